Source: an optimization exercise on an open RTL-to-GDS flow (aim: small area and a short achievable clock period). Production flows keep margins and buffers that such runs may drop. Function was checked by simulation only, so behaviour that the tests miss may differ from the original. Runs are listed by start time; runs that overlapped did not see each other's results, and the first one shown may already differ from the original design. Some runs may be left out. An edit can pass the tests and still lose a function that they never use. Power and IR drop assume default switching activity.

==> flow/run.sh <==
#!/bin/bash
# synth_recipe.tcl (not shown) runs the flow's synth.tcl, then flattens the netlist and writes it again
# the make line also repeats each setting of config.mk as NAME=value (left out here)
make -C /OpenROAD-flow-scripts/flow DESIGN_CONFIG=/design/flow/config.mk WORK_HOME=/design/flow/orfs CLKGATE_MAP_FILE= SYNTH_SCRIPT=/design/flow/synth_recipe.tcl finish
==> flow/config.mk <==
export PLATFORM = sky130hd
export DESIGN_NAME = processor
export DESIGN_NICKNAME = processor
export VERILOG_FILES = /design/flow/design.v
export SDC_FILE = /design/flow/constraint.sdc
export NUM_CORES = 4
export LEC_CHECK = 0
export CAP_MARGIN = 20
export CORE_MARGIN = 2
export CORE_UTILIZATION = 40
export SLEW_MARGIN = 20
==> flow/constraint.sdc <==
create_clock -name core_clock -period 7.0 [get_ports {clk}]
set_input_delay 1.4000 -clock core_clock [delete_from_list [all_inputs] [get_ports {clk}]]
set_output_delay 1.4000 -clock core_clock [all_outputs]
set_load 0.01 [all_outputs]
==> flow/design.v <==
package consolite_pkg;
   localparam int word_bits   = 16;
   localparam int addr_bits   = 16;
   localparam int instr_bits  = 32;
   localparam int instr_bytes = 4;
   localparam int num_regs    = 16;
   localparam int status_bits = 12;
   typedef logic [word_bits-1:0]        word_t;
   typedef logic [addr_bits-1:0]        addr_t;
   typedef logic [instr_bits-1:0]       instr_t;
   typedef logic [$clog2(num_regs)-1:0] reg_idx_t;
   localparam logic [status_bits-1:0] status_default      = 12'h000;
   localparam logic [status_bits-1:0] status_invalid_base = 12'h800;
   typedef enum logic [7:0] {
      op_nop, op_load, op_loadi, op_mov, op_movi,
      op_add, op_sub, op_and, op_or, op_xor,
      op_shl, op_shra, op_shrl, op_cmp, op_tst,
      op_stor, op_stori,
      op_jmp, op_jmpi,
      op_jeq, op_jne, op_jg, op_jge, op_ja, op_jae,
      op_jl, op_jle, op_jb, op_jbe, op_jo, op_jno,
      op_js, op_jns
   } opcode_t;
   typedef struct packed {
      logic overflow;
      logic carry;
      logic zero;
      logic sign;
   } flags_t;
   typedef enum logic [2:0] {
      st_pre_boot,
      st_executing,
      st_wr_wait,
      st_rd_wait,
      st_halt
   } ctrl_state_t;
endpackage
`timescale 1ns/1ps
module register_file (
   input  logic                    clk,
   input  logic                    rst_n,
   input  consolite_pkg::reg_idx_t rd_idx_a,
   input  consolite_pkg::reg_idx_t rd_idx_b,
   output consolite_pkg::word_t    rd_data_a,
   output consolite_pkg::word_t    rd_data_b,
   input  logic                    wr_en,
   input  consolite_pkg::reg_idx_t wr_idx,
   input  consolite_pkg::word_t    wr_data
);
   consolite_pkg::word_t regs [consolite_pkg::num_regs];
   always_ff @(posedge clk or negedge rst_n) begin
      if (!rst_n) begin
         for (int i = 0; i < consolite_pkg::num_regs; i++) begin
            regs[i] <= '0;
         end
      end else if (wr_en) begin
         regs[wr_idx] <= wr_data;
      end
   end
   assign rd_data_a = regs[rd_idx_a];
   assign rd_data_b = regs[rd_idx_b];
endmodule
`timescale 1ns/1ps
module alu (
   input  consolite_pkg::opcode_t opcode,
   input  consolite_pkg::word_t   dest,
   input  consolite_pkg::word_t   src,
   output consolite_pkg::word_t   result,
   output consolite_pkg::flags_t  flags_next
);
   localparam int msb = consolite_pkg::word_bits - 1;
   logic [consolite_pkg::word_bits:0] wide;
   consolite_pkg::word_t              shra_val;
   assign shra_val = $signed(dest) >>> src;
   always_comb begin
      case (opcode)
         consolite_pkg::op_add:  wide = {1'b0, dest} + {1'b0, src};
         consolite_pkg::op_sub,
         consolite_pkg::op_cmp:  wide = {1'b0, dest} - {1'b0, src};
         consolite_pkg::op_and,
         consolite_pkg::op_tst:  wide = {1'b0, dest & src};
         consolite_pkg::op_or:   wide = {1'b0, dest | src};
         consolite_pkg::op_xor:  wide = {1'b0, dest ^ src};
         consolite_pkg::op_shl:  wide = {1'b0, dest << src};
         consolite_pkg::op_shra: wide = {1'b0, shra_val};
         consolite_pkg::op_shrl: wide = {1'b0, dest >> src};
         default:                wide = '0;
      endcase
   end
   assign result = wide[msb:0];
   always_comb begin
      if (opcode == consolite_pkg::op_add) begin
         flags_next.overflow = (dest[msb] & src[msb] & ~wide[msb]) |
                               (~dest[msb] & ~src[msb] & wide[msb]);
      end else if (opcode == consolite_pkg::op_sub ||
                   opcode == consolite_pkg::op_cmp) begin
         flags_next.overflow = (dest[msb] & ~src[msb] & ~wide[msb]) |
                               (~dest[msb] & src[msb] & wide[msb]);
      end else begin
         flags_next.overflow = 1'b0;
      end
      flags_next.carry = wide[consolite_pkg::word_bits];
      flags_next.zero  = (wide[msb:0] == '0);
      flags_next.sign  = wide[msb];
   end
endmodule
`timescale 1ns/1ps
module flag_unit (
   input  logic                   clk,
   input  logic                   rst_n,
   input  logic                   accept,
   input  consolite_pkg::opcode_t opcode,
   input  consolite_pkg::flags_t  flags_next,
   output logic                   branch_taken
);
   consolite_pkg::flags_t flags_q;
   always_ff @(posedge clk or negedge rst_n) begin
      if (!rst_n) begin
         flags_q <= '0;
      end else if (accept) begin
         case (opcode)
            consolite_pkg::op_add, consolite_pkg::op_sub,
            consolite_pkg::op_cmp, consolite_pkg::op_tst: flags_q <= flags_next;
            default:                                      flags_q <= '0;
         endcase
      end
   end
   always_comb begin
      case (opcode)
         consolite_pkg::op_jmp,
         consolite_pkg::op_jmpi: branch_taken = 1'b1;
         consolite_pkg::op_jeq:  branch_taken = flags_q.zero;
         consolite_pkg::op_jne:  branch_taken = !flags_q.zero;
         consolite_pkg::op_jg:   branch_taken = !flags_q.zero && (flags_q.sign == flags_q.overflow);
         consolite_pkg::op_jge:  branch_taken = (flags_q.sign == flags_q.overflow);
         consolite_pkg::op_ja:   branch_taken = !flags_q.carry && !flags_q.zero;
         consolite_pkg::op_jae:  branch_taken = !flags_q.carry;
         consolite_pkg::op_jl:   branch_taken = (flags_q.sign != flags_q.overflow);
         consolite_pkg::op_jle:  branch_taken = (flags_q.sign != flags_q.overflow) || flags_q.zero;
         consolite_pkg::op_jb:   branch_taken = flags_q.carry;
         consolite_pkg::op_jbe:  branch_taken = flags_q.carry || flags_q.zero;
         consolite_pkg::op_jo:   branch_taken = flags_q.overflow;
         consolite_pkg::op_jno:  branch_taken = !flags_q.overflow;
         consolite_pkg::op_js:   branch_taken = flags_q.sign;
         consolite_pkg::op_jns:  branch_taken = !flags_q.sign;
         default:                branch_taken = 1'b0;
      endcase
   end
endmodule
`timescale 1ns/1ps
module control_unit (
   input  logic                                   clk,
   input  logic                                   rst_n,
   input  logic                                   boot_done,
   input  logic                                   instr_valid,
   input  consolite_pkg::instr_t                  cur_instr,
   output consolite_pkg::addr_t                   instr_ptr,
   output logic [consolite_pkg::status_bits-1:0]  status,
   output logic                                   cache_wr_en,
   output consolite_pkg::addr_t                   cache_wr_addr,
   output consolite_pkg::word_t                   cache_wr_data,
   input  logic                                   cache_wr_done,
   output logic                                   cache_rd_en,
   output consolite_pkg::addr_t                   cache_rd_addr,
   input  consolite_pkg::word_t                   cache_rd_data,
   input  logic                                   cache_rd_done,
   output consolite_pkg::opcode_t                 opcode,
   output consolite_pkg::reg_idx_t                rd_idx_a,
   output consolite_pkg::reg_idx_t                rd_idx_b,
   input  consolite_pkg::word_t                   dest,
   input  consolite_pkg::word_t                   src,
   input  consolite_pkg::word_t                   alu_result,
   output logic                                   accept,
   input  logic                                   branch_taken,
   output logic                                   reg_wr_en,
   output consolite_pkg::reg_idx_t                reg_wr_idx,
   output consolite_pkg::word_t                   reg_wr_data
);
   consolite_pkg::ctrl_state_t state;
   consolite_pkg::reg_idx_t    reg1;
   consolite_pkg::reg_idx_t    load_reg;
   consolite_pkg::word_t       arg_a;
   consolite_pkg::word_t       arg_b;
   consolite_pkg::addr_t       next_ptr;
   logic wr_req, rd_req, wr_issue, rd_issue, stall, invalid, rd_finish;
   assign opcode   = consolite_pkg::opcode_t'(cur_instr[31:24]);
   assign reg1     = cur_instr[19:16];
   assign rd_idx_a = reg1;
   assign rd_idx_b = cur_instr[11:8];
   assign arg_a    = cur_instr[23:8];
   assign arg_b    = cur_instr[15:0];
   assign accept  = (state == consolite_pkg::st_executing) && instr_valid;
   assign invalid = accept && (cur_instr[31:24] > 8'(consolite_pkg::op_jns));
   assign wr_req   = accept && (opcode == consolite_pkg::op_stor ||
                                opcode == consolite_pkg::op_stori);
   assign rd_req   = accept && (opcode == consolite_pkg::op_load ||
                                opcode == consolite_pkg::op_loadi);
   assign wr_issue = wr_req && cache_wr_done;
   assign rd_issue = rd_req && cache_rd_done;
   assign stall    = (wr_req && !cache_wr_done) || (rd_req && !cache_rd_done);
   assign rd_finish = (state == consolite_pkg::st_rd_wait) && cache_rd_done && !cache_rd_en;
   always_comb begin
      if (!branch_taken) begin
         next_ptr = instr_ptr + consolite_pkg::addr_t'(consolite_pkg::instr_bytes);
      end else if (opcode == consolite_pkg::op_jmp) begin
         next_ptr = dest;
      end else begin
         next_ptr = arg_a;
      end
   end
   always_comb begin
      reg_wr_en   = 1'b0;
      reg_wr_idx  = reg1;
      reg_wr_data = alu_result;
      if (rd_finish) begin
         reg_wr_en   = 1'b1;
         reg_wr_idx  = load_reg;
         reg_wr_data = cache_rd_data;
      end else if (accept) begin
         case (opcode)
            consolite_pkg::op_mov: begin
               reg_wr_en   = 1'b1;
               reg_wr_data = src;
            end
            consolite_pkg::op_movi: begin
               reg_wr_en   = 1'b1;
               reg_wr_data = arg_b;
            end
            consolite_pkg::op_add, consolite_pkg::op_sub, consolite_pkg::op_and,
            consolite_pkg::op_or, consolite_pkg::op_xor, consolite_pkg::op_shl,
            consolite_pkg::op_shra, consolite_pkg::op_shrl: reg_wr_en = 1'b1;
            default: reg_wr_en = 1'b0;
         endcase
      end
   end
   always_ff @(posedge clk or negedge rst_n) begin
      if (!rst_n) begin
         state       <= consolite_pkg::st_pre_boot;
         instr_ptr   <= '0;
         status      <= consolite_pkg::status_default;
         cache_wr_en <= 1'b0;
         cache_rd_en <= 1'b0;
      end else begin
         cache_wr_en <= 1'b0;
         cache_rd_en <= 1'b0;
         case (state)
            consolite_pkg::st_pre_boot: begin
               if (boot_done) begin
                  state <= consolite_pkg::st_executing;
               end
            end
            consolite_pkg::st_executing: begin
               if (invalid) begin
                  status <= consolite_pkg::status_invalid_base | {4'h0, cur_instr[31:24]};
                  state  <= consolite_pkg::st_halt;
               end else if (accept && !stall) begin
                  instr_ptr <= next_ptr;
                  if (wr_issue) begin
                     cache_wr_en <= 1'b1;
                     state       <= consolite_pkg::st_wr_wait;
                  end else if (rd_issue) begin
                     cache_rd_en <= 1'b1;
                     state       <= consolite_pkg::st_rd_wait;
                  end
               end
            end
            consolite_pkg::st_wr_wait: begin
               if (cache_wr_done && !cache_wr_en) begin
                  state <= consolite_pkg::st_executing;
               end
            end
            consolite_pkg::st_rd_wait: begin
               if (rd_finish) begin
                  state <= consolite_pkg::st_executing;
               end
            end
            default: state <= consolite_pkg::st_halt;
         endcase
      end
   end
   always_ff @(posedge clk) begin
      if (wr_issue) begin
         cache_wr_data <= dest;
         cache_wr_addr <= (opcode == consolite_pkg::op_stori) ? arg_b : src;
      end
      if (rd_issue) begin
         cache_rd_addr <= (opcode == consolite_pkg::op_loadi) ? arg_b : src;
         load_reg      <= reg1;
      end
   end
endmodule
`timescale 1ns/1ps
module processor (
   input  logic                                   clk,
   input  logic                                   rst_n,
   input  logic                                   boot_done,
   output logic [consolite_pkg::status_bits-1:0]  status,
   output consolite_pkg::addr_t                   instr_ptr,
   input  logic                                   instr_valid,
   input  consolite_pkg::instr_t                  cur_instr,
   output logic                                   cache_wr_en,
   output consolite_pkg::addr_t                   cache_wr_addr,
   output consolite_pkg::word_t                   cache_wr_data,
   input  logic                                   cache_wr_done,
   output logic                                   cache_rd_en,
   output consolite_pkg::addr_t                   cache_rd_addr,
   input  consolite_pkg::word_t                   cache_rd_data,
   input  logic                                   cache_rd_done
);
   consolite_pkg::opcode_t  opcode;
   consolite_pkg::reg_idx_t rd_idx_a;
   consolite_pkg::reg_idx_t rd_idx_b;
   consolite_pkg::word_t    dest;
   consolite_pkg::word_t    src;
   consolite_pkg::word_t    alu_result;
   consolite_pkg::flags_t   flags_next;
   logic                    accept;
   logic                    branch_taken;
   logic                    reg_wr_en;
   consolite_pkg::reg_idx_t reg_wr_idx;
   consolite_pkg::word_t    reg_wr_data;
   control_unit i_control_unit (
      .clk           (clk),
      .rst_n         (rst_n),
      .boot_done     (boot_done),
      .instr_valid   (instr_valid),
      .cur_instr     (cur_instr),
      .instr_ptr     (instr_ptr),
      .status        (status),
      .cache_wr_en   (cache_wr_en),
      .cache_wr_addr (cache_wr_addr),
      .cache_wr_data (cache_wr_data),
      .cache_wr_done (cache_wr_done),
      .cache_rd_en   (cache_rd_en),
      .cache_rd_addr (cache_rd_addr),
      .cache_rd_data (cache_rd_data),
      .cache_rd_done (cache_rd_done),
      .opcode        (opcode),
      .rd_idx_a      (rd_idx_a),
      .rd_idx_b      (rd_idx_b),
      .dest          (dest),
      .src           (src),
      .alu_result    (alu_result),
      .accept        (accept),
      .branch_taken  (branch_taken),
      .reg_wr_en     (reg_wr_en),
      .reg_wr_idx    (reg_wr_idx),
      .reg_wr_data   (reg_wr_data)
   );
   register_file i_register_file (
      .clk       (clk),
      .rst_n     (rst_n),
      .rd_idx_a  (rd_idx_a),
      .rd_idx_b  (rd_idx_b),
      .rd_data_a (dest),
      .rd_data_b (src),
      .wr_en     (reg_wr_en),
      .wr_idx    (reg_wr_idx),
      .wr_data   (reg_wr_data)
   );
   alu i_alu (
      .opcode     (opcode),
      .dest       (dest),
      .src        (src),
      .result     (alu_result),
      .flags_next (flags_next)
   );
   flag_unit i_flag_unit (
      .clk          (clk),
      .rst_n        (rst_n),
      .accept       (accept),
      .opcode       (opcode),
      .flags_next   (flags_next),
      .branch_taken (branch_taken)
   );
endmodule
==> metrics.md, run 1 <==
| Metric | Value |
|---|---|
| IO Pins | `132` |
| Max Cap Violations | `0` |
| Final WL | `approximately 120,000 um` |
| CTS tree | `built` |
| Clock latency on the worst-skew pair | `between 600 and 700 ps` |
| Die H | `245 um` |
| Die extent in x | `approximately 240 um` |
| Pre-CTS WS | `slightly below 70 ps` |
| Die ar. | `roughly 60,000 um2` |
| Post-Syn Area | `around 23,000 um2` |
| Placed instance count | `3,668` |
| Clock sinks | `342` |
| Dominant cells by area after synthesis | `dfrtp_1 31%, o21ai_0 7.9%, nand2_1 7.3%, edfxtp_1 6.7%, mux2i_1 3.1%` |
| VDD IR max | `0.000190 V` |
| Max reg flops | `256` |
| Hold path depth | `1` |
| CTS clk-pin slew, worst paths | `60 ps` |
| Placer Congestion | `about 1.0` |
| Largest net degree at the start of global routing | `between 100 and 150` |
| Outcome | `complete, no violations` |
| Commonest non-fill, non-tap cells in the layout | `439 x nand2_1, 360 x o21ai_0, 290 x dfrtp_1` |
| Setup bufs post-CTS | `0` |
| Setup crit start kind | `input port` |
| Share of layout cells above drive strength 1 | `16.2%` |
| FF-to-FF End | `i_register_file.regs[11][14]` |
| Yosys cell types | `108` |
| Vias | `24,097` |
| CTS hold repair buffers | `0` |
| Worst min path class | `flop to flop` |
| Yosys warns | `5` |
| Final setup viols | `0` |
| H-tree depth | `2` |
| Crit path capture type | `flop` |
| First DRT Iteration DRCs | `~2,700` |
| Post-cts resize count | `0` |
| RSZ-0062 raised after global routing | `false` |
| Leak | `11.4 nW` |
| Slew @ Worst Pin | `1130 ps` |
| Top_reg_cell synth | `dfrtp_1` |
| Slew margin rel. | `24.3%` |
| Most common cell after layout, fill and taps aside | `nand2_1` |
| Cts bufs inserted | `41` |
| Final Util | `48.9%` |
| Area growth syn-to-layout | `21.0%` |
| Top reg by flops | `i_register_file.regs` |
| Largest area contributor in the synthesized netlist | `dfrtp_1` |
| Final #Nets | `roughly 3,100` |
| Setup Skew | `41.8 ps` |
| # rows | `88` |
| CTS max path bufs | `3` |
| Worst reg-to-reg path cell count | `23` |
| GRT Overall Usage | `39.5%` |
| Tcrit/Tclk final | `92.5%` |
| Power per Cell Area | `roughly 190 nW/um2` |
| Gr ovfl total | `0` |
| Routed Antenna Nets | `0` |
| Final Non-Filler Cells | `3,741` |
| Syn Inst Count | `2,720` |
| Starting Density | `40.4%` |
| Async set-or-reset flop fraction in the synthesized netlist | `84.8%` |
| Number of port buffers | `between 100 and 150` |
| Syn Area/Cell | `8.53 um2` |
| Number of synthesized flops with an enable pin | `52` |
| First-pass GRT wire length | `171,000 um` |
| Post-route DRC | `0` |
| Reg2Reg Setup Slack | `1590 ps` |
| WHS Endpoint | `i_control_unit.status[11]` |
| Data required, critical path | `7440 ps` |
| Setup tns final | `0 ps` |
| Root buffer cell | `clkbuf_16` |
| Vias per cell | `6.44` |
| Fmax | `154 MHz` |
| Final min period | `6480 ps` |
| Core area | `57,500 um2` |
| Slew Viols, Final | `0` |
| Reg2reg start | `i_register_file.regs[7][1]` |
| Avg WL per Cell | `32.0 um` |
| Crit path DAT | `6920 ps` |
| Pre-antenna DRT Iters | `6` |
| CP Max Fanout | `24` |
| Hold slack | `around 480 ps` |
| Post-route setup slack | `523 ps` |
| Seq/Total Area, Yosys | `between 30% and 40%` |
| Worst hold start | `i_control_unit.status[11]` |
| Post-synth top area share | `between 30 and 40%` |
| Crit path kind | `input port to flop` |
| Final Hold Fails | `0` |
| Initial antenna violation count | `4` |
| Vias in the first global route | `23,783` |
| Hpwl dp | `about 89,000 um` |
| Yosys reg bits | `342` |
-- cell usage after synthesis, drive strengths merged, types with 41 or more instances --
master	count
a21oi	121
a22oi	64
buf	113
clkbuf	118
dfrtp	290
edfxtp	52
ha	52
inv	51
mux2	43
mux2i	72
nand2	453
nand3	68
nor2	133
nor2b	41
o211ai	55
o21ai	403
-- worst max-delay path by stage --
stage / startpoint / end / slack, ps
after global placement: cur_instr[8] / i_register_file.regs[13][14] / 60
after detailed placement: cur_instr[10] / i_register_file.regs[7][15] / 70
after CTS: cur_instr[10] / i_register_file.regs[7][15] / 650
after global routing: cur_instr[10] / i_register_file.regs[7][15] / 210
after floorplan: cur_instr[9] / i_flag_unit.flags_q[1] / 130
final: cur_instr[10] / i_register_file.regs[7][15] / 520
-- cell families after synthesis --
kind of cell / Yosys count / synth area share (%)
AND/OR/NAND/NOR: 955 / 20.2
other: 1 / 0.0162
XOR/XNOR: 27 / 1.02
flip-flops: 342 / 38.0
adder cells (fa/ha/maj): 53 / 2.89
multiplexers: 118 / 5.48
AO/OA/AOI/OAI: 940 / 26.1
buffers and inverters: 284 / 6.32
-- where the power goes --
part / internal (mW) / switching (mW)
logic: 0.399 / 0.637
registers: 2.07 / 0.0489
clock network: 1.27 / 0.939
-- critical path: stages --
cell	delay (ps)
buf_2	430
buf_4	400
inv_4	160
a32oi_2	220
o22ai_1	150
o32ai_4	550
nand4_4	270
nor2_1	320
a41oi_1	190
xnor2_1	170
ha_1	350
a21oi_1	140
o22a_1	160
o22ai_1	70
a2111oi_0	440
o21ai_0	160
a211oi_1	300
o21ai_1	160
or3_1	380
o21ai_1	160
buf_12	190
o21ai_0	120
-- routing by layer --
layer / wire, um / up-vias / track usage, %
li1: - / 10475 / -
met1: 46400 / 11828 / 49.0
met2: 54900 / 1370 / 64.0
met3: 9140 / 420 / 6.02
met4: 9300 / 4 / 26.0
met5: 32 / - / 0
-- metrics by stage --
step | instance area, um2 | power, mW
6_report | 28100 | 5.36
5_1_grt | 28100 | 5.53
4_1_cts | 28000 | 5.35
3_5_place_dp | 26700 | 3.16
3_3_place_gp | 26700 | 3.16
2_1_floorplan | 23200 | 2.64
-- cell type report --
cell class                 instances  area [um2]
inverter                          53         204
fill                            5558       29400
sequential                       342        8820
clock buffer                      55        1180
clock inverter                    15         185
tap                              765         957
timing repair buffer             413        3700
antenna                            2        5.00
multi-input combinational       2096       13000
==> inputs of run 2 (changes only) <==
==> flow/design.v (replaced) <==
package consolite_pkg;
   localparam int word_bits   = 16;
   localparam int addr_bits   = 16;
   localparam int instr_bits  = 32;
   localparam int instr_bytes = 4;
   localparam int num_regs    = 16;
   localparam int status_bits = 12;
   typedef logic [word_bits-1:0]        word_t;
   typedef logic [addr_bits-1:0]        addr_t;
   typedef logic [instr_bits-1:0]       instr_t;
   typedef logic [$clog2(num_regs)-1:0] reg_idx_t;
   localparam logic [status_bits-1:0] status_default      = 12'h000;
   localparam logic [status_bits-1:0] status_invalid_base = 12'h800;
   typedef enum logic [7:0] {
      op_nop, op_load, op_loadi, op_mov, op_movi,
      op_add, op_sub, op_and, op_or, op_xor,
      op_shl, op_shra, op_shrl, op_cmp, op_tst,
      op_stor, op_stori,
      op_jmp, op_jmpi,
      op_jeq, op_jne, op_jg, op_jge, op_ja, op_jae,
      op_jl, op_jle, op_jb, op_jbe, op_jo, op_jno,
      op_js, op_jns
   } opcode_t;
   typedef struct packed {
      logic overflow;
      logic carry;
      logic zero;
      logic sign;
   } flags_t;
   typedef enum logic [2:0] {
      st_pre_boot,
      st_executing,
      st_wr_wait,
      st_rd_wait,
      st_halt
   } ctrl_state_t;
endpackage
`timescale 1ns/1ps
module processor (
   input  logic        clk,
   input  logic        rst_n,
   input  logic        boot_done,
   output logic [11:0] status,
   output logic [15:0] instr_ptr,
   input  logic        instr_valid,
   input  logic [31:0] cur_instr,
   output logic        cache_wr_en,
   output logic [15:0] cache_wr_addr,
   output logic [15:0] cache_wr_data,
   input  logic        cache_wr_done,
   output logic        cache_rd_en,
   output logic [15:0] cache_rd_addr,
   input  logic [15:0] cache_rd_data,
   input  logic        cache_rd_done
);
   logic ex, ww, rw, hl;
   logic [7:0]  bad_op;
   logic        f_o, f_c, f_z, f_s;
   logic [15:0] vld;
   logic [15:0] regs [16];
   logic [15:0] addr_q;    
   logic [15:0] data_q;    
   wire [7:0]  op  = cur_instr[31:24];
   wire [3:0]  r1  = cur_instr[19:16];
   wire [3:0]  r2  = cur_instr[11:8];
   wire [15:0] imm = cur_instr[15:0];
   wire [15:0] tgt = cur_instr[23:8];
   wire accept   = ex & instr_valid;
   wire op_hi0   = (op[7:5] == 3'b000);
   wire invalid  = op[7] | op[6] | (op[5] & (op[4:0] != 5'd0));
   wire is_load  = op_hi0 & ((op[4:0] == 5'd1) | (op[4:0] == 5'd2));
   wire is_store = op_hi0 & ((op[4:0] == 5'd15) | (op[4:0] == 5'd16));
   wire is_wop   = op_hi0 & ~op[4] & (op[3:0] >= 4'd3) & (op[3:0] <= 4'd12);
   wire is_fop   = op_hi0 & ~op[4] & ((op[3:0] == 4'd5) | (op[3:0] == 4'd6) |
                                      (op[3:0] == 4'd13) | (op[3:0] == 4'd14));
   wire wr_issue = accept & is_store & cache_wr_done;
   wire rd_issue = accept & is_load & cache_rd_done;
   wire stall    = accept & ((is_store & ~cache_wr_done) | (is_load & ~cache_rd_done));
   wire rd_fin   = rw & cache_rd_done & ~cache_rd_en;
   wire wr_fin   = ww & cache_wr_done & ~cache_wr_en;
   wire [15:0] ra = regs[r1] & {16{vld[r1]}};
   wire [15:0] rb = regs[r2] & {16{vld[r2]}};
   wire [3:0] ol = op[3:0];
   wire sub_m = (ol == 4'd6) | (ol == 4'd13);
   wire add_m = (ol == 4'd5);
   wire tst_m = (ol == 4'd14);
   wire [15:0] bx  = rb ^ {16{sub_m}};
   wire [16:0] sum = {1'b0, ra} + {1'b0, bx} + {16'd0, sub_m};
   wire [15:0] v_and = ra & rb;
   wire [15:0] v_or  = ra | rb;
   wire [15:0] v_xor = ra ^ rb;
   wire shl_m  = (ol == 4'd10);
   wire shra_m = (ol == 4'd11);
   wire fill   = shra_m & ra[15];
   logic [15:0] ra_rev, sh_in, s1, s2, s4, s8, sh_out, sh_rev;
   always_comb begin
      for (int i = 0; i < 16; i++) ra_rev[i] = ra[15-i];
      sh_in = shl_m ? ra_rev : ra;
      s1 = rb[0] ? {fill, sh_in[15:1]} : sh_in;
      s2 = rb[1] ? {{2{fill}}, s1[15:2]} : s1;
      s4 = rb[2] ? {{4{fill}}, s2[15:4]} : s2;
      s8 = rb[3] ? {{8{fill}}, s4[15:8]} : s4;
      sh_out = (rb[15:4] != 12'd0) ? {16{fill}} : s8;
      for (int i = 0; i < 16; i++) sh_rev[i] = sh_out[15-i];
   end
   logic [15:0] alu_res;
   always_comb begin
      case (ol)
         4'd3:    alu_res = rb;
         4'd4:    alu_res = imm;
         4'd7:    alu_res = v_and;
         4'd8:    alu_res = v_or;
         4'd9:    alu_res = v_xor;
         4'd10:   alu_res = sh_rev;
         4'd11,
         4'd12:   alu_res = sh_out;
         default: alu_res = sum[15:0];
      endcase
   end
   logic n_o, n_c, n_z, n_s;
   always_comb begin
      if (tst_m) begin
         n_o = 1'b0;
         n_c = 1'b0;
         n_z = (v_and == 16'd0);
         n_s = v_and[15];
      end else begin
         n_o = (ra[15] == bx[15]) & (sum[15] != ra[15]);
         n_c = sum[16] ^ sub_m;
         n_z = add_m ? (v_xor == {v_or[14:0], 1'b0}) : (v_xor == 16'd0);
         n_s = sum[15];
      end
   end
   logic taken;
   always_comb begin
      case (op[4:0])
         5'd17, 5'd18: taken = 1'b1;
         5'd19: taken = f_z;
         5'd20: taken = ~f_z;
         5'd21: taken = ~f_z & (f_s == f_o);
         5'd22: taken = (f_s == f_o);
         5'd23: taken = ~f_c & ~f_z;
         5'd24: taken = ~f_c;
         5'd25: taken = (f_s != f_o);
         5'd26: taken = (f_s != f_o) | f_z;
         5'd27: taken = f_c;
         5'd28: taken = f_c | f_z;
         5'd29: taken = f_o;
         5'd30: taken = ~f_o;
         5'd31: taken = f_s;
         5'd0:  taken = op[5] & ~f_s;    
         default: taken = 1'b0;
      endcase
   end
   wire [15:0] ip_inc = {instr_ptr[15:2] + 14'd1, instr_ptr[1:0]};
   wire [15:0] ip_nxt = ~taken ? ip_inc : ((op[4:0] == 5'd17) ? ra : tgt);
   wire        we_any = rd_fin | (accept & is_wop);
   wire [3:0]  widx   = rw ? data_q[3:0] : r1;
   wire [15:0] wdata  = rw ? cache_rd_data : alu_res;
   always_ff @(posedge clk) begin
      for (int i = 0; i < 16; i++) begin
         if (we_any && widx == 4'(i)) regs[i] <= wdata;
      end
   end
   always_ff @(posedge clk or negedge rst_n) begin
      if (!rst_n) begin
         vld <= '0;
      end else if (we_any) begin
         vld[widx] <= 1'b1;
      end
   end
   always_ff @(posedge clk or negedge rst_n) begin
      if (!rst_n) begin
         ex          <= 1'b0;
         ww          <= 1'b0;
         rw          <= 1'b0;
         hl          <= 1'b0;
         bad_op      <= '0;
         instr_ptr   <= '0;
         cache_wr_en <= 1'b0;
         cache_rd_en <= 1'b0;
         {f_o, f_c, f_z, f_s} <= '0;
      end else begin
         cache_wr_en <= wr_issue;
         cache_rd_en <= rd_issue;
         if (!ex && !ww && !rw && !hl && boot_done) ex <= 1'b1;
         if (accept) begin
            if (invalid) begin
               ex     <= 1'b0;
               hl     <= 1'b1;
               bad_op <= op;
            end else if (!stall) begin
               instr_ptr <= ip_nxt;
               if (wr_issue) begin
                  ex <= 1'b0;
                  ww <= 1'b1;
               end
               if (rd_issue) begin
                  ex <= 1'b0;
                  rw <= 1'b1;
               end
            end
            {f_o, f_c, f_z, f_s} <= is_fop ? {n_o, n_c, n_z, n_s} : 4'd0;
         end
         if (wr_fin) begin
            ww <= 1'b0;
            ex <= 1'b1;
         end
         if (rd_fin) begin
            rw <= 1'b0;
            ex <= 1'b1;
         end
      end
   end
   always_ff @(posedge clk) begin
      if (wr_issue || rd_issue) addr_q <= op[0] ? rb : imm;
      if (wr_issue) data_q <= ra;
      if (rd_issue) data_q[3:0] <= r1;
   end
   assign status        = {hl, 3'b000, bad_op};
   assign cache_wr_addr = addr_q;
   assign cache_rd_addr = addr_q;
   assign cache_wr_data = data_q;
endmodule
==> run 2 against run 1 <==
Compared with the run above: still clean; die area shrank 9.3%; sequential share of layout area grew 8.2 points; cell area shrank 11%; sequential power grew 12%; critical path type unchanged; highest routed layer is now met4.
==> metrics.md, run 2 <==
| Metric | Value |
|---|---|
| Die H | `233 um (was 245 um)` |
| Largest area contributor in the synthesized netlist | `edfxtp_1 (was dfrtp_1)` |
| CTS tree | `built (unchanged)` |
| Core area | `52,200 um2 (was 57,500 um2)` |
| FILL cells | `4,815 (was 5,558)` |
| Hold path depth | `1 (unchanged)` |
| Yosys reg bits | `338 (was 342)` |
| Crit path capture type | `flop (unchanged)` |
| Seq/Total Area, Yosys | `47.1% (was 38.0%)` |
| Hold slack | `475 ps (was 479 ps)` |
| Slew Viols, Final | `0 (unchanged)` |
| WHS Endpoint | `vld[6] (was i_control_unit.status[11])` |
| Placed instance count | `2,802 (was 3,668)` |
| Setup bufs post-CTS | `0 (unchanged)` |
| Reg2Reg Setup Slack | `1820 ps (was 1590 ps)` |
| Worst hold start | `vld[6] (was i_control_unit.status[11])` |
| Final Total Pwr | `5.59 mW (was 5.36 mW)` |
| Final WL | `91,800 um (was 120,000 um)` |
| Root buffer cell | `clkbuf_16 (unchanged)` |
| Max Cap Violations | `0 (unchanged)` |
| Setup crit start kind | `input port (unchanged)` |
| Initial antenna violation count | `0 (was 4)` |
| Yosys cell types | `99 (was 108)` |
| Power per Cell Area | `224 nW/um2 (was 191 nW/um2)` |
| Area growth syn-to-layout | `18.8% (was 21.0%)` |
| Final min period | `6330 ps (was 6480 ps)` |
| H-tree depth | `2 (unchanged)` |
| Gr ovfl total | `0 (unchanged)` |
| Syn Area/Cell | `10.7 um2 (was 8.53 um2)` |
| Post-route cell area | `25,000 um2 (was 28,100 um2)` |
| Pre-antenna DRT Iters | `6 (unchanged)` |
| Most common cell after layout, fill and taps aside | `edfxtp_1 (was nand2_1)` |
| Clock sinks | `338 (was 342)` |
| Die extent in x | `233 um (was 245 um)` |
| Pre-CTS WS | `204 ps (was 69.5 ps)` |
| First-pass GRT wire length | `131,000 um (was 171,000 um)` |
| Final Hold Fails | `0 (unchanged)` |
| Top_reg_cell synth | `edfxtp_1 (was dfrtp_1)` |
| CTS hold repair buffers | `0 (unchanged)` |
| Top reg by flops | `regs (was i_register_file.regs)` |
| Post-synth top area share | `41.1% (was 31.3%)` |
| Fmax | `158 MHz (was 154 MHz)` |
| CP Max Fanout | `35 (was 24)` |
| Routed Antenna Nets | `0 (unchanged)` |
| Slew @ Worst Pin | `1040 ps (was 1130 ps)` |
| CTS max path bufs | `3 (unchanged)` |
| Placer Congestion | `1.03 (was 1.02)` |
| Dominant cells by area after synthesis | `edfxtp_1 41%, dfrtp_1 6.0%, mux2i_1 4.0%, ha_1 3.1%, mux2_2 3.1% (was dfrtp_1 31%, o21ai_0 7.9%, nand2_1 7.3%, edfxtp_1 6.7%, mux2i_1 3.1%)` |
| Max reg flops | `256 (unchanged)` |
| Final #Nets | `2,262 (was 3,054)` |
| Clock latency on the worst-skew pair | `580 ps (was 610 ps)` |
| Vias in the first global route | `18,265 (was 23,783)` |
| Vias per cell | `6.63 (was 6.44)` |
| Hpwl dp | `67,700 um (was 89,300 um)` |
| Setup Skew | `23.3 ps (was 41.8 ps)` |
| Syn Inst Count | `1,967 (was 2,720)` |
| Cts bufs inserted | `39 (was 41)` |
| Worst reg-to-reg path cell count | `17 (was 23)` |
| Slew margin rel. | `28.6% (was 24.3%)` |
| Number of synthesized flops with an enable pin | `288 (was 52)` |
| Post-route DRC | `0 (unchanged)` |
| Vias | `19,043 (was 24,097)` |
| IO Pins | `132 (unchanged)` |
| Final setup viols | `0 (unchanged)` |
| Die ar. | `54,400 um2 (was 60,000 um2)` |
| Worst min path class | `flop to flop (unchanged)` |
| Outcome | `complete, no violations (unchanged)` |
| Starting Density | `40.3% (was 40.4%)` |
| FF-to-FF End | `regs[4][13] (was i_register_file.regs[11][14])` |
| Synth cell count leaders | `288 x edfxtp_1, 136 x nand2_1, 113 x nor2_1 (was 452 x nand2_1, 365 x o21ai_0, 290 x dfrtp_1)` |
| CTS clk-pin slew, worst paths | `60 ps (about the same)` |
| Tcrit/Tclk final | `90.5% (was 92.5%)` |
| Leak | `9.39 nW (was 11.4 nW)` |
| Reg2reg start | `vld[0] (was i_register_file.regs[7][1])` |
| Top-count cell post-synth | `edfxtp_1 (was nand2_1)` |
| # rows | `84 (was 88)` |
| Crit path DAT | `6720 ps (was 6920 ps)` |
| Share of layout cells above drive strength 1 | `16.2% (about the same)` |
| Crit path kind | `input port to flop (unchanged)` |
| Largest net degree at the start of global routing | `51 (was 117)` |
| Final Util | `47.8% (was 48.9%)` |
| Placement Cell Area | `23,700 um2 (was 26,700 um2)` |
| Avg WL per Cell | `31.9 um (was 32.0 um)` |
| Data required, critical path | `7390 ps (was 7440 ps)` |
| Post-Syn Area | `21,000 um2 (was 23,200 um2)` |
| VDD IR max | `0.000191 V (was 0.000190 V)` |
| Number of port buffers | `128 (unchanged)` |
| Post-route setup slack | `667 ps (was 523 ps)` |
| Final Non-Filler Cells | `2,874 (was 3,741)` |
| Post-cts resize count | `0 (unchanged)` |
| Commonest non-fill, non-tap cells in the layout | `288 x edfxtp_1, 168 x buf_4, 136 x nand2_1 (was 439 x nand2_1, 360 x o21ai_0, 290 x dfrtp_1)` |
| Async set-or-reset flop fraction in the synthesized netlist | `14.8% (was 84.8%)` |
| GRT Overall Usage | `33.3% (was 39.5%)` |
| First DRT Iteration DRCs | `2,904 (was 2,700)` |
| RSZ-0062 raised after global routing | `false (unchanged)` |
| Yosys warns | `2 (was 5)` |
| Setup tns final | `0 ps (unchanged)` |
run 2: cell types whose count changed in the layout (fill, tap and decap cells not counted), moves of 23 or more:
cell,change
o211ai_1,-34
inv_1,+26
o21ai_0,-264
a22oi_1,-23
o21ai_1,-34
nand3_1,-27
buf_4,-96
dfrtp_1,-240
edfxtp_1,+236
nand2_1,-303
run 2: cell families after synthesis:
group                    count (synthesis)  share of synthesized area (%)
AND/OR/NAND/NOR                        548                           13.8
other                                    1                         0.0178
XOR/XNOR                                49                           2.04
adder cells (fa/ha/maj)                 53                           3.19
multiplexers                           158                           8.88
buffers and inverters                  228                           5.00
flip-flops                             338                           47.1
AO/OA/AOI/OAI                          592                           20.0
run 2: how the worst max path moves through the flow:
stage | end | slack (ps) | cells after the start | startpoint
6_report | regs[4][13] | 670 | 17 | cur_instr[19]
5_1_grt | regs[11][13] | 540 | 17 | cur_instr[19]
4_1_cts | regs[11][13] | 780 | 17 | cur_instr[19]
3_5_place_dp | regs[9][13] | 200 | 17 | cur_instr[19]
3_3_place_gp | regs[13][13] | 200 | 18 | cur_instr[10]
2_1_floorplan | regs[0][9] | 530 | 24 | cur_instr[11]
run 2: cell type report:
type | count | area [um2] | area share (%)
Clock buffer | 49 | 1040 | 4.18
Sequential cell | 338 | 9900 | 39.6
Tap cell | 688 | 861 | 3.45
Timing Repair Buffer | 298 | 2550 | 10.2
Inverter | 75 | 284 | 1.14
Antenna cell | 1 | 2.50 | 0.0100
Clock inverter | 22 | 210 | 0.842
Multi-Input combinational cell | 1403 | 10100 | 40.5
run 2: power by group:
part	total (mW)	internal, mW	switching, mW
clock network	2.04	1.17	0.864
logic	1.19	0.462	0.725
registers	2.37	2.31	0.0578
total	5.59	3.94	1.65
run 2: critical path, cell delays in order:
cell,delay [ps]
buf_2,380
nor2b_1,460
a32o_1,350
a2111oi_0,880
a21oi_1,240
nand2_1,330
inv_1,130
ha_1,320
o2111ai_1,140
a211o_1,280
and3_1,240
o31ai_1,400
a31oi_1,180
xnor2_1,190
nand2_1,90
a32oi_1,370
buf_4,310
run 2: layer usage:
layer | track usage (%) | up-vias | part of all wire [%]
met3 | 5.91 | 337 | 9.9
met4 | 20.1 | 0 | 7.2
met5 | 0 | - | 0
li1 | - | 7985 | -
met2 | 52.3 | 1370 | 44
met1 | 43.0 | 9351 | 38
==> inputs of run 3 (changes only) <==
--- a/flow/design.v
+++ b/flow/design.v
@@ -56,6 +56,11 @@
    logic ex, ww, rw, hl;
    logic [7:0]  bad_op;
    logic        f_o, f_c, f_z, f_s;
+   logic        pv;        
+   logic        fp;        
+   logic [3:0]  p_op;      
+   logic [3:0]  p_idx;
+   logic [15:0] p_a, p_b;
    logic [15:0] vld;
    logic [15:0] regs [16];
    logic [15:0] addr_q;    
@@ -78,46 +83,49 @@
    wire stall    = accept & ((is_store & ~cache_wr_done) | (is_load & ~cache_rd_done));
    wire rd_fin   = rw & cache_rd_done & ~cache_rd_en;
    wire wr_fin   = ww & cache_wr_done & ~cache_wr_en;
-   wire [15:0] ra = regs[r1] & {16{vld[r1]}};
-   wire [15:0] rb = regs[r2] & {16{vld[r2]}};
-   wire [3:0] ol = op[3:0];
+   logic [15:0] p_res;
+   wire [15:0] ra_q = regs[r1] & {16{vld[r1]}};
+   wire [15:0] rb_q = regs[r2] & {16{vld[r2]}};
+   wire [15:0] ra = (pv && p_idx == r1) ? p_res : ra_q;
+   wire [15:0] rb = (pv && p_idx == r2) ? p_res : rb_q;
+   wire [3:0] ol = p_op;
    wire sub_m = (ol == 4'd6) | (ol == 4'd13);
    wire add_m = (ol == 4'd5);
    wire tst_m = (ol == 4'd14);
-   wire [15:0] bx  = rb ^ {16{sub_m}};
-   wire [16:0] sum = {1'b0, ra} + {1'b0, bx} + {16'd0, sub_m};
-   wire [15:0] v_and = ra & rb;
-   wire [15:0] v_or  = ra | rb;
-   wire [15:0] v_xor = ra ^ rb;
+   wire [15:0] bx  = p_b ^ {16{sub_m}};
+   wire [16:0] sum = {1'b0, p_a} + {1'b0, bx} + {16'd0, sub_m};
+   wire [15:0] v_and = p_a & p_b;
+   wire [15:0] v_or  = p_a | p_b;
+   wire [15:0] v_xor = p_a ^ p_b;
    wire shl_m  = (ol == 4'd10);
    wire shra_m = (ol == 4'd11);
-   wire fill   = shra_m & ra[15];
-   logic [15:0] ra_rev, sh_in, s1, s2, s4, s8, sh_out, sh_rev;
-   always_comb begin
-      for (int i = 0; i < 16; i++) ra_rev[i] = ra[15-i];
-      sh_in = shl_m ? ra_rev : ra;
-      s1 = rb[0] ? {fill, sh_in[15:1]} : sh_in;
-      s2 = rb[1] ? {{2{fill}}, s1[15:2]} : s1;
-      s4 = rb[2] ? {{4{fill}}, s2[15:4]} : s2;
-      s8 = rb[3] ? {{8{fill}}, s4[15:8]} : s4;
-      sh_out = (rb[15:4] != 12'd0) ? {16{fill}} : s8;
+   wire fill   = shra_m & p_a[15];
+   logic [15:0] a_rev, sh_in, s1, s2, s4, s8, sh_out, sh_rev;
+   always_comb begin
+      for (int i = 0; i < 16; i++) a_rev[i] = p_a[15-i];
+      sh_in = shl_m ? a_rev : p_a;
+      s1 = p_b[0] ? {fill, sh_in[15:1]} : sh_in;
+      s2 = p_b[1] ? {{2{fill}}, s1[15:2]} : s1;
+      s4 = p_b[2] ? {{4{fill}}, s2[15:4]} : s2;
+      s8 = p_b[3] ? {{8{fill}}, s4[15:8]} : s4;
+      sh_out = (p_b[15:4] != 12'd0) ? {16{fill}} : s8;
       for (int i = 0; i < 16; i++) sh_rev[i] = sh_out[15-i];
    end
-   logic [15:0] alu_res;
    always_comb begin
       case (ol)
-         4'd3:    alu_res = rb;
-         4'd4:    alu_res = imm;
-         4'd7:    alu_res = v_and;
-         4'd8:    alu_res = v_or;
-         4'd9:    alu_res = v_xor;
-         4'd10:   alu_res = sh_rev;
+         4'd3,
+         4'd4:    p_res = p_b;
+         4'd7:    p_res = v_and;
+         4'd8:    p_res = v_or;
+         4'd9:    p_res = v_xor;
+         4'd10:   p_res = sh_rev;
          4'd11,
-         4'd12:   alu_res = sh_out;
-         default: alu_res = sum[15:0];
+         4'd12:   p_res = sh_out;
+         default: p_res = sum[15:0];
       endcase
    end
    logic n_o, n_c, n_z, n_s;
+   assign {f_o, f_c, f_z, f_s} = {n_o, n_c, n_z, n_s} & {4{fp}};
    always_comb begin
       if (tst_m) begin
          n_o = 1'b0;
@@ -125,7 +133,7 @@
          n_z = (v_and == 16'd0);
          n_s = v_and[15];
       end else begin
-         n_o = (ra[15] == bx[15]) & (sum[15] != ra[15]);
+         n_o = (p_a[15] == bx[15]) & (sum[15] != p_a[15]);
          n_c = sum[16] ^ sub_m;
          n_z = add_m ? (v_xor == {v_or[14:0], 1'b0}) : (v_xor == 16'd0);
          n_s = sum[15];
@@ -154,9 +162,9 @@
    end
    wire [15:0] ip_inc = {instr_ptr[15:2] + 14'd1, instr_ptr[1:0]};
    wire [15:0] ip_nxt = ~taken ? ip_inc : ((op[4:0] == 5'd17) ? ra : tgt);
-   wire        we_any = rd_fin | (accept & is_wop);
-   wire [3:0]  widx   = rw ? data_q[3:0] : r1;
-   wire [15:0] wdata  = rw ? cache_rd_data : alu_res;
+   wire        we_any = rd_fin | pv;
+   wire [3:0]  widx   = rw ? data_q[3:0] : p_idx;
+   wire [15:0] wdata  = rw ? cache_rd_data : p_res;
    always_ff @(posedge clk) begin
       for (int i = 0; i < 16; i++) begin
          if (we_any && widx == 4'(i)) regs[i] <= wdata;
@@ -179,8 +187,10 @@
          instr_ptr   <= '0;
          cache_wr_en <= 1'b0;
          cache_rd_en <= 1'b0;
-         {f_o, f_c, f_z, f_s} <= '0;
+         pv          <= 1'b0;
+         fp          <= 1'b0;
       end else begin
+         pv <= accept & is_wop;
          cache_wr_en <= wr_issue;
          cache_rd_en <= rd_issue;
          if (!ex && !ww && !rw && !hl && boot_done) ex <= 1'b1;
@@ -200,7 +210,7 @@
                   rw <= 1'b1;
                end
             end
-            {f_o, f_c, f_z, f_s} <= is_fop ? {n_o, n_c, n_z, n_s} : 4'd0;
+            fp <= is_fop;
          end
          if (wr_fin) begin
             ww <= 1'b0;
@@ -213,6 +223,12 @@
       end
    end
    always_ff @(posedge clk) begin
+      if (accept) begin
+         p_a   <= ra;
+         p_b   <= (op[3:0] == 4'd4) ? imm : rb;
+         p_op  <= op[3:0];
+         p_idx <= r1;
+      end
       if (wr_issue || rd_issue) addr_q <= op[0] ? rb : imm;
       if (wr_issue) data_q <= ra;
       if (rd_issue) data_q[3:0] <= r1;
==> run 3 against run 2 <==
Compared with the run above: still clean on timing, DRC and antenna; global-route usage shrank 2.3 points; clock power grew 13%; maximum frequency grew 13%; synthesized cell count decreased by 3.9%; non-clock buffer count shrank 102; sequential power up 19%; clock skew about the same; setup slack improved by 750 ps; via count decreased by 2.8%; sequential cell count grew 38; routed wire length down 5.5%; area after synthesis is 1.1% higher; critical endpoint is now instr_ptr[0]; largest cell class is now flip-flops and latches; largest power group unchanged.
==> metrics.md, run 3 <==
| Metric | Value |
|---|---|
| Outcome | `complete, no violations (unchanged)` |
| CTS tree | `built (unchanged)` |
| Pre-antenna DRT Iters | `9 (was 6)` |
| CP max stage delay | `810 ps (was 880 ps)` |
| Final #Nets | `2,106 (was 2,262)` |
| Starting Density | `40.5% (was 40.3%)` |
| Sequential Area | `11,100 um2 (was 9900 um2)` |
| Die extent in x | `235 um (was 233 um)` |
| Clock sinks | `376 (was 338)` |
| Largest area contributor in the synthesized netlist | `edfxtp_1 (unchanged)` |
| CTS max path bufs | `3 (unchanged)` |
| Pre-CTS WS | `1600 ps (was 204 ps)` |
| Die ar. | `55,000 um2 (was 54,400 um2)` |
| IO Pins | `132 (unchanged)` |
| Crit path DAT | `6050 ps (was 6720 ps)` |
| Initial antenna violation count | `2 (was 0)` |
| Yosys reg bits | `376 (was 338)` |
| CP max-delay cell | `edfxtp_1 (was a2111oi_0)` |
| Adder-Cell Fraction of Synth Area | `3.21% (was 3.19%)` |
| GRT Overall Usage | `31.0% (was 33.3%)` |
| Leak | `8.72 nW (was 9.39 nW)` |
| Routed Antenna Nets | `0 (unchanged)` |
| Largest net degree at the start of global routing | `49 (was 51)` |
| Post-synth top area share | `46.3% (was 41.1%)` |
| Worst min path class | `flop to flop (unchanged)` |
| Area growth syn-to-layout | `17.2% (was 18.8%)` |
| Power per Cell Area | `261 nW/um2 (was 224 nW/um2)` |
| Commonest non-fill, non-tap cells in the layout | `328 x edfxtp_1, 161 x a22oi_1, 127 x a21oi_1 (was 288 x edfxtp_1, 168 x buf_4, 136 x nand2_1)` |
| VDD IR max | `0.000172 V (was 0.000191 V)` |
| Async set-or-reset flop fraction in the synthesized netlist | `12.8% (was 14.8%)` |
| RSZ-0062 raised after global routing | `false (unchanged)` |
| Vias per cell | `6.80 (was 6.63)` |
| Most common cell after layout, fill and taps aside | `edfxtp_1 (unchanged)` |
| Vias in the first global route | `17,528 (was 18,265)` |
| Post-Syn Area | `21,300 um2 (was 21,000 um2)` |
| Cts bufs inserted | `43 (was 39)` |
| FILL cells | `4,728 (was 4,815)` |
| Setup crit start kind | `flop (was input port)` |
| H-tree depth | `2 (unchanged)` |
| Setup tns final | `0 ps (unchanged)` |
| Vias | `18,509 (was 19,043)` |
| Hpwl dp | `59,500 um (was 67,700 um)` |
| Top-count cell post-synth | `edfxtp_1 (unchanged)` |
| Final Hold Fails | `0 (unchanged)` |
| First-pass GRT wire length | `123,000 um (was 131,000 um)` |
| Yosys warns | `2 (unchanged)` |
| Simple-Gate Fraction of Synth Area | `12.7% (was 13.8%)` |
| Antenna cells | `0 (was 1)` |
| Root buffer cell | `clkbuf_16 (unchanged)` |
| Top reg by flops | `regs (unchanged)` |
| Share of layout cells above drive strength 1 | `13.4% (was 16.2%)` |
| Clock latency on the worst-skew pair | `600 ps (was 580 ps)` |
| Final Util | `47.4% (was 47.8%)` |
| Die H | `235 um (was 233 um)` |
| CTS clk-pin slew, worst paths | `60 ps (about the same)` |
| Post-synthesis compound-gate area fraction | `20.5% (was 20.0%)` |
| Post-route setup slack | `1410 ps (was 667 ps)` |
| Syn Inst Count | `1,891 (was 1,967)` |
| CTS hold repair buffers | `0 (unchanged)` |
| Final min period | `5590 ps (was 6330 ps)` |
| Slew @ Worst Pin | `1090 ps (was 1040 ps)` |
| Post-synthesis mux area share | `5.56% (was 8.88%)` |
| Avg WL per Cell | `31.9 um (about the same)` |
| Worst path cell trace | `and4b_1 > nor2_2 > buf_4 > xnor2_1 > inv_1 > fa_1 > nor2b_1 > o2111ai_1 > a211oi_1 > o21ai_1 > mux2i_1 > mux2_1 > o2111a_1 > and3_1 > nor2_1 > mux2_2 (was buf_2 > nor2b_1 > a32o_1 > a2111oi_0 > a21oi_1 > nand2_1 > inv_1 > ha_1 > o2111ai_1 > a211o_1 > and3_1 > o31ai_1 > a31oi_1 > xnor2_1 > nand2_1 > a32oi_1 > buf_4)` |
| Dominant cells by area after synthesis | `edfxtp_1 46%, a22oi_1 5.7%, dfrtp_1 5.6%, ha_1 3.1%, a21oi_1 3.0% (was edfxtp_1 41%, dfrtp_1 6.0%, mux2i_1 4.0%, ha_1 3.1%, mux2_2 3.1%)` |
| Placer Congestion | `1.00 (was 1.03)` |
| Yosys cell types | `102 (was 99)` |
| Post-route DRC | `0 (unchanged)` |
| Tcrit/Tclk final | `79.8% (was 90.5%)` |
| XOR/XNOR share of the synthesized area | `2.18% (was 2.04%)` |
| Number of port buffers | `128 (unchanged)` |
| Max Cap Violations | `0 (unchanged)` |
| Data required, critical path | `7470 ps (was 7390 ps)` |
| Crit path kind | `flop to flop (was input port to flop)` |
| Post-cts resize count | `0 (unchanged)` |
| Final WL | `86,800 um (was 91,800 um)` |
| Main combinational cell family by area after synthesis | `compound AO/OA/AOI/OAI gates (unchanged)` |
| Setup bufs post-CTS | `0 (unchanged)` |
| Number of synthesized flops with an enable pin | `328 (was 288)` |
| Seq/Total Area, Yosys | `52.0% (was 47.1%)` |
| Core area | `52,600 um2 (was 52,200 um2)` |
| Max reg flops | `256 (unchanged)` |
| Syn Area/Cell | `11.2 um2 (was 10.7 um2)` |
| Top_reg_cell synth | `edfxtp_1 (unchanged)` |
| Setup Skew | `23.1 ps (was 23.3 ps)` |
| CP Max Fanout | `19 (was 35)` |
| Gr ovfl total | `0 (unchanged)` |
| Final setup viols | `0 (unchanged)` |
| Synth cell count leaders | `328 x edfxtp_1, 161 x a22oi_1, 134 x nor2_1 (was 288 x edfxtp_1, 136 x nand2_1, 113 x nor2_1)` |
| Crit path capture type | `flop (unchanged)` |
| # rows | `84 (unchanged)` |
| Multi-input gate area in the final layout | `9600 um2 (was 10,100 um2)` |
| Fmax | `179 MHz (was 158 MHz)` |
| Slew Viols, Final | `0 (unchanged)` |
| First DRT Iteration DRCs | `3,111 (was 2,904)` |
| Slew margin rel. | `27.4% (was 28.6%)` |
run 3: changes by cell type in the layout (fill, tap and decap cells not counted), sizes merged, moves of 21 or more:
cell,before,now
a22oi,41,161
buf,179,70
mux2i,83,27
o21ai,100,48
edfxtp,288,328
nand2,138,104
a21oi,102,129
nand4,15,41
inv,75,51
nor2b,35,13
a31oi,31,10
run 3: final cells by class:
type | count | share of cell area, %
repair buffers | 196 | 7.15
flip-flops and latches | 376 | 44.3
multi-input cells | 1330 | 38.5
inverters | 51 | 0.768
clock buffers | 57 | 4.73
clock inverters | 23 | 1.05
well taps | 688 | 3.45
run 3: path summary, 6_finish.rpt:
check                          start  slack, ps  cells past startpoint           end
min reg2reg                bad_op[0]        500                      1     bad_op[0]
min                        bad_op[0]        500                      1     bad_op[0]
max                          p_op[1]       1410                     16  instr_ptr[0]
min in group asynchronous      rst_n        920                      2     bad_op[0]
max in group asynchronous      rst_n       5580                      2        vld[7]
max reg2reg                  p_op[1]       1410                     16  instr_ptr[0]
run 3: critical path, delay by kind of cell (launching register included):
| kind | cells | cell delay [ps] |
|---|---|---|
| xor+xnor | 1 | 200 |
| compound gates | 4 | 990 |
| fa+ha+maj | 1 | 410 |
| simple gates | 5 | 1550 |
| buf+inv | 2 | 390 |
| flops | 1 | 810 |
| mux | 3 | 1090 |
run 3: cells by family (layout without fill, tap and decap cells):
logic type | after synthesis | count (layout)
multiplexers | 90 | 90
AO/OA/AOI/OAI | 607 | 607
adder cells (fa/ha/maj) | 54 | 54
buffers and inverters | 187 | 327
flip-flops | 376 | 376
other | 1 | 3
XOR/XNOR | 53 | 53
AND/OR/NAND/NOR | 523 | 523
run 3: metal layers:
layer	vias to the layer above	track usage (%)	part of all wire, %
li1	7719	-	-
met1	9016	40.1	37
met2	1380	48.9	46
met3	390	5.79	10
met4	4	18.2	6.6
met5	-	0	0.036
run 3: where the power goes:
part           total, mW  switching, mW  internal (mW)
registers           2.81          0.115           2.70
clock network       2.30          0.959           1.34
logic               1.40          0.911          0.486
run 3: through the flow:
step                      total power [mW]  instances  hold slack [ps]  cell area, um2
after global routing                  6.73       2721              518           24900
after CTS                             6.51       2721              493           24900
after global placement                4.20       2641              480           23500
final                                 6.51       2721              504           24900
after floorplan                       3.63       1893              439           21300
after detailed placement              4.21       2641              472           23500
==> inputs of run 4 (changes only) <==
--- a/flow/design.v
+++ b/flow/design.v
@@ -55,16 +55,16 @@
 );
    logic ex, ww, rw, hl;
    logic [7:0]  bad_op;
-   logic        f_o, f_c, f_z, f_s;
+   logic [15:0] vld;
+   logic [15:0] regs [16];
+   logic [3:0]  ld_idx;    
    logic        pv;        
    logic        fp;        
-   logic [3:0]  p_op;      
+   logic [3:0]  f_q;       
+   logic        c_sub, c_add, c_tst, c_shl, c_sra;
+   logic        c_b, c_and, c_or, c_xor, c_sl, c_sr, c_sum;
    logic [3:0]  p_idx;
    logic [15:0] p_a, p_b;
-   logic [15:0] vld;
-   logic [15:0] regs [16];
-   logic [15:0] addr_q;    
-   logic [15:0] data_q;    
    wire [7:0]  op  = cur_instr[31:24];
    wire [3:0]  r1  = cur_instr[19:16];
    wire [3:0]  r2  = cur_instr[11:8];
@@ -84,22 +84,29 @@
    wire rd_fin   = rw & cache_rd_done & ~cache_rd_en;
    wire wr_fin   = ww & cache_wr_done & ~cache_wr_en;
    logic [15:0] p_res;
-   wire [15:0] ra_q = regs[r1] & {16{vld[r1]}};
-   wire [15:0] rb_q = regs[r2] & {16{vld[r2]}};
+   logic [15:0] ra_q, rb_q;
+   always_comb begin
+      ra_q = '0;
+      rb_q = '0;
+      for (int i = 0; i < 16; i++) begin
+         ra_q = ra_q | (regs[i] & {16{vld[i] && r1 == 4'(i)}});
+         rb_q = rb_q | (regs[i] & {16{vld[i] && r2 == 4'(i)}});
+      end
+   end
    wire [15:0] ra = (pv && p_idx == r1) ? p_res : ra_q;
    wire [15:0] rb = (pv && p_idx == r2) ? p_res : rb_q;
-   wire [3:0] ol = p_op;
-   wire sub_m = (ol == 4'd6) | (ol == 4'd13);
-   wire add_m = (ol == 4'd5);
-   wire tst_m = (ol == 4'd14);
+   wire sub_m  = c_sub;
+   wire add_m  = c_add;
+   wire tst_m  = c_tst;
+   wire shl_m  = c_shl;
+   wire shra_m = c_sra;
    wire [15:0] bx  = p_b ^ {16{sub_m}};
-   wire [16:0] sum = {1'b0, p_a} + {1'b0, bx} + {16'd0, sub_m};
+   wire [17:0] sum_w = {1'b0, p_a, 1'b1} + {1'b0, bx, sub_m};
+   wire [16:0] sum = sum_w[17:1];
    wire [15:0] v_and = p_a & p_b;
    wire [15:0] v_or  = p_a | p_b;
    wire [15:0] v_xor = p_a ^ p_b;
-   wire shl_m  = (ol == 4'd10);
-   wire shra_m = (ol == 4'd11);
-   wire fill   = shra_m & p_a[15];
+   wire fill = shra_m & p_a[15];
    logic [15:0] a_rev, sh_in, s1, s2, s4, s8, sh_out, sh_rev;
    always_comb begin
       for (int i = 0; i < 16; i++) a_rev[i] = p_a[15-i];
@@ -111,21 +118,11 @@
       sh_out = (p_b[15:4] != 12'd0) ? {16{fill}} : s8;
       for (int i = 0; i < 16; i++) sh_rev[i] = sh_out[15-i];
    end
-   always_comb begin
-      case (ol)
-         4'd3,
-         4'd4:    p_res = p_b;
-         4'd7:    p_res = v_and;
-         4'd8:    p_res = v_or;
-         4'd9:    p_res = v_xor;
-         4'd10:   p_res = sh_rev;
-         4'd11,
-         4'd12:   p_res = sh_out;
-         default: p_res = sum[15:0];
-      endcase
-   end
+   assign p_res = ({16{c_b}}   & p_b)    | ({16{c_and}} & v_and)  |
+                  ({16{c_or}}  & v_or)   | ({16{c_xor}} & v_xor)  |
+                  ({16{c_sl}}  & sh_rev) | ({16{c_sr}}  & sh_out) |
+                  ({16{c_sum}} & sum[15:0]);
    logic n_o, n_c, n_z, n_s;
-   assign {f_o, f_c, f_z, f_s} = {n_o, n_c, n_z, n_s} & {4{fp}};
    always_comb begin
       if (tst_m) begin
          n_o = 1'b0;
@@ -139,6 +136,8 @@
          n_s = sum[15];
       end
    end
+   logic f_o, f_c, f_z, f_s;
+   assign {f_o, f_c, f_z, f_s} = fp ? {n_o, n_c, n_z, n_s} : f_q;
    logic taken;
    always_comb begin
       case (op[4:0])
@@ -163,7 +162,7 @@
    wire [15:0] ip_inc = {instr_ptr[15:2] + 14'd1, instr_ptr[1:0]};
    wire [15:0] ip_nxt = ~taken ? ip_inc : ((op[4:0] == 5'd17) ? ra : tgt);
    wire        we_any = rd_fin | pv;
-   wire [3:0]  widx   = rw ? data_q[3:0] : p_idx;
+   wire [3:0]  widx   = rw ? ld_idx : p_idx;
    wire [15:0] wdata  = rw ? cache_rd_data : p_res;
    always_ff @(posedge clk) begin
       for (int i = 0; i < 16; i++) begin
@@ -189,8 +188,11 @@
          cache_rd_en <= 1'b0;
          pv          <= 1'b0;
          fp          <= 1'b0;
+         f_q         <= '0;
       end else begin
-         pv <= accept & is_wop;
+         pv          <= accept & is_wop;
+         fp          <= accept & is_fop;
+         f_q         <= accept ? 4'd0 : {f_o, f_c, f_z, f_s};
          cache_wr_en <= wr_issue;
          cache_rd_en <= rd_issue;
          if (!ex && !ww && !rw && !hl && boot_done) ex <= 1'b1;
@@ -210,7 +212,6 @@
                   rw <= 1'b1;
                end
             end
-            fp <= is_fop;
          end
          if (wr_fin) begin
             ww <= 1'b0;
@@ -223,18 +224,25 @@
       end
    end
    always_ff @(posedge clk) begin
-      if (accept) begin
-         p_a   <= ra;
-         p_b   <= (op[3:0] == 4'd4) ? imm : rb;
-         p_op  <= op[3:0];
-         p_idx <= r1;
-      end
-      if (wr_issue || rd_issue) addr_q <= op[0] ? rb : imm;
-      if (wr_issue) data_q <= ra;
-      if (rd_issue) data_q[3:0] <= r1;
+      p_a   <= ra;
+      p_b   <= (op[4] || op[3:0] == 4'd2 || op[3:0] == 4'd4) ? imm : rb;
+      c_sub <= (op[3:0] == 4'd6) | (op[3:0] == 4'd13);
+      c_add <= (op[3:0] == 4'd5);
+      c_tst <= (op[3:0] == 4'd14);
+      c_shl <= (op[3:0] == 4'd10);
+      c_sra <= (op[3:0] == 4'd11);
+      c_b   <= (op[3:0] == 4'd3) | (op[3:0] == 4'd4);
+      c_and <= (op[3:0] == 4'd7);
+      c_or  <= (op[3:0] == 4'd8);
+      c_xor <= (op[3:0] == 4'd9);
+      c_sl  <= (op[3:0] == 4'd10);
+      c_sr  <= (op[3:0] == 4'd11) | (op[3:0] == 4'd12);
+      c_sum <= (op[3:0] == 4'd5) | (op[3:0] == 4'd6);
+      p_idx <= r1;
+      if (rd_issue) ld_idx <= r1;
    end
    assign status        = {hl, 3'b000, bad_op};
-   assign cache_wr_addr = addr_q;
-   assign cache_rd_addr = addr_q;
-   assign cache_wr_data = data_q;
+   assign cache_wr_addr = p_b;
+   assign cache_rd_addr = p_b;
+   assign cache_wr_data = p_a;
 endmodule
--- a/flow/config.mk
+++ b/flow/config.mk
@@ -7,5 +7,7 @@
 export LEC_CHECK = 0
 export CAP_MARGIN = 20
 export CORE_MARGIN = 2
-export CORE_UTILIZATION = 40
+export CORE_UTILIZATION = 60
+export CTS_BUF_LIST = sky130_fd_sc_hd__clkbuf_8
+export SETUP_SLACK_MARGIN = 3
 export SLEW_MARGIN = 20
==> run 4 against run 3 <==
Compared with the run above: die area fell by 38%; register-to-register slack improved by 1700 ps; worst hold slack worse by 8.6 ps; clock skew rose by 6.6 ps; routed wire length fell by 18%; global-route usage is 10 points higher; sequential cell count decreased by 17; non-clock buffer count fell by 27.
==> metrics.md, run 4 <==
| Metric | Value |
|---|---|
| Slew @ Worst Pin | `1290 ps (was 1090 ps)` |
| Yosys warns | `2 (unchanged)` |
| RSZ-0062 raised after global routing | `true (was false)` |
| Max reg flops | `256 (unchanged)` |
| Placer Congestion | `0.985 (was 1.00)` |
| Root buffer cell | `clkbuf_8 (was clkbuf_16)` |
| Slew margin rel. | `13.9% (was 27.4%)` |
| Largest area contributor in the synthesized netlist | `edfxtp_1 (unchanged)` |
| Vias per cell | `7.28 (was 6.80)` |
| Commonest non-fill, non-tap cells in the layout | `260 x edfxtp_1, 141 x nand2_1, 126 x clkdlybuf4s50_1 (was 328 x edfxtp_1, 161 x a22oi_1, 127 x a21oi_1)` |
| Crit path capture type | `flop (unchanged)` |
| Yosys reg bits | `359 (was 376)` |
| Syn Area/Cell | `11.2 um2 (about the same)` |
| Top-count cell post-synth | `edfxtp_1 (unchanged)` |
| Outcome | `complete, no violations (unchanged)` |
| Post-synth top area share | `40.0% (was 46.3%)` |
| Post-route setup slack | `2930 ps (was 1410 ps)` |
| Gr ovfl total | `0 (unchanged)` |
| Clock latency on the worst-skew pair | `660 ps (was 600 ps)` |
| Slew Viols, Final | `0 (unchanged)` |
| Final Hold Fails | `0 (unchanged)` |
| First-pass GRT wire length | `102,000 um (was 123,000 um)` |
| Pre-CTS WS | `2290 ps (was 1600 ps)` |
| Initial antenna violation count | `1 (was 2)` |
| H-tree depth | `2 (unchanged)` |
| Hold slack | `495 ps (was 504 ps)` |
| Setup Skew | `29.7 ps (was 23.1 ps)` |
| Avg WL per Cell | `30.5 um (was 31.9 um)` |
| Worst min path class | `flop to flop (unchanged)` |
| Placement Cell Area | `21,000 um2 (was 23,500 um2)` |
| Crit path kind | `input port to flop (was flop to flop)` |
| Data required, critical path | `7540 ps (was 7470 ps)` |
| CP Max Fanout | `16 (was 19)` |
| Routed Antenna Nets | `0 (unchanged)` |
| Post-route DRC | `0 (unchanged)` |
| Post-route cell area | `22,500 um2 (was 24,900 um2)` |
| Worst hold start | `vld[1] (was bad_op[0])` |
| Vias | `16,930 (was 18,509)` |
| Setup crit start kind | `input port (was flop)` |
| Most common cell after layout, fill and taps aside | `edfxtp_1 (unchanged)` |
| Starting Density | `60.4% (was 40.5%)` |
| Die extent in x | `184 um (was 235 um)` |
| IO Pins | `132 (unchanged)` |
| Vias in the first global route | `16,142 (was 17,528)` |
| Hpwl dp | `46,600 um (was 59,500 um)` |
| Die ar. | `34,000 um2 (was 55,000 um2)` |
| Reg2reg start | `c_sub (was p_op[1])` |
| Tcrit/Tclk final | `58.1% (was 79.8%)` |
| Async set-or-reset flop fraction in the synthesized netlist | `14.5% (was 12.8%)` |
| Final min period | `4070 ps (was 5590 ps)` |
| Pre-antenna DRT Iters | `10 (was 9)` |
| Leak | `8.47 nW (was 8.72 nW)` |
| Final setup viols | `0 (unchanged)` |
| CTS clk-pin slew, worst paths | `70 ps (was 60 ps)` |
| Final #Nets | `1,947 (was 2,106)` |
| Number of synthesized flops with an enable pin | `260 (was 328)` |
| Largest net degree at the start of global routing | `53 (was 49)` |
| Dominant cells by area after synthesis | `edfxtp_1 40%, dfrtp_1 6.7%, dfxtp_1 4.8%, a22oi_1 4.7%, a221oi_1 3.7% (was edfxtp_1 46%, a22oi_1 5.7%, dfrtp_1 5.6%, ha_1 3.1%, a21oi_1 3.0%)` |
| Share of layout cells above drive strength 1 | `14.2% (was 13.4%)` |
| Antenna cells | `0 (unchanged)` |
| Post-Syn Area | `19,500 um2 (was 21,300 um2)` |
| Crit path DAT | `4610 ps (was 6050 ps)` |
| Synth cell count leaders | `260 x edfxtp_1, 141 x nand2_1, 122 x a22oi_1 (was 328 x edfxtp_1, 161 x a22oi_1, 134 x nor2_1)` |
| Area growth syn-to-layout | `15.1% (was 17.2%)` |
| Wl on met1 | `24,700 um (was 32,500 um)` |
| Fmax | `246 MHz (was 179 MHz)` |
| # rows | `66 (was 84)` |
| CTS hold repair buffers | `0 (unchanged)` |
| Cts bufs inserted | `56 (was 43)` |
| Met2 Wirelength | `31,300 um (was 39,700 um)` |
| GRT Overall Usage | `41.4% (was 31.0%)` |
| Worst Setup SP | `cur_instr[17] (was p_op[1])` |
| CTS max path bufs | `3 (unchanged)` |
| DR top layer | `met5 (unchanged)` |
| Top_reg_cell synth | `edfxtp_1 (unchanged)` |
| Power per Cell Area | `221 nW/um2 (was 261 nW/um2)` |
| VDD IR max | `0.000226 V (was 0.000172 V)` |
| WL met3 | `9370 um (was 8820 um)` |
| Setup tns final | `0 ps (unchanged)` |
| Yosys cell types | `86 (was 102)` |
| Die H | `184 um (was 235 um)` |
| Syn Inst Count | `1,748 (was 1,891)` |
| Clock sinks | `359 (was 376)` |
| Final WL | `71,100 um (was 86,800 um)` |
| Seq/Total Area, Yosys | `51.5% (was 52.0%)` |
| First DRT Iteration DRCs | `2,907 (was 3,111)` |
| Max Cap Violations | `0 (unchanged)` |
| Number of port buffers | `128 (unchanged)` |
| CTS tree | `built (unchanged)` |
| Top reg by flops | `regs (unchanged)` |
| Core area | `32,300 um2 (was 52,600 um2)` |
==> run 4: final timing paths <==
path / endpoint / depth (start not counted) / slack, ps
min: vld[1] / 1 / 490
min in group asynchronous: vld[0] / 2 / 870
min reg2reg: vld[1] / 1 / 490
max reg2reg: instr_ptr[6] / 14 / 3070
max: instr_ptr[6] / 9 / 2930
max in group asynchronous: instr_ptr[2] / 2 / 5600
==> run 4: final cells by class <==
type                    instances  area, um2
repair buffers                169       1600
clock inverters                40        250
flip-flops and latches        359      10100
clock buffers                  64        881
inverters                      55        210
multi-input cells            1198       8890
well taps                     442        553
fillers                      2324       9840
==> run 4: timing repair <==
action | CTS | global route
gates resized for setup | 16 | 43
cloned | 0 | 2
endpoints found under the setup margin | 80 | 49
setup buffers | 1 | 14
pin swaps | 0 | 7
==> run 4: power by group <==
part           leakage, nW  total [mW]  internal, mW  switching (mW)
logic                 4.37       0.708         0.319           0.389
registers             3.45        2.48          2.37           0.105
clock network        0.654        1.78         0.919           0.861
==> run 4: cell families (layout without fill, tap and decap cells) <==
logic type,after synthesis,after routing,synth area share [%]
xor gates and xnor gates,57,57,2.56
and+or+nand+nor,468,470,11.8
muxes,92,92,6.03
other,1,3,0.0192
DFF,359,359,51.5
adders and majority gates,54,54,3.47
buffers and inverters,195,328,4.27
AOI/OAI and AO/OA,522,522,20.3
==> run 4: metal layers <==
metal | GRT usage, % | up-vias
met5 | 0 | -
met4 | 26.7 | 2
met3 | 11.2 | 424
met2 | 63.9 | 1495
met1 | 51.8 | 7979
li1 | - | 7030
==> run 4: through the flow <==
step           util (%)  instances  total power [mW]
6_report           69.5       2327              4.96
5_1_grt            69.5       2327              5.11
4_1_cts            68.6       2311              4.92
3_5_place_dp       64.9       2206              3.18
3_3_place_gp       64.9       2206              3.16
2_1_floorplan         -       1750              2.87
==> run 4: critical path, cell delays in order <==
cell             delay [ps]
clkdlybuf4s50_1         640
nor2b_1                 320
and3_1                  930
a22oi_1                 200
nand2_1                 120
nor4_1                   70
a21oi_1                 470
a2111oi_0               210
a311oi_1                230
==> inputs of run 5 (changes only) <==
==> flow/flow/run.sh (new file) <==
#!/bin/bash
# Layout flow: the standard flow (standard.sh) with its standard
# synthesis, unchanged except that the port buffers are plain buffers
# (buf_2) instead of the delay cells buffer_ports picks by default.
# make's output goes to flow_make.log in this folder; each ORFS step keeps
# its own full log under orfs/logs/.
set -euo pipefail
export BUFFER_PORTS_ARGS="-buffer_cell sky130_fd_sc_hd__buf_2"
bash standard.sh finish > flow_make.log 2>&1
test -s out/final.def
==> flow/standard.sh (new file) <==
#!/bin/bash
# synth_recipe.tcl (not shown) runs the flow's synth.tcl, then flattens the netlist and writes it again
# the make line also repeats each setting of config.mk as NAME=value (left out here)
make -C /OpenROAD-flow-scripts/flow DESIGN_CONFIG=/design/flow/config.mk WORK_HOME=/design/flow/orfs CLKGATE_MAP_FILE= SYNTH_SCRIPT=/design/flow/synth_recipe.tcl "${@:-finish}"
--- a/flow/config.mk
+++ b/flow/config.mk
@@ -9,5 +9,6 @@
 export CORE_MARGIN = 2
 export CORE_UTILIZATION = 60
 export CTS_BUF_LIST = sky130_fd_sc_hd__clkbuf_8
-export SETUP_SLACK_MARGIN = 3
+export PLACE_DENSITY = 0.75
+export SETUP_SLACK_MARGIN = 3.5
 export SLEW_MARGIN = 20
removed: flow/run.sh
==> run 5 against run 4 <==
Compared with the run above: still clean; worst hold slack got worse by 3.8 ps; sequential cell count did not move; clock power fell by 6%; setup slack improved by 390 ps; sequential share of layout area rose by 0.64 points; utilization fell by 0.89 points; cell area fell by 1.3%; critical path type is now flop to flop; critical endpoint is now instr_ptr[0].
==> metrics.md, run 5 <==
| Metric | Value |
|---|---|
| Starting Density | `60.4% (unchanged)` |
| Syn Area/Cell | `11.2 um2 (unchanged)` |
| Final Util | `68.6% (was 69.5%)` |
| FILL cells | `2,413 (was 2,324)` |
| Area growth syn-to-layout | `13.7% (was 15.1%)` |
| Seq/Total Area, Yosys | `51.5% (unchanged)` |
| # rows | `66 (unchanged)` |
| Yosys cell types | `86 (unchanged)` |
| Hpwl dp | `45,300 um (was 46,600 um)` |
| Most frequent cell on the critical path | `or4_1` |
| Cts bufs inserted | `56 (unchanged)` |
| Clock latency on the worst-skew pair | `680 ps (was 660 ps)` |
| Clock sinks | `359 (unchanged)` |
| Core area | `32,300 um2 (unchanged)` |
| Routed Antenna Nets | `0 (unchanged)` |
| Final WL | `71,600 um (was 71,100 um)` |
| Post-route setup slack | `3320 ps (was 2930 ps)` |
| Top reg by flops | `regs (unchanged)` |
| Slew @ Worst Pin | `1310 ps (was 1290 ps)` |
| Crit path capture type | `flop (unchanged)` |
| Reg2Reg Setup Slack | `3320 ps (was 3070 ps)` |
| Final setup viols | `0 (unchanged)` |
| H-tree depth | `2 (unchanged)` |
| Placed instance count | `2,213 (was 2,206)` |
| IO Pins | `132 (unchanged)` |
| Post-route DRC | `0 (unchanged)` |
| Reg2reg start | `p_a[0] (was c_sub)` |
| Final #Nets | `1,963 (was 1,947)` |
| CP max stage delay | `590 ps (was 930 ps)` |
| Data required, critical path | `7550 ps (was 7540 ps)` |
| Met1 usage | `51.9% (was 51.8%)` |
| Avg WL per Cell | `30.5 um (about the same)` |
| Final Non-Filler Cells | `2,344 (was 2,327)` |
| VDD IR max | `0.000276 V (was 0.000226 V)` |
| RSZ-0062 raised after global routing | `true (unchanged)` |
| First-pass GRT wire length | `103,000 um (was 102,000 um)` |
| Die extent in x | `184 um (unchanged)` |
| Final min period | `3680 ps (was 4070 ps)` |
| GRT Overall Usage | `41.9% (was 41.4%)` |
| CP Capture Point | `instr_ptr[0] (was instr_ptr[6])` |
| GR Layer Usage met3 | `11.8% (was 11.2%)` |
| Top_reg_cell synth | `edfxtp_1 (unchanged)` |
| Worst Setup SP | `p_a[0] (was cur_instr[17])` |
| Max reg flops | `256 (unchanged)` |
| CTS clk-pin slew, worst paths | `70 ps (about the same)` |
| CP max-delay cell | `or4_1 (was and3_1)` |
| Setup Skew | `36.0 ps (was 29.7 ps)` |
| Yosys reg bits | `359 (unchanged)` |
| Slew margin rel. | `12.9% (was 13.9%)` |
| Placer Congestion | `1.01 (was 0.985)` |
| Pre-antenna DRT Iters | `9 (was 10)` |
| Dominant cells by area after synthesis | `edfxtp_1 40%, dfrtp_1 6.7%, dfxtp_1 4.8%, a22oi_1 4.7%, a221oi_1 3.7% (unchanged)` |
| Tcrit/Tclk final | `52.5% (was 58.1%)` |
| Gr busiest metal | `met2 (unchanged)` |
| Post-synth top area share | `40.0% (unchanged)` |
| Gr ovfl total | `0 (unchanged)` |
| Outcome | `complete, no violations (unchanged)` |
| Power per Cell Area | `218 nW/um2 (was 221 nW/um2)` |
| FF-to-FF End | `instr_ptr[0] (was instr_ptr[6])` |
| Number of synthesized flops with an enable pin | `260 (unchanged)` |
| Max Cap Violations | `0 (unchanged)` |
| Worst path cell trace | `inv_1 > ha_1 > or4_1 > nor4_1 > and4_1 > or4_1 > o31ai_1 > mux2i_1 > a32o_1 > and3_4 > nor2_4 > mux2_2 (was clkdlybuf4s50_1 > nor2b_1 > and3_1 > a22oi_1 > nand2_1 > nor4_1 > a21oi_1 > a2111oi_0 > a311oi_1)` |
| M2 GR Usage | `65.5% (was 63.9%)` |
| Crit path kind | `flop to flop (was input port to flop)` |
| Vias in the first global route | `16,128 (was 16,142)` |
| Setup tns final | `0 ps (unchanged)` |
| Post-Syn Area | `19,500 um2 (unchanged)` |
| Setup crit start kind | `flop (was input port)` |
| Worst min path class | `flop to flop (unchanged)` |
| CTS max path bufs | `3 (unchanged)` |
| Share of layout cells above drive strength 1 | `22.8% (was 14.2%)` |
| Most common cell after layout, fill and taps aside | `edfxtp_1 (unchanged)` |
| Async set-or-reset flop fraction in the synthesized netlist | `14.5% (unchanged)` |
| Fmax | `272 MHz (was 246 MHz)` |
| Yosys warns | `2 (unchanged)` |
| CP Max Fanout | `7 (was 16)` |
| Initial antenna violation count | `3 (was 1)` |
| Commonest non-fill, non-tap cells in the layout | `260 x edfxtp_1, 137 x nand2_1, 128 x buf_2 (was 260 x edfxtp_1, 141 x nand2_1, 126 x clkdlybuf4s50_1)` |
| Synth cell count leaders | `260 x edfxtp_1, 141 x nand2_1, 122 x a22oi_1 (unchanged)` |
| Die ar. | `34,000 um2 (unchanged)` |
| Worst reg-to-reg path cell count | `12 (was 14)` |
| Crit path DAT | `4230 ps (was 4610 ps)` |
| Die H | `184 um (unchanged)` |
| Number of port buffers | `128 (unchanged)` |
| Final Hold Fails | `0 (unchanged)` |
| CTS tree | `built (unchanged)` |
| Pre-CTS WS | `2500 ps (was 2290 ps)` |
| Root buffer cell | `clkbuf_8 (unchanged)` |
| Syn Inst Count | `1,748 (unchanged)` |
| Largest area contributor in the synthesized netlist | `edfxtp_1 (unchanged)` |
| Slew Viols, Final | `0 (unchanged)` |
| Largest net degree at the start of global routing | `53 (unchanged)` |
| Leak | `8.60 nW (was 8.47 nW)` |
| First DRT Iteration DRCs | `2,951 (was 2,907)` |
| Vias per cell | `7.29 (was 7.28)` |
| Vias | `17,087 (was 16,930)` |
| Top-count cell post-synth | `edfxtp_1 (unchanged)` |
==> run 5: critical path, delay by kind of cell (launching register included) <==
kind,cells,cell delay [ps]
AOI/OAI and AO/OA,2,620
adders and majority gates,1,380
buffers and inverters,1,110
DFF,1,550
muxes,2,460
and+or+nand+nor,6,1410
==> run 5: what timing repair did <==
action | in CTS | in global routing
pin swaps | 17 | 14
resized for setup | 53 | 49
cloned | 2 | 1
setup endpoints to repair | 206 | 96
hold buffers | 0 | 0
setup buffers | 17 | 6
==> run 5: worst min path at each step <==
| stage | start | to | slack, ps | cells past startpoint |
|---|---|---|---|---|
| floorplan | vld[10] | vld[10] | 430 | 1 |
| global placement | hl | hl | 480 | 1 |
| detailed placement | hl | hl | 490 | 1 |
| CTS | hl | hl | 500 | 1 |
| global route | vld[4] | vld[4] | 520 | 1 |
| finish | hl | hl | 490 | 1 |
==> run 5: logic make-up (layout without fill, tap and decap cells) <==
family          after synthesis  after routing  synth area share (%)
buf+inv                     195            342                  4.27
mux                          92             92                  6.03
fa+ha+maj                    54             54                  3.47
compound gates              522            522                  20.3
other cells                   1              6                0.0192
simple gates                468            470                  11.8
xor+xnor                     57             57                  2.56
flops                       359            359                  51.5
==> run 5: where the power goes <==
part	leakage, nW	total [mW]	internal (mW)	switching (mW)
logic	4.54	0.674	0.270	0.404
clock network	0.603	1.67	0.836	0.837
registers	3.45	2.47	2.37	0.103
==> run 5: final cells by class <==
class | count | area (um2) | area share [%]
inverter | 55 | 210 | 0.948
clock inverter | 41 | 200 | 0.903
clock buffer | 61 | 840 | 3.79
tap | 442 | 553 | 2.50
timing repair buffer | 185 | 1140 | 5.16
antenna | 3 | 7.51 | 0.0339
multi-input combinational | 1198 | 9130 | 41.2
sequential | 359 | 10100 | 45.5
==> run 5: per-layer routing <==
metal,part of all wire (%),vias to the layer above
met5,0,-
met4,7.5,0
met3,14,434
met2,45,1559
met1,34,8053
li1,-,7041
==> run 5: metrics by stage <==
stage | cell area [um2] | hold WS [ps] | power, mW
floorplan | 19600 | 433 | 2.87
global placement | 20400 | 479 | 3.09
detailed placement | 20400 | 489 | 3.10
CTS | 21800 | 501 | 4.77
global route | 22200 | 525 | 4.98
finish | 22200 | 491 | 4.82
==> inputs of run 6 (changes only) <==
--- a/flow/design.v
+++ b/flow/design.v
@@ -159,8 +159,10 @@
          default: taken = 1'b0;
       endcase
    end
+   logic [15:0] ip_n, ip_t;
+   logic        ip_sel;
+   assign instr_ptr = ip_sel ? ip_t : ip_n;
    wire [15:0] ip_inc = {instr_ptr[15:2] + 14'd1, instr_ptr[1:0]};
-   wire [15:0] ip_nxt = ~taken ? ip_inc : ((op[4:0] == 5'd17) ? ra : tgt);
    wire        we_any = rd_fin | pv;
    wire [3:0]  widx   = rw ? ld_idx : p_idx;
    wire [15:0] wdata  = rw ? cache_rd_data : p_res;
@@ -183,7 +185,8 @@
          rw          <= 1'b0;
          hl          <= 1'b0;
          bad_op      <= '0;
-         instr_ptr   <= '0;
+         ip_n        <= '0;
+         ip_sel      <= 1'b0;
          cache_wr_en <= 1'b0;
          cache_rd_en <= 1'b0;
          pv          <= 1'b0;
@@ -202,7 +205,8 @@
                hl     <= 1'b1;
                bad_op <= op;
             end else if (!stall) begin
-               instr_ptr <= ip_nxt;
+               ip_n      <= ip_inc;
+               ip_sel    <= taken;
                if (wr_issue) begin
                   ex <= 1'b0;
                   ww <= 1'b1;
@@ -224,6 +228,7 @@
       end
    end
    always_ff @(posedge clk) begin
+      if (accept && !invalid && !stall) ip_t <= (op[4:0] == 5'd17) ? ra : tgt;
       p_a   <= ra;
       p_b   <= (op[4] || op[3:0] == 4'd2 || op[3:0] == 4'd4) ? imm : rb;
       c_sub <= (op[3:0] == 4'd6) | (op[3:0] == 4'd13);
--- a/flow/config.mk
+++ b/flow/config.mk
@@ -8,7 +8,9 @@
 export CAP_MARGIN = 20
 export CORE_MARGIN = 2
 export CORE_UTILIZATION = 60
-export CTS_BUF_LIST = sky130_fd_sc_hd__clkbuf_8
+export CTS_BUF_LIST = sky130_fd_sc_hd__clkbuf_16
+export CTS_CLUSTER_DIAMETER = 60
+export CTS_CLUSTER_SIZE = 30
 export PLACE_DENSITY = 0.75
 export SETUP_SLACK_MARGIN = 3.5
 export SLEW_MARGIN = 20
==> run 6 against run 5 <==
Compared with the run above: still clean; total power grew 3.8%; combinational power grew about 20%; sequential power grew 6%; synthesized cell count shrank 2.3%; clock power shrank 5%; setup slack gained 130 ps; critical path depth shrank 4; worst hold slack gained 6.3 ps; sequential cell count grew 17; first-iteration DRC count grew 13%.
==> metrics.md, run 6 <==
| Metric | Value |
|---|---|
| Reg2reg start | `c_sub (was p_a[0])` |
| Tcrit/Tclk final | `50.7% (was 52.5%)` |
| Clk pwr share | `31.5% (was 34.7%)` |
| Placer Congestion | `1.06 (was 1.01)` |
| Dominant cells by area after synthesis | `edfxtp_1 42%, dfrtp_1 6.7%, a22oi_1 5.0%, dfxtp_1 4.7%, mux2_2 4.0% (was edfxtp_1 40%, dfrtp_1 6.7%, dfxtp_1 4.8%, a22oi_1 4.7%, a221oi_1 3.7%)` |
| Top reg by flops | `regs (unchanged)` |
| CTS clk-pin slew, worst paths | `70 ps (about the same)` |
| Adder-Cell Fraction of Synth Area | `3.40% (was 3.47%)` |
| Final #Nets | `1,886 (was 1,963)` |
| Yosys reg bits | `376 (was 359)` |
| Top-count cell post-synth | `edfxtp_1 (unchanged)` |
| Synth cell count leaders | `276 x edfxtp_1, 132 x a22oi_1, 116 x nand2_1 (was 260 x edfxtp_1, 141 x nand2_1, 122 x a22oi_1)` |
| Share of layout cells above drive strength 1 | `20.4% (was 22.8%)` |
| Most frequent cell on the critical path | `o21ai_0 (was or4_1)` |
| VDD IR max | `0.000255 V (was 0.000276 V)` |
| Die H | `186 um (was 184 um)` |
| Number of synthesized flops with an enable pin | `276 (was 260)` |
| Die ar. | `34,600 um2 (was 34,000 um2)` |
| Syn Area/Cell | `11.6 um2 (was 11.2 um2)` |
| Int Power | `3.59 mW (was 3.48 mW)` |
| Data required, critical path | `7470 ps (was 7550 ps)` |
| Worst reg-to-reg path cell count | `12 (unchanged)` |
| Post-synthesis mux area share | `7.70% (was 6.03%)` |
| GRT Overall Usage | `39.1% (was 41.9%)` |
| Fmax | `282 MHz (was 272 MHz)` |
| Largest area contributor in the synthesized netlist | `edfxtp_1 (unchanged)` |
| CTS max path bufs | `3 (unchanged)` |
| Slew margin rel. | `10.5% (was 12.9%)` |
| Worst path cell trace | `buf_2 > nor2b_1 > and3_1 > a22o_1 > a221oi_1 > nand4_1 > o21ai_0 > o21ai_0 (was inv_1 > ha_1 > or4_1 > nor4_1 > and4_1 > or4_1 > o31ai_1 > mux2i_1 > a32o_1 > and3_4 > nor2_4 > mux2_2)` |
| Core area | `32,500 um2 (was 32,300 um2)` |
| Setup tns final | `0 ps (unchanged)` |
| Max Cap Violations | `0 (unchanged)` |
| Area growth syn-to-layout | `10.2% (was 13.7%)` |
| Final min period | `3550 ps (was 3680 ps)` |
| Vias | `16,599 (was 17,087)` |
| First-pass GRT wire length | `98,000 um (was 103,000 um)` |
| Main combinational cell family by area after synthesis | `compound AO/OA/AOI/OAI gates (unchanged)` |
| First DRT Iteration DRCs | `3,347 (was 2,951)` |
| Yosys warns | `2 (unchanged)` |
| CP max stage delay | `1080 ps (was 590 ps)` |
| Setup crit start kind | `input port (was flop)` |
| Yosys cell types | `70 (was 86)` |
| Crit path capture type | `flop (unchanged)` |
| Pre-antenna DRT Iters | `9 (unchanged)` |
| Worst Setup SP | `cur_instr[8] (was p_a[0])` |
| Seq/Total Area, Yosys | `53.1% (was 51.5%)` |
| Outcome | `complete, no violations (unchanged)` |
| Final Hold Fails | `0 (unchanged)` |
| FF-to-FF End | `ip_t[13] (was instr_ptr[0])` |
| Clock sinks | `376 (was 359)` |
| Setup Skew | `38.4 ps (was 36.0 ps)` |
| XOR/XNOR share of the synthesized area | `3.04% (was 2.56%)` |
| Root buffer cell | `clkbuf_16 (was clkbuf_8)` |
| Final WL | `68,600 um (was 71,600 um)` |
| Final setup viols | `0 (unchanged)` |
| Number of port buffers | `128 (unchanged)` |
| CTS tree | `built (unchanged)` |
| Reg2Reg Setup Slack | `3590 ps (was 3320 ps)` |
| Routed Antenna Nets | `0 (unchanged)` |
| Post-Syn Area | `19,900 um2 (was 19,500 um2)` |
| Post-route DRC | `0 (unchanged)` |
| H-tree depth | `1 (was 2)` |
| Power per Cell Area | `229 nW/um2 (was 218 nW/um2)` |
| Placement Cell Area | `20,800 um2 (was 20,400 um2)` |
| CP max-delay cell | `and3_1 (was or4_1)` |
| Hold path depth | `1 (unchanged)` |
| Cts bufs inserted | `26 (was 56)` |
| Crit path DAT | `4020 ps (was 4230 ps)` |
| Starting Density | `61.1% (was 60.4%)` |
| CP Max Fanout | `16 (was 7)` |
| WHS Endpoint | `hl (unchanged)` |
| Commonest non-fill, non-tap cells in the layout | `276 x edfxtp_1, 132 x a22oi_1, 128 x buf_2 (was 260 x edfxtp_1, 137 x nand2_1, 128 x buf_2)` |
| Worst min path class | `flop to flop (unchanged)` |
| Simple-Gate Fraction of Synth Area | `10.2% (was 11.8%)` |
| Slew Viols, Final | `0 (unchanged)` |
| Post-synth top area share | `41.7% (was 40.0%)` |
| Top_reg_cell synth | `edfxtp_1 (unchanged)` |
| Avg WL per Cell | `30.6 um (was 30.5 um)` |
| Slew @ Worst Pin | `1340 ps (was 1310 ps)` |
| Worst hold start | `hl (unchanged)` |
| Sw Share | `28.3% (was 27.9%)` |
| Largest net degree at the start of global routing | `54 (was 53)` |
| RSZ-0062 raised after global routing | `true (unchanged)` |
| Vias in the first global route | `15,728 (was 16,128)` |
| IO Pins | `132 (unchanged)` |
| Vias per cell | `7.40 (was 7.29)` |
| Gr ovfl total | `0 (unchanged)` |
| Gate power share | `16.2% (was 14.0%)` |
| Post-route cell area | `21,900 um2 (was 22,200 um2)` |
| Post-synthesis compound-gate area fraction | `18.4% (was 20.3%)` |
| Final Total Pwr | `5.01 mW (was 4.82 mW)` |
| Most common cell after layout, fill and taps aside | `edfxtp_1 (unchanged)` |
| P_sw | `1.42 mW (was 1.34 mW)` |
| Hpwl dp | `44,700 um (was 45,300 um)` |
| Clock latency on the worst-skew pair | `580 ps (was 680 ps)` |
| # rows | `66 (unchanged)` |
| Leak | `8.59 nW (was 8.60 nW)` |
| Crit path kind | `input port to flop (was flop to flop)` |
| Seq pwr share | `52.3% (was 51.3%)` |
| Async set-or-reset flop fraction in the synthesized netlist | `14.1% (was 14.5%)` |
| CTS hold repair buffers | `0 (unchanged)` |
| Syn Inst Count | `1,707 (was 1,748)` |
| Initial antenna violation count | `2 (was 3)` |
| Max reg flops | `256 (unchanged)` |
| Die extent in x | `186 um (was 184 um)` |
## run 6: changes by cell type after synthesis, sizes merged, moves of 7 or more
cell / before / now
a21oi: 58 / 39
a22o: 78 / 71
a22oi: 122 / 132
edfxtp: 260 / 276
mux2: 43 / 73
mux2i: 33 / 22
nand2: 141 / 116
o211ai: 17 / 7
o21ai: 48 / 55
xnor2: 14 / 21
## run 6: power groups by stage
stage | Combinational (mW) | Sequential, mW | Clock, mW
2_1_floorplan | 0.551 | 2.61 | 0
3_3_place_gp | 0.761 | 2.66 | 0
3_5_place_dp | 0.777 | 2.66 | 0
4_1_cts | 0.786 | 2.61 | 1.58
5_1_grt | 0.882 | 2.63 | 1.66
6_report | 0.812 | 2.62 | 1.58
## run 6: worst max path at each step
stage	to	slack, ps	cells after the start
6_report	p_b[15]	3450	8
5_1_grt	ip_t[15]	3400	12
4_1_cts	ip_t[15]	3510	12
3_5_place_dp	regs[10][10]	2850	11
3_3_place_gp	ip_sel	2960	9
2_1_floorplan	ip_t[13]	3370	13
## run 6: repair_timing
action	CTS	global route
endpoints found under the setup margin	203	120
gates cloned	1	1
setup buffers	2	7
gates resized for setup	20	29
pin swaps	3	8
## run 6: final cells by class
class                           instances  area, um2
Sequential cell                       376      10600
Clock inverter                         21        186
Fill cell                            2443      10600
Inverter                               58        220
Antenna cell                            2       5.00
Timing Repair Buffer                  172       1010
Multi-Input combinational cell       1144       8660
Clock buffer                           27        676
Tap cell                              442        553
## run 6: critical path, delay by kind of cell
kind | cells | cell delay [ps]
AO/OA/AOI/OAI | 4 | 700
AND/OR/NAND/NOR | 3 | 1710
buffers and inverters | 1 | 200
## run 6: metal layers
layer  vias up  part of all wire, %  GRT usage (%)
met2      1593                   44           62.3
met4         2                  8.0           22.0
li1       6773                    -              -
met3       484                   14           10.6
met1      7747                   33           48.4
met5         -                0.026              0
## run 6: per-stage QoR
step                      cells  util (%)  setup slack, ps  hold slack, ps
after floorplan            1709         -             3370             433
after global placement     2181      63.8             2960             475
after detailed placement   2181      63.8             2850             486
after CTS                  2232      66.8             3510             504
after global routing       2240      67.3             3400             519
final                      2242      67.3             3450             497
## run 6: logic make-up (layout without fill, tap and decap cells)
family	after synthesis	in the layout
and+or+nand+nor	418	419
adders and majority gates	54	54
AOI/OAI and AO/OA	484	484
other	1	5
muxes	115	115
buffers and inverters	190	278
xor gates and xnor gates	69	69
DFF	376	376
==> inputs of run 7 (changes only) <==
--- a/flow/design.v
+++ b/flow/design.v
@@ -94,13 +94,16 @@
       end
    end
    wire [15:0] ra = (pv && p_idx == r1) ? p_res : ra_q;
-   wire [15:0] rb = (pv && p_idx == r2) ? p_res : rb_q;
+   wire        b_imm = op[4] || op[3:0] == 4'd2 || op[3:0] == 4'd4;
+   wire        b_inv = op[3:0] == 4'd6 || op[3:0] == 4'd13;
+   wire        fwd_b = pv && p_idx == r2 && !b_imm;
+   wire [15:0] p_b_q = b_imm ? imm : (rb_q ^ {16{b_inv}});
    wire sub_m  = c_sub;
    wire add_m  = c_add;
    wire tst_m  = c_tst;
    wire shl_m  = c_shl;
    wire shra_m = c_sra;
-   wire [15:0] bx  = p_b ^ {16{sub_m}};
+   wire [15:0] bx  = p_b;
    wire [17:0] sum_w = {1'b0, p_a, 1'b1} + {1'b0, bx, sub_m};
    wire [16:0] sum = sum_w[17:1];
    wire [15:0] v_and = p_a & p_b;
@@ -132,7 +135,7 @@
       end else begin
          n_o = (p_a[15] == bx[15]) & (sum[15] != p_a[15]);
          n_c = sum[16] ^ sub_m;
-         n_z = add_m ? (v_xor == {v_or[14:0], 1'b0}) : (v_xor == 16'd0);
+         n_z = add_m ? (v_xor == {v_or[14:0], 1'b0}) : (v_xor == 16'hffff);
          n_s = sum[15];
       end
    end
@@ -230,7 +233,7 @@
    always_ff @(posedge clk) begin
       if (accept && !invalid && !stall) ip_t <= (op[4:0] == 5'd17) ? ra : tgt;
       p_a   <= ra;
-      p_b   <= (op[4] || op[3:0] == 4'd2 || op[3:0] == 4'd4) ? imm : rb;
+      p_b   <= fwd_b ? (p_res ^ {16{b_inv}}) : p_b_q;
       c_sub <= (op[3:0] == 4'd6) | (op[3:0] == 4'd13);
       c_add <= (op[3:0] == 4'd5);
       c_tst <= (op[3:0] == 4'd14);
==> run 7 against run 6 <==
Compared with the run above: maximum frequency rose by 0.24%; synthesized cell count decreased by 1.2%; clock power increased by about 10%; total power increased by 5.5%; critical path type unchanged.
==> metrics.md, run 7 <==
| Metric | Value |
|---|---|
| Outcome | `complete, no violations (unchanged)` |
| Reg2Reg Setup Slack | `3580 ps (was 3590 ps)` |
| Final setup viols | `0 (unchanged)` |
| Die H | `186 um (about the same)` |
| Die ar. | `34,700 um2 (was 34,600 um2)` |
| CTS clk-pin slew, worst paths | `90 ps (was 70 ps)` |
| Yosys reg bits | `376 (unchanged)` |
| Pre-antenna DRT Iters | `8 (was 9)` |
| Vias per cell | `7.43 (was 7.40)` |
| Cts bufs inserted | `27 (was 26)` |
| Crit path kind | `input port to flop (unchanged)` |
| Yosys cell types | `82 (was 70)` |
| Seq/Total Area, Yosys | `52.9% (was 53.1%)` |
| Synth cell count leaders | `276 x edfxtp_1, 120 x a221oi_1, 113 x clkbuf_1 (was 276 x edfxtp_1, 132 x a22oi_1, 116 x nand2_1)` |
| H-tree depth | `1 (unchanged)` |
| Max reg flops | `256 (unchanged)` |
| Largest net degree at the start of global routing | `54 (unchanged)` |
| Hold path depth | `1 (unchanged)` |
| WHS Endpoint | `bad_op[2] (was hl)` |
| Worst reg-to-reg path cell count | `12 (unchanged)` |
| RSZ-0062 raised after global routing | `true (unchanged)` |
| Slew @ Worst Pin | `1350 ps (was 1340 ps)` |
| Worst hold start | `bad_op[2] (was hl)` |
| Slew margin rel. | `10.2% (was 10.5%)` |
| Power per Cell Area | `237 nW/um2 (was 229 nW/um2)` |
| CTS max path bufs | `3 (unchanged)` |
| Vias in the first global route | `15,472 (was 15,728)` |
| Top reg by flops | `regs (unchanged)` |
| First-pass GRT wire length | `101,000 um (was 98,000 um)` |
| Final Hold Fails | `0 (unchanged)` |
| Post-route cell area | `22,300 um2 (was 21,900 um2)` |
| Max Cap Violations | `0 (unchanged)` |
| Post-synth top area share | `41.5% (was 41.7%)` |
| Reg2reg start | `p_a[4] (was c_sub)` |
| Dominant cells by area after synthesis | `edfxtp_1 42%, dfrtp_1 6.6%, a221oi_1 5.3%, a22o_1 4.9%, dfxtp_1 4.7% (was edfxtp_1 42%, dfrtp_1 6.7%, a22oi_1 5.0%, dfxtp_1 4.7%, mux2_2 4.0%)` |
| Root buffer cell | `clkbuf_16 (unchanged)` |
| Final WL | `70,400 um (was 68,600 um)` |
| Top_reg_cell synth | `edfxtp_1 (unchanged)` |
| Setup crit start kind | `input port (unchanged)` |
| Largest area contributor in the synthesized netlist | `edfxtp_1 (unchanged)` |
| Vias | `16,426 (was 16,599)` |
| Async set-or-reset flop fraction in the synthesized netlist | `14.1% (unchanged)` |
| Clock sinks | `376 (unchanged)` |
| Fmax | `283 MHz (was 282 MHz)` |
| Pre-CTS WS | `2250 ps (was 2850 ps)` |
| Final #Nets | `1,835 (was 1,886)` |
| CTS hold repair buffers | `0 (unchanged)` |
| Placer Congestion | `1.00 (was 1.06)` |
| Crit path DAT | `3970 ps (was 4020 ps)` |
| Most common cell after layout, fill and taps aside | `edfxtp_1 (unchanged)` |
| Number of synthesized flops with an enable pin | `276 (unchanged)` |
| Post-route DRC | `0 (unchanged)` |
| GRT Overall Usage | `39.1% (about the same)` |
| VDD IR max | `0.000313 V (was 0.000255 V)` |
| # rows | `66 (unchanged)` |
| Setup tns final | `0 ps (unchanged)` |
| Top-count cell post-synth | `edfxtp_1 (unchanged)` |
| CTS tree | `built (unchanged)` |
| Worst min path class | `flop to flop (unchanged)` |
| Syn Inst Count | `1,687 (was 1,707)` |
| Crit path capture type | `flop (unchanged)` |
| Starting Density | `61.2% (was 61.1%)` |
| Share of layout cells above drive strength 1 | `23.5% (was 20.4%)` |
| Die extent in x | `186 um (about the same)` |
| Data required, critical path | `7430 ps (was 7470 ps)` |
| Hpwl dp | `45,500 um (was 44,700 um)` |
| Initial antenna violation count | `5 (was 2)` |
| Gr ovfl total | `0 (unchanged)` |
| Routed Antenna Nets | `0 (unchanged)` |
| Post-route setup slack | `3460 ps (was 3450 ps)` |
| Syn Area/Cell | `11.8 um2 (was 11.6 um2)` |
| Worst Setup SP | `cur_instr[8] (unchanged)` |
| Final min period | `3540 ps (was 3550 ps)` |
| Placement Cell Area | `20,800 um2 (about the same)` |
| FF-to-FF End | `ip_sel (was ip_t[13])` |
| Number of port buffers | `128 (unchanged)` |
| Clock latency on the worst-skew pair | `610 ps (was 580 ps)` |
| Leak | `8.25 nW (was 8.59 nW)` |
| Post-Syn Area | `20,000 um2 (was 19,900 um2)` |
| Tcrit/Tclk final | `50.6% (was 50.7%)` |
| Avg WL per Cell | `31.9 um (was 30.6 um)` |
| Slew Viols, Final | `0 (unchanged)` |
| Final Util | `68.3% (was 67.3%)` |
| CP Max Fanout | `16 (unchanged)` |
| Yosys warns | `2 (unchanged)` |
| Setup Skew | `59.1 ps (was 38.4 ps)` |
| Area growth syn-to-layout | `11.6% (was 10.2%)` |
| IO Pins | `132 (unchanged)` |
| FILL cells | `2,396 (was 2,443)` |
| First DRT Iteration DRCs | `2,575 (was 3,347)` |
| Core area | `32,600 um2 (was 32,500 um2)` |
| Commonest non-fill, non-tap cells in the layout | `276 x edfxtp_1, 128 x buf_2, 119 x a221oi_1 (was 276 x edfxtp_1, 132 x a22oi_1, 128 x buf_2)` |
## run 7: changes by cell type in the layout (fill, tap and decap cells not counted), moves of 13 or more
cell	before	now
a22oi_1	132	44
ha_1	52	28
o21ai_0	49	31
a221oi_1	73	119
o22ai_1	4	17
xor2_1	48	9
nand2_1	115	81
nor2_1	79	63
xnor2_1	21	53
a22o_1	71	111
and3_1	35	22
mux2i_1	19	36
## run 7: critical path: stages
cell and delay [ps]:
buf_2 190, nor2b_1 300, and3_1 1090, a22o_1 260, a221oi_1 50, nand4_1 270, xnor2_1 100, o22ai_1 230
a21oi_1 70
## run 7: power breakdown
part	internal, mW	leakage [nW]	switching [mW]
clock	0.822	0.492	0.916
sequential	2.52	3.62	0.123
combinational	0.384	4.13	0.517
## run 7: layer usage
| metal | vias up | share of wire [%] | GRT usage [%] |
|---|---|---|---|
| met2 | 1444 | 44 | 61.4 |
| met3 | 378 | 13 | 10.7 |
| met5 | - | 0.017 | 0 |
| li1 | 6780 | - | - |
| met4 | 2 | 8.3 | 24.3 |
| met1 | 7822 | 34 | 48.3 |
## run 7: stage by stage
stage | std cells | total power, mW | hold slack [ps]
finish | 2211 | 5.28 | 506
global route | 2210 | 5.44 | 521
CTS | 2198 | 5.24 | 510
detailed placement | 2145 | 3.53 | 490
floorplan | 1689 | 3.24 | 433
global placement | 2143 | 3.51 | 486
## run 7: kinds of logic (layout without fill, tap and decap cells)
| family | count (synthesis) | count (layout) | share of synthesized area, % |
|---|---|---|---|
| compound gates | 497 | 497 | 19.6 |
| flops | 376 | 376 | 52.9 |
| simple gates | 364 | 365 | 9.34 |
| buf+inv | 213 | 287 | 4.55 |
| mux | 135 | 135 | 8.46 |
| xor+xnor | 63 | 63 | 2.76 |
| fa+ha+maj | 38 | 38 | 2.42 |
| other cells | 1 | 8 | 0.0188 |
## run 7: cell type report
| class | instances | area [um2] | area share (%) |
|---|---|---|---|
| clock buffer | 27 | 676 | 3.03 |
| tap | 442 | 553 | 2.48 |
| timing repair buffer | 175 | 1040 | 4.66 |
| sequential | 376 | 10600 | 47.6 |
| multi-input combinational | 1101 | 8820 | 39.6 |
| inverter | 62 | 240 | 1.08 |
| antenna | 5 | 12.5 | 0.0562 |
| clock inverter | 23 | 339 | 1.52 |
## run 7: how the worst max path moves through the flow
stage	to	cells past startpoint
after floorplan	ip_t[12]	14
after global placement	regs[0][14]	10
after detailed placement	regs[3][14]	10
after CTS	regs[14][4]	8
after global routing	ip_sel	8
final	p_b[5]	9
## run 7: what timing repair did
action / in CTS / in global routing
setup buffers: 2 / 8
endpoints found under the setup margin: 282 / 153
pin swaps: 6 / 6
gates cloned: 1 / 0
resized for setup: 35 / 56
==> inputs of run 8 (changes only) <==
--- a/flow/design.v
+++ b/flow/design.v
@@ -166,6 +166,7 @@
    logic        ip_sel;
    assign instr_ptr = ip_sel ? ip_t : ip_n;
    wire [15:0] ip_inc = {instr_ptr[15:2] + 14'd1, instr_ptr[1:0]};
+   wire        upd    = accept & ~invalid & ~stall;
    wire        we_any = rd_fin | pv;
    wire [3:0]  widx   = rw ? ld_idx : p_idx;
    wire [15:0] wdata  = rw ? cache_rd_data : p_res;
@@ -199,6 +200,8 @@
          pv          <= accept & is_wop;
          fp          <= accept & is_fop;
          f_q         <= accept ? 4'd0 : {f_o, f_c, f_z, f_s};
+         ip_n        <= upd ? ip_inc : instr_ptr;
+         ip_sel      <= upd & taken;
          cache_wr_en <= wr_issue;
          cache_rd_en <= rd_issue;
          if (!ex && !ww && !rw && !hl && boot_done) ex <= 1'b1;
@@ -208,8 +211,6 @@
                hl     <= 1'b1;
                bad_op <= op;
             end else if (!stall) begin
-               ip_n      <= ip_inc;
-               ip_sel    <= taken;
                if (wr_issue) begin
                   ex <= 1'b0;
                   ww <= 1'b1;
@@ -231,7 +232,7 @@
       end
    end
    always_ff @(posedge clk) begin
-      if (accept && !invalid && !stall) ip_t <= (op[4:0] == 5'd17) ? ra : tgt;
+      ip_t  <= (op[4:0] == 5'd17) ? ra : tgt;
       p_a   <= ra;
       p_b   <= fwd_b ? (p_res ^ {16{b_inv}}) : p_b_q;
       c_sub <= (op[3:0] == 4'd6) | (op[3:0] == 4'd13);
==> run 8 against run 7 <==
Compared with the run above: routed wire length fell by 4.6%; count of clock-buffer cells in the layout fell by 1; critical path type unchanged; via count fell by 3.0%; clock power barely moved; clock skew rose by 6.4 ps; sequential cell count did not move; synthesized cell count fell by 1.7%; largest power group unchanged; sequential share of layout area rose by 0.96 points; final cell count fell by 3.4%; setup slack got worse by 49 ps; worst hold slack got worse by 5.7 ps; register-to-register slack barely moved.
==> metrics.md, run 8 <==
| Metric | Value |
|---|---|
| # rows | `65 (was 66)` |
| Crit path kind | `input port to flop (unchanged)` |
| Crit path capture type | `flop (unchanged)` |
| Number of port buffers | `128 (unchanged)` |
| Die ar. | `33,800 um2 (was 34,700 um2)` |
| Setup Skew | `65.5 ps (was 59.1 ps)` |
| CP Max Fanout | `16 (unchanged)` |
| Placer Congestion | `0.981 (was 1.00)` |
| Syn Area/Cell | `11.7 um2 (was 11.8 um2)` |
| Final Hold Fails | `0 (unchanged)` |
| Slew @ Worst Pin | `1270 ps (was 1350 ps)` |
| Vias per cell | `7.47 (was 7.43)` |
| Vias in the first global route | `15,300 (was 15,472)` |
| Max Cap Violations | `0 (unchanged)` |
| Max reg flops | `256 (unchanged)` |
| First DRT Iteration DRCs | `2,387 (was 2,575)` |
| Avg WL per Cell | `31.5 um (was 31.9 um)` |
| Post-synthesis compound-gate area fraction | `19.5% (was 19.6%)` |
| CP max-delay cell | `and3_1 (unchanged)` |
| Post-synthesis mux area share | `7.26% (was 8.46%)` |
| Setup crit start kind | `input port (unchanged)` |
| Share of layout cells above drive strength 1 | `19.9% (was 23.5%)` |
| Adder-Cell Fraction of Synth Area | `2.49% (was 2.42%)` |
| Tcrit/Tclk final | `51.3% (was 50.6%)` |
| Commonest non-fill, non-tap cells in the layout | `260 x edfxtp_1, 128 x buf_2, 113 x a221oi_1 (was 276 x edfxtp_1, 128 x buf_2, 119 x a221oi_1)` |
| Initial antenna violation count | `2 (was 5)` |
| IO Pins | `132 (unchanged)` |
| Vias | `15,938 (was 16,426)` |
| Final min period | `3590 ps (was 3540 ps)` |
| Synth cell count leaders | `260 x edfxtp_1, 113 x a221oi_1, 109 x a22o_1 (was 276 x edfxtp_1, 120 x a221oi_1, 113 x clkbuf_1)` |
| CTS clk-pin slew, worst paths | `90 ps (about the same)` |
| Slew Viols, Final | `0 (unchanged)` |
| Top_reg_cell synth | `edfxtp_1 (unchanged)` |
| Clock sinks | `376 (unchanged)` |
| Post-synth top area share | `40.2% (was 41.5%)` |
| Number of synthesized flops with an enable pin | `260 (was 276)` |
| Pre-antenna DRT Iters | `8 (unchanged)` |
| Post-route cell area | `21,500 um2 (was 22,300 um2)` |
| RSZ-0062 raised after global routing | `true (unchanged)` |
| Starting Density | `61.3% (was 61.2%)` |
| Final WL | `67,200 um (was 70,400 um)` |
| Largest area contributor in the synthesized netlist | `edfxtp_1 (unchanged)` |
| Root buffer cell | `clkbuf_16 (unchanged)` |
| Largest net degree at the start of global routing | `54 (unchanged)` |
| Cts bufs inserted | `26 (was 27)` |
| Die H | `184 um (was 186 um)` |
| Placement Cell Area | `20,300 um2 (was 20,800 um2)` |
| Gr ovfl total | `0 (unchanged)` |
| Final setup viols | `0 (unchanged)` |
| Leak | `8.13 nW (was 8.25 nW)` |
| Simple-Gate Fraction of Synth Area | `9.58% (was 9.34%)` |
| Worst min path class | `flop to flop (unchanged)` |
| Setup tns final | `0 ps (unchanged)` |
| Yosys cell types | `79 (was 82)` |
| Outcome | `complete, no violations (unchanged)` |
| Most common cell after layout, fill and taps aside | `edfxtp_1 (unchanged)` |
| XOR/XNOR share of the synthesized area | `3.07% (was 2.76%)` |
| Die extent in x | `184 um (was 186 um)` |
| Core area | `31,700 um2 (was 32,600 um2)` |
| GRT Overall Usage | `39.4% (was 39.1%)` |
| Async set-or-reset flop fraction in the synthesized netlist | `14.1% (unchanged)` |
| Power per Cell Area | `236 nW/um2 (was 237 nW/um2)` |
| Final Total Pwr | `5.06 mW (was 5.28 mW)` |
| Data required, critical path | `7500 ps (was 7430 ps)` |
| Crit path DAT | `4090 ps (was 3970 ps)` |
| Post-Syn Area | `19,400 um2 (was 20,000 um2)` |
| Fmax | `279 MHz (was 283 MHz)` |
| Seq/Total Area, Yosys | `53.5% (was 52.9%)` |
| Hpwl dp | `44,000 um (was 45,500 um)` |
| First-pass GRT wire length | `97,400 um (was 101,000 um)` |
| FILL cells | `2,351 (was 2,396)` |
| CP max stage delay | `1060 ps (was 1090 ps)` |
| CTS hold repair buffers | `0 (unchanged)` |
| Area growth syn-to-layout | `10.5% (was 11.6%)` |
| Reg2Reg Setup Slack | `3590 ps (was 3580 ps)` |
| Worst path cell trace | `buf_2 > nor2b_1 > and3_1 > a22o_1 > a221oi_1 > nand4_1 > xnor2_1 > o22ai_1 > a21oi_1 (unchanged)` |
| Clock latency on the worst-skew pair | `620 ps (was 610 ps)` |
| Post-route DRC | `0 (unchanged)` |
| H-tree depth | `1 (unchanged)` |
| Top reg by flops | `regs (unchanged)` |
| Yosys reg bits | `376 (unchanged)` |
| Dominant cells by area after synthesis | `edfxtp_1 40%, dfrtp_1 6.8%, dfxtp_1 6.5%, a221oi_1 5.1%, a22o_1 4.9% (was edfxtp_1 42%, dfrtp_1 6.6%, a221oi_1 5.3%, a22o_1 4.9%, dfxtp_1 4.7%)` |
| Routed Antenna Nets | `0 (unchanged)` |
| Syn Inst Count | `1,659 (was 1,687)` |
| Final #Nets | `1,804 (was 1,835)` |
| CTS max path bufs | `3 (unchanged)` |
| VDD IR max | `0.000348 V (was 0.000313 V)` |
| CTS tree | `built (unchanged)` |
| Main combinational cell family by area after synthesis | `compound AO/OA/AOI/OAI gates (unchanged)` |
| Yosys warns | `2 (unchanged)` |
| Slew margin rel. | `15.1% (was 10.2%)` |
| Top-count cell post-synth | `edfxtp_1 (unchanged)` |
==> run 8: changes by cell type in the layout (fill, tap and decap cells not counted), sizes merged, moves of 8 or more <==
cell,delta
buf,-8
a31o,-8
dfxtp,+16
mux2,-21
nor2b,-9
edfxtp,-16
nor2,+20
o21ai,+9
==> run 8: power by group <==
group,total (mW),switching [mW],internal (mW)
Sequential,2.57,0.0859,2.48
Clock,1.76,0.945,0.812
Combinational,0.733,0.452,0.281
Total,5.06,1.48,3.57
==> run 8: cell families (layout without fill, tap and decap cells) <==
family	after synthesis	count (layout)
AOI/OAI and AO/OA	481	481
xor gates and xnor gates	68	68
adders and majority gates	38	38
buffers and inverters	208	279
DFF	376	376
muxes	116	116
other	1	4
and+or+nand+nor	371	371
==> run 8: metrics by stage <==
stage | worst slack, ps | hold WS (ps) | util (%) | instances
finish | 3410 | 500 | 67.7 | 2135
global route | 3440 | 512 | 67.7 | 2134
CTS | 3510 | 501 | 67.4 | 2133
detailed placement | 2650 | 479 | 63.9 | 2084
global placement | 2830 | 483 | 63.9 | 2083
floorplan | 3520 | 433 | - | 1661
==> run 8: final timing paths <==
kind                            cells past startpoint  endpoint         start
worst max-delay path                                9   p_b[14]  cur_instr[9]
worst min-delay path                                1   vld[13]       vld[13]
worst max register to register                     11  ip_t[14]        p_a[9]
worst min register to register                      1   vld[13]       vld[13]
max in group asynchronous                           2    ip_sel         rst_n
min in group asynchronous                           2    vld[0]         rst_n
==> run 8: cell type report <==
class	instances	area, um2	share of cell area [%]
well taps	402	503	2.34
diodes	1	2.50	0.0117
inverters	65	249	1.16
clock buffers	26	651	3.03
repair buffers	166	950	4.42
flip-flops and latches	376	10400	48.5
clock inverters	22	363	1.69
multi-input cells	1077	8330	38.8
==> run 8: layer usage <==
layer	wire length, um	GRT usage [%]	up-vias
met5	13	0.444	-
met4	4060	19.9	2
met3	9130	11.0	317
met2	30400	62.2	1403
met1	23600	49.9	7635
li1	-	-	6581
==> run 8: repair_timing <==
action	4_1_cts	5_1_grt
setup buffers	1	1
resized for setup	17	21
hold endpoints to repair	0	0
setup endpoints to repair	282	230
pin swaps	0	2
==> run 8: critical path, delay by kind of cell <==
family / cells / cell delay (ps)
AOI/OAI and AO/OA: 4 / 590
xor gates and xnor gates: 1 / 180
buffers and inverters: 1 / 200
and+or+nand+nor: 3 / 1710
==> inputs of run 9 (changes only) <==
==> flow/flow/run.sh (replaced) <==
#!/bin/bash
# Layout flow: the standard flow (standard.sh) with its standard
# synthesis, unchanged except that the port buffers are plain buffers
# (buf_1) instead of the delay cells buffer_ports picks by default.
# make's output goes to flow_make.log in this folder; each ORFS step keeps
# its own full log under orfs/logs/.
set -euo pipefail
export BUFFER_PORTS_ARGS="-buffer_cell sky130_fd_sc_hd__buf_1"
bash standard.sh finish > flow_make.log 2>&1
test -s out/final.def
--- a/flow/config.mk
+++ b/flow/config.mk
@@ -7,7 +7,7 @@
 export LEC_CHECK = 0
 export CAP_MARGIN = 20
 export CORE_MARGIN = 2
-export CORE_UTILIZATION = 60
+export CORE_UTILIZATION = 65
 export CTS_BUF_LIST = sky130_fd_sc_hd__clkbuf_16
 export CTS_CLUSTER_DIAMETER = 60
 export CTS_CLUSTER_SIZE = 30
==> run 9 against run 8 <==
Compared with the run above: die area shrank 7.5%; combinational power shrank 2.7%; largest power group unchanged; critical path depth is the same; via count shrank 0.16%; still clean.
==> metrics.md, run 9 <==
| Metric | Value |
|---|---|
| Outcome | `complete, no violations (unchanged)` |
| Yosys warns | `2 (unchanged)` |
| Post-Syn Area | `19,400 um2 (unchanged)` |
| Post-route DRC | `0 (unchanged)` |
| Gr busiest metal | `met2 (unchanged)` |
| Final min period | `3590 ps (about the same)` |
| Die extent in x | `177 um (was 184 um)` |
| First DRT Iteration DRCs | `2,456 (was 2,387)` |
| Seq/Total Area, Yosys | `53.5% (unchanged)` |
| H-tree depth | `1 (unchanged)` |
| Cts bufs inserted | `26 (unchanged)` |
| Final Total Pwr | `4.92 mW (was 5.06 mW)` |
| First-pass GRT wire length | `96,900 um (was 97,400 um)` |
| Yosys reg bits | `376 (unchanged)` |
| Hold slack | `507 ps (was 500 ps)` |
| Fmax | `278 MHz (was 279 MHz)` |
| Pre-CTS WS | `2610 ps (was 2650 ps)` |
| Vias per cell | `7.51 (was 7.47)` |
| M2 GR Usage | `66.2% (was 62.2%)` |
| Syn Area/Cell | `11.7 um2 (unchanged)` |
| Vias in the first global route | `15,392 (was 15,300)` |
| Leak | `7.69 nW (was 8.13 nW)` |
| CTS tree | `built (unchanged)` |
| GRT Overall Usage | `42.2% (was 39.4%)` |
| Slew Viols, Final | `0 (unchanged)` |
| IO Pins | `132 (unchanged)` |
| Starting Density | `65.7% (was 61.3%)` |
| CTS clk-pin slew, worst paths | `90 ps (about the same)` |
| Clock sinks | `376 (unchanged)` |
| Max reg flops | `256 (unchanged)` |
| Initial antenna violation count | `1 (was 2)` |
| CTS max path bufs | `3 (unchanged)` |
| Crit path kind | `input port to flop (unchanged)` |
| Die ar. | `31,300 um2 (was 33,800 um2)` |
| # rows | `63 (was 65)` |
| Clock latency on the worst-skew pair | `590 ps (was 620 ps)` |
| RSZ-0062 raised after global routing | `false (was true)` |
| Vias | `15,913 (was 15,938)` |
| Root buffer cell | `clkbuf_16 (unchanged)` |
| Final setup viols | `0 (unchanged)` |
| VDD IR max | `0.000276 V (was 0.000348 V)` |
| Post-route setup slack | `3410 ps (about the same)` |
| Post-synth top area share | `40.2% (unchanged)` |
| Routed Antenna Nets | `0 (unchanged)` |
| Max Cap Violations | `0 (unchanged)` |
| FILL cells | `2,066 (was 2,351)` |
| Final Non-Filler Cells | `2,118 (was 2,135)` |
| CP Max Fanout | `16 (unchanged)` |
| Largest net degree at the start of global routing | `54 (unchanged)` |
| Core area | `29,600 um2 (was 31,700 um2)` |
| Syn Inst Count | `1,659 (unchanged)` |
| Final WL | `66,400 um (was 67,200 um)` |
| Die H | `177 um (was 184 um)` |
| GR Layer Usage met3 | `11.3% (was 11.0%)` |
| Number of port buffers | `128 (unchanged)` |
| Commonest non-fill, non-tap cells in the layout | `260 x edfxtp_1, 120 x buf_1, 113 x a221oi_1 (was 260 x edfxtp_1, 128 x buf_2, 113 x a221oi_1)` |
| Met1 usage | `53.3% (was 49.9%)` |
| Number of synthesized flops with an enable pin | `260 (unchanged)` |
| Top_reg_cell synth | `edfxtp_1 (unchanged)` |
| Crit path capture type | `flop (unchanged)` |
| Final #Nets | `1,799 (was 1,804)` |
| Setup tns final | `0 ps (unchanged)` |
| Pre-antenna DRT Iters | `8 (unchanged)` |
| Synth cell count leaders | `260 x edfxtp_1, 113 x a221oi_1, 109 x a22o_1 (unchanged)` |
| Area growth syn-to-layout | `9.30% (was 10.5%)` |
| Placed instance count | `2,064 (was 2,084)` |
| Worst min path class | `flop to flop (unchanged)` |
| Data required, critical path | `7500 ps (about the same)` |
| Top reg by flops | `regs (unchanged)` |
| Setup crit start kind | `input port (unchanged)` |
| Setup Skew | `35.4 ps (was 65.5 ps)` |
| Largest area contributor in the synthesized netlist | `edfxtp_1 (unchanged)` |
| Crit path DAT | `4090 ps (about the same)` |
| Avg WL per Cell | `31.4 um (was 31.5 um)` |
| Dominant cells by area after synthesis | `edfxtp_1 40%, dfrtp_1 6.8%, dfxtp_1 6.5%, a221oi_1 5.1%, a22o_1 4.9% (unchanged)` |
| Top-count cell post-synth | `edfxtp_1 (unchanged)` |
| Tcrit/Tclk final | `51.3% (about the same)` |
| CTS hold repair buffers | `0 (unchanged)` |
| Async set-or-reset flop fraction in the synthesized netlist | `14.1% (unchanged)` |
| Placer Congestion | `1.03 (was 0.981)` |
| Slew @ Worst Pin | `1220 ps (was 1270 ps)` |
| Yosys cell types | `79 (unchanged)` |
| Share of layout cells above drive strength 1 | `14.1% (was 19.9%)` |
| Slew margin rel. | `18.8% (was 15.1%)` |
| Final Hold Fails | `0 (unchanged)` |
| Power per Cell Area | `232 nW/um2 (was 236 nW/um2)` |
| Gr ovfl total | `0 (unchanged)` |
| Hpwl dp | `43,200 um (was 44,000 um)` |
| Most common cell after layout, fill and taps aside | `edfxtp_1 (unchanged)` |
## run 9: cell types whose count changed in the layout (fill, tap and decap cells not counted), sizes merged
cell | previous run | this run
buf | 166 | 155
clkbuf | 26 | 33
bufinv | 1 | 0
clkinv | 13 | 14
inv | 72 | 71
## run 9: worst max-delay path: stages
cell	delay, ps
buf_1	430
nor2_1	200
and3_1	620
a22o_1	350
a221oi_1	210
nand4_1	330
xnor2_1	290
o22ai_1	120
a21oi_1	140
## run 9: report_power, final
part	internal, mW	leakage (nW)	switching [mW]
registers	2.48	3.60	0.0891
clock network	0.764	0.458	0.877
logic	0.263	3.63	0.450
total	3.51	7.69	1.42
## run 9: layer usage
layer,share of wire [%],vias up
met3,13,359
met5,0.018,-
met1,35,7609
met4,6.8,2
met2,45,1371
li1,-,6572
## run 9: logic make-up (layout without fill, tap and decap cells)
| kind of cell | after synthesis | in the layout | share of synthesized area, % |
|---|---|---|---|
| compound gates | 481 | 481 | 19.5 |
| other cells | 1 | 4 | 0.0193 |
| simple gates | 371 | 371 | 9.58 |
| xor+xnor | 68 | 68 | 3.07 |
| flops | 376 | 376 | 53.5 |
| mux | 116 | 116 | 7.26 |
| buf+inv | 208 | 274 | 4.64 |
| fa+ha+maj | 38 | 38 | 2.49 |
## run 9: timing repair
item,4_1_cts,5_1_grt
pin swaps,1,0
endpoints found under the setup margin,243,195
setup buffers,5,0
gates resized for setup,22,53
## run 9: path summary, 6_finish.rpt
check                             start           to  slack (ps)  cells past startpoint
hold / removal                  vld[10]      vld[10]         510                      1
setup reg to reg                 p_b[3]  regs[0][13]        3630                     11
max in group asynchronous         rst_n       ip_sel        5570                      2
setup / recovery           cur_instr[8]      p_b[14]        3410                      9
hold reg to reg                 vld[10]      vld[10]         510                      1
min in group asynchronous         rst_n    bad_op[7]         940                      2
## run 9: final cells by class
cell class | count | area (um2) | share of cell area [%]
Timing Repair Buffer | 161 | 776 | 3.65
Clock buffer | 27 | 676 | 3.18
Antenna cell | 1 | 2.50 | 0.0118
Tap cell | 390 | 488 | 2.30
Inverter | 65 | 249 | 1.17
Multi-Input combinational cell | 1077 | 8380 | 39.4
Sequential cell | 376 | 10400 | 49.0
Clock inverter | 21 | 259 | 1.22
## run 9: stage by stage
stage / instance area [um2] / util, %
CTS: 21100 / 71.4
global placement: 20000 / 67.7
floorplan: 19400 / -
finish: 21200 / 71.8
global route: 21200 / 71.8
detailed placement: 20000 / 67.8
==> inputs of run 10 (changes only) <==
--- a/flow/config.mk
+++ b/flow/config.mk
@@ -12,5 +12,5 @@
 export CTS_CLUSTER_DIAMETER = 60
 export CTS_CLUSTER_SIZE = 30
 export PLACE_DENSITY = 0.75
-export SETUP_SLACK_MARGIN = 3.5
+export SETUP_SLACK_MARGIN = 3.6
 export SLEW_MARGIN = 20
==> run 10 against run 9 <==
Compared with the run above: still clean; utilization grew 0.36 points; register-to-register slack gained 40 ps; first-iteration DRC count grew 7.6%.
==> metrics.md, run 10 <==
| Metric | Value |
|---|---|
| Leak | `7.73 nW (was 7.69 nW)` |
| Largest area contributor in the synthesized netlist | `edfxtp_1 (unchanged)` |
| Routed Antenna Nets | `0 (unchanged)` |
| Worst min path class | `flop to flop (unchanged)` |
| Yosys cell types | `79 (unchanged)` |
| First-pass GRT wire length | `95,400 um (was 96,900 um)` |
| Gate power share | `14.5% (about the same)` |
| Final setup viols | `0 (unchanged)` |
| Syn Area/Cell | `11.7 um2 (unchanged)` |
| Share of layout cells above drive strength 1 | `15.4% (was 14.1%)` |
| Avg WL per Cell | `31.0 um (was 31.4 um)` |
| Top-count cell post-synth | `edfxtp_1 (unchanged)` |
| First DRT Iteration DRCs | `2,643 (was 2,456)` |
| Final min period | `3460 ps (was 3590 ps)` |
| CTS max path bufs | `3 (unchanged)` |
| VDD IR max | `0.000287 V (was 0.000276 V)` |
| Most common cell after layout, fill and taps aside | `edfxtp_1 (unchanged)` |
| FILL cells | `2,088 (was 2,066)` |
| Crit path kind | `input port to flop (unchanged)` |
| Setup tns final | `0 ps (unchanged)` |
| Die extent in x | `177 um (unchanged)` |
| Sw Share | `27.9% (was 28.8%)` |
| Core area | `29,600 um2 (unchanged)` |
| Final WL | `65,700 um (was 66,400 um)` |
| Int Power | `3.60 mW (was 3.51 mW)` |
| Synth cell count leaders | `260 x edfxtp_1, 113 x a221oi_1, 109 x a22o_1 (unchanged)` |
| Max reg flops | `256 (unchanged)` |
| Seq pwr share | `51.6% (was 52.2%)` |
| Clock latency on the worst-skew pair | `590 ps (about the same)` |
| Clk pwr share | `33.9% (was 33.3%)` |
| Tcrit/Tclk final | `49.4% (was 51.3%)` |
| Slew margin rel. | `21.5% (was 18.8%)` |
| Commonest non-fill, non-tap cells in the layout | `260 x edfxtp_1, 117 x buf_1, 112 x a221oi_1 (was 260 x edfxtp_1, 120 x buf_1, 113 x a221oi_1)` |
| Top reg by flops | `regs (unchanged)` |
| Yosys warns | `2 (unchanged)` |
| Placer Congestion | `0.999 (was 1.03)` |
| Max Cap Violations | `0 (unchanged)` |
| Clock sinks | `376 (unchanged)` |
| Largest net degree at the start of global routing | `54 (unchanged)` |
| CP Max Fanout | `16 (unchanged)` |
| Number of synthesized flops with an enable pin | `260 (unchanged)` |
| Final #Nets | `1,803 (was 1,799)` |
| Post-Syn Area | `19,400 um2 (unchanged)` |
| Antenna cells | `0 (was 1)` |
| Setup crit start kind | `input port (unchanged)` |
| Die ar. | `31,300 um2 (unchanged)` |
| Pre-antenna DRT Iters | `9 (was 8)` |
| Gr ovfl total | `0 (unchanged)` |
| Root buffer cell | `clkbuf_16 (unchanged)` |
| H-tree depth | `1 (unchanged)` |
| Slew Viols, Final | `0 (unchanged)` |
| Initial antenna violation count | `0 (was 1)` |
| Die H | `177 um (unchanged)` |
| CTS clk-pin slew, worst paths | `80 ps (was 90 ps)` |
| Dominant cells by area after synthesis | `edfxtp_1 40%, dfrtp_1 6.8%, dfxtp_1 6.5%, a221oi_1 5.1%, a22o_1 4.9% (unchanged)` |
| Vias in the first global route | `15,053 (was 15,392)` |
| P_sw | `1.39 mW (was 1.42 mW)` |
| GRT Overall Usage | `41.5% (was 42.2%)` |
| Crit path DAT | `3970 ps (was 4090 ps)` |
| Number of port buffers | `128 (unchanged)` |
| Hpwl dp | `43,800 um (was 43,200 um)` |
| CTS hold repair buffers | `0 (unchanged)` |
| Vias | `15,924 (was 15,913)` |
| CTS tree | `built (unchanged)` |
| Yosys reg bits | `376 (unchanged)` |
| Area growth syn-to-layout | `9.85% (was 9.30%)` |
| Outcome | `complete, no violations (unchanged)` |
| Async set-or-reset flop fraction in the synthesized netlist | `14.1% (unchanged)` |
| Vias per cell | `7.51 (about the same)` |
| Seq/Total Area, Yosys | `53.5% (unchanged)` |
| Power per Cell Area | `234 nW/um2 (was 232 nW/um2)` |
| Syn Inst Count | `1,659 (unchanged)` |
| Cts bufs inserted | `26 (unchanged)` |
| Post-synth top area share | `40.2% (unchanged)` |
| Data required, critical path | `7510 ps (was 7500 ps)` |
| Final Total Pwr | `4.99 mW (was 4.92 mW)` |
| Setup Skew | `27.3 ps (was 35.4 ps)` |
| # rows | `63 (unchanged)` |
| IO Pins | `132 (unchanged)` |
| Crit path capture type | `flop (unchanged)` |
| Final Hold Fails | `0 (unchanged)` |
| Slew @ Worst Pin | `1170 ps (was 1220 ps)` |
| RSZ-0062 raised after global routing | `false (unchanged)` |
| Starting Density | `65.7% (unchanged)` |
| Fmax | `289 MHz (was 278 MHz)` |
| Top_reg_cell synth | `edfxtp_1 (unchanged)` |
| Post-route DRC | `0 (unchanged)` |
## run 10: path summary, 6_finish.rpt
path / from / endpoint / slack [ps] / cells past startpoint
worst max-delay path: cur_instr[19] / ip_t[0] / 3540 / 8
worst min register to register: vld[10] / vld[10] / 500 / 1
max in group asynchronous: rst_n / ip_sel / 5500 / 2
min in group asynchronous: rst_n / vld[15] / 970 / 2
worst max register to register: p_a[4] / regs[0][13] / 3670 / 11
worst min-delay path: vld[10] / vld[10] / 500 / 1
## run 10: worst max-delay path: stages
cell and delay (ps):
buf_2 260, nor2b_1 290, and3_1 880, a221oi_1 200, nand3_1 130, nor2_1 90, a21oi_1 440, mux2_2 250
## run 10: cells by family after synthesis
logic type	after synthesis	synth area share, %
flops	376	53.5
buf+inv	208	4.64
fa+ha+maj	38	2.49
xor+xnor	68	3.07
other cells	1	0.0193
compound gates	481	19.5
simple gates	371	9.58
mux	116	7.26
## run 10: metrics by stage
step / hold slack, ps / cell area (um2) / utilization (%) / setup slack, ps / cells
finish: 495 / 21300 / 72.2 / 3540 / 2121
global route: 506 / 21300 / 72.2 / 3600 / 2121
CTS: 488 / 21200 / 71.6 / 3610 / 2117
detailed placement: 472 / 20100 / 67.9 / 2470 / 2067
global placement: 477 / 20100 / 67.9 / 2460 / 2067
floorplan: 433 / 19500 / - / 3640 / 1661
## run 10: power groups by stage
stage,clock network [mW],logic [mW],registers [mW]
6_report,1.69,0.723,2.57
5_1_grt,1.77,0.781,2.58
4_1_cts,1.69,0.690,2.57
3_5_place_dp,0,0.672,2.62
3_3_place_gp,0,0.661,2.62
2_1_floorplan,0,0.462,2.59
## run 10: layout make-up
class                           instances  area, um2  share of cell area [%]
Multi-Input combinational cell       1077       8410                    39.4
Inverter                               65        250                    1.17
Timing Repair Buffer                  165        806                    3.77
Clock buffer                           26        651                    3.05
Sequential cell                       376      10400                    48.9
Tap cell                              390        488                    2.29
Clock inverter                         22        310                    1.45
## run 10: routing by layer
layer  wire, um  track usage (%)
met1      23100             54.0
met4       4340             21.3
met5          0                0
met3       8690             9.58
met2      29500             65.4
## run 10: timing repair
item / 4_1_cts / 5_1_grt
gates resized for setup: 46 / 47
setup endpoints to repair: 280 / 192
pin swaps: 1 / 1
setup buffers: 2 / 3
cloned: 0 / 1
==> inputs of run 11 (changes only) <==
--- a/flow/config.mk
+++ b/flow/config.mk
@@ -7,7 +7,7 @@
 export LEC_CHECK = 0
 export CAP_MARGIN = 20
 export CORE_MARGIN = 2
-export CORE_UTILIZATION = 65
+export CORE_UTILIZATION = 70
 export CTS_BUF_LIST = sky130_fd_sc_hd__clkbuf_16
 export CTS_CLUSTER_DIAMETER = 60
 export CTS_CLUSTER_SIZE = 30
==> run 11 against run 10 <==
Compared with the run above: die area is 7.0% lower; clock power up 4%; global-route usage grew 4.9 points; register-to-register slack better by 20 ps; synthesized cell count is the same; cell area up 0.41%; sequential cell count unchanged; non-clock buffer count is 5 higher; first-iteration DRC count increased by 26%; critical path depth up 1; area after synthesis did not move; largest cell class unchanged; utilization increased by 6.9 points.
==> metrics.md, run 11 <==
| Metric | Value |
|---|---|
| Power per Cell Area | `236 nW/um2 (was 234 nW/um2)` |
| Tcrit/Tclk final | `47.9% (was 49.4%)` |
| Gr ovfl total | `0 (unchanged)` |
| Post-route cell area | `21,400 um2 (was 21,300 um2)` |
| Number of port buffers | `128 (unchanged)` |
| Slew margin rel. | `28.7% (was 21.5%)` |
| Placed instance count | `2,050 (was 2,067)` |
| DR top layer | `met4 (unchanged)` |
| H-tree depth | `1 (unchanged)` |
| CP max stage delay | `460 ps (was 880 ps)` |
| CTS clk-pin slew, worst paths | `90 ps (was 80 ps)` |
| Post-synth top area share | `40.2% (unchanged)` |
| Clock sinks | `376 (unchanged)` |
| CTS tree | `built (unchanged)` |
| Syn Inst Count | `1,659 (unchanged)` |
| Placer Congestion | `0.990 (was 0.999)` |
| Die extent in x | `171 um (was 177 um)` |
| Syn Area/Cell | `11.7 um2 (unchanged)` |
| WL met3 | `10,600 um (was 8690 um)` |
| Fmax | `298 MHz (was 289 MHz)` |
| Seq/Total Area, Yosys | `53.5% (unchanged)` |
| First DRT Iteration DRCs | `3,332 (was 2,643)` |
| Number of synthesized flops with an enable pin | `260 (unchanged)` |
| Crit path capture type | `flop (unchanged)` |
| Final setup viols | `0 (unchanged)` |
| Setup crit start kind | `input port (unchanged)` |
| Worst min path class | `flop to flop (unchanged)` |
| Setup tns final | `0 ps (unchanged)` |
| GRT Overall Usage | `46.4% (was 41.5%)` |
| Buf/Inv on CP | `1 (unchanged)` |
| Leak | `7.77 nW (was 7.73 nW)` |
| Dominant cells by area after synthesis | `edfxtp_1 40%, dfrtp_1 6.8%, dfxtp_1 6.5%, a221oi_1 5.1%, a22o_1 4.9% (unchanged)` |
| Core area | `27,100 um2 (was 29,600 um2)` |
| Final Hold Fails | `0 (unchanged)` |
| Wl on met1 | `22,100 um (was 23,100 um)` |
| Setup Skew | `46.1 ps (was 27.3 ps)` |
| Post-route DRC | `0 (unchanged)` |
| Top-count cell post-synth | `edfxtp_1 (unchanged)` |
| Vias | `16,679 (was 15,924)` |
| Initial antenna violation count | `0 (unchanged)` |
| Delay-heaviest family, CP | `simple AND/OR/NAND/NOR gates (unchanged)` |
| VDD IR max | `0.000239 V (was 0.000287 V)` |
| Placement Cell Area | `20,000 um2 (was 20,100 um2)` |
| First-pass GRT wire length | `98,700 um (was 95,400 um)` |
| Yosys warns | `2 (unchanged)` |
| Largest net degree at the start of global routing | `54 (unchanged)` |
| CP max-delay cell | `and3_2 (was and3_1)` |
| Slew @ Worst Pin | `1070 ps (was 1170 ps)` |
| Hpwl dp | `43,900 um (was 43,800 um)` |
| Clock latency on the worst-skew pair | `610 ps (was 590 ps)` |
| Synth cell count leaders | `260 x edfxtp_1, 113 x a221oi_1, 109 x a22o_1 (unchanged)` |
| Share of layout cells above drive strength 1 | `15.6% (was 15.4%)` |
| CP Max Fanout | `16 (unchanged)` |
| CTS max path bufs | `3 (unchanged)` |
| Max Cap Violations | `0 (unchanged)` |
| Vias in the first global route | `15,930 (was 15,053)` |
| Pre-CTS WS | `2540 ps (was 2470 ps)` |
| Max reg flops | `256 (unchanged)` |
| Root buffer cell | `clkbuf_16 (unchanged)` |
| Avg WL per Cell | `32.6 um (was 31.0 um)` |
| Top reg by flops | `regs (unchanged)` |
| Starting Density | `71.7% (was 65.7%)` |
| Final WL | `68,600 um (was 65,700 um)` |
| Area growth syn-to-layout | `10.3% (was 9.85%)` |
| Yosys cell types | `79 (unchanged)` |
| Vias per cell | `7.91 (was 7.51)` |
| Met2 Wirelength | `29,800 um (was 29,500 um)` |
| Slew Viols, Final | `0 (unchanged)` |
| Die ar. | `29,100 um2 (was 31,300 um2)` |
| Final min period | `3360 ps (was 3460 ps)` |
| Final Non-Filler Cells | `2,108 (was 2,121)` |
| Post-route setup slack | `3640 ps (was 3540 ps)` |
| Largest area contributor in the synthesized netlist | `edfxtp_1 (unchanged)` |
| Antenna cells | `0 (unchanged)` |
| Data required, critical path | `7460 ps (was 7510 ps)` |
| Final #Nets | `1,808 (was 1,803)` |
| Async set-or-reset flop fraction in the synthesized netlist | `14.1% (unchanged)` |
| Most common cell after layout, fill and taps aside | `edfxtp_1 (unchanged)` |
| IO Pins | `132 (unchanged)` |
| Top_reg_cell synth | `edfxtp_1 (unchanged)` |
| Pre-antenna DRT Iters | `10 (was 9)` |
| Outcome | `complete, no violations (unchanged)` |
| # rows | `60 (was 63)` |
| Routed Antenna Nets | `0 (unchanged)` |
| Worst path cell trace | `clkbuf_2 > and2_1 > and3_2 > a22o_1 > a221oi_1 > nand4_1 > xnor2_1 > o22ai_1 > nor2_1 (was buf_2 > nor2b_1 > and3_1 > a221oi_1 > nand3_1 > nor2_1 > a21oi_1 > mux2_2)` |
| Die H | `171 um (was 177 um)` |
| Crit path DAT | `3820 ps (was 3970 ps)` |
| Post-Syn Area | `19,400 um2 (unchanged)` |
| Cts bufs inserted | `26 (unchanged)` |
| Commonest non-fill, non-tap cells in the layout | `260 x edfxtp_1, 115 x buf_1, 112 x a221oi_1 (was 260 x edfxtp_1, 117 x buf_1, 112 x a221oi_1)` |
| RSZ-0062 raised after global routing | `true (was false)` |
| Crit path kind | `input port to flop (unchanged)` |
| Yosys reg bits | `376 (unchanged)` |
run 11: changes by cell type in the layout (fill, tap and decap cells not counted), moves of 3 or more:
cell	before	now
dfxtp_1	43	49
dfxtp_2	17	12
and3_1	16	13
and3_2	19	22
clkbuf_2	6	10
buf_4	34	37
clkinv_8	2	6
run 11: kinds of logic after synthesis:
logic type / count (synthesis) / share of synthesized area (%)
buf+inv: 208 / 4.64
other cells: 1 / 0.0193
mux: 116 / 7.26
compound gates: 481 / 19.5
xor+xnor: 68 / 3.07
simple gates: 371 / 9.58
flops: 376 / 53.5
fa+ha+maj: 38 / 2.49
run 11: cell type report:
| type | count | area, um2 |
|---|---|---|
| clock inverters | 21 | 338 |
| flip-flops and latches | 376 | 10400 |
| multi-input cells | 1077 | 8420 |
| repair buffers | 170 | 871 |
| well taps | 372 | 465 |
| inverters | 65 | 249 |
| fillers | 1636 | 5670 |
| clock buffers | 27 | 676 |
run 11: worst paths after layout:
| check | cells after the start | to | slack (ps) | from |
|---|---|---|---|---|
| setup / recovery | 9 | p_b[9] | 3640 | cur_instr[11] |
| hold / removal | 1 | vld[7] | 500 | vld[7] |
| setup reg to reg | 10 | regs[3][14] | 3690 | p_a[9] |
| hold reg to reg | 1 | vld[7] | 500 | vld[7] |
| max in group asynchronous | 2 | ip_sel | 5540 | rst_n |
| min in group asynchronous | 2 | vld[5] | 950 | rst_n |
run 11: power breakdown:
group	internal, mW	switching (mW)
combinational	0.278	0.466
sequential	2.48	0.0900
clock	0.823	0.928
run 11: what timing repair did:
item | CTS | global route
hold buffers | 0 | 0
gates cloned | 0 | 1
setup buffers | 2 | 7
gates resized for setup | 50 | 43
pin swaps | 0 | 6
endpoints found under the setup margin | 261 | 204
run 11: worst reg2reg max path, cell delays in order (launching register included):
cell and delay, ps:
dfxtp_2 480, inv_1 80, ha_1 460, a21oi_1 370
o21ai_0 190, a21oi_1 240, o311ai_0 180, a21oi_1 210
xor2_1 240, o21ai_2 120, mux2_2 440
run 11: per-layer routing:
metal / vias to the layer above / GRT usage [%]
met5: - / 0
met2: 1751 / 69.5
met1: 7797 / 56.9
met3: 552 / 14.6
met4: 0 / 33.7
li1: 6579 / -
run 11: through the flow:
step,hold WS [ps],utilization [%],power (mW)
6_report,505,79.1,5.07
5_1_grt,508,79.1,5.18
4_1_cts,501,78.3,4.99
3_3_place_gp,481,73.9,3.27
3_5_place_dp,475,74.0,3.29
2_1_floorplan,433,-,3.05

-- afterwards: timing with drivers on the ports --
In the flow no input, the clock included, has a driving cell. The finished layouts below were timed again as built, in two steps. Step 1, drivers: a clkbuf_16 drives clk and a buf_2 each remaining input, both assumed. Step 2 times the ports against the registers' clock, not the clock port: input delays grow and output delays shrink by t, the midpoint of the rising clock arrivals with the driver on. Three values: ideal ports, drivers, drivers and shift; two values: the first two.
run	t, ns	setup slack, ns	latest minus earliest clock arrival (ns)
run 1	0.653	0.523 / 0.522 / -0.132	0.043 / 0.043
run 2	0.630	0.667 / 0.705 / 0.075	0.023 / 0.024
run 3	0.643	1.414 / 1.414 / 1.414	0.031 / 0.031
run 4	0.694	2.932 / 2.956 / 2.262	0.030 / 0.030
run 5	0.712	3.322 / 3.322 / 2.655	0.036 / 0.037
run 6	0.611	3.452 / 3.480 / 2.869	0.038 / 0.038
run 7	0.637	3.461 / 3.381 / 2.745	0.059 / 0.059
run 8	0.641	3.411 / 3.438 / 2.797	0.066 / 0.065
run 9	0.624	3.407 / 3.437 / 2.813	0.036 / 0.036
run 10	0.625	3.545 / 3.576 / 2.951	0.027 / 0.028
run 11	0.635	3.643 / 3.635 / 3.032	0.053 / 0.052
Met with ideal ports but missed after step 2: setup timing in run 1. The setup slack of run 7, which loses most, moves by -0.080 ns with the drivers and by -0.716 ns with both steps.
